This design comes from an exercise in tuning for small area, a short achievable clock period and few clock cycles per item on the open sky130 flow, not from production work. RTL that was checked went through simulation tests only; none was proved equivalent to the original. Order is by start time. A run may have started before the one above it ended, and the first run may already hold edits. The series may have gaps, and a smaller design here may also do less where the tests do not look. Function not checked in runs 3 and 8: the RTL went through the layout flow alone. Power figures rest on the tool's default switching activity, not on a simulated workload.

===== flow/config.mk =====
export PLATFORM = sky130hd
export DESIGN_NAME = datapathTop
export DESIGN_NICKNAME = datapathTop
export VERILOG_FILES = /design/flow/design.v
export SDC_FILE = /design/flow/constraint.sdc
export NUM_CORES = 4
export LEC_CHECK = 0
export CAP_MARGIN = 20
export CORE_MARGIN = 2
export CORE_UTILIZATION = 45
export PLACE_DENSITY = 0.6
export SLEW_MARGIN = 20

===== flow/constraint.sdc =====
create_clock -name core_clock -period 14.0 [get_ports {clock}]
set_input_delay 2.8000 -clock core_clock [delete_from_list [all_inputs] [get_ports {clock}]]
set_output_delay 2.8000 -clock core_clock [all_outputs]
set_load 0.01 [all_outputs]

===== flow/design.v =====
package datapathPkg;
    typedef logic [32-1:0] word_t;
    typedef logic [$clog2(16)-1:0] regIdx_t;
    typedef enum logic [4:0] {
        opAdd, opSub, opAnd, opOr, opShl, opShr, opMul,
        opAddi, opAndi, opOri,
        opIn, opOut, opMfhi, opMflo
    } opcode_e;
    typedef enum logic [4:0] {
        srcR0, srcR1, srcR2, srcR3, srcR4, srcR5, srcR6, srcR7,
        srcR8, srcR9, srcR10, srcR11, srcR12, srcR13, srcR14, srcR15,
        srcHi, srcLo, srcZHigh, srcZLow, srcInPort, srcConst
    } busSrc_e;
    typedef logic [srcConst:0] busEnable_t;
    typedef struct packed {
        opcode_e opcode;
        regIdx_t ra;
        regIdx_t rb;
        regIdx_t rc;
        logic [14:0] unused;
    } regFormat_t;
    typedef struct packed {
        opcode_e opcode;
        regIdx_t ra;
        regIdx_t rb;
        logic [19-1:0] imm;
    } immFormat_t;
    typedef union packed {
        regFormat_t regForm;
        immFormat_t immForm;
    } instr_t;
endpackage
module busMux
(
    input  datapathPkg::busEnable_t busEnable,
    input  datapathPkg::word_t [16-1:0] regValues,
    input  datapathPkg::word_t      hi,
    input  datapathPkg::word_t      lo,
    input  datapathPkg::word_t      zHigh,
    input  datapathPkg::word_t      zLow,
    input  datapathPkg::word_t      inPort,
    input  datapathPkg::word_t      constant,
    output datapathPkg::word_t      bus
);
    datapathPkg::busSrc_e srcSel;
    always_comb
    begin
        srcSel = datapathPkg::srcConst;
        for (int i = 0; i <= datapathPkg::srcConst; i++)
        begin
            if (busEnable[i])
            begin
                srcSel = datapathPkg::busSrc_e'(i);
            end
        end
    end
    always_comb
    begin
        case (srcSel)
            datapathPkg::srcHi:     bus = hi;
            datapathPkg::srcLo:     bus = lo;
            datapathPkg::srcZHigh:  bus = zHigh;
            datapathPkg::srcZLow:   bus = zLow;
            datapathPkg::srcInPort: bus = inPort;
            datapathPkg::srcConst:  bus = constant;
            default:                bus = regValues[srcSel[3:0]];
        endcase
    end
endmodule
module instrDecode
(
    input  logic                    clock,
    input  logic                    rstN,
    input  logic                    instrValid,
    input  datapathPkg::instr_t     instr,
    output datapathPkg::busEnable_t busEnable,
    output logic                    yLoad,
    output logic                    zLoad,
    output logic                    regLoad,
    output logic                    hiLoad,
    output logic                    loLoad,
    output logic                    outLoad,
    output datapathPkg::regIdx_t    destReg,
    output datapathPkg::opcode_e    aluOp,
    output datapathPkg::word_t      constant,
    output logic                    done
);
    datapathPkg::instr_t instrQ;
    logic [2:0]          stepQ;
    logic                isImm;
    always_ff @(posedge clock)
    begin
        if (!rstN)
            stepQ <= 3'd0;
        else if (stepQ == 3'd0)
        begin
            if (instrValid)
                stepQ <= 3'd1;
        end
        else if (done)
            stepQ <= 3'd0;
        else
            stepQ <= stepQ + 3'd1;
    end
    always_ff @(posedge clock)
    begin
        if (instrValid && stepQ == 3'd0)
            instrQ <= instr;
    end
    assign aluOp   = instrQ.regForm.opcode;
    assign destReg = instrQ.regForm.ra;
    assign isImm   = (aluOp == datapathPkg::opAddi) || (aluOp == datapathPkg::opAndi) ||
                     (aluOp == datapathPkg::opOri);
    assign constant = {{(32 - 19){instrQ.immForm.imm[19-1]}},
                       instrQ.immForm.imm};
    always_comb
    begin
        busEnable = '0;
        yLoad     = 1'b0;
        zLoad     = 1'b0;
        regLoad   = 1'b0;
        hiLoad    = 1'b0;
        loLoad    = 1'b0;
        outLoad   = 1'b0;
        done      = 1'b0;
        case (aluOp)
            datapathPkg::opIn, datapathPkg::opMfhi, datapathPkg::opMflo:
                if (stepQ == 3'd1)
                begin
                    if (aluOp == datapathPkg::opIn)
                        busEnable[datapathPkg::srcInPort] = 1'b1;
                    else if (aluOp == datapathPkg::opMfhi)
                        busEnable[datapathPkg::srcHi] = 1'b1;
                    else
                        busEnable[datapathPkg::srcLo] = 1'b1;
                    regLoad = 1'b1;
                    done    = 1'b1;
                end
            datapathPkg::opOut:
                if (stepQ == 3'd1)
                begin
                    busEnable[instrQ.regForm.ra] = 1'b1;
                    outLoad = 1'b1;
                    done    = 1'b1;
                end
            datapathPkg::opAdd, datapathPkg::opSub, datapathPkg::opAnd, datapathPkg::opOr,
            datapathPkg::opShl, datapathPkg::opShr, datapathPkg::opMul,
            datapathPkg::opAddi, datapathPkg::opAndi, datapathPkg::opOri:
                case (stepQ)
                    3'd1:
                    begin
                        busEnable[instrQ.regForm.rb] = 1'b1;
                        yLoad = 1'b1;
                    end
                    3'd2:
                    begin
                        if (isImm)
                            busEnable[datapathPkg::srcConst] = 1'b1;
                        else
                            busEnable[instrQ.regForm.rc] = 1'b1;
                        zLoad = 1'b1;
                    end
                    3'd3:
                    begin
                        busEnable[datapathPkg::srcZLow] = 1'b1;
                        if (aluOp == datapathPkg::opMul)
                            loLoad = 1'b1;
                        else
                        begin
                            regLoad = 1'b1;
                            done    = 1'b1;
                        end
                    end
                    3'd4:
                    begin
                        busEnable[datapathPkg::srcZHigh] = 1'b1;
                        hiLoad = 1'b1;
                        done   = 1'b1;
                    end
                    default:
                    begin
                    end
                endcase
            default:
                done = (stepQ == 3'd1);
        endcase
    end
endmodule
module aluExecute
(
    input  logic                 clock,
    input  logic                 rstN,
    input  datapathPkg::word_t   bus,
    input  logic                 yLoad,
    input  logic                 zLoad,
    input  datapathPkg::opcode_e aluOp,
    output datapathPkg::word_t   zHigh,
    output datapathPkg::word_t   zLow
);
    datapathPkg::word_t              yQ;
    logic [2*32-1:0]     zQ;
    logic [2*32-1:0]     result;
    logic signed [2*32-1:0] product;
    always_ff @(posedge clock)
    begin
        if (yLoad)
            yQ <= bus;
    end
    assign product = $signed(yQ) * $signed(bus);
    always_comb
    begin
        result = '0;
        case (aluOp)
            datapathPkg::opAdd, datapathPkg::opAddi:
                result[32-1:0] = yQ + bus;
            datapathPkg::opSub:
                result[32-1:0] = yQ - bus;
            datapathPkg::opAnd, datapathPkg::opAndi:
                result[32-1:0] = yQ & bus;
            datapathPkg::opOr, datapathPkg::opOri:
                result[32-1:0] = yQ | bus;
            datapathPkg::opShl:
                result[32-1:0] = yQ << bus[4:0];
            datapathPkg::opShr:
                result[32-1:0] = yQ >> bus[4:0];
            datapathPkg::opMul:
                result = product;
            default:
                result = '0;
        endcase
    end
    always_ff @(posedge clock)
    begin
        if (!rstN)
            zQ <= '0;
        else if (zLoad)
            zQ <= result;
    end
    assign zHigh = zQ[2*32-1:32];
    assign zLow  = zQ[32-1:0];
endmodule
module resultRegs
(
    input  logic                 clock,
    input  logic                 rstN,
    input  datapathPkg::word_t   bus,
    input  logic                 regLoad,
    input  logic                 hiLoad,
    input  logic                 loLoad,
    input  logic                 outLoad,
    input  datapathPkg::regIdx_t destReg,
    output datapathPkg::word_t [16-1:0] regValues,
    output datapathPkg::word_t   hi,
    output datapathPkg::word_t   lo,
    output datapathPkg::word_t   outPort
);
    always_ff @(posedge clock)
    begin
        if (!rstN)
        begin
            for (int i = 0; i < 16; i++)
            begin
                regValues[i] <= '0;
            end
        end
        else if (regLoad)
            regValues[destReg] <= bus;
    end
    always_ff @(posedge clock)
    begin
        if (!rstN)
        begin
            hi      <= '0;
            lo      <= '0;
            outPort <= '0;
        end
        else
        begin
            if (hiLoad)
                hi <= bus;
            if (loLoad)
                lo <= bus;
            if (outLoad)
                outPort <= bus;
        end
    end
endmodule
module datapathTop
(
    input  logic                clock,
    input  logic                rstN,
    input  logic                instrValid,
    input  datapathPkg::instr_t instr,
    input  datapathPkg::word_t  inPort,
    output logic                done,
    output datapathPkg::word_t  outPort
);
    datapathPkg::busEnable_t busEnable;
    datapathPkg::word_t      bus;
    datapathPkg::word_t      constant;
    datapathPkg::word_t      zHigh;
    datapathPkg::word_t      zLow;
    datapathPkg::word_t      hi;
    datapathPkg::word_t      lo;
    datapathPkg::word_t [16-1:0] regValues;
    datapathPkg::regIdx_t    destReg;
    datapathPkg::opcode_e    aluOp;
    logic                    yLoad;
    logic                    zLoad;
    logic                    regLoad;
    logic                    hiLoad;
    logic                    loLoad;
    logic                    outLoad;
    instrDecode instrDecode_i
    (
        .clock      (clock),
        .rstN       (rstN),
        .instrValid (instrValid),
        .instr      (instr),
        .busEnable  (busEnable),
        .yLoad      (yLoad),
        .zLoad      (zLoad),
        .regLoad    (regLoad),
        .hiLoad     (hiLoad),
        .loLoad     (loLoad),
        .outLoad    (outLoad),
        .destReg    (destReg),
        .aluOp      (aluOp),
        .constant   (constant),
        .done       (done)
    );
    busMux busMux_i
    (
        .busEnable (busEnable),
        .regValues (regValues),
        .hi        (hi),
        .lo        (lo),
        .zHigh     (zHigh),
        .zLow      (zLow),
        .inPort    (inPort),
        .constant  (constant),
        .bus       (bus)
    );
    aluExecute aluExecute_i
    (
        .clock (clock),
        .rstN  (rstN),
        .bus   (bus),
        .yLoad (yLoad),
        .zLoad (zLoad),
        .aluOp (aluOp),
        .zHigh (zHigh),
        .zLow  (zLow)
    );
    resultRegs resultRegs_i
    (
        .clock     (clock),
        .rstN      (rstN),
        .bus       (bus),
        .regLoad   (regLoad),
        .hiLoad    (hiLoad),
        .loLoad    (loLoad),
        .outLoad   (outLoad),
        .destReg   (destReg),
        .regValues (regValues),
        .hi        (hi),
        .lo        (lo),
        .outPort   (outPort)
    );
endmodule

===== flow/run.sh =====
#!/bin/bash
# synth_recipe.tcl (not shown) runs the flow's synth.tcl, then flattens the netlist and writes it again
# the make line also repeats each setting of config.mk as NAME=value (left out here)
make -C /OpenROAD-flow-scripts/flow DESIGN_CONFIG=/design/flow/config.mk WORK_HOME=/design/flow/orfs CLKGATE_MAP_FILE= SYNTH_SCRIPT=/design/flow/synth_recipe.tcl finish

==> results.toml, run 1 <==
[status]
status = "no timing/DRC/antenna violations"

[placed_design]
gp_congestion = 1.010
dp_hpwl_mm = 243.8
placed_area_um2 = 80300
post-place-ws_ns = 0.1160
io_buffers = 99

[route]
wl_per_cell_um = 31.19
vias = 69680
ant_nets = 0
drt_iter0_drc = 8863
vias_per_cell = 6.344
wl_mm = 342.6
first_pass_iters = 7
route.detailed.drc = 0

[synth]
synth_warnings = 4
synth-edff-count = 64
synth_ff_type = "dfxtp_1"
syn_area_um2 = 75960
avgSynthCellArea_um2 = 8.572
async_reset_ff_share_pct = 0
synthesis.nets = 10250
seq_area_frac_synth_pct = 20.32
synth_seq_cells = 739
syn_inst = 8861
ys_types = 111

[min_path]
min_from = "resultRegs_i.regValues[264]$_SDFFE_PN0P_"
hold_path_class = "reg -> reg"

[global_routing]
grt_pass1_wl_mm = 493.8
grt_max_degree = 190
antenna_found_initial = 20
grt_overflow = 0
track_usage_pct = 39.05
first_global_vias = 70030

[setup_path]
r2r_start = "instrDecode_i.instrQ[23]$_DFFE_PP_"
critPathSlowestCell = "edfxtp_1"
worst_ep_required_time_ns = 14.59
crit_buf_inv = 8
startpoint_type = "register"
startpoint = "instrDecode_i.instrQ[23]$_DFFE_PP_"
crit_type = "reg -> reg"
crit_arrival_ns = 14.10
max_stage_delay_ns = 0.55
cp_common_cell = "fa_1"
worstSetupEndpointType = "register"
worst-path-max-fanout = 21
crit_family = "compound AO/OA/AOI/OAI gates"

[sta]
tns_ns = 0
grt_setup_unrepaired = "false"
maxSlewViolCount = 0
postLayoutSetupSlackWorst_ns = 0.4850
whs_ns = 0.4508
clock_skew_ns = 0.06850
period_share_pct = 96.54
period_minus_slack_ns = 13.51
max_freq_mhz = 73.99
relSlewSlack_pct = 16.53
tightest_slew_ns = 1.245
hold_viol_final = 0
setup_viol = 0

[clock_network]
clockBufferDepth = 3
cts_tree = "done"
htree_levels = 3
clock_latency_ns = 0.75
cts_root_buf = "clkbuf_16"
postCtsHoldBufs = 0
numCtsBuffers = 82
cts.clk_slew.worst_paths_ns = 0.06
cts.sinks = 739

[floorplan]
io_pins = 100
dieArea_um2 = 172100
die_h_um = 414.8
coreArea_um2 = 167400
num_rows = 150
dieWidth_um = 414.8
initial_utilization_pct = 45.37

[finish]
n_fill_cell = 15930
drive_above_1_share_pct = 8.134
layout_commonest_cell = "nand2_1"
final_nets = 10100
syn2layout_area_growth_pct = 9.696
postLayoutCellArea_um2 = 83320
multi_input_area_um2 = 54210
layout_common_cells = "nand2_1 (1,149), inv_1 (1,095), fa_1 (1,083)"
regArea_um2 = 15430

[run]
drv_cap = 0
-- flip-flops by register name, summed over array words and instances, names as in the netlist --
name,cells
resultRegs_i.regValues,512
resultRegs_i.hi,32
aluExecute_i.yQ,32
instrDecode_i.stepQ,3
instrDecode_i.instrQ,32
resultRegs_i.lo,32
aluExecute_i.zQ,64
resultRegs_i.outPort,32
-- layout make-up --
cell class / instances / share of cell area [%]
Antenna cell: 1 / 0.003003
Clock buffer: 124 / 2.909
Clock inverter: 23 / 0.3739
Inverter: 1105 / 4.998
Multi-Input combinational cell: 6321 / 65.06
Sequential cell: 739 / 18.52
Tap cell: 2204 / 3.310
Timing Repair Buffer: 466 / 4.826
-- through the flow --
| stage | utilization (%) | std cells |
|---|---|---|
| finish | 49.77 | 10980 |
| global route | 49.77 | 10980 |
| detailed placement | 47.97 | 10820 |
| CTS | 49.61 | 10970 |
| global placement | 47.95 | 10820 |
| floorplan | - | 8861 |
-- cells in the mapped netlist, drive strengths merged (85+ instances only) --
master	count	share of area, %
nor2	764	3.8
nand2	1157	5.7
fa	1083	29
clkbuf	536	2.6
xnor2	85	0.98
nand3	152	1.0
a21oi	394	2.6
buf	161	1.0
inv	1104	5.5
dfxtp	675	18
a211oi	94	0.96
a22oi	491	4.9
and3	98	0.81
and2	453	3.7
o21ai	195	1.3
ha	237	3.9
mux2i	86	1.1
-- worst register-to-register path, delay by kind of cell (launching register included) --
family          cells  cell delay [ns]
simple gates        7             1.61
flops               1             0.55
fa+ha+maj          10             4.77
xor+xnor            1             0.10
buf+inv             8             1.41
compound gates     19             4.96
-- final timing paths --
path,to,slack [ns],cells past startpoint
setup reg to reg,aluExecute_i.zQ[58]$_SDFFE_PN0P_,0.49,45
hold / removal,resultRegs_i.regValues[264]$_SDFFE_PN0P_,0.45,2
hold reg to reg,resultRegs_i.regValues[264]$_SDFFE_PN0P_,0.45,2
setup / recovery,aluExecute_i.zQ[58]$_SDFFE_PN0P_,0.49,45
-- cell families (layout without fill, tap and decap cells) --
group | after synthesis | in the layout | share of synthesized area (%)
AO/OA/AOI/OAI | 1842 | 1843 | 17.12
XOR/XNOR | 132 | 132 | 1.522
adder cells (fa/ha/maj) | 1320 | 1320 | 32.45
buffers and inverters | 1802 | 1718 | 9.157
flip-flops | 739 | 739 | 20.32
multiplexers | 136 | 136 | 2.082
other | 0 | 1 | 0
AND/OR/NAND/NOR | 2890 | 2890 | 17.35
-- metal layers --
metal	vias to the layer above	share of wire (%)	GRT usage, %
met5	-	0.019	0
met4	10	7.6	23.70
met3	1066	11	9.449
met2	4400	43	59.38
met1	35160	38	50.30
li1	29050	-	-
-- repair_timing --
action,CTS,global route
resized for setup,2,25
setup buffers,0,12
setup endpoints to repair,3,23
pin swaps,0,4
cloned,0,1
Testbench counts, summed over its fixed seeds: cycles 79,723, instrs 24,000.
Power of run 1 is left out: the tool's default activity adds up to more than one toggle a clock period on the data nets, which glitch-free logic cannot reach.
==> run 2, diff against run 1 <==
==> flow/design.v (replaced) <==
package datapathPkg;
    typedef logic [32-1:0] word_t;
    typedef logic [$clog2(16)-1:0] regIdx_t;
    typedef enum logic [4:0] {
        opAdd, opSub, opAnd, opOr, opShl, opShr, opMul,
        opAddi, opAndi, opOri,
        opIn, opOut, opMfhi, opMflo
    } opcode_e;
endpackage
module busMux
(
    input  datapathPkg::word_t [16-1:0] regValues,
    input  datapathPkg::regIdx_t sel,
    output datapathPkg::word_t   data
);
    assign data = regValues[sel];
endmodule
module instrDecode
(
    input  logic                 clock,
    input  logic                 rstN,
    input  logic                 instrValid,
    input  logic [31:0]          instr,
    output logic                 busy,
    output logic                 done,
    output logic [1:0]           step,
    output datapathPkg::opcode_e op,
    output datapathPkg::regIdx_t ra,
    output logic [18:0]          imm,
    output datapathPkg::regIdx_t selA,
    output datapathPkg::regIdx_t selB
);
    datapathPkg::regIdx_t rbQ;
    logic                 isMulIn;
    assign isMulIn = (instr[31:27] == datapathPkg::opMul);
    always_ff @(posedge clock)
    begin
        if (!rstN)
        begin
            busy <= 1'b0;
            done <= 1'b0;
        end
        else if (!busy)
        begin
            busy <= instrValid;
            done <= instrValid && !isMulIn;
        end
        else
        begin
            busy <= !done;
            done <= (op == datapathPkg::opMul) && (step == 2'd2);
        end
    end
    always_ff @(posedge clock)
    begin
        if (!busy)
            step <= 2'd0;
        else
            step <= step + 2'd1;
    end
    always_ff @(posedge clock)
    begin
        if (!busy)
        begin
            op  <= datapathPkg::opcode_e'(instr[31:27]);
            ra  <= instr[26:23];
            rbQ <= instr[22:19];
            imm <= instr[18:0];
        end
    end
    assign selA = busy ? rbQ : instr[22:19];
    assign selB = busy ? imm[18:15] : (instr[30] ? instr[26:23] : instr[18:15]);
endmodule
module aluExecute
(
    input  datapathPkg::opcode_e op,
    input  datapathPkg::word_t   a,
    input  datapathPkg::word_t   b,
    input  logic [18:0]          imm,
    input  datapathPkg::word_t   inPort,
    input  datapathPkg::word_t   hi,
    input  datapathPkg::word_t   lo,
    input  logic [1:0]           step,
    output datapathPkg::word_t   result,
    output datapathPkg::word_t   hiNext,
    output datapathPkg::word_t   loNext
);
    datapathPkg::word_t  opB;
    logic                isImm;
    assign isImm = (op == datapathPkg::opAddi) || (op == datapathPkg::opAndi) ||
                   (op == datapathPkg::opOri);
    assign opB   = isImm ? {{(32 - 19){imm[19-1]}}, imm} : b;
    always_comb
    begin
        case (op)
            datapathPkg::opAdd, datapathPkg::opAddi: result = a + opB;
            datapathPkg::opSub:                      result = a - opB;
            datapathPkg::opAnd, datapathPkg::opAndi: result = a & opB;
            datapathPkg::opOr,  datapathPkg::opOri:  result = a | opB;
            datapathPkg::opShl:                      result = a << opB[4:0];
            datapathPkg::opShr:                      result = a >> opB[4:0];
            datapathPkg::opMfhi:                     result = hi;
            datapathPkg::opMflo:                     result = lo;
            default:                                 result = inPort;
        endcase
    end
    logic [7:0]                digit;
    logic signed [8:0]         digitS;
    logic signed [39:0]        acc;
    logic signed [39:0]        sum;
    assign digit  = b[8*step +: 8];
    assign digitS = {(step == 2'd3) & digit[7], digit};
    assign acc    = (step == 2'd0) ? 40'sd0 : $signed({{8{hi[31]}}, hi});
    assign sum    = acc + $signed(a) * digitS;
    assign hiNext = sum[39:8];
    assign loNext = {sum[7:0], lo[31:8]};
endmodule
module resultRegs
(
    input  logic                 clock,
    input  logic                 rstN,
    input  logic                 regWrite,
    input  datapathPkg::regIdx_t destReg,
    input  datapathPkg::word_t   result,
    input  logic                 hiloWrite,
    input  datapathPkg::word_t   hiNext,
    input  datapathPkg::word_t   loNext,
    input  logic                 outWrite,
    input  datapathPkg::word_t   outData,
    output datapathPkg::word_t [16-1:0] regValues,
    output datapathPkg::word_t   hi,
    output datapathPkg::word_t   lo,
    output datapathPkg::word_t   outPort
);
    datapathPkg::word_t wData;
    assign wData = rstN ? result : '0;
    always_ff @(posedge clock)
    begin
        for (int i = 0; i < 16; i++)
        begin
            if (!rstN || (regWrite && destReg == 4'(i)))
                regValues[i] <= wData;
        end
    end
    always_ff @(posedge clock)
    begin
        if (!rstN || hiloWrite)
        begin
            hi <= rstN ? hiNext : '0;
            lo <= rstN ? loNext : '0;
        end
        if (!rstN || outWrite)
            outPort <= rstN ? outData : '0;
    end
endmodule
module datapathTop
(
    input  logic                clock,
    input  logic                rstN,
    input  logic                instrValid,
    input  logic [31:0]         instr,
    input  datapathPkg::word_t  inPort,
    output logic                done,
    output datapathPkg::word_t  outPort
);
    datapathPkg::word_t [16-1:0] regValues;
    datapathPkg::word_t   hi;
    datapathPkg::word_t   lo;
    datapathPkg::word_t   hiNext;
    datapathPkg::word_t   loNext;
    datapathPkg::word_t   portA;
    datapathPkg::word_t   portB;
    datapathPkg::word_t   aQ;
    datapathPkg::word_t   bQ;
    datapathPkg::word_t   result;
    datapathPkg::opcode_e op;
    datapathPkg::regIdx_t ra;
    datapathPkg::regIdx_t selA;
    datapathPkg::regIdx_t selB;
    logic [18:0]          imm;
    logic [1:0]           step;
    logic                 busy;
    logic                 writesReg;
    instrDecode instrDecode_i
    (
        .clock      (clock),
        .rstN       (rstN),
        .instrValid (instrValid),
        .instr      (instr),
        .busy       (busy),
        .done       (done),
        .step       (step),
        .op         (op),
        .ra         (ra),
        .imm        (imm),
        .selA       (selA),
        .selB       (selB)
    );
    busMux portA_i (.regValues (regValues), .sel (selA), .data (portA));
    busMux portB_i (.regValues (regValues), .sel (selB), .data (portB));
    always_ff @(posedge clock)
    begin
        aQ <= portA;
        bQ <= portB;
    end
    aluExecute aluExecute_i
    (
        .op     (op),
        .a      (aQ),
        .b      (bQ),
        .imm    (imm),
        .inPort (inPort),
        .hi     (hi),
        .lo     (lo),
        .step   (step),
        .result (result),
        .hiNext (hiNext),
        .loNext (loNext)
    );
    assign writesReg = (op <= datapathPkg::opShr) ||
                       ((op >= datapathPkg::opAddi) && (op <= datapathPkg::opIn)) ||
                       (op == datapathPkg::opMfhi) || (op == datapathPkg::opMflo);
    resultRegs resultRegs_i
    (
        .clock     (clock),
        .rstN      (rstN),
        .regWrite  (done && writesReg),
        .destReg   (ra),
        .result    (result),
        .hiloWrite (busy && (op == datapathPkg::opMul)),
        .hiNext    (hiNext),
        .loNext    (loNext),
        .outWrite  (done && (op == datapathPkg::opOut)),
        .outData   (bQ),
        .regValues (regValues),
        .hi        (hi),
        .lo        (lo),
        .outPort   (outPort)
    );
endmodule
==> run 2 against run 1 <==
- still clean
- clock skew shrank 0.044 ns
- non-clock buffer count shrank 236
- hold slack gained 0.11 ns
- clock-buffer cell count shrank 22
==> results.toml, run 2 <==
[finish]
fin_util_pct = 50.33
top_register = "resultRegs_i.regValues"
final_nets = 5156
layout_commonest_cell = "nand2_1"
largest_register_ffs = 512
drive_above_1_share_pct = 10.29
finalNonFillerCells = 6184
syn2layout_area_growth_pct = 11.40
layout_common_cells = "nand2_1 (826), edfxtp_1 (636), inv_1 (323)"

[setup_path]
startpoint_type = "register"
startpoint = "instrDecode_i.op[1]$_DFFE_PN_"
r2r_slack_ns = 6.11
worst_ep_required_time_ns = 14.49
r2r_start = "instrDecode_i.op[1]$_DFFE_PN_"
crit_type = "reg -> reg"
worstRegToRegCells = 22
crit_arrival_ns = 8.38
worst-path-max-fanout = 35
crit_end = "resultRegs_i.regValues[286]$_DFFE_PP_"
worstSetupEndpointType = "register"
r2r-end = "resultRegs_i.regValues[286]$_DFFE_PP_"

[placed_design]
dp_hpwl_mm = 118.0
io_buffers = 99
placed_cells = 6027
gp_congestion = 1.069

[route]
route.detailed.drc = 0
first_pass_iters = 6
drt_iter0_drc = 4629
vias_per_cell = 6.228
wl_mm = 174.7
wl_per_cell_um = 28.26
ant_nets = 0
vias = 38520

[global_routing]
grt_overflow = 0
track_usage_pct = 31.08
first_global_vias = 37300
grt_max_degree = 129
grt_pass1_wl_mm = 254.4
antenna_found_initial = 12

[sta]
setup_viol = 0
hold_viol_final = 0
maxSlewViolCount = 0
tns_ns = 0
grt_setup_unrepaired = "false"
period_minus_slack_ns = 7.894
period_share_pct = 56.39
max_freq_mhz = 126.7
clock_skew_ns = 0.02494
tightest_slew_ns = 1.312
relSlewSlack_pct = 12.54

[floorplan]
io_pins = 100
initial_utilization_pct = 45.18
die_h_um = 334.1
num_rows = 121
dieArea_um2 = 111600
dieWidth_um = 334.1
coreArea_um2 = 108600

[synth]
synth_seq_cells = 708
synthesis.nets = 5171
syn_inst = 4711
synth_most_common_cell = "nand2_1"
synthTopCellsByCount = "nand2_1 (826), edfxtp_1 (636), inv_1 (325)"
avgSynthCellArea_um2 = 10.41
synth_ff_type = "edfxtp_1"
synth_warnings = 4
synth_top_cell_by_area = "edfxtp_1"
async_reset_ff_share_pct = 0
ys_types = 85
syn_area_um2 = 49040
seq_area_frac_synth_pct = 41.88
synth-edff-count = 636
netlist.area_leader.share_pct = 38.94
netlist_top_cells_area = "edfxtp_1 (39%), fa_1 (11%), nand2_1 (6.3%)"

[clock_network]
cts_root_buf = "clkbuf_16"
htree_levels = 3
clockBufferDepth = 3
clock_latency_ns = 0.67
cts_tree = "done"
numCtsBuffers = 80
postCtsHoldBufs = 0
cts.sinks = 708
post-cts-setup-buffers = 0
cts.clk_slew.worst_paths_ns = 0.06
cts_resized = 0

[min_path]
min_from = "instrDecode_i.done$_SDFF_PN0_"
hold_path_class = "reg -> reg"

[status]
status = "no timing/DRC/antenna violations"

[run]
drv_cap = 0
==> run 2: cell types whose count changed in the layout (fill, tap and decap cells not counted), moves of 158 or more <==
cell	previous run	this run
a21oi_1	387	157
a22oi_1	489	6
and2_1	451	186
buf_4	345	127
dfxtp_1	675	72
edfxtp_1	64	636
fa_1	1083	264
inv_1	1095	323
nand2_1	1149	826
nand3_1	151	309
nor2_1	736	156
==> run 2: stage by stage <==
stage	setup WS [ns]	cell area (um2)	hold WS, ns
finish	6.106	54640	0.5575
global route	5.690	54630	0.5847
CTS	6.285	54600	0.5568
detailed placement	6.265	51850	0.5431
global placement	6.370	51840	0.5281
floorplan	7.430	49040	0.5231
==> run 2: kinds of logic (layout without fill, tap and decap cells) <==
group | count (synthesis) | in the layout | share of synthesized area (%)
XOR/XNOR | 79 | 79 | 1.411
multiplexers | 295 | 295 | 9.574
adder cells (fa/ha/maj) | 419 | 419 | 14.60
other | 0 | 6 | 0
AO/OA/AOI/OAI | 772 | 772 | 10.40
flip-flops | 708 | 708 | 41.88
buffers and inverters | 657 | 710 | 5.273
AND/OR/NAND/NOR | 1781 | 1781 | 16.86
==> run 2: metal layers <==
metal  global-route usage (%)  wire (um)
met4                    15.70       9857
met2                    47.96      78110
met3                    6.599      16850
met5                        0         25
met1                    41.55      69900
==> run 2: final cells by class <==
type | instances | area [um2]
fillers | 9706 | 53910
multi-input cells | 3346 | 26290
flip-flops and latches | 708 | 20540
clock buffers | 102 | 2206
repair buffers | 230 | 2019
well taps | 1414 | 1769
inverters | 330 | 1249
clock inverters | 48 | 546.8
diodes | 6 | 15.01
==> run 2: critical path, cell delays in order, from the launching register on <==
cell and delay [ns]:
edfxtp_1 0.65, and4b_1 0.45, o21ai_2 0.89, nand2_4 0.50
inv_2 0.13, buf_4 0.45, ha_1 0.34, o2111a_1 0.37
and3_1 0.32, and2_1 0.19, o32ai_1 0.07, a21boi_0 0.35
ha_1 0.39, a21oi_1 0.17, nor2_1 0.07, nor2_1 0.12
nand2_1 0.10, a2111oi_0 0.95, o31ai_1 0.22, xor2_1 0.28
nand2_1 0.09, a31oi_1 0.29, buf_4 0.27
==> run 2: worst min path at each step <==
| stage | to | slack, ns | depth (start not counted) |
|---|---|---|---|
| 4_1_cts | resultRegs_i.lo[11]$_SDFFCE_PN0P_ | 0.56 | 1 |
| 3_3_place_gp | instrDecode_i.busy$_SDFF_PN0_ | 0.53 | 1 |
| 5_1_grt | instrDecode_i.busy$_SDFF_PN0_ | 0.58 | 1 |
| 6_report | instrDecode_i.busy$_SDFF_PN0_ | 0.56 | 1 |
| 3_5_place_dp | resultRegs_i.lo[11]$_SDFFCE_PN0P_ | 0.54 | 1 |
| 2_1_floorplan | resultRegs_i.lo[0]$_SDFFCE_PN0P_ | 0.52 | 1 |
Testbench counts for the RTL of run 2, summed over its fixed seeds: cycles 53,847, instrs 24,000.
Power of run 2 is left out for the same reason.
==> run 3, diff against run 2 <==
--- a/flow/design.v
+++ b/flow/design.v
@@ -133,7 +133,7 @@
     output datapathPkg::word_t   outPort
 );
     datapathPkg::word_t wData;
-    assign wData = rstN ? result : '0;
+    assign wData = result & {32{rstN}};
     always_ff @(posedge clock)
     begin
         for (int i = 0; i < 16; i++)
@@ -146,11 +146,11 @@
     begin
         if (!rstN || hiloWrite)
         begin
-            hi <= rstN ? hiNext : '0;
-            lo <= rstN ? loNext : '0;
+            hi <= hiNext & {32{rstN}};
+            lo <= loNext & {32{rstN}};
         end
         if (!rstN || outWrite)
-            outPort <= rstN ? outData : '0;
+            outPort <= outData & {32{rstN}};
     end
 endmodule
 module datapathTop
==> flow/flow/run.sh (new file) <==
#!/bin/bash
set -euo pipefail
MARGIN=$(cat flow/margin.txt)
bash standard.sh SETUP_SLACK_MARGIN=$MARGIN finish > standard.log 2>&1
==> flow/flow/margin.txt (new file) <==
9.5
==> flow/standard.sh (new file) <==
#!/bin/bash
# synth_recipe.tcl (not shown) runs the flow's synth.tcl, then flattens the netlist and writes it again
# the make line also repeats each setting of config.mk as NAME=value (left out here)
make -C /OpenROAD-flow-scripts/flow DESIGN_CONFIG=/design/flow/config.mk WORK_HOME=/design/flow/orfs CLKGATE_MAP_FILE= SYNTH_SCRIPT=/design/flow/synth_recipe.tcl "${@:-finish}"
removed: flow/run.sh
==> run 3 against run 2 <==
- still clean
- routed wire length is 18% higher
- first-iteration DRC count is 26% higher
- hold slack got worse by 0.017 ns
- utilization rose by 7.3 points
- synthesized area is 0.65% lower
- non-clock buffer count is 301 higher
==> results.toml, run 3 <==
[clock_network]
cts_tree = "done"
postCtsHoldBufs = 0
cts.sinks = 708
htree_levels = 3
clockBufferDepth = 3
numCtsBuffers = 79
clock_latency_ns = 0.69
cts_root_buf = "clkbuf_16"
cts.clk_slew.worst_paths_ns = 0.07

[route]
drt-met1-wl_mm = 73.57
wl_met2_mm = 88.85
highest_layer = "met5"
vias = 41760
wl_mm = 205.5
route.detailed.drc = 0
vias_per_cell = 6.457
first_pass_iters = 8
drt_iter0_drc = 5814
ant_nets = 0
wl_met3_mm = 24.98
wl_per_cell_um = 31.77

[min_path]
hold_path_class = "reg -> reg"
holdPathStages = 1

[synth]
synth-edff-count = 636
synthTopCellsByCount = "nand2_1 (817), edfxtp_1 (636), inv_1 (345)"
synth_seq_cells = 708
synth_warnings = 4
seq_area_frac_synth_pct = 42.15
synthesis.nets = 5137
netlist.area_leader.share_pct = 39.19
async_reset_ff_share_pct = 0
synth_most_common_cell = "nand2_1"
synth_top_cell_by_area = "edfxtp_1"
syn_area_um2 = 48730
avgSynthCellArea_um2 = 10.42
syn_inst = 4677
synth_ff_type = "edfxtp_1"
ys_types = 96
netlist_top_cells_area = "edfxtp_1 (39%), fa_1 (11%), mux4_2 (6.4%)"

[sta]
relSlewSlack_pct = 16.35
tns_ns = 0
maxSlewViolCount = 0
period_minus_slack_ns = 6.401
postLayoutSetupSlackWorst_ns = 7.599
setup_viol = 0
hold_viol_final = 0
max_freq_mhz = 156.2
tightest_slew_ns = 1.255
period_share_pct = 45.72
grt_setup_unrepaired = "true"
clock_skew_ns = 0.05039

[finish]
drive_above_1_share_pct = 23.84
largest_register_ffs = 512
syn2layout_area_growth_pct = 26.90
n_fill_cell = 8843
layout_commonest_cell = "nand2_1"
final_nets = 5448
layout_common_cells = "nand2_1 (802), edfxtp_1 (636), inv_1 (334)"
top_register = "resultRegs_i.regValues"
finalNonFillerCells = 6468

[placed_design]
placed_cells = 5963
gp_congestion = 1.035
dp_hpwl_mm = 116.0
io_buffers = 99
post-place-ws_ns = 6.738

[floorplan]
io_pins = 100
coreArea_um2 = 107200
num_rows = 120
dieWidth_um = 333.1
initial_utilization_pct = 45.45
dieArea_um2 = 110900
die_h_um = 333.1

[global_routing]
grt_overflow = 0
antenna_found_initial = 16
grt_pass1_wl_mm = 280.6
first_global_vias = 39920
grt_max_degree = 76
track_usage_pct = 35.20

[setup_path]
worstSetupEndpointType = "register"
crit_type = "reg -> reg"
worst_ep_required_time_ns = 14.44
crit_arrival_ns = 6.84
worst-path-max-fanout = 7
worstRegToRegCells = 22
startpoint_type = "register"

[run]
drv_cap = 0

[status]
status = "no timing/DRC/antenna violations"
==> run 3: cell type report <==
| cell class | count | area (um2) | share of cell area, % |
|---|---|---|---|
| sequential | 708 | 20610 | 33.34 |
| inverter | 351 | 1396 | 2.258 |
| clock inverter | 42 | 499.2 | 0.8074 |
| clock buffer | 105 | 2135 | 3.452 |
| antenna | 11 | 27.53 | 0.04452 |
| tap | 1403 | 1755 | 2.839 |
| timing repair buffer | 531 | 6414 | 10.37 |
| multi-input combinational | 3313 | 28960 | 46.83 |
| timing repair inverter | 4 | 37.54 | 0.06071 |
==> run 3: worst paths after layout <==
kind	slack (ns)	endpoint	from
worst min register to register	0.54	instrDecode_i.busy$_SDFF_PN0_	instrDecode_i.done$_SDFF_PN0_
worst min-delay path	0.54	instrDecode_i.busy$_SDFF_PN0_	instrDecode_i.done$_SDFF_PN0_
worst max register to register	7.60	resultRegs_i.hi[31]$_DFFE_PP_	bQ[29]$_DFF_P_
worst max-delay path	7.60	resultRegs_i.hi[31]$_DFFE_PP_	bQ[29]$_DFF_P_
==> run 3: cell families (layout without fill, tap and decap cells) <==
kind of cell | count (synthesis) | after routing | synth area share (%)
compound gates | 795 | 800 | 10.89
xor+xnor | 86 | 86 | 1.546
fa+ha+maj | 422 | 422 | 14.76
buf+inv | 673 | 1033 | 5.426
flops | 708 | 708 | 42.15
mux | 242 | 252 | 8.594
other cells | 0 | 11 | 0
simple gates | 1751 | 1753 | 16.63
==> run 3: per-layer routing <==
layer | up-vias | global-route usage, %
met3 | 738 | 8.431
met5 | - | 0
li1 | 17400 | -
met1 | 20740 | 44.55
met2 | 2873 | 53.43
met4 | 8 | 24.49
==> run 3: what timing repair did <==
item | 4_1_cts | 5_1_grt
pin swaps | 89 | 117
cloned | 44 | 21
setup buffers | 167 | 114
setup endpoints to repair | 1125 | 560
resized for setup | 392 | 277
==> run 3: through the flow <==
step | util (%) | instance area [um2] | hold slack, ns
after floorplan | - | 49800 | 0.5270
after global placement | 48.51 | 52000 | 0.5188
after detailed placement | 48.51 | 52010 | 0.5204
after CTS | 55.02 | 58990 | 0.5280
after global routing | 57.66 | 61820 | 0.5616
final | 57.68 | 61830 | 0.5401
==> run 3: critical path: stages, from the launching register on <==
cell       delay, ns
dfxtp_2         0.59
mux4_2          0.40
buf_12          0.15
clkbuf_16       0.15
nand2_1         0.07
fa_1            0.50
inv_1           0.07
fa_1            0.55
fa_1            0.42
fa_1            0.50
inv_1           0.05
fa_1            0.47
inv_1           0.04
ha_2            0.20
a21oi_2         0.17
o21ai_1         0.12
a221o_1         0.36
a22oi_2         0.19
nand2_2         0.16
a211oi_4        0.36
a211oi_2        0.13
o21ai_1         0.14
mux2_2          0.34
Power of run 3 is left out for the same reason.
==> run 4, diff against run 3 <==
==> flow/design.v (replaced) <==
package datapathPkg;
    typedef logic [32-1:0] word_t;
    typedef logic [$clog2(16)-1:0] regIdx_t;
    typedef enum logic [4:0] {
        opAdd, opSub, opAnd, opOr, opShl, opShr, opMul,
        opAddi, opAndi, opOri,
        opIn, opOut, opMfhi, opMflo
    } opcode_e;
endpackage
module busMux
(
    input  datapathPkg::word_t [16-1:0] regValues,
    input  datapathPkg::regIdx_t sel,
    output datapathPkg::word_t   data
);
    assign data = regValues[sel];
endmodule
module instrDecode
(
    input  logic                 clock,
    input  logic                 rstN,
    input  logic                 instrValid,
    input  logic [31:0]          instr,
    output logic                 busy,
    output logic                 done,
    output logic                 first,
    output datapathPkg::regIdx_t ra,
    output logic [18:0]          imm,
    output logic                 isImm,
    output logic                 isSub,
    output logic                 isShl,
    output logic [5:0]           resSel,
    output logic                 writesReg,
    output logic                 isOut,
    output logic                 isMul,
    output datapathPkg::regIdx_t selA,
    output datapathPkg::regIdx_t selB
);
    logic [4:0] opIn;
    logic [1:0] stepQ;
    assign opIn = instr[31:27];
    always_ff @(posedge clock)
    begin
        if (!rstN)
        begin
            busy <= 1'b0;
            done <= 1'b0;
        end
        else if (!busy)
        begin
            busy <= instrValid;
            done <= instrValid && (opIn != datapathPkg::opMul);
        end
        else
        begin
            busy <= !done;
            done <= isMul && (stepQ == 2'd2);
        end
    end
    always_ff @(posedge clock)
    begin
        if (!busy)
            stepQ <= 2'd0;
        else
            stepQ <= stepQ + 2'd1;
    end
    assign first = !stepQ[1] && !stepQ[0];
    always_ff @(posedge clock)
    begin
        if (!busy)
        begin
            ra        <= instr[26:23];
            imm       <= instr[18:0];
            isImm     <= (opIn == datapathPkg::opAddi) || (opIn == datapathPkg::opAndi) ||
                         (opIn == datapathPkg::opOri);
            isSub     <= (opIn == datapathPkg::opSub);
            isShl     <= (opIn == datapathPkg::opShl);
            resSel[0] <= (opIn == datapathPkg::opAdd) || (opIn == datapathPkg::opSub) ||
                         (opIn == datapathPkg::opAddi);
            resSel[1] <= (opIn == datapathPkg::opAnd) || (opIn == datapathPkg::opAndi);
            resSel[2] <= (opIn == datapathPkg::opOr)  || (opIn == datapathPkg::opOri);
            resSel[3] <= (opIn == datapathPkg::opShl) || (opIn == datapathPkg::opShr);
            resSel[4] <= (opIn == datapathPkg::opMfhi);
            resSel[5] <= (opIn == datapathPkg::opMflo);
            writesReg <= (opIn <= datapathPkg::opShr) ||
                         ((opIn >= datapathPkg::opAddi) && (opIn <= datapathPkg::opIn)) ||
                         (opIn == datapathPkg::opMfhi) || (opIn == datapathPkg::opMflo);
            isOut     <= (opIn == datapathPkg::opOut);
            isMul     <= (opIn == datapathPkg::opMul);
        end
    end
    assign selA = instr[22:19];
    assign selB = instr[30] ? instr[26:23] : instr[18:15];
endmodule
module aluExecute
(
    input  datapathPkg::word_t   a,
    input  datapathPkg::word_t   b,
    input  logic [18:0]          imm,
    input  logic                 isImm,
    input  logic                 isSub,
    input  logic                 isShl,
    input  logic [5:0]           resSel,
    input  datapathPkg::word_t   inPort,
    input  datapathPkg::word_t   hi,
    input  datapathPkg::word_t   lo,
    input  logic                 first,
    input  logic                 bPrev,
    output datapathPkg::word_t   result,
    output datapathPkg::word_t   hiNext,
    output datapathPkg::word_t   loNext
);
    datapathPkg::word_t  opB;
    datapathPkg::word_t  sum;
    datapathPkg::word_t  shIn;
    datapathPkg::word_t  shOut;
    datapathPkg::word_t  shRes;
    assign opB = isImm ? {{(32 - 19){imm[19-1]}}, imm} : b;
    assign sum = a + (opB ^ {32{isSub}}) + {{(32-1){1'b0}}, isSub};
    always_comb
    begin
        for (int i = 0; i < 32; i++)
            shIn[i] = isShl ? a[32-1-i] : a[i];
    end
    assign shOut = shIn >> opB[4:0];
    always_comb
    begin
        for (int i = 0; i < 32; i++)
            shRes[i] = isShl ? shOut[32-1-i] : shOut[i];
    end
    always_comb
    begin
        if (resSel[0])      result = sum;
        else if (resSel[1]) result = a & opB;
        else if (resSel[2]) result = a | opB;
        else if (resSel[3]) result = shRes;
        else if (resSel[4]) result = hi;
        else if (resSel[5]) result = lo;
        else                result = inPort;
    end
    logic [8:0]  bits;
    logic [39:0] rows [4];
    logic [3:0]  negs;
    logic [39:0] acc;
    logic [39:0] total;
    localparam logic [39:0] ROW_FIX = -(40'h1 << 31) - (40'h1 << 33) - (40'h1 << 35) -
                                      (40'h1 << 37) - (40'h1 << 39);
    assign bits = {b[7:0], bPrev};
    always_comb
    begin
        for (int k = 0; k < 4; k++)
        begin
            logic        one;
            logic        two;
            logic        neg;
            logic [33:0] mag;
            logic [33:0] p;
            one = bits[2*k] ^ bits[2*k+1];
            two = (bits[2*k+2] & !bits[2*k+1] & !bits[2*k]) |
                  (!bits[2*k+2] & bits[2*k+1] & bits[2*k]);
            neg = bits[2*k+2] & !(bits[2*k+1] & bits[2*k]);
            mag = one ? {{2{a[31]}}, a} : (two ? {a[31], a, 1'b0} : 34'd0);
            p   = neg ? ~mag : mag;
            rows[k] = 40'({!p[33], p[32:0]}) << (2*k);
            negs[k] = neg;
        end
    end
    assign acc = {8'd0, first | !hi[31], hi[30:0] & {31{!first}}};
    logic [39:0] nc;
    logic [39:0] s1, c1, s2, c2, s3, c3, s4, c4;
    assign nc = ROW_FIX | {33'd0, negs[3], 1'b0, negs[2], 1'b0, negs[1], 1'b0, negs[0]};
    assign s1 = rows[0] ^ rows[1] ^ rows[2];
    assign c1 = ((rows[0] & rows[1]) | (rows[0] & rows[2]) | (rows[1] & rows[2])) << 1;
    assign s2 = rows[3] ^ acc ^ nc;
    assign c2 = ((rows[3] & acc) | (rows[3] & nc) | (acc & nc)) << 1;
    assign s3 = s1 ^ c1 ^ s2;
    assign c3 = ((s1 & c1) | (s1 & s2) | (c1 & s2)) << 1;
    assign s4 = s3 ^ c3 ^ c2;
    assign c4 = ((s3 & c3) | (s3 & c2) | (c3 & c2)) << 1;
    assign total = s4 + c4;
    assign hiNext = total[39:8];
    assign loNext = {total[7:0], lo[31:8]};
endmodule
module resultRegs
(
    input  logic                 clock,
    input  logic                 rstN,
    input  logic                 regWrite,
    input  datapathPkg::regIdx_t destReg,
    input  datapathPkg::word_t   result,
    input  logic                 hiloWrite,
    input  datapathPkg::word_t   hiNext,
    input  datapathPkg::word_t   loNext,
    input  logic                 outWrite,
    input  datapathPkg::word_t   outData,
    output datapathPkg::word_t [16-1:0] regValues,
    output datapathPkg::word_t   hi,
    output datapathPkg::word_t   lo,
    output datapathPkg::word_t   outPort
);
    datapathPkg::word_t wData;
    assign wData = result & {32{rstN}};
    always_ff @(posedge clock)
    begin
        for (int i = 0; i < 16; i++)
        begin
            if (!rstN || (regWrite && destReg == 4'(i)))
                regValues[i] <= wData;
        end
    end
    always_ff @(posedge clock)
    begin
        if (!rstN || hiloWrite)
        begin
            hi <= hiNext & {32{rstN}};
            lo <= loNext & {32{rstN}};
        end
        if (!rstN || outWrite)
            outPort <= outData & {32{rstN}};
    end
endmodule
module datapathTop
(
    input  logic                clock,
    input  logic                rstN,
    input  logic                instrValid,
    input  logic [31:0]         instr,
    input  datapathPkg::word_t  inPort,
    output logic                done,
    output datapathPkg::word_t  outPort
);
    datapathPkg::word_t [16-1:0] regValues;
    datapathPkg::word_t   hi;
    datapathPkg::word_t   lo;
    datapathPkg::word_t   hiNext;
    datapathPkg::word_t   loNext;
    datapathPkg::word_t   portA;
    datapathPkg::word_t   portB;
    datapathPkg::word_t   aQ;
    datapathPkg::word_t   bQ;
    logic                 bPrev;
    datapathPkg::word_t   result;
    datapathPkg::regIdx_t ra;
    datapathPkg::regIdx_t selA;
    datapathPkg::regIdx_t selB;
    logic [18:0]          imm;
    logic                 isImm;
    logic                 isSub;
    logic                 isShl;
    logic [5:0]           resSel;
    logic                 writesReg;
    logic                 isOut;
    logic                 isMul;
    logic                 first;
    logic                 busy;
    instrDecode instrDecode_i
    (
        .clock      (clock),
        .rstN       (rstN),
        .instrValid (instrValid),
        .instr      (instr),
        .busy       (busy),
        .done       (done),
        .first      (first),
        .ra         (ra),
        .imm        (imm),
        .isImm      (isImm),
        .isSub      (isSub),
        .isShl      (isShl),
        .resSel     (resSel),
        .writesReg  (writesReg),
        .isOut      (isOut),
        .isMul      (isMul),
        .selA       (selA),
        .selB       (selB)
    );
    busMux portA_i (.regValues (regValues), .sel (selA), .data (portA));
    busMux portB_i (.regValues (regValues), .sel (selB), .data (portB));
    always_ff @(posedge clock)
    begin
        if (!busy)
        begin
            aQ    <= portA;
            bQ    <= portB;
            bPrev <= 1'b0;
        end
        else
        begin
            bQ    <= {8'd0, bQ[31:8]};
            bPrev <= bQ[7];
        end
    end
    aluExecute aluExecute_i
    (
        .a      (aQ),
        .b      (bQ),
        .imm    (imm),
        .isImm  (isImm),
        .isSub  (isSub),
        .isShl  (isShl),
        .resSel (resSel),
        .inPort (inPort),
        .hi     (hi),
        .lo     (lo),
        .first  (first),
        .bPrev  (bPrev),
        .result (result),
        .hiNext (hiNext),
        .loNext (loNext)
    );
    resultRegs resultRegs_i
    (
        .clock     (clock),
        .rstN      (rstN),
        .regWrite  (done && writesReg),
        .destReg   (ra),
        .result    (result),
        .hiloWrite (busy && isMul),
        .hiNext    (hiNext),
        .loNext    (loNext),
        .outWrite  (done && isOut),
        .outData   (bQ),
        .regValues (regValues),
        .hi        (hi),
        .lo        (lo),
        .outPort   (outPort)
    );
endmodule
==> run 4 against run 3 <==
- clock skew shrank 0.0012 ns
- final area fell by 13%
- utilization down 3.8 points
- worst setup slack improved by 0.91 ns
- flip-flop and latch count grew 4
- sequential share of layout area up 5.9 points
- critical path depth increased by 1
- cell count is 21% lower
- register-to-register slack better by 0.91 ns
- synthesized cell count decreased by 24%
- via count is 24% lower
- non-clock buffer count fell by 200
- highest routed layer unchanged
==> results.toml, run 4 <==
[synth]
synth-edff-count = 675
async_reset_ff_share_pct = 0
synth_warnings = 5
syn_inst = 3564
synth_top_cell_by_area = "edfxtp_1"
synth_seq_cells = 712
synth_most_common_cell = "edfxtp_1"
synthesis.nets = 3844
ys_types = 81
netlist_top_cells_area = "edfxtp_1 (45%), mux4_2 (15%), mux2i_1 (5.7%)"
seq_area_frac_synth_pct = 46.57
synth-adder-area-share_pct = 7.561
synthXorXnorAreaFrac_pct = 3.999
synth_compound_area_share_pct = 7.455
synth_ff_type = "edfxtp_1"
avgSynthCellArea_um2 = 12.66
synthTopCellsByCount = "edfxtp_1 (675), mux4_2 (303), nand2_1 (276)"
syn_area_um2 = 45110
synthMuxAreaShare_pct = 22.11
synth_comb_area_leader = "multiplexers"
netlist.area_leader.share_pct = 44.93
synth-simple-area-share_pct = 8.176

[sta]
maxSlewViolCount = 0
max_freq_mhz = 182.1
tightest_slew_ns = 1.023
clock_skew_ns = 0.04920
setup_viol = 0
period_share_pct = 39.22
grt_setup_unrepaired = "true"
relSlewSlack_pct = 31.80
tns_ns = 0
hold_viol_final = 0
period_minus_slack_ns = 5.491

[setup_path]
crit_buf_inv = 6
worstSetupEndpointType = "register"
crit_type = "reg -> reg"
cp_common_cell = "a21o_1"
max_stage_delay_ns = 0.56
worst_ep_required_time_ns = 14.53
crit_arrival_ns = 6.02
crit_family = "adder cells"
worst-path-max-fanout = 7
critPathSlowestCell = "fa_1"
path_cells = "ha_4 > a211oi_4 > buf_6 > buf_12 > buf_12 > buf_4 > nor2_1 > xor2_1 > fa_1 > inv_1 > fa_2 > fa_1 > inv_1 > ha_4 > a21o_1 > a21o_1 > a21o_1 > a31oi_2 > o31ai_2 > nor2b_1 > a211o_1 > or4_1 > nand3b_1"
startpoint_type = "register"

[clock_network]
cts.clk_slew.worst_paths_ns = 0.06
postCtsHoldBufs = 0
cts_root_buf = "clkbuf_16"
clock_latency_ns = 0.69
numCtsBuffers = 79
clockBufferDepth = 3
htree_levels = 3
cts_tree = "done"
cts.sinks = 712

[floorplan]
dieArea_um2 = 102800
io_pins = 100
die_h_um = 320.6
dieWidth_um = 320.6
coreArea_um2 = 99710
num_rows = 116
initial_utilization_pct = 45.24

[run]
drv_cap = 0

[route]
wl_mm = 151.0
ant_nets = 0
vias_per_cell = 6.256
vias = 31810
route.detailed.drc = 0
first_pass_iters = 5
drt_iter0_drc = 3758
wl_per_cell_um = 29.69

[finish]
layout_common_cells = "edfxtp_1 (675), mux4_2 (303), nand2_1 (268)"
drive_above_1_share_pct = 24.54
layout_commonest_cell = "edfxtp_1"
largest_register_ffs = 512
top_register = "resultRegs_i.regValues"
syn2layout_area_growth_pct = 19.00
n_fill_cell = 8292
final_nets = 3999

[global_routing]
grt_pass1_wl_mm = 216.2
antenna_found_initial = 7
first_global_vias = 31250
grt_max_degree = 70
grt_overflow = 0
track_usage_pct = 29.03

[placed_design]
gp_congestion = 0.9566
io_buffers = 99
dp_hpwl_mm = 92.25

[status]
status = "no timing/DRC/antenna violations"

[min_path]
hold_path_class = "reg -> reg"
-- run 4: changes by cell type after synthesis, sizes merged, moves of 134 or more --
cell   previous run  this run
nand2           818       276
inv             350       216
fa              264        98
nand3           289        55
mux2i            88       258
mux4            139       305
-- run 4: kinds of logic (layout without fill, tap and decap cells) --
kind of cell	after synthesis	in the layout
adder cells (fa/ha/maj)	214	214
multiplexers	606	606
AO/OA/AOI/OAI	546	547
buffers and inverters	474	694
AND/OR/NAND/NOR	806	806
other	0	2
XOR/XNOR	206	206
flip-flops	712	712
-- run 4: cell type report --
type | count | area (um2) | share of cell area (%)
inverter | 216 | 815.8 | 1.520
antenna | 2 | 5.005 | 0.009323
tap | 1298 | 1624 | 3.025
multi-input combinational | 2379 | 23760 | 44.25
clock buffer | 92 | 2056 | 3.829
sequential | 712 | 21040 | 39.19
timing repair buffer | 331 | 3727 | 6.943
clock inverter | 55 | 660.6 | 1.231
-- run 4: path summary, 6_finish.rpt --
| path | from | endpoint | slack (ns) | cells past startpoint |
|---|---|---|---|---|
| worst max register to register | bQ[3]$_DFF_P_ | resultRegs_i.hi[28]$_DFFE_PP_ | 8.51 | 23 |
| worst min register to register | instrDecode_i.stepQ[0]$_SDFF_PN0_ | instrDecode_i.stepQ[0]$_SDFF_PN0_ | 0.41 | 1 |
| worst min-delay path | instrDecode_i.stepQ[0]$_SDFF_PN0_ | instrDecode_i.stepQ[0]$_SDFF_PN0_ | 0.41 | 1 |
| worst max-delay path | bQ[3]$_DFF_P_ | resultRegs_i.hi[28]$_DFFE_PP_ | 8.51 | 23 |
-- run 4: metal layers --
layer  share of wire, %  vias to the layer above  GRT usage, %  wire (um)
met5              0.017                        -             0         26
met3                8.2                      318         4.925      12440
met2                 48                     1583         48.10      72910
met4                4.6                        4         12.19       7004
met1                 39                    16280         37.85      58600
li1                   -                    13630             -          -
-- run 4: what timing repair did --
action | in CTS | in global routing
resized for setup | 196 | 86
setup buffers | 97 | 29
endpoints found under the hold margin | 0 | 0
pin swaps | 39 | 29
endpoints found under the setup margin | 558 | 273
gates cloned | 14 | 4
-- run 4: through the flow --
| step | setup WS [ns] | cells | hold slack (ns) | utilization (%) | area (um2) |
|---|---|---|---|---|---|
| after detailed placement | 6.447 | 4792 | 0.4053 | 48.10 | 47960 |
| after CTS | 8.486 | 5050 | 0.4130 | 53.12 | 52970 |
| after global routing | 8.370 | 5084 | 0.4489 | 53.84 | 53680 |
| after global placement | 6.533 | 4790 | 0.4031 | 48.05 | 47910 |
| final | 8.509 | 5085 | 0.4100 | 53.84 | 53680 |
| after floorplan | 8.824 | 3564 | 0.3925 | - | 45770 |
-- run 4: worst reg2reg max path: stages, from the launching register on --
cell and delay [ns]:
dfxtp_4 0.41, ha_4 0.24, a211oi_4 0.20, buf_6 0.15, buf_12 0.13, buf_12 0.13
buf_4 0.14, nor2_1 0.06, xor2_1 0.16, fa_1 0.56, inv_1 0.06, fa_2 0.35
fa_1 0.51, inv_1 0.07, ha_4 0.27, a21o_1 0.20, a21o_1 0.19, a21o_1 0.20
a31oi_2 0.19, o31ai_2 0.10, nor2b_1 0.14, a211o_1 0.33, or4_1 0.48, nand3b_1 0.09
Testbench counts for the RTL of run 4, summed over its fixed seeds: cycles 53,847, instrs 24,000.
Power of run 4 is left out for the same reason.
==> run 5, diff against run 4 <==
==> flow/design.v (replaced) <==
package datapathPkg;
    typedef logic [32-1:0] word_t;
    typedef logic [$clog2(16)-1:0] regIdx_t;
    typedef enum logic [4:0] {
        opAdd, opSub, opAnd, opOr, opShl, opShr, opMul,
        opAddi, opAndi, opOri,
        opIn, opOut, opMfhi, opMflo
    } opcode_e;
endpackage
module busMux
(
    input  datapathPkg::word_t [16-1:0] regValues,
    input  logic [16-1:0]               regValid,
    input  datapathPkg::regIdx_t sel,
    output datapathPkg::word_t   data
);
    always_comb
    begin
        data = '0;
        for (int i = 0; i < 16; i++)
        begin
            if (sel == 4'(i) && regValid[i])
                data = data | regValues[i];
        end
    end
endmodule
module instrDecode
(
    input  logic                 clock,
    input  logic                 rstN,
    input  logic                 instrValid,
    input  logic [31:0]          instr,
    output logic                 busy,
    output logic                 done,
    input  logic                 mulFreeNext,
    output datapathPkg::regIdx_t ra,
    output logic [18:0]          imm,
    output logic                 isImm,
    output logic                 isSub,
    output logic                 isShl,
    output logic [5:0]           resSel,
    output logic                 writesReg,
    output logic                 isOut,
    output logic                 isMul,
    output datapathPkg::regIdx_t selA,
    output datapathPkg::regIdx_t selB
);
    logic [4:0] opIn;
    logic       usesMulIn;
    assign opIn = instr[31:27];
    assign usesMulIn = (opIn == datapathPkg::opMul) || (opIn == datapathPkg::opMfhi) ||
                       (opIn == datapathPkg::opMflo);
    always_ff @(posedge clock)
    begin
        if (!rstN)
        begin
            busy <= 1'b0;
            done <= 1'b0;
        end
        else if (!busy)
        begin
            busy <= instrValid;
            done <= instrValid && (!usesMulIn || mulFreeNext);
        end
        else if (done)
        begin
            busy <= 1'b0;
            done <= 1'b0;
        end
        else
            done <= mulFreeNext;
    end
    always_ff @(posedge clock)
    begin
        if (!busy)
        begin
            ra        <= instr[26:23];
            imm       <= instr[18:0];
            isImm     <= (opIn == datapathPkg::opAddi) || (opIn == datapathPkg::opAndi) ||
                         (opIn == datapathPkg::opOri);
            isSub     <= (opIn == datapathPkg::opSub);
            isShl     <= (opIn == datapathPkg::opShl);
            resSel[0] <= (opIn == datapathPkg::opAdd) || (opIn == datapathPkg::opSub) ||
                         (opIn == datapathPkg::opAddi);
            resSel[1] <= (opIn == datapathPkg::opAnd) || (opIn == datapathPkg::opAndi);
            resSel[2] <= (opIn == datapathPkg::opOr)  || (opIn == datapathPkg::opOri);
            resSel[3] <= (opIn == datapathPkg::opShl) || (opIn == datapathPkg::opShr);
            resSel[4] <= (opIn == datapathPkg::opMfhi);
            resSel[5] <= (opIn == datapathPkg::opMflo);
            writesReg <= (opIn <= datapathPkg::opShr) ||
                         ((opIn >= datapathPkg::opAddi) && (opIn <= datapathPkg::opIn)) ||
                         (opIn == datapathPkg::opMfhi) || (opIn == datapathPkg::opMflo);
            isOut     <= (opIn == datapathPkg::opOut);
            isMul     <= (opIn == datapathPkg::opMul);
        end
    end
    assign selA = instr[22:19];
    assign selB = instr[30] ? instr[26:23] : instr[18:15];
endmodule
module aluExecute
(
    input  logic                 clock,
    input  logic                 rstN,
    input  datapathPkg::word_t   a,
    input  datapathPkg::word_t   b,
    input  logic [18:0]          imm,
    input  logic                 isImm,
    input  logic                 isSub,
    input  logic                 isShl,
    input  logic [5:0]           resSel,
    input  datapathPkg::word_t   inPort,
    input  logic                 mulStart,
    output logic                 mulFreeNext,
    output datapathPkg::word_t   result
);
    datapathPkg::word_t  opB;
    datapathPkg::word_t  sum;
    datapathPkg::word_t  shIn;
    datapathPkg::word_t  shOut;
    datapathPkg::word_t  shRes;
    datapathPkg::word_t  hi;
    datapathPkg::word_t  lo;
    datapathPkg::word_t  loQ;
    assign opB = isImm ? {{(32 - 19){imm[19-1]}}, imm} : b;
    assign sum = a + (opB ^ {32{isSub}}) + {{(32-1){1'b0}}, isSub};
    always_comb
    begin
        for (int i = 0; i < 32; i++)
            shIn[i] = isShl ? a[32-1-i] : a[i];
    end
    assign shOut = shIn >> opB[4:0];
    always_comb
    begin
        for (int i = 0; i < 32; i++)
            shRes[i] = isShl ? shOut[32-1-i] : shOut[i];
    end
    always_comb
    begin
        if (resSel[0])      result = sum;
        else if (resSel[1]) result = a & opB;
        else if (resSel[2]) result = a | opB;
        else if (resSel[3]) result = shRes;
        else if (resSel[4]) result = hi;
        else if (resSel[5]) result = lo;
        else                result = inPort;
    end
    logic                 mulRun;
    logic [1:0]           mulCount;
    logic                 hiloValid;
    datapathPkg::word_t   mulA;
    logic [33:0]          hiS;
    logic [33:0]          hiC;
    logic                 hiCarry;
    logic [11:0]          boothQ;
    logic [11:0]          boothNext;
    localparam logic [31:0] ROW_OFFSETS_NEG = 32'h5555_5556;   
    assign mulFreeNext = !mulRun || (mulCount == 2'd3);
    always_ff @(posedge clock)
    begin
        if (!rstN)
        begin
            mulRun    <= 1'b0;
            hiloValid <= 1'b0;
        end
        else if (mulStart)
        begin
            mulRun    <= 1'b1;
            hiloValid <= 1'b1;
        end
        else if (mulCount == 2'd3)
            mulRun <= 1'b0;
    end
    always_ff @(posedge clock)
    begin
        if (!mulRun)
            mulCount <= 2'd0;
        else
            mulCount <= mulCount + 2'd1;
    end
    function automatic logic [11:0] boothEncode(input logic [8:0] bits);
        logic [11:0] code;
        for (int k = 0; k < 4; k++)
        begin
            code[3*k]   = bits[2*k] ^ bits[2*k+1];
            code[3*k+1] = (bits[2*k+2] & !bits[2*k+1] & !bits[2*k]) |
                          (!bits[2*k+2] & bits[2*k+1] & bits[2*k]);
            code[3*k+2] = bits[2*k+2] & !(bits[2*k+1] & bits[2*k]);
        end
        boothEncode = code;
    endfunction
    assign boothNext = mulStart ? boothEncode({b[7:0], 1'b0}) : boothEncode({loQ[15:8], loQ[7]});
    always_ff @(posedge clock)
    begin
        if (mulStart || mulRun)
            boothQ <= boothNext;
        if (mulStart)
            mulA <= a;
    end
    logic [41:0] rows [4];
    logic [41:0] nRow;
    logic [41:0] sE, cE, sA, cA, sB, cB, sD, cD, sF, cF;
    logic [8:0]  lowSum;
    always_comb
    begin
        for (int k = 0; k < 4; k++)
        begin
            logic [33:0] mag;
            logic [33:0] p;
            mag = boothQ[3*k] ? {{2{mulA[31]}}, mulA} :
                  (boothQ[3*k+1] ? {mulA[31], mulA, 1'b0} : 34'd0);
            p   = boothQ[3*k+2] ? ~mag : mag;
            rows[k] = 42'({!p[33], p[32:0]}) << (2*k);
        end
        rows[1][0] = hiCarry;
    end
    assign nRow = {35'd0, boothQ[11], 1'b0, boothQ[8], 1'b0, boothQ[5], 1'b0, boothQ[2]};
    assign sE = 42'(hiS) ^ 42'(hiC) ^ nRow;
    assign cE = ((42'(hiS) & 42'(hiC)) | (42'(hiS) & nRow) | (42'(hiC) & nRow)) << 1;
    assign sA = rows[0] ^ rows[1] ^ rows[2];
    assign cA = ((rows[0] & rows[1]) | (rows[0] & rows[2]) | (rows[1] & rows[2])) << 1;
    assign sB = rows[3] ^ sE ^ cE;
    assign cB = ((rows[3] & sE) | (rows[3] & cE) | (sE & cE)) << 1;
    assign sD = sA ^ cA ^ sB;
    assign cD = ((sA & cA) | (sA & sB) | (cA & sB)) << 1;
    assign sF = sD ^ cD ^ cB;
    assign cF = ((sD & cD) | (sD & cB) | (cD & cB)) << 1;
    assign lowSum = {1'b0, sF[7:0]} + {1'b0, cF[7:0]};
    always_ff @(posedge clock)
    begin
        if (mulStart)
        begin
            hiS     <= '0;
            hiC     <= '0;
            hiCarry <= 1'b0;
        end
        else if (mulRun)
        begin
            hiS     <= sF[41:8];
            hiC     <= cF[41:8];
            hiCarry <= lowSum[8];
        end
    end
    always_ff @(posedge clock)
    begin
        if (mulStart)
            loQ <= b;
        else if (mulRun)
            loQ <= {lowSum[7:0], loQ[31:8]};
    end
    logic [31:0] hS;
    logic [31:0] hC;
    assign hS = hiS[31:0] ^ hiC[31:0] ^ ROW_OFFSETS_NEG;
    assign hC = ((hiS[31:0] & hiC[31:0]) | (hiS[31:0] & ROW_OFFSETS_NEG) |
                 (hiC[31:0] & ROW_OFFSETS_NEG)) << 1;
    assign hi = (hS + hC + {31'd0, hiCarry}) & {32{hiloValid}};
    assign lo = loQ & {32{hiloValid}};
endmodule
module resultRegs
(
    input  logic                 clock,
    input  logic                 rstN,
    input  logic                 regWrite,
    input  datapathPkg::regIdx_t destReg,
    input  datapathPkg::word_t   result,
    input  logic                 outWrite,
    input  datapathPkg::word_t   outData,
    output datapathPkg::word_t [16-1:0] regValues,
    output logic [16-1:0]               regValid,
    output datapathPkg::word_t   outPort
);
    always_ff @(posedge clock)
    begin
        for (int i = 0; i < 16; i++)
        begin
            if (regWrite && destReg == 4'(i))
                regValues[i] <= result;
        end
    end
    always_ff @(posedge clock)
    begin
        for (int i = 0; i < 16; i++)
        begin
            if (!rstN)
                regValid[i] <= 1'b0;
            else if (regWrite && destReg == 4'(i))
                regValid[i] <= 1'b1;
        end
    end
    always_ff @(posedge clock)
    begin
        if (!rstN)
            outPort <= '0;
        else if (outWrite)
            outPort <= outData;
    end
endmodule
module datapathTop
(
    input  logic                clock,
    input  logic                rstN,
    input  logic                instrValid,
    input  logic [31:0]         instr,
    input  datapathPkg::word_t  inPort,
    output logic                done,
    output datapathPkg::word_t  outPort
);
    datapathPkg::word_t [16-1:0] regValues;
    logic [16-1:0] regValid;
    datapathPkg::word_t   portA;
    datapathPkg::word_t   portB;
    datapathPkg::word_t   aQ;
    datapathPkg::word_t   bQ;
    datapathPkg::word_t   result;
    datapathPkg::regIdx_t ra;
    datapathPkg::regIdx_t selA;
    datapathPkg::regIdx_t selB;
    logic [18:0]          imm;
    logic                 isImm;
    logic                 isSub;
    logic                 isShl;
    logic [5:0]           resSel;
    logic                 writesReg;
    logic                 isOut;
    logic                 isMul;
    logic                 busy;
    logic                 mulFreeNext;
    instrDecode instrDecode_i
    (
        .clock       (clock),
        .rstN        (rstN),
        .instrValid  (instrValid),
        .instr       (instr),
        .busy        (busy),
        .done        (done),
        .mulFreeNext (mulFreeNext),
        .ra          (ra),
        .imm         (imm),
        .isImm       (isImm),
        .isSub       (isSub),
        .isShl       (isShl),
        .resSel      (resSel),
        .writesReg   (writesReg),
        .isOut       (isOut),
        .isMul       (isMul),
        .selA        (selA),
        .selB        (selB)
    );
    busMux portA_i (.regValues (regValues), .regValid (regValid), .sel (selA), .data (portA));
    busMux portB_i (.regValues (regValues), .regValid (regValid), .sel (selB), .data (portB));
    always_ff @(posedge clock)
    begin
        if (!busy)
        begin
            aQ <= portA;
            bQ <= portB;
        end
    end
    aluExecute aluExecute_i
    (
        .clock       (clock),
        .rstN        (rstN),
        .a           (aQ),
        .b           (bQ),
        .imm         (imm),
        .isImm       (isImm),
        .isSub       (isSub),
        .isShl       (isShl),
        .resSel      (resSel),
        .inPort      (inPort),
        .mulStart    (done && isMul),
        .mulFreeNext (mulFreeNext),
        .result      (result)
    );
    resultRegs resultRegs_i
    (
        .clock     (clock),
        .rstN      (rstN),
        .regWrite  (done && writesReg),
        .destReg   (ra),
        .result    (result),
        .outWrite  (done && isOut),
        .outData   (bQ),
        .regValues (regValues),
        .regValid  (regValid),
        .outPort   (outPort)
    );
endmodule
==> flow/flow/margin.txt (replaced) <==
10.0
==> run 5 against run 4 <==
- still clean
- utilization up 3.0 points
- die area up 3.1%
- synthesized cell count up 13%
- final area up 8.2%
- register-to-register slack better by 1.2 ns
- sequential share of layout area up 0.48 points
- global-route usage up 7.4 points
- flip-flop and latch count up 94
- critical path type is now in -> reg
==> results.toml, run 5 <==
[status]
status = "no timing/DRC/antenna violations"

[run]
drv_cap = 0

[global_routing]
grt_max_degree = 77
first_global_vias = 37470
grt_pass1_wl_mm = 277.4
track_usage_pct = 36.43
grt_overflow = 0
antenna_found_initial = 9

[setup_path]
path_cells = "clkdlybuf4s50_1 > nor2b_1 > a21oi_1 > nor2_1 > nor2_1 > o211ai_1 > o211a_4"
r2r_slack_ns = 9.71
worst_ep_required_time_ns = 14.42
cp_common_cell = "nor2_1"
crit_arrival_ns = 4.73
crit_type = "in -> reg"
worst-path-max-fanout = 16
worstSetupEndpointType = "register"
r2r_start = "instrDecode_i.isImm$_DFFE_PN_"
max_stage_delay_ns = 0.49
startpoint_type = "input port"
r2r-end = "resultRegs_i.regValues[446]$_DFFE_PP_"
worstRegToRegCells = 16
critPathSlowestCell = "nor2_1"

[synth]
synth_most_common_cell = "edfxtp_1"
netlist_top_cells_area = "edfxtp_1 (44%), fa_1 (5.6%), dfxtp_1 (5.1%)"
synthTopCellsByCount = "edfxtp_1 (687), nand2_1 (282), a22o_1 (270)"
ys_types = 77
synthesis.nets = 4392
synth-edff-count = 687
syn_inst = 4043
async_reset_ff_share_pct = 0
netlist.area_leader.share_pct = 44.34
syn_area_um2 = 46530
avgSynthCellArea_um2 = 11.51
synth_ff_type = "edfxtp_1"
synth_top_cell_by_area = "edfxtp_1"
synth_seq_cells = 806
seq_area_frac_synth_pct = 49.46
synth_warnings = 6

[power]
p_leak_nw = 21.46
p_per_area_nw_per_um2 = 159.9
vdd_ir_drop_max_mv = 0.1577
power.total_w = 0.009283

[clock_network]
htree_levels = 3
postCtsHoldBufs = 0
cts_tree = "done"
clock_latency_ns = 0.72
clockBufferDepth = 3
cts.clk_slew.worst_paths_ns = 0.06
cts_root_buf = "clkbuf_16"
cts.sinks = 806
numCtsBuffers = 86

[min_path]
hold-path-endpoint = "aluExecute_i.mulCount[0]$_SDFF_PN0_"
holdPathStages = 1
hold_path_class = "reg -> reg"
min_from = "aluExecute_i.mulCount[0]$_SDFF_PN0_"

[sta]
clock_skew_ns = 0.04740
period_share_pct = 30.83
relSlewSlack_pct = 29.77
hold_viol_final = 0
period_minus_slack_ns = 4.316
tns_ns = 0
max_freq_mhz = 231.7
maxSlewViolCount = 0
grt_setup_unrepaired = "true"
setup_viol = 0
tightest_slew_ns = 1.054

[finish]
largest_register_ffs = 512
final_nets = 4582
postLayoutCellArea_um2 = 58070
layout_commonest_cell = "edfxtp_1"
syn2layout_area_growth_pct = 24.79
finalNonFillerCells = 5675
top_register = "resultRegs_i.regValues"
drive_above_1_share_pct = 24.23
layout_common_cells = "edfxtp_1 (687), nand2_1 (278), a22o_1 (266)"

[route]
ant_nets = 0
drt_iter0_drc = 6009
wl_mm = 202.8
vias_per_cell = 6.863
vias = 38950
wl_per_cell_um = 35.74
first_pass_iters = 7
route.detailed.drc = 0

[placed_design]
io_buffers = 99
gp_congestion = 1.030
placed_area_um2 = 50270
dp_hpwl_mm = 111.7
placed_cells = 5275

[floorplan]
num_rows = 117
dieWidth_um = 325.6
initial_utilization_pct = 45.54
die_h_um = 325.6
dieArea_um2 = 106000
io_pins = 100
coreArea_um2 = 102200
## run 5: cell count changes in the layout (fill, tap and decap cells not counted), moves of 79 or more
cell / delta
mux4_2: -275
a22o_1: +262
a221oi_2: +221
mux2i_1: -121
a22oi_1: +106
xnor2_1: +103
xor2_1: -94
dfxtp_1: +79
## run 5: what timing repair did
item | 4_1_cts | 5_1_grt
cloned | 37 | 15
pin swaps | 68 | 60
endpoints found under the setup margin | 622 | 448
resized for setup | 514 | 150
setup buffers | 132 | 54
## run 5: cells by family after synthesis
logic type | share of synthesized area (%)
AO/OA/AOI/OAI | 19.37
XOR/XNOR | 4.179
adder cells (fa/ha/maj) | 9.681
buffers and inverters | 4.905
flip-flops | 49.46
multiplexers | 4.752
AND/OR/NAND/NOR | 7.661
## run 5: per-stage QoR
step | utilization, % | setup WS, ns | hold WS (ns)
CTS | 55.36 | 9.714 | 0.4270
floorplan | - | 9.579 | 0.3984
global placement | 49.17 | 7.974 | 0.4150
detailed placement | 49.19 | 7.858 | 0.4120
finish | 56.83 | 9.684 | 0.4258
global route | 56.82 | 9.591 | 0.4457
## run 5: final cells by class
class / instances / area, um2
antenna: 3 / 7.507
clock buffer: 111 / 2312
clock inverter: 48 / 503.0
fill: 8521 / 44110
inverter: 269 / 1031
multi-input combinational: 2664 / 24580
sequential: 806 / 23030
tap: 1368 / 1712
timing repair buffer: 406 / 4883
## run 5: worst max path at each step
| stage | startpoint | to | slack, ns | cells past startpoint |
|---|---|---|---|---|
| final | inPort[28] | resultRegs_i.regValues[284]$_DFFE_PP_ | 9.68 | 7 |
| after global routing | instrDecode_i.isImm$_DFFE_PN_ | resultRegs_i.regValues[284]$_DFFE_PP_ | 9.59 | 15 |
| after CTS | instrDecode_i.isImm$_DFFE_PN_ | resultRegs_i.regValues[220]$_DFFE_PP_ | 9.71 | 15 |
| after detailed placement | instr[30] | bQ[4]$_DFFE_PN_ | 7.86 | 6 |
| after global placement | instr[30] | bQ[30]$_DFFE_PN_ | 7.97 | 6 |
| after floorplan | instr[30] | bQ[24]$_DFFE_PN_ | 9.58 | 10 |
## run 5: critical path, delay by kind of cell
family          cells  cell delay, ns
compound gates      3            0.83
buf+inv             1            0.39
simple gates        3            0.70
## run 5: layer usage
| layer | GRT usage [%] | share of wire (%) | vias up |
|---|---|---|---|
| li1 | - | - | 15870 |
| met1 | 44.57 | 35 | 19280 |
| met2 | 56.54 | 44 | 2924 |
| met3 | 9.700 | 12 | 871 |
| met4 | 24.72 | 8.7 | 10 |
| met5 | 0 | 0.031 | - |
## run 5: power by group
group	internal [W]	switching, W
clock	0.00128	0.00104
sequential	0.00291	0.000171
combinational	0.00157	0.00232
Testbench counts for the RTL of run 5, summed over its fixed seeds: cycles 49,441, instrs 24,000.
==> run 6, diff against run 5 <==
--- a/flow/config.mk
+++ b/flow/config.mk
@@ -7,6 +7,8 @@
 export LEC_CHECK = 0
 export CAP_MARGIN = 20
 export CORE_MARGIN = 2
-export CORE_UTILIZATION = 45
-export PLACE_DENSITY = 0.6
+export CORE_UTILIZATION = 65
+export CTS_CLUSTER_DIAMETER = 100
+export CTS_CLUSTER_SIZE = 30
+export PLACE_DENSITY = 0.75
 export SLEW_MARGIN = 20
==> run 6 against run 5 <==
- clock power fell by 38%
- global-route usage grew 14 points
- hold slack improved by 0.0055 ns
- fmax up 1.3%
- worst setup slack better by 0.057 ns
- flip-flop and latch count stayed put
- critical endpoint is now resultRegs_i.regValues[158]$_DFFE_PP_
- largest power group unchanged
==> results.toml, run 6 <==
[floorplan]
num_rows = 98
dieArea_um2 = 73740
initial_utilization_pct = 65.43
coreArea_um2 = 71120
io_pins = 100
die_h_um = 271.6
dieWidth_um = 271.6

[sta]
relSlewSlack_pct = 22.63
whs_ns = 0.4313
postLayoutSetupSlackWorst_ns = 9.741
setup_viol = 0
grt_setup_unrepaired = "true"
period_share_pct = 30.42
hold_viol_final = 0
tightest_slew_ns = 1.156
tns_ns = 0
maxSlewViolCount = 0
period_minus_slack_ns = 4.259
max_freq_mhz = 234.8
clock_skew_ns = 0.09552

[finish]
layout_commonest_cell = "edfxtp_1"
syn2layout_area_growth_pct = 19.80
largest_register_ffs = 512
top_register = "resultRegs_i.regValues"
final_nets = 4483
layout_common_cells = "edfxtp_1 (687), nand2_1 (278), a22o_1 (265)"
drive_above_1_share_pct = 23.72

[setup_path]
worst_ep_required_time_ns = 14.46
crit_buf_inv = 6
worst-path-max-fanout = 8
crit_type = "reg -> reg"
cp_common_cell = "buf_6"
critPathSlowestCell = "edfxtp_1"
worstSetupEndpointType = "register"
crit_family = "compound AO/OA/AOI/OAI gates"
startpoint_type = "register"
max_stage_delay_ns = 0.41
path_cells = "buf_6 > buf_12 > mux2_4 > xor2_2 > ha_1 > a21o_1 > a211o_1 > o21a_2 > a2111oi_4 > o31a_1 > buf_6 > a311oi_4 > a31oi_4 > mux2i_2 > nor4_4 > buf_6 > buf_12 > buf_16"
crit_arrival_ns = 4.72

[placed_design]
gp_congestion = 1.055
dp_hpwl_mm = 110.8
io_buffers = 99
post-place-ws_ns = 8.048

[power]
swShare_pct = 40.87
p_switching_w = 0.003500
combPwrFrac_pct = 47.4
p_per_area_nw_per_um2 = 153.6
p_leak_nw = 20.57
power.total_w = 0.008563
p_clk_share_pct = 16.6
intPower_w = 0.005063
sequentialPowerShare_pct = 36.0
vdd_ir_drop_max_mv = 0.3488

[synth]
synth_warnings = 6
synthTopCellsByCount = "edfxtp_1 (687), nand2_1 (282), a22o_1 (270)"
avgSynthCellArea_um2 = 11.51
synthesis.nets = 4392
syn_area_um2 = 46530
async_reset_ff_share_pct = 0
netlist.area_leader.share_pct = 44.34
ys_types = 77
synth_most_common_cell = "edfxtp_1"
syn_inst = 4043
synth-edff-count = 687
netlist_top_cells_area = "edfxtp_1 (44%), fa_1 (5.6%), dfxtp_1 (5.1%)"
synth_seq_cells = 806
seq_area_frac_synth_pct = 49.46
synth_top_cell_by_area = "edfxtp_1"
synth_ff_type = "edfxtp_1"

[route]
ant_nets = 0
first_pass_iters = 12
route.detailed.drc = 0
wl_per_cell_um = 37.36
drt_iter0_drc = 7262
vias_per_cell = 7.877
vias = 40310
wl_mm = 191.2

[global_routing]
track_usage_pct = 50.04
grt_pass1_wl_mm = 265.7
first_global_vias = 39250
antenna_found_initial = 16
grt_max_degree = 74
grt_overflow = 0

[clock_network]
cts_tree = "done"
clockBufferDepth = 3
cts_root_buf = "clkbuf_16"
cts.clk_slew.worst_paths_ns = 0.11
cts.sinks = 806
clock_latency_ns = 0.69
numCtsBuffers = 40
htree_levels = 2
postCtsHoldBufs = 0

[status]
status = "no timing/DRC/antenna violations"

[min_path]
hold_path_class = "reg -> reg"

[run]
drv_cap = 0
[run 6: cell counts after synthesis]
No cell type changed its count.
[run 6: kinds of logic (layout without fill, tap and decap cells)]
group                    Yosys count  in the layout  synth area share (%)
AO/OA/AOI/OAI                   1197           1201                 19.37
flip-flops                       806            806                 49.46
AND/OR/NAND/NOR                  763            763                 7.661
buffers and inverters            591            700                 4.905
adder cells (fa/ha/maj)          282            282                 9.681
XOR/XNOR                         222            222                 4.179
multiplexers                     182            182                 4.752
other                              0             12                     0
[run 6: final cells by class]
type,instances,area (um2)
Sequential cell,806,23060
Tap cell,950,1189
Timing Repair Buffer,367,4374
Clock inverter,17,282.8
Fill cell,4062,15370
Antenna cell,12,30.03
Inverter,269,1036
Multi-Input combinational cell,2650,24750
Clock buffer,47,1027
[run 6: layer usage]
layer / routed length (um) / GRT usage (%) / vias to the layer above
met5: 100 / 1.027 / -
met4: 20780 / 40.79 / 16
met3: 28260 / 16.21 / 1434
met2: 82970 / 76.14 / 4159
met1: 59080 / 58.18 / 19150
li1: - / - / 15560
[run 6: stage by stage]
step / cell area (um2) / std cells / utilization [%]
after floorplan: 48580 / 4043 / -
after global placement: 49740 / 4864 / 69.94
after detailed placement: 49750 / 4865 / 69.95
after CTS: 54390 / 5063 / 76.48
after global routing: 55720 / 5109 / 78.35
final: 55740 / 5118 / 78.38
[run 6: timing repair]
item                                    4_1_cts  5_1_grt
endpoints found under the setup margin      616      509
pin swaps                                    86       78
gates resized for setup                     578      206
gates cloned                                 31        7
setup buffers                               103       33
[run 6: final timing paths]
check,startpoint,endpoint,slack (ns),depth (start not counted)
max,instrDecode_i.isImm$_DFFE_PN_,resultRegs_i.regValues[158]$_DFFE_PP_,9.74,18
min,aluExecute_i.mulCount[0]$_SDFF_PN0_,aluExecute_i.mulCount[0]$_SDFF_PN0_,0.43,1
max reg2reg,instrDecode_i.isImm$_DFFE_PN_,resultRegs_i.regValues[158]$_DFFE_PP_,9.74,18
min reg2reg,aluExecute_i.mulCount[0]$_SDFF_PN0_,aluExecute_i.mulCount[0]$_SDFF_PN0_,0.43,1
[run 6: power groups by stage]
| stage | sequential (W) | clock [W] | combinational [W] |
|---|---|---|---|
| after global placement | 0.00312 | 0 | 0.00312 |
| after floorplan | 0.00303 | 0 | 0.00223 |
| after detailed placement | 0.00312 | 0 | 0.00327 |
| after global routing | 0.00308 | 0.00148 | 0.00431 |
| final | 0.00308 | 0.00143 | 0.00406 |
| after CTS | 0.00307 | 0.00140 | 0.00371 |
==> run 7, diff against run 6 <==
==> flow/flow/margin.txt (replaced) <==
9.6
==> run 7 against run 6 <==
- critical path depth down 12
- routed wire length fell by 8.6%
- synthesized cell count did not move
- via count down 4.7%
- synthesized area did not move
- die area unchanged
- fmax shrank 6.5%
- combinational power fell by 12%
- power shrank 6.0%
- cell count down 2.8%
- sequential power barely moved
- clock-buffer cell count up 12
- critical endpoint is now aQ[1]$_DFFE_PN_
- largest power group unchanged
==> results.toml, run 7 <==
[status]
status = "no timing/DRC/antenna violations"

[route]
first_pass_iters = 9
vias = 38420
wl_per_cell_um = 35.12
wl_mm = 174.7
drt_iter0_drc = 6986
vias_per_cell = 7.722
ant_nets = 0
route.detailed.drc = 0

[sta]
relSlewSlack_pct = 24.82
max_freq_mhz = 219.6
tns_ns = 0
clock_skew_ns = 0.08841
period_minus_slack_ns = 4.555
setup_viol = 0
maxSlewViolCount = 0
grt_setup_unrepaired = "true"
hold_viol_final = 0
tightest_slew_ns = 1.128
period_share_pct = 32.53
postLayoutSetupSlackWorst_ns = 9.445

[synth]
synth_most_common_cell = "edfxtp_1"
synthesis.nets = 4392
netlist.area_leader.share_pct = 44.34
synth_warnings = 6
syn_inst = 4043
ys_types = 77
synth_ff_type = "edfxtp_1"
synth_top_cell_by_area = "edfxtp_1"
netlist_top_cells_area = "edfxtp_1 (44%), fa_1 (5.6%), dfxtp_1 (5.1%)"
avgSynthCellArea_um2 = 11.51
synth_seq_cells = 806
async_reset_ff_share_pct = 0
synth-edff-count = 687
synthTopCellsByCount = "edfxtp_1 (687), nand2_1 (282), a22o_1 (270)"
seq_area_frac_synth_pct = 49.46
syn_area_um2 = 46530

[clock_network]
cts.sinks = 806
cts.clk_slew.worst_paths_ns = 0.11
cts_tree = "done"
htree_levels = 2
clockBufferDepth = 3
numCtsBuffers = 40
postCtsHoldBufs = 0
clock_latency_ns = 0.67
cts_root_buf = "clkbuf_16"

[run]
drv_cap = 0

[min_path]
hold_path_class = "reg -> reg"

[finish]
regArea_um2 = 23020
final_nets = 4340
top_register = "resultRegs_i.regValues"
layout_common_cells = "edfxtp_1 (687), nand2_1 (279), a22o_1 (268)"
multi_input_area_um2 = 22470
syn2layout_area_growth_pct = 10.61
largest_register_ffs = 512
n_fill_cell = 4631
layout_commonest_cell = "edfxtp_1"
drive_above_1_share_pct = 11.14

[floorplan]
dieWidth_um = 271.6
initial_utilization_pct = 65.43
die_h_um = 271.6
num_rows = 98
io_pins = 100
dieArea_um2 = 73740
coreArea_um2 = 71120

[setup_path]
worst_ep_required_time_ns = 14.48
startpoint_type = "input port"
crit_type = "in -> reg"
worstSetupEndpointType = "register"
crit_arrival_ns = 5.03
worst-path-max-fanout = 32

[global_routing]
grt_pass1_wl_mm = 248.4
antenna_found_initial = 7
track_usage_pct = 46.11
grt_max_degree = 97
first_global_vias = 37560
grt_overflow = 0

[placed_design]
gp_congestion = 1.123
io_buffers = 99
dp_hpwl_mm = 113.3
post-place-ws_ns = 8.121

[power]
p_leak_nw = 18.84
p_per_area_nw_per_um2 = 156.5
vdd_ir_drop_max_mv = 0.1520
power.total_w = 0.008052
[run 7: cell counts after synthesis]
Identical to the previous run, type by type.
[run 7: path summary, 6_finish.rpt]
check / startpoint / to / slack [ns] / depth (start not counted)
worst max register to register: instrDecode_i.isImm$_DFFE_PN_ / resultRegs_i.regValues[475]$_DFFE_PP_ / 9.55 / 16
worst min-delay path: aluExecute_i.mulCount[0]$_SDFF_PN0_ / aluExecute_i.mulCount[0]$_SDFF_PN0_ / 0.43 / 1
worst max-delay path: instr[22] / aQ[1]$_DFFE_PN_ / 9.45 / 6
worst min register to register: aluExecute_i.mulCount[0]$_SDFF_PN0_ / aluExecute_i.mulCount[0]$_SDFF_PN0_ / 0.43 / 1
[run 7: what timing repair did]
action                     4_1_cts  5_1_grt
setup endpoints to repair      492      404
pin swaps                        6       16
gates cloned                     0        3
resized for setup               84      128
setup buffers                   14       15
[run 7: worst max-delay path: stages]
cell	delay (ns)
clkdlybuf4s50_1	0.54
nor2b_1	0.32
and3_1	0.23
buf_4	0.59
a221oi_1	0.21
nand4_1	0.28
[run 7: cells by family after synthesis]
| group | count (synthesis) | share of synthesized area (%) |
|---|---|---|
| xor+xnor | 222 | 4.179 |
| compound gates | 1197 | 19.37 |
| buf+inv | 591 | 4.905 |
| simple gates | 763 | 7.661 |
| mux | 182 | 4.752 |
| flops | 806 | 49.46 |
| fa+ha+maj | 282 | 9.681 |
[run 7: layout make-up]
class	count	area share (%)
antenna	2	0.009724
clock buffer	59	2.083
clock inverter	15	0.5251
inverter	269	1.984
multi-input combinational	2646	43.66
sequential	806	44.73
tap	950	2.309
timing repair buffer	228	4.702
[run 7: routing by layer]
layer	vias to the layer above	routed length, um	GRT usage [%]	part of all wire [%]
met2	3637	78550	72.01	45
met4	6	15400	32.58	8.8
li1	15240	-	-	-
met3	1083	23570	12.43	13
met5	-	47	0	0.027
met1	18450	57140	55.83	33
[run 7: power breakdown]
part | switching, W | total, W | internal (W)
Combinational | 0.00224 | 0.00356 | 0.00132
Clock | 0.000835 | 0.00141 | 0.000579
Sequential | 0.000173 | 0.00308 | 0.00290
[run 7: through the flow]
| step | hold WS (ns) | utilization [%] | cell area (um2) | instances |
|---|---|---|---|---|
| finish | 0.4305 | 72.37 | 51470 | 4975 |
| global route | 0.4528 | 72.37 | 51470 | 4974 |
| CTS | 0.4351 | 71.37 | 50760 | 4953 |
| detailed placement | 0.4191 | 68.81 | 48940 | 4865 |
| global placement | 0.4076 | 68.80 | 48930 | 4865 |
| floorplan | 0.3984 | - | 47370 | 4043 |
==> run 8, diff against run 7 <==
--- a/flow/design.v
+++ b/flow/design.v
@@ -12,6 +12,7 @@
     input  datapathPkg::word_t [16-1:0] regValues,
     input  logic [16-1:0]               regValid,
     input  datapathPkg::regIdx_t sel,
+    input  logic                 off,
     output datapathPkg::word_t   data
 );
     always_comb
@@ -19,7 +20,7 @@
         data = '0;
         for (int i = 0; i < 16; i++)
         begin
-            if (sel == 4'(i) && regValid[i])
+            if (sel == 4'(i) && regValid[i] && !off)
                 data = data | regValues[i];
         end
     end
@@ -34,11 +35,11 @@
     output logic                 done,
     input  logic                 mulFreeNext,
     output datapathPkg::regIdx_t ra,
-    output logic [18:0]          imm,
-    output logic                 isImm,
+    output logic                 isImmIn,
+    output logic                 isInIn,
     output logic                 isSub,
     output logic                 isShl,
-    output logic [5:0]           resSel,
+    output logic [6:0]           resSel,
     output logic                 writesReg,
     output logic                 isOut,
     output logic                 isMul,
@@ -48,6 +49,9 @@
     logic [4:0] opIn;
     logic       usesMulIn;
     assign opIn = instr[31:27];
+    assign isInIn  = (opIn == datapathPkg::opIn);
+    assign isImmIn = (opIn == datapathPkg::opAddi) || (opIn == datapathPkg::opAndi) ||
+                     (opIn == datapathPkg::opOri);
     assign usesMulIn = (opIn == datapathPkg::opMul) || (opIn == datapathPkg::opMfhi) ||
                        (opIn == datapathPkg::opMflo);
     always_ff @(posedge clock)
@@ -75,9 +79,6 @@
         if (!busy)
         begin
             ra        <= instr[26:23];
-            imm       <= instr[18:0];
-            isImm     <= (opIn == datapathPkg::opAddi) || (opIn == datapathPkg::opAndi) ||
-                         (opIn == datapathPkg::opOri);
             isSub     <= (opIn == datapathPkg::opSub);
             isShl     <= (opIn == datapathPkg::opShl);
             resSel[0] <= (opIn == datapathPkg::opAdd) || (opIn == datapathPkg::opSub) ||
@@ -87,6 +88,7 @@
             resSel[3] <= (opIn == datapathPkg::opShl) || (opIn == datapathPkg::opShr);
             resSel[4] <= (opIn == datapathPkg::opMfhi);
             resSel[5] <= (opIn == datapathPkg::opMflo);
+            resSel[6] <= (opIn == datapathPkg::opIn);
             writesReg <= (opIn <= datapathPkg::opShr) ||
                          ((opIn >= datapathPkg::opAddi) && (opIn <= datapathPkg::opIn)) ||
                          (opIn == datapathPkg::opMfhi) || (opIn == datapathPkg::opMflo);
@@ -103,12 +105,9 @@
     input  logic                 rstN,
     input  datapathPkg::word_t   a,
     input  datapathPkg::word_t   b,
-    input  logic [18:0]          imm,
-    input  logic                 isImm,
     input  logic                 isSub,
     input  logic                 isShl,
-    input  logic [5:0]           resSel,
-    input  datapathPkg::word_t   inPort,
+    input  logic [6:0]           resSel,
     input  logic                 mulStart,
     output logic                 mulFreeNext,
     output datapathPkg::word_t   result
@@ -121,7 +120,7 @@
     datapathPkg::word_t  hi;
     datapathPkg::word_t  lo;
     datapathPkg::word_t  loQ;
-    assign opB = isImm ? {{(32 - 19){imm[19-1]}}, imm} : b;
+    assign opB = b;
     assign sum = a + (opB ^ {32{isSub}}) + {{(32-1){1'b0}}, isSub};
     always_comb
     begin
@@ -134,16 +133,13 @@
         for (int i = 0; i < 32; i++)
             shRes[i] = isShl ? shOut[32-1-i] : shOut[i];
     end
-    always_comb
-    begin
-        if (resSel[0])      result = sum;
-        else if (resSel[1]) result = a & opB;
-        else if (resSel[2]) result = a | opB;
-        else if (resSel[3]) result = shRes;
-        else if (resSel[4]) result = hi;
-        else if (resSel[5]) result = lo;
-        else                result = inPort;
-    end
+    assign result = ({32{resSel[0]}} & sum) |
+                    ({32{resSel[1]}} & (a & opB)) |
+                    ({32{resSel[2]}} & (a | opB)) |
+                    ({32{resSel[3]}} & shRes) |
+                    ({32{resSel[4]}} & hi) |
+                    ({32{resSel[5]}} & lo) |
+                    ({32{resSel[6]}} & a);
     logic                 mulRun;
     logic [1:0]           mulCount;
     logic                 hiloValid;
@@ -197,8 +193,7 @@
             mulA <= a;
     end
     logic [41:0] rows [4];
-    logic [41:0] nRow;
-    logic [41:0] sE, cE, sA, cA, sB, cB, sD, cD, sF, cF;
+    logic [41:0] sA, cA, sB, cB, sD, cD, sF, cF;
     logic [8:0]  lowSum;
     always_comb
     begin
@@ -212,19 +207,19 @@
             rows[k] = 42'({!p[33], p[32:0]}) << (2*k);
         end
         rows[1][0] = hiCarry;
+        rows[2][0] = boothQ[2];
+        rows[2][2] = boothQ[5];
+        rows[3][4] = boothQ[8];
     end
-    assign nRow = {35'd0, boothQ[11], 1'b0, boothQ[8], 1'b0, boothQ[5], 1'b0, boothQ[2]};
-    assign sE = 42'(hiS) ^ 42'(hiC) ^ nRow;
-    assign cE = ((42'(hiS) & 42'(hiC)) | (42'(hiS) & nRow) | (42'(hiC) & nRow)) << 1;
     assign sA = rows[0] ^ rows[1] ^ rows[2];
     assign cA = ((rows[0] & rows[1]) | (rows[0] & rows[2]) | (rows[1] & rows[2])) << 1;
-    assign sB = rows[3] ^ sE ^ cE;
-    assign cB = ((rows[3] & sE) | (rows[3] & cE) | (sE & cE)) << 1;
+    assign sB = rows[3] ^ 42'(hiS) ^ 42'(hiC);
+    assign cB = ((rows[3] & 42'(hiS)) | (rows[3] & 42'(hiC)) | (42'(hiS) & 42'(hiC))) << 1;
     assign sD = sA ^ cA ^ sB;
     assign cD = ((sA & cA) | (sA & sB) | (cA & sB)) << 1;
     assign sF = sD ^ cD ^ cB;
     assign cF = ((sD & cD) | (sD & cB) | (cD & cB)) << 1;
-    assign lowSum = {1'b0, sF[7:0]} + {1'b0, cF[7:0]};
+    assign lowSum = {1'b0, sF[7:0]} + {1'b0, cF[7:0]} + {2'b0, boothQ[11], 6'd0};
     always_ff @(posedge clock)
     begin
         if (mulStart)
@@ -314,11 +309,11 @@
     datapathPkg::regIdx_t ra;
     datapathPkg::regIdx_t selA;
     datapathPkg::regIdx_t selB;
-    logic [18:0]          imm;
-    logic                 isImm;
+    logic                 isImmIn;
+    logic                 isInIn;
     logic                 isSub;
     logic                 isShl;
-    logic [5:0]           resSel;
+    logic [6:0]           resSel;
     logic                 writesReg;
     logic                 isOut;
     logic                 isMul;
@@ -334,8 +329,8 @@
         .done        (done),
         .mulFreeNext (mulFreeNext),
         .ra          (ra),
-        .imm         (imm),
-        .isImm       (isImm),
+        .isImmIn     (isImmIn),
+        .isInIn      (isInIn),
         .isSub       (isSub),
         .isShl       (isShl),
         .resSel      (resSel),
@@ -345,14 +340,15 @@
         .selA        (selA),
         .selB        (selB)
     );
-    busMux portA_i (.regValues (regValues), .regValid (regValid), .sel (selA), .data (portA));
-    busMux portB_i (.regValues (regValues), .regValid (regValid), .sel (selB), .data (portB));
+    busMux portA_i (.regValues (regValues), .regValid (regValid), .sel (selA), .off (isInIn), .data (portA));
+    busMux portB_i (.regValues (regValues), .regValid (regValid), .sel (selB), .off (isImmIn), .data (portB));
     always_ff @(posedge clock)
     begin
         if (!busy)
         begin
-            aQ <= portA;
-            bQ <= portB;
+            aQ <= portA | (inPort & {32{isInIn}});
+            bQ <= portB | ({{(32 - 19){instr[19-1]}},
+                            instr[19-1:0]} & {32{isImmIn}});
         end
     end
     aluExecute aluExecute_i
@@ -361,12 +357,9 @@
         .rstN        (rstN),
         .a           (aQ),
         .b           (bQ),
-        .imm         (imm),
-        .isImm       (isImm),
         .isSub       (isSub),
         .isShl       (isShl),
         .resSel      (resSel),
-        .inPort      (inPort),
         .mulStart    (done && isMul),
         .mulFreeNext (mulFreeNext),
         .result      (result)
==> flow/flow/margin.txt (replaced) <==
9.3
==> run 8 against run 7 <==
- still clean on timing, DRC and antenna
- via count is 3.5% lower
- hold slack better by 0.0014 ns
- combinational power is 12% lower
- synthesized cell count is 4.0% lower
- critical endpoint is now aQ[3]$_DFFE_PN_
- largest cell class unchanged
- highest routed layer unchanged
==> results.toml, run 8 <==
[sta]
clock_skew_ns = 0.06617
tns_ns = 0
hold_viol_final = 0
setup_viol = 0
tightest_slew_ns = 1.115
period_share_pct = 34.27
relSlewSlack_pct = 24.61
grt_setup_unrepaired = "true"
postLayoutSetupSlackWorst_ns = 9.202
maxSlewViolCount = 0
period_minus_slack_ns = 4.798
max_freq_mhz = 208.4

[global_routing]
first_global_vias = 36160
grt_max_degree = 91
grt_pass1_wl_mm = 236.9
track_usage_pct = 46.06
grt_overflow = 0
antenna_found_initial = 5

[setup_path]
path_cells = "buf_2 > nand3b_1 > nor3_4 > buf_12 > nor3b_2 > and3_1 > buf_6 > a222oi_1 > nand4_1 > or2_4"
crit_buf_inv = 3
crit_arrival_ns = 5.22
worstSetupEndpointType = "register"
worst-path-max-fanout = 32
max_stage_delay_ns = 0.47
startpoint_type = "input port"
critPathSlowestCell = "a222oi_1"
crit_type = "in -> reg"
crit_family = "simple AND/OR/NAND/NOR gates"
worst_ep_required_time_ns = 14.42

[route]
route.detailed.drc = 0
first_pass_iters = 13
ant_nets = 0
vias = 37090
wl_mm = 168.7
drt_iter0_drc = 8868
wl_per_cell_um = 35.38
vias_per_cell = 7.777

[clock_network]
numCtsBuffers = 38
cts_root_buf = "clkbuf_16"
clockBufferDepth = 3
clock_latency_ns = 0.66
cts.sinks = 787
cts.clk_slew.worst_paths_ns = 0.11
postCtsHoldBufs = 0
htree_levels = 2
cts_tree = "done"

[floorplan]
coreArea_um2 = 68470
io_pins = 100
dieWidth_um = 266.9
die_h_um = 266.9
num_rows = 96
dieArea_um2 = 71240
initial_utilization_pct = 65.62

[finish]
largest_register_ffs = 512
final_nets = 4177
layout_common_cells = "edfxtp_1 (668), a22oi_1 (370), nand2_1 (323)"
top_register = "resultRegs_i.regValues"
syn2layout_area_growth_pct = 9.405
drive_above_1_share_pct = 9.753
finalNonFillerCells = 4769
layout_commonest_cell = "edfxtp_1"

[synth]
synthesis.nets = 4203
syn_inst = 3883
seq_area_frac_synth_pct = 49.95
netlist.area_leader.share_pct = 44.65
synth_top_cell_by_area = "edfxtp_1"
ys_types = 92
synth-edff-count = 668
synth_most_common_cell = "edfxtp_1"
synthTopCellsByCount = "edfxtp_1 (668), a22oi_1 (375), nand2_1 (324)"
async_reset_ff_share_pct = 0
avgSynthCellArea_um2 = 11.57
synth_warnings = 6
synth_seq_cells = 787
netlist_top_cells_area = "edfxtp_1 (45%), a22oi_1 (6.3%), fa_1 (5.7%)"
synth_ff_type = "edfxtp_1"
syn_area_um2 = 44930

[power]
vdd_ir_drop_max_mv = 0.1522
p_per_area_nw_per_um2 = 153.3
p_leak_nw = 18.17

[placed_design]
io_buffers = 99
dp_hpwl_mm = 102.6
placed_cells = 4646
gp_congestion = 1.022
post-place-ws_ns = 7.026

[min_path]
hold_path_class = "reg -> reg"

[status]
status = "no timing/DRC/antenna violations"

[run]
drv_cap = 0
[run 8: cell count changes after synthesis, sizes merged, moves of 27 or more]
| cell | before | now |
|---|---|---|
| a21oi | 188 | 92 |
| a221oi | 268 | 62 |
| a222oi | 1 | 155 |
| a22o | 270 | 32 |
| a22oi | 111 | 375 |
| ha | 152 | 125 |
| mux2i | 136 | 94 |
| nand2 | 282 | 325 |
| nand3 | 25 | 77 |
| nor2 | 192 | 146 |
| nor2b | 51 | 21 |
| or2 | 7 | 35 |
| xnor2 | 170 | 124 |
| xor2 | 52 | 95 |
[run 8: path summary, 6_finish.rpt]
| check | start | endpoint | slack, ns | cells past startpoint |
|---|---|---|---|---|
| worst max-delay path | instr[31] | aQ[3]$_DFFE_PN_ | 9.20 | 10 |
| worst min-delay path | aluExecute_i.mulCount[0]$_SDFF_PN0_ | aluExecute_i.mulCount[0]$_SDFF_PN0_ | 0.43 | 1 |
| worst max register to register | aluExecute_i.boothQ[3]$_DFFE_PP_ | aluExecute_i.loQ[31]$_DFFE_PP_ | 9.32 | 17 |
| worst min register to register | aluExecute_i.mulCount[0]$_SDFF_PN0_ | aluExecute_i.mulCount[0]$_SDFF_PN0_ | 0.43 | 1 |
[run 8: per-layer routing]
layer  wire, um  global-route usage (%)  part of all wire (%)  vias to the layer above
met5         24                       0                 0.014                        -
met4      15070                   33.51                   8.9                        4
met3      26770                   13.94                    16                     1040
met2      72760                   69.85                    43                     3753
met1      54100                   56.11                    32                    17550
li1           -                       -                     -                    14740
[run 8: timing repair]
item,in CTS,in global routing
gates cloned,3,8
endpoints found under the setup margin,88,68
pin swaps,12,20
setup buffers,23,19
gates resized for setup,92,51
[run 8: cells by family (layout without fill, tap and decap cells)]
| group | after synthesis | in the layout | synth area share (%) |
|---|---|---|---|
| multiplexers | 153 | 153 | 4.501 |
| AND/OR/NAND/NOR | 818 | 818 | 8.709 |
| buffers and inverters | 591 | 594 | 5.152 |
| flip-flops | 787 | 787 | 49.95 |
| other | 0 | 1 | 0 |
| AO/OA/AOI/OAI | 1062 | 1062 | 18.23 |
| adder cells (fa/ha/maj) | 253 | 253 | 9.185 |
| XOR/XNOR | 219 | 219 | 4.269 |
[run 8: metrics by stage]
stage	cell area (um2)	hold WS, ns	total power (W)	util, %
2_1_floorplan	45460	0.3984	0.004881	-
6_report	49150	0.4319	0.007535	71.79
5_1_grt	49150	0.4505	0.007858	71.79
3_3_place_gp	46800	0.4073	0.005855	68.35
4_1_cts	48640	0.4376	0.007344	71.04
3_5_place_dp	46810	0.4201	0.005946	68.37
[run 8: worst register-to-register path: cells and delay by family (launching register included)]
family / cells / cell delay (ns)
adder cells (fa/ha/maj): 5 / 2.03
XOR/XNOR: 2 / 0.59
buffers and inverters: 4 / 0.52
AND/OR/NAND/NOR: 3 / 0.44
flip-flops: 1 / 0.44
AO/OA/AOI/OAI: 3 / 0.40
[run 8: cell type report]
cell class	instances	area (um2)
antenna	1	2.502
clock buffer	53	1007
clock inverter	16	281.5
fill	4604	19310
inverter	274	1032
multi-input combinational	2505	20660
sequential	787	22450
tap	882	1104
timing repair buffer	251	2616
[run 8: report_power, final]
part | internal, W | switching (W)
Sequential | 0.00282 | 0.000172
Clock | 0.000555 | 0.000843
Combinational | 0.00116 | 0.00199
Total | 0.00453 | 0.00301
==> run 9, diff against run 8 <==
--- a/flow/design.v
+++ b/flow/design.v
@@ -49,9 +49,8 @@
     logic [4:0] opIn;
     logic       usesMulIn;
     assign opIn = instr[31:27];
-    assign isInIn  = (opIn == datapathPkg::opIn);
-    assign isImmIn = (opIn == datapathPkg::opAddi) || (opIn == datapathPkg::opAndi) ||
-                     (opIn == datapathPkg::opOri);
+    assign isInIn  = opIn[3] & opIn[1];
+    assign isImmIn = (opIn[3] & !opIn[1]) | (opIn[2] & opIn[1] & opIn[0]);
     assign usesMulIn = (opIn == datapathPkg::opMul) || (opIn == datapathPkg::opMfhi) ||
                        (opIn == datapathPkg::opMflo);
     always_ff @(posedge clock)
==> flow/flow/margin.txt (replaced) <==
9.6
--- a/flow/config.mk
+++ b/flow/config.mk
@@ -8,7 +8,7 @@
 export CAP_MARGIN = 20
 export CORE_MARGIN = 2
 export CORE_UTILIZATION = 65
-export CTS_CLUSTER_DIAMETER = 100
-export CTS_CLUSTER_SIZE = 30
+export CTS_CLUSTER_DIAMETER = 80
+export CTS_CLUSTER_SIZE = 20
 export PLACE_DENSITY = 0.75
 export SLEW_MARGIN = 20
==> run 9 against run 8 <==
- final area is 2.2% higher
- sequential power increased by 1%
- largest power group unchanged
- fmax grew 6.0%
- non-clock buffer count fell by 13
- first-iteration DRC count fell by 4.4%
- routed wire length up 3.3%
- utilization grew 1.1 points
- register-to-register slack improved by 0.15 ns
- clock power up 17%
- highest routed layer unchanged
- synthesized area up 1.2%
- global-route usage is 1.9 points higher
- power rose by 7.2%
==> results.toml, run 9 <==
[synth]
synthesis.nets = 4329
synth_warnings = 6
netlist_top_cells_area = "edfxtp_1 (44%), a22oi_1 (6.8%), fa_1 (5.6%)"
synth-edff-count = 668
synth_top_cell_by_area = "edfxtp_1"
syn_inst = 4009
synthTopCellsByCount = "edfxtp_1 (668), a22oi_1 (413), nand2_1 (364)"
synth_most_common_cell = "edfxtp_1"
ys_types = 93
netlist.area_leader.share_pct = 44.12
async_reset_ff_share_pct = 0
synth_ff_type = "edfxtp_1"
syn_area_um2 = 45460
seq_area_frac_synth_pct = 49.36
synth_seq_cells = 787
avgSynthCellArea_um2 = 11.34

[status]
status = "no timing/DRC/antenna violations"

[floorplan]
dieWidth_um = 268.5
die_h_um = 268.5
dieArea_um2 = 72080
io_pins = 100
initial_utilization_pct = 65.94
coreArea_um2 = 68950
num_rows = 96

[min_path]
hold_path_class = "reg -> reg"

[sta]
grt_setup_unrepaired = "true"
maxSlewViolCount = 0
postLayoutSetupSlackWorst_ns = 9.472
tightest_slew_ns = 1.172
period_minus_slack_ns = 4.528
relSlewSlack_pct = 21.88
max_freq_mhz = 220.9
clock_skew_ns = 0.05837
whs_ns = 0.4420
setup_viol = 0
tns_ns = 0
period_share_pct = 32.34
hold_viol_final = 0

[setup_path]
crit_arrival_ns = 4.95
path_cells = "buf_12 > nor2b_4 > buf_12 > a22oi_2 > xnor2_1 > fa_1 > inv_1 > fa_1 > fa_1 > inv_1 > fa_1 > ha_1 > inv_2 > nor2_1 > nor2_2 > xor2_4 > o21ai_1"
worstSetupEndpointType = "register"
startpoint_type = "register"
worst-path-max-fanout = 6
worst_ep_required_time_ns = 14.42
max_stage_delay_ns = 0.53
critPathSlowestCell = "fa_1"
crit_type = "reg -> reg"
cp_common_cell = "fa_1"

[global_routing]
track_usage_pct = 48.01
first_global_vias = 37340
grt_max_degree = 94
grt_pass1_wl_mm = 249.1
grt_overflow = 0
antenna_found_initial = 7

[route]
wl_per_cell_um = 35.15
wl_mm = 174.3
ant_nets = 0
route.detailed.drc = 0
drt_iter0_drc = 8474
vias = 38300
vias_per_cell = 7.723
first_pass_iters = 15

[power]
vdd_ir_drop_max_mv = 0.1604
p_leak_nw = 18.99
p_per_area_nw_per_um2 = 160.7

[placed_design]
post-place-ws_ns = 7.372
placed_cells = 4817
gp_congestion = 1.057
dp_hpwl_mm = 106.4
io_buffers = 99

[clock_network]
htree_levels = 2
cts.clk_slew.worst_paths_ns = 0.09
postCtsHoldBufs = 0
cts_tree = "done"
clockBufferDepth = 3
cts.sinks = 787
numCtsBuffers = 52
clock_latency_ns = 0.70
cts_root_buf = "clkbuf_16"

[finish]
finalNonFillerCells = 4959
top_register = "resultRegs_i.regValues"
final_nets = 4302
syn2layout_area_growth_pct = 10.53
n_fill_cell = 4597
largest_register_ffs = 512
drive_above_1_share_pct = 10.21
layout_common_cells = "edfxtp_1 (668), a22oi_1 (397), nand2_1 (362)"
layout_commonest_cell = "edfxtp_1"

[run]
drv_cap = 0
==> run 9: cell types whose count changed after synthesis, moves of 23 or more <==
cell	previous run	this run
a221oi_1	62	105
or2_1	29	0
and3_1	43	85
a22oi_1	375	413
nor2_1	146	169
nand2_1	324	364
a222oi_1	155	92
==> run 9: layer usage <==
metal / vias to the layer above / global-route usage [%] / share of wire, %
met4: 4 / 38.03 / 10
met5: - / 0 / 0.015
met2: 4096 / 71.93 / 43
met3: 1208 / 14.54 / 16
met1: 17870 / 58.09 / 31
li1: 15130 / - / -
==> run 9: per-stage QoR <==
| stage | cell area, um2 | utilization [%] | power, W |
|---|---|---|---|
| detailed placement | 47450 | 68.83 | 0.006155 |
| global placement | 47450 | 68.82 | 0.006055 |
| floorplan | 46130 | - | 0.005025 |
| global route | 50240 | 72.87 | 0.008435 |
| CTS | 49840 | 72.29 | 0.007815 |
| finish | 50250 | 72.88 | 0.008076 |
==> run 9: logic make-up (layout without fill, tap and decap cells) <==
group | after synthesis | in the layout | share of synthesized area [%]
mux | 166 | 166 | 4.648
buf+inv | 603 | 617 | 5.237
simple gates | 874 | 877 | 8.903
compound gates | 1110 | 1110 | 18.60
flops | 787 | 787 | 49.36
other cells | 0 | 2 | 0
fa+ha+maj | 253 | 253 | 9.076
xor+xnor | 216 | 216 | 4.178
==> run 9: repair_timing <==
| action | 4_1_cts | 5_1_grt |
|---|---|---|
| resized for setup | 135 | 83 |
| endpoints found under the hold margin | 0 | 0 |
| pin swaps | 15 | 20 |
| setup endpoints to repair | 157 | 157 |
| cloned | 8 | 3 |
| setup buffers | 20 | 9 |
==> run 9: worst paths after layout <==
path / cells past startpoint / start / slack (ns) / to
min: 1 / aluExecute_i.mulCount[0]$_SDFF_PN0_ / 0.44 / aluExecute_i.mulCount[0]$_SDFF_PN0_
max reg2reg: 17 / aluExecute_i.boothQ[3]$_DFFE_PP_ / 9.47 / aluExecute_i.loQ[31]$_DFFE_PP_
min reg2reg: 1 / aluExecute_i.mulCount[0]$_SDFF_PN0_ / 0.44 / aluExecute_i.mulCount[0]$_SDFF_PN0_
max: 17 / aluExecute_i.boothQ[3]$_DFFE_PP_ / 9.47 / aluExecute_i.loQ[31]$_DFFE_PP_
==> run 9: cell type report <==
class | count | area, um2 | share of cell area, %
Clock inverter | 17 | 239.0 | 0.4756
Inverter | 281 | 1059 | 2.107
Timing Repair Buffer | 238 | 2476 | 4.928
Multi-Input combinational cell | 2622 | 21390 | 42.58
Clock buffer | 81 | 1463 | 2.911
Tap cell | 931 | 1165 | 2.318
Antenna cell | 2 | 5.005 | 0.009960
Sequential cell | 787 | 22450 | 44.68
==> run 9: worst max-delay path, delay by kind of cell, from the launching register on <==
kind,cells,cell delay (ns)
DFF,1,0.44
adders and majority gates,5,2.33
xor gates and xnor gates,2,0.44
and+or+nand+nor,3,0.41
buffers and inverters,5,0.50
AOI/OAI and AO/OA,2,0.15
==> run 9: power by group <==
part / internal (W) / switching, W / total (W)
Clock: 0.000754 / 0.000881 / 0.00164
Sequential: 0.00284 / 0.000186 / 0.00303
Combinational: 0.00126 / 0.00216 / 0.00341
Total: 0.00485 / 0.00322 / 0.00808
Testbench counts for the RTL of run 9, summed over its fixed seeds: cycles 49,441, instrs 24,000.
==> run 10, diff against run 9 <==
==> flow/flow/margin.txt (replaced) <==
10.0
--- a/flow/config.mk
+++ b/flow/config.mk
@@ -12,3 +12,4 @@
 export CTS_CLUSTER_SIZE = 20
 export PLACE_DENSITY = 0.75
 export SLEW_MARGIN = 20
+export TNS_END_PERCENT = 5
==> run 10 against run 9 <==
- the layout now fails its checks (capacitance limit, slew limit)
- power increased by 2.6%
- non-clock buffer count grew 73
- utilization up 1.8 points
- clock-buffer cell count stayed put
- die area unchanged
- via count grew 3.4%
==> results.toml, run 10 <==
[clock_network]
cts.clk_slew.worst_paths_ns = 0.08
clock_latency_ns = 0.70
cts_root_buf = "clkbuf_16"
postCtsHoldBufs = 0
clockBufferDepth = 3
numCtsBuffers = 51
htree_levels = 2
cts_tree = "done"
cts.sinks = 787

[setup_path]
crit_arrival_ns = 5.60
worst_ep_required_time_ns = 14.37
r2r-end = "aluExecute_i.loQ[29]$_DFFE_PP_"
crit_family = "adder cells"
worstSetupEndpointType = "register"
crit_cells = 15
r2r_slack_ns = 8.77
worst-path-max-fanout = 5
crit_buf_inv = 4
r2r_start = "aluExecute_i.boothQ[0]$_DFFE_PP_"
worstRegToRegCells = 15
max_stage_delay_ns = 1.30
startpoint_type = "register"
path_cells = "buf_12 > nor2b_4 > buf_12 > a22oi_1 > xnor2_1 > ha_1 > inv_1 > fa_1 > fa_1 > inv_1 > ha_1 > ha_2 > fa_2 > xnor2_1 > o21ai_0"
crit_type = "reg -> reg"
critPathSlowestCell = "xnor2_1"

[power]
combPwrFrac_pct = 43.6
p_switching_w = 0.003412
intPower_w = 0.004872
p_clk_share_pct = 19.7
vdd_ir_drop_max_mv = 0.2309
p_per_area_nw_per_um2 = 160.9
p_leak_nw = 19.26
swShare_pct = 41.19
sequentialPowerShare_pct = 36.7

[synth]
synth_top_cell_by_area = "edfxtp_1"
avgSynthCellArea_um2 = 11.34
netlist_top_cells_area = "edfxtp_1 (44%), a22oi_1 (6.8%), fa_1 (5.6%)"
synth_warnings = 6
ys_types = 93
synth_seq_cells = 787
syn_area_um2 = 45460
synth_ff_type = "edfxtp_1"
synthTopCellsByCount = "edfxtp_1 (668), a22oi_1 (413), nand2_1 (364)"
synth-edff-count = 668
seq_area_frac_synth_pct = 49.36
synthesis.nets = 4329
async_reset_ff_share_pct = 0
netlist.area_leader.share_pct = 44.12
syn_inst = 4009
synth_most_common_cell = "edfxtp_1"

[global_routing]
track_usage_pct = 49.86
grt_pass1_wl_mm = 257.5
first_global_vias = 38250
grt_max_degree = 55
grt_overflow = 0
antenna_found_initial = 10

[sta]
period_minus_slack_ns = 5.230
setup_viol = 0
tightest_slew_ns = 1.669
period_share_pct = 37.36
relSlewSlack_pct = -12.04
grt_setup_unrepaired = "true"
max_freq_mhz = 191.2
tns_ns = 0
hold_viol_final = 0
maxSlewViolCount = 2
clock_skew_ns = 0.03920
whs_ns = 0.4412

[finish]
top_register = "resultRegs_i.regValues"
syn2layout_area_growth_pct = 13.21
final_nets = 4373
drive_above_1_share_pct = 12.43
layout_common_cells = "edfxtp_1 (668), a22oi_1 (404), nand2_1 (360)"
layout_commonest_cell = "edfxtp_1"
largest_register_ffs = 512

[route]
route.detailed.drc = 0
vias = 39620
drt_iter0_drc = 9404
first_pass_iters = 13
vias_per_cell = 7.880
ant_nets = 0
wl_per_cell_um = 37.17
wl_mm = 186.9

[floorplan]
io_pins = 100
coreArea_um2 = 68950
initial_utilization_pct = 65.94
die_h_um = 268.5
dieWidth_um = 268.5
dieArea_um2 = 72080
num_rows = 96

[placed_design]
dp_hpwl_mm = 110.0
io_buffers = 99
gp_congestion = 1.002

[run]
drv_cap = 1

[status]
violations = "capacitance limit, slew limit"
status = "finished with violations"

[min_path]
holdPathStages = 1
hold-path-endpoint = "aluExecute_i.mulCount[0]$_SDFF_PN0_"
hold_path_class = "reg -> reg"
min_from = "aluExecute_i.mulCount[0]$_SDFF_PN0_"
==> run 10: how the worst max path moves through the flow <==
stage	startpoint	slack (ns)	endpoint
finish	aluExecute_i.boothQ[0]$_DFFE_PP_	8.77	aluExecute_i.loQ[29]$_DFFE_PP_
global placement	instr[30]	7.37	aQ[25]$_DFFE_PN_
floorplan	instr[28]	9.38	aQ[30]$_DFFE_PN_
global route	aluExecute_i.boothQ[0]$_DFFE_PP_	8.80	aluExecute_i.loQ[29]$_DFFE_PP_
detailed placement	instr[30]	7.21	aQ[31]$_DFFE_PN_
CTS	aluExecute_i.boothQ[3]$_DFFE_PP_	9.47	aluExecute_i.loQ[31]$_DFFE_PP_
==> run 10: per-stage QoR <==
step | util [%] | std cells | instance area (um2) | total power, W | setup WS, ns
after floorplan | - | 4009 | 45610 | 0.005021 | 9.379
after global placement | 68.48 | 4816 | 47210 | 0.006095 | 7.366
after detailed placement | 68.51 | 4817 | 47230 | 0.006190 | 7.214
after CTS | 72.99 | 4970 | 50320 | 0.007905 | 9.471
after global routing | 74.65 | 5027 | 51470 | 0.008599 | 8.797
final | 74.65 | 5028 | 51470 | 0.008284 | 8.770
==> run 10: layer usage <==
metal / up-vias / global-route usage [%] / share of wire (%)
li1: 15280 / - / -
met5: - / 0 / 0.060
met4: 14 / 39.92 / 11
met2: 4302 / 75.26 / 42
met1: 18550 / 56.84 / 30
met3: 1480 / 19.20 / 17
==> run 10: what timing repair did <==
item	4_1_cts	5_1_grt
gates resized for setup	217	138
setup buffers	43	43
cloned	14	12
endpoints found under the setup margin	351	484
pin swaps	31	37
==> run 10: layout make-up <==
type,instances,area (um2)
multi-input combinational,2621,21520
clock buffer,81,1420
fill,4394,17480
tap,931,1165
timing repair buffer,311,3627
sequential,787,22450
antenna,1,2.502
clock inverter,15,232.7
inverter,281,1059
==> run 10: power groups by stage <==
| stage | sequential (W) | combinational (W) | clock [W] |
|---|---|---|---|
| global placement | 0.00307 | 0.00303 | 0 |
| global route | 0.00304 | 0.00387 | 0.00169 |
| detailed placement | 0.00307 | 0.00312 | 0 |
| finish | 0.00304 | 0.00361 | 0.00163 |
| CTS | 0.00302 | 0.00328 | 0.00160 |
| floorplan | 0.00297 | 0.00205 | 0 |
==> run 10: cells by family after synthesis <==
family / share of synthesized area (%)
compound gates: 18.60
simple gates: 8.903
flops: 49.36
buf+inv: 5.237
fa+ha+maj: 9.076
xor+xnor: 4.178
mux: 4.648
==> run 10: worst register-to-register path: cells and delay by family (launching register included) <==
kind	cells	cell delay, ns
adder cells (fa/ha/maj)	6	2.12
XOR/XNOR	2	1.46
flip-flops	1	0.49
buffers and inverters	4	0.44
AO/OA/AOI/OAI	2	0.28
AND/OR/NAND/NOR	1	0.16
==> run 11, diff against run 10 <==
--- a/flow/design.v
+++ b/flow/design.v
@@ -147,6 +147,8 @@
     logic [33:0]          hiC;
     logic                 hiCarry;
     logic [11:0]          boothQ;
+    logic [7:0]           bTop;
+    logic                 first;
     logic [11:0]          boothNext;
     localparam logic [31:0] ROW_OFFSETS_NEG = 32'h5555_5556;   
     assign mulFreeNext = !mulRun || (mulCount == 2'd3);
@@ -172,6 +174,8 @@
         else
             mulCount <= mulCount + 2'd1;
     end
+    always_ff @(posedge clock)
+        first <= mulStart;
     function automatic logic [11:0] boothEncode(input logic [8:0] bits);
         logic [11:0] code;
         for (int k = 0; k < 4; k++)
@@ -205,29 +209,32 @@
             p   = boothQ[3*k+2] ? ~mag : mag;
             rows[k] = 42'({!p[33], p[32:0]}) << (2*k);
         end
-        rows[1][0] = hiCarry;
+        rows[1][0] = hiCarry & !first;
         rows[2][0] = boothQ[2];
         rows[2][2] = boothQ[5];
         rows[3][4] = boothQ[8];
     end
     assign sA = rows[0] ^ rows[1] ^ rows[2];
     assign cA = ((rows[0] & rows[1]) | (rows[0] & rows[2]) | (rows[1] & rows[2])) << 1;
-    assign sB = rows[3] ^ 42'(hiS) ^ 42'(hiC);
-    assign cB = ((rows[3] & 42'(hiS)) | (rows[3] & 42'(hiC)) | (42'(hiS) & 42'(hiC))) << 1;
+    logic [41:0] accS;
+    logic [41:0] accC;
+    assign accS = 42'(hiS & {34{!first}});
+    assign accC = 42'(hiC & {34{!first}});
+    logic [41:0] nRow;
+    logic [41:0] sE, cE;
+    assign nRow = {35'd0, boothQ[11], 6'd0};
+    assign sE = accS ^ accC ^ nRow;
+    assign cE = ((accS & accC) | (accS & nRow) | (accC & nRow)) << 1;
+    assign sB = rows[3] ^ sE ^ cE;
+    assign cB = ((rows[3] & sE) | (rows[3] & cE) | (sE & cE)) << 1;
     assign sD = sA ^ cA ^ sB;
     assign cD = ((sA & cA) | (sA & sB) | (cA & sB)) << 1;
     assign sF = sD ^ cD ^ cB;
     assign cF = ((sD & cD) | (sD & cB) | (cD & cB)) << 1;
-    assign lowSum = {1'b0, sF[7:0]} + {1'b0, cF[7:0]} + {2'b0, boothQ[11], 6'd0};
+    assign lowSum = {1'b0, sF[7:0]} + {1'b0, cF[7:0]};
     always_ff @(posedge clock)
     begin
-        if (mulStart)
-        begin
-            hiS     <= '0;
-            hiC     <= '0;
-            hiCarry <= 1'b0;
-        end
-        else if (mulRun)
+        if (mulRun)
         begin
             hiS     <= sF[41:8];
             hiC     <= cF[41:8];
@@ -237,9 +244,13 @@
     always_ff @(posedge clock)
     begin
         if (mulStart)
-            loQ <= b;
+            bTop <= b[31:24];
+        if (mulRun)
+            loQ[31:24] <= lowSum[7:0];
+        if (mulStart)
+            loQ[23:0] <= b[23:0];
         else if (mulRun)
-            loQ <= {lowSum[7:0], loQ[31:8]};
+            loQ[23:0] <= {first ? bTop : loQ[31:24], loQ[23:8]};
     end
     logic [31:0] hS;
     logic [31:0] hC;
==> flow/flow/margin.txt (replaced) <==
9.6
--- a/flow/config.mk
+++ b/flow/config.mk
@@ -12,4 +12,3 @@
 export CTS_CLUSTER_SIZE = 20
 export PLACE_DENSITY = 0.75
 export SLEW_MARGIN = 20
-export TNS_END_PERCENT = 5
==> run 11 against run 10 <==
- via count down 5.8%
- the run now finishes clean
- largest power group is now sequential cells
- sequential share of layout area up 2.6 points
- first-iteration DRC count down 9.9%
- final area down 1.8%
- utilization down 2.4 points
- largest cell class unchanged
- register-to-register slack better by 0.88 ns
- power down 12%
==> results.toml, run 11 <==
[setup_path]
r2r_start = "aluExecute_i.boothQ[3]$_DFFE_PP_"
worst-path-max-fanout = 32
worst_ep_required_time_ns = 14.42
crit_arrival_ns = 4.78
worstSetupEndpointType = "register"
worstRegToRegCells = 16
startpoint_type = "input port"
crit_type = "in -> reg"
startpoint = "instr[20]"

[synth]
synthesis.nets = 4250
syn_area_um2 = 45790
synth_ff_type = "edfxtp_1"
syn_inst = 3901
synthTopCellsByCount = "edfxtp_1 (741), a22oi_1 (411), nand2_1 (282)"
seq_area_frac_synth_pct = 51.00
avgSynthCellArea_um2 = 11.74
synth_most_common_cell = "edfxtp_1"
async_reset_ff_share_pct = 0
netlist_top_cells_area = "edfxtp_1 (49%), a22oi_1 (6.7%), fa_1 (5.6%)"
synth_top_cell_by_area = "edfxtp_1"
netlist.area_leader.share_pct = 48.60
synth-edff-count = 741
synth_warnings = 6
ys_types = 81
synth_seq_cells = 796

[min_path]
hold_path_class = "reg -> reg"
min_from = "aluExecute_i.mulCount[0]$_SDFF_PN0_"
holdPathStages = 1

[route]
vias_per_cell = 7.656
ant_nets = 0
route.detailed.drc = 0
wl_per_cell_um = 34.62
vias = 37310
first_pass_iters = 12
drt_iter0_drc = 8473
wl_mm = 168.7

[floorplan]
coreArea_um2 = 69910
num_rows = 97
initial_utilization_pct = 65.50
die_h_um = 269.4
dieWidth_um = 269.4
io_pins = 100
dieArea_um2 = 72580

[status]
status = "no timing/DRC/antenna violations"

[sta]
tns_ns = 0
grt_setup_unrepaired = "false"
period_share_pct = 31.17
whs_ns = 0.4301
max_freq_mhz = 229.1
hold_viol_final = 0
maxSlewViolCount = 0
setup_viol = 0
tightest_slew_ns = 1.163
clock_skew_ns = 0.06935
relSlewSlack_pct = 22.44
period_minus_slack_ns = 4.364

[power]
vdd_ir_drop_max_mv = 0.2129
p_per_area_nw_per_um2 = 143.8
p_leak_nw = 18.63
power.total_w = 0.007266

[clock_network]
cts_tree = "done"
clockBufferDepth = 3
htree_levels = 2
clock_latency_ns = 0.70
cts.sinks = 796
numCtsBuffers = 52
postCtsHoldBufs = 0
cts_root_buf = "clkbuf_16"
cts.clk_slew.worst_paths_ns = 0.08

[global_routing]
first_global_vias = 36610
grt_max_degree = 71
grt_overflow = 0
track_usage_pct = 45.46
antenna_found_initial = 8
grt_pass1_wl_mm = 242.7

[finish]
layout_commonest_cell = "edfxtp_1"
top_register = "resultRegs_i.regValues"
drive_above_1_share_pct = 10.38
largest_register_ffs = 512
fin_util_pct = 72.30
final_nets = 4236
layout_common_cells = "edfxtp_1 (741), a22oi_1 (404), nand2_1 (278)"
syn2layout_area_growth_pct = 10.38

[run]
drv_cap = 0

[placed_design]
dp_hpwl_mm = 103.0
gp_congestion = 1.026
io_buffers = 99
-- run 11: cell types whose count changed after synthesis, moves of 24 or more --
| cell | change |
|---|---|
| nand2_1 | -82 |
| edfxtp_1 | +73 |
| dfxtp_1 | -64 |
| mux2i_1 | -63 |
| xnor2_1 | +33 |
| clkbuf_1 | -29 |
| ha_1 | +29 |
| a21oi_1 | +26 |
| xor2_1 | -26 |
| mux2_2 | +24 |
| nor2b_1 | +24 |
-- run 11: worst paths after layout --
check | endpoint | slack [ns]
setup reg to reg | aluExecute_i.loQ[31]$_DFFE_PP_ | 9.65
hold / removal | aluExecute_i.mulCount[0]$_SDFF_PN0_ | 0.43
setup / recovery | aQ[4]$_DFFE_PN_ | 9.64
hold reg to reg | aluExecute_i.mulCount[0]$_SDFF_PN0_ | 0.43
-- run 11: cells by family (layout without fill, tap and decap cells) --
family / after synthesis / after routing / synth area share, %
simple gates: 781 / 783 / 8.077
xor+xnor: 222 / 222 / 4.246
mux: 116 / 116 / 3.492
buf+inv: 576 / 603 / 4.957
other cells: 0 / 4 / 0
fa+ha+maj: 282 / 282 / 9.804
flops: 796 / 796 / 51.00
compound gates: 1128 / 1128 / 18.42
-- run 11: power by group --
group	total [W]	internal, W	switching [W]
sequential	0.00306	0.00293	0.000131
clock	0.00163	0.000757	0.000876
combinational	0.00258	0.000919	0.00166
total	0.00727	0.00460	0.00266
-- run 11: final cells by class --
cell class / instances / area [um2]
Clock buffer: 81 / 1474
Antenna cell: 4 / 10.01
Fill cell: 4716 / 19370
Inverter: 275 / 1040
Timing Repair Buffer: 231 / 2426
Sequential cell: 796 / 23360
Tap cell: 940 / 1176
Multi-Input combinational cell: 2531 / 20820
Clock inverter: 16 / 234.0
-- run 11: critical path, cell delays in order --
cell             delay, ns
clkdlybuf4s50_1       0.50
and2_4                0.21
and3_1                0.17
buf_6                 0.25
a22o_1                0.31
a221oi_1              0.23
and3_1                0.20
nand3_1               0.08
-- run 11: metal layers --
metal	share of wire [%]	vias up	global-route usage [%]
li1	-	14870	-
met1	32	17550	55.91
met2	44	3837	69.64
met3	15	1049	13.91
met4	9.2	6	30.32
met5	0.040	-	0
-- run 11: what timing repair did --
| action | CTS | global route |
|---|---|---|
| setup endpoints to repair | 103 | 202 |
| cloned | 4 | 5 |
| setup buffers | 6 | 19 |
| pin swaps | 11 | 11 |
| resized for setup | 107 | 74 |
-- run 11: stage by stage --
stage / std cells / cell area, um2 / worst slack [ns]
4_1_cts: 4844 / 49980 / 9.547
2_1_floorplan: 3901 / 46340 / 9.446
3_5_place_dp: 4737 / 47840 / 7.736
5_1_grt: 4870 / 50530 / 9.513
6_report: 4874 / 50540 / 9.636
3_3_place_gp: 4737 / 47830 / 7.880
Testbench counts for the RTL of run 11, summed over its fixed seeds: cycles 49,441, instrs 24,000.
==> run 12, diff against run 11 <==
--- a/flow/design.v
+++ b/flow/design.v
@@ -120,7 +120,14 @@
     datapathPkg::word_t  lo;
     datapathPkg::word_t  loQ;
     assign opB = b;
-    assign sum = a + (opB ^ {32{isSub}}) + {{(32-1){1'b0}}, isSub};
+    ksAdd #(.W(32)) sumAdd_i
+    (
+        .a  (a),
+        .b  (opB ^ {32{isSub}}),
+        .ci (isSub),
+        .s  (sum),
+        .co ()
+    );
     always_comb
     begin
         for (int i = 0; i < 32; i++)
@@ -231,7 +238,14 @@
     assign cD = ((sA & cA) | (sA & sB) | (cA & sB)) << 1;
     assign sF = sD ^ cD ^ cB;
     assign cF = ((sD & cD) | (sD & cB) | (cD & cB)) << 1;
-    assign lowSum = {1'b0, sF[7:0]} + {1'b0, cF[7:0]};
+    ksAdd #(.W(8)) lowAdd_i
+    (
+        .a  (sF[7:0]),
+        .b  (cF[7:0]),
+        .ci (1'b0),
+        .s  (lowSum[7:0]),
+        .co (lowSum[8])
+    );
     always_ff @(posedge clock)
     begin
         if (mulRun)
@@ -257,9 +271,60 @@
     assign hS = hiS[31:0] ^ hiC[31:0] ^ ROW_OFFSETS_NEG;
     assign hC = ((hiS[31:0] & hiC[31:0]) | (hiS[31:0] & ROW_OFFSETS_NEG) |
                  (hiC[31:0] & ROW_OFFSETS_NEG)) << 1;
-    assign hi = (hS + hC + {31'd0, hiCarry}) & {32{hiloValid}};
+    datapathPkg::word_t hiSum;
+    ksAdd #(.W(32)) hiAdd_i
+    (
+        .a  (hS),
+        .b  (hC),
+        .ci (hiCarry),
+        .s  (hiSum),
+        .co ()
+    );
+    assign hi = hiSum & {32{hiloValid}};
     assign lo = loQ & {32{hiloValid}};
 endmodule
+module ksAdd
+#(
+    parameter int W = 32
+)
+(
+    input  logic [W-1:0] a,
+    input  logic [W-1:0] b,
+    input  logic         ci,
+    output logic [W-1:0] s,
+    output logic         co
+);
+    logic [W-1:0] g;
+    logic [W-1:0] p;
+    logic [W-1:0] gAll;
+    always_comb
+    begin
+        logic [W-1:0] gl;
+        logic [W-1:0] pl;
+        logic [W-1:0] gn;
+        logic [W-1:0] pn;
+        gl    = a & b;
+        pl    = a ^ b;
+        gl[0] = gl[0] | (pl[0] & ci);
+        for (int d = 1; d < W; d = d * 2)
+        begin
+            gn = gl;
+            pn = pl;
+            for (int i = d; i < W; i++)
+            begin
+                gn[i] = gl[i] | (pl[i] & gl[i-d]);
+                pn[i] = pl[i] & pl[i-d];
+            end
+            gl = gn;
+            pl = pn;
+        end
+        gAll = gl;
+    end
+    assign g  = a & b;
+    assign p  = a ^ b;
+    assign s  = p ^ {gAll[W-2:0], ci};
+    assign co = gAll[W-1];
+endmodule
 module resultRegs
 (
     input  logic                 clock,
==> run 12 against run 11 <==
- worst setup slack lost 0.073 ns
- sequential power about the same
- register-to-register slack lost 0.07 ns
- via count increased by 1.9%
- synthesized area increased by 0.74%
- highest routed layer unchanged
==> results.toml, run 12 <==
[floorplan]
num_rows = 97
initial_utilization_pct = 65.75
io_pins = 100
dieArea_um2 = 73110
dieWidth_um = 270.4
die_h_um = 270.4
coreArea_um2 = 70150

[placed_design]
io_buffers = 99
dp_hpwl_mm = 104.9
gp_congestion = 1.083

[setup_path]
worstSetupEndpointType = "register"
critPathSlowestCell = "buf_6"
crit_type = "in -> reg"
startpoint_type = "input port"
crit_arrival_ns = 4.96
max_stage_delay_ns = 0.42
worst-path-max-fanout = 32
path_cells = "dlygate4sd2_1 > nand2_1 > nor2_2 > and3_2 > buf_6 > a22o_1 > a221oi_1 > and3_1 > nand3_1"
worst_ep_required_time_ns = 14.52

[finish]
fin_util_pct = 71.95
drive_above_1_share_pct = 10.78
layout_common_cells = "edfxtp_1 (741), nand2_1 (335), a22oi_1 (316)"
multi_input_area_um2 = 21290
final_nets = 4237
n_fill_cell = 4790
regArea_um2 = 23360
largest_register_ffs = 512
syn2layout_area_growth_pct = 9.418
layout_commonest_cell = "edfxtp_1"
top_register = "resultRegs_i.regValues"

[route]
route.detailed.drc = 0
drt_iter0_drc = 8162
wl_per_cell_um = 36.17
wl_mm = 175.8
first_pass_iters = 14
vias = 38020
vias_per_cell = 7.821
ant_nets = 0

[synth]
synth_most_common_cell = "edfxtp_1"
seq_area_frac_synth_pct = 50.63
synth_top_cell_by_area = "edfxtp_1"
synth_warnings = 8
avgSynthCellArea_um2 = 11.74
synth_ff_type = "edfxtp_1"
syn_inst = 3930
ys_types = 84
async_reset_ff_share_pct = 0
synthTopCellsByCount = "edfxtp_1 (741), nand2_1 (337), a22oi_1 (327)"
syn_area_um2 = 46130
synth_seq_cells = 796
netlist.area_leader.share_pct = 48.24
netlist_top_cells_area = "edfxtp_1 (48%), fa_1 (5.6%), a22oi_1 (5.3%)"
synth-edff-count = 741
synthesis.nets = 4281

[global_routing]
grt_overflow = 0
track_usage_pct = 47.48
grt_max_degree = 64
grt_pass1_wl_mm = 252.1
first_global_vias = 37020
antenna_found_initial = 8

[min_path]
hold_path_class = "reg -> reg"

[status]
status = "no timing/DRC/antenna violations"

[clock_network]
cts.clk_slew.worst_paths_ns = 0.08
cts_tree = "done"
postCtsHoldBufs = 0
htree_levels = 2
cts_root_buf = "clkbuf_16"
numCtsBuffers = 50
clock_latency_ns = 0.68
clockBufferDepth = 3
cts.sinks = 796

[power]
p_leak_nw = 18.62
p_per_area_nw_per_um2 = 142.2
vdd_ir_drop_max_mv = 0.1441

[sta]
period_share_pct = 31.69
tightest_slew_ns = 1.080
maxSlewViolCount = 0
hold_viol_final = 0
clock_skew_ns = 0.05928
whs_ns = 0.4458
relSlewSlack_pct = 28.00
setup_viol = 0
grt_setup_unrepaired = "false"
tns_ns = 0
max_freq_mhz = 225.4
period_minus_slack_ns = 4.437

[run]
drv_cap = 0
-- run 12: changes by cell type in the layout (fill, tap and decap cells not counted), sizes merged, moves of 13 or more --
cell and change:
mux2 -28, nand4 -16, nand2 +54, a221o +18, a22oi -84, a21oi -28, buf -15, a22o +35
a221oi +32, and3 +24, clkbuf -16, mux4 +13
-- run 12: path summary, 6_finish.rpt --
kind	startpoint	to	slack (ns)	cells past startpoint
worst max-delay path	instr[20]	aQ[10]$_DFFE_PN_	9.56	9
worst min-delay path	aluExecute_i.mulCount[0]$_SDFF_PN0_	aluExecute_i.mulCount[0]$_SDFF_PN0_	0.45	1
worst max register to register	bQ[0]$_DFFE_PN_	resultRegs_i.regValues[320]$_DFFE_PP_	9.58	12
worst min register to register	aluExecute_i.mulCount[0]$_SDFF_PN0_	aluExecute_i.mulCount[0]$_SDFF_PN0_	0.45	1
-- run 12: final cells by class --
| type | count | share of cell area (%) |
|---|---|---|
| Antenna cell | 6 | 0.02975 |
| Clock inverter | 15 | 0.3743 |
| Inverter | 273 | 2.035 |
| Multi-Input combinational cell | 2552 | 42.18 |
| Clock buffer | 66 | 2.618 |
| Timing Repair Buffer | 213 | 4.145 |
| Tap cell | 940 | 2.330 |
| Sequential cell | 796 | 46.29 |
-- run 12: repair_timing --
item / in CTS / in global routing
setup buffers: 9 / 10
hold endpoints to repair: 0 / 0
resized for setup: 156 / 51
cloned: 9 / 2
pin swaps: 13 / 7
setup endpoints to repair: 338 / 287
-- run 12: cell families (layout without fill, tap and decap cells) --
logic type / after synthesis / in the layout / synth area share (%)
muxes: 111 / 111 / 3.567
buffers and inverters: 591 / 567 / 5.121
and+or+nand+nor: 842 / 851 / 8.572
adders and majority gates: 284 / 284 / 9.787
other: 0 / 6 / 0
xor gates and xnor gates: 216 / 216 / 4.101
DFF: 796 / 796 / 50.63
AOI/OAI and AO/OA: 1090 / 1090 / 18.23
-- run 12: critical path, delay by kind of cell --
family / cells / cell delay (ns)
AND/OR/NAND/NOR: 5 / 1.03
AO/OA/AOI/OAI: 2 / 0.26
buffers and inverters: 2 / 0.83
-- run 12: power by group --
part / leakage [nW] / switching (W) / internal (W)
Combinational: 10.5 / 0.00167 / 0.000911
Sequential: 7.34 / 0.000136 / 0.00293
Clock: 0.727 / 0.000848 / 0.000684
Total: 18.6 / 0.00265 / 0.00452
-- run 12: metrics by stage --
step | instance area, um2 | cells | worst slack, ns | power [W]
after floorplan | 46920 | 3930 | 9.301 | 0.004528
after global placement | 48130 | 4743 | 7.531 | 0.005382
after detailed placement | 48140 | 4743 | 7.466 | 0.005484
after CTS | 50160 | 4842 | 9.540 | 0.007029
after global routing | 50460 | 4856 | 9.573 | 0.007434
final | 50470 | 4861 | 9.563 | 0.007176
-- run 12: routing by layer --
metal / vias to the layer above / global-route usage [%] / wire length, um
li1: 14900 / - / -
met5: - / 0.5921 / 13
met1: 17960 / 58.32 / 54840
met3: 1115 / 14.94 / 28010
met2: 4036 / 71.76 / 76250
met4: 2 / 33.03 / 16690
Testbench counts for the RTL of run 12, summed over its fixed seeds: cycles 49,441, instrs 24,000.
==> run 13, diff against run 12 <==
--- a/flow/design.v
+++ b/flow/design.v
@@ -48,9 +48,11 @@
 );
     logic [4:0] opIn;
     logic       usesMulIn;
+    datapathPkg::regIdx_t selAQ;
+    datapathPkg::regIdx_t selBQ;
     assign opIn = instr[31:27];
-    assign isInIn  = opIn[3] & opIn[1];
-    assign isImmIn = (opIn[3] & !opIn[1]) | (opIn[2] & opIn[1] & opIn[0]);
+    assign isInIn  = !busy & opIn[3] & opIn[1];
+    assign isImmIn = !busy & ((opIn[3] & !opIn[1]) | (opIn[2] & opIn[1] & opIn[0]));
     assign usesMulIn = (opIn == datapathPkg::opMul) || (opIn == datapathPkg::opMfhi) ||
                        (opIn == datapathPkg::opMflo);
     always_ff @(posedge clock)
@@ -95,8 +97,16 @@
             isMul     <= (opIn == datapathPkg::opMul);
         end
     end
-    assign selA = instr[22:19];
-    assign selB = instr[30] ? instr[26:23] : instr[18:15];
+    always_ff @(posedge clock)
+    begin
+        if (!busy)
+        begin
+            selAQ <= instr[22:19];
+            selBQ <= instr[30] ? instr[26:23] : instr[18:15];
+        end
+    end
+    assign selA = busy ? selAQ : instr[22:19];
+    assign selB = busy ? selBQ : (instr[30] ? instr[26:23] : instr[18:15]);
 endmodule
 module aluExecute
 (
@@ -419,12 +429,9 @@
     busMux portB_i (.regValues (regValues), .regValid (regValid), .sel (selB), .off (isImmIn), .data (portB));
     always_ff @(posedge clock)
     begin
-        if (!busy)
-        begin
-            aQ <= portA | (inPort & {32{isInIn}});
-            bQ <= portB | ({{(32 - 19){instr[19-1]}},
-                            instr[19-1:0]} & {32{isImmIn}});
-        end
+        aQ <= portA | (inPort & {32{isInIn}});
+        bQ <= portB | ({{(32 - 19){instr[19-1]}},
+                        instr[19-1:0]} & {32{isImmIn}});
     end
     aluExecute aluExecute_i
     (
==> run 13 against run 12 <==
- power is 6.9% lower
- still clean on timing, DRC and antenna
- flip-flop and latch count is 8 higher
- register-to-register slack better by 0.03 ns
==> results.toml, run 13 <==
[setup_path]
worst-path-max-fanout = 38
startpoint_type = "register"
worst_ep_required_time_ns = 14.41
worstSetupEndpointType = "register"
crit_type = "reg -> reg"
crit_arrival_ns = 4.80

[synth]
netlist.area_leader.share_pct = 44.85
avgSynthCellArea_um2 = 11.74
synth_warnings = 8
synthesis.nets = 4213
synth_most_common_cell = "edfxtp_1"
synth_top_cell_by_area = "edfxtp_1"
synth_seq_cells = 804
seq_area_frac_synth_pct = 50.46
synth_ff_type = "edfxtp_1"
ys_types = 84
synth-edff-count = 677
async_reset_ff_share_pct = 0
syn_inst = 3862
netlist_top_cells_area = "edfxtp_1 (45%), fa_1 (5.7%), dfxtp_1 (5.6%)"
synthTopCellsByCount = "edfxtp_1 (677), a22oi_1 (338), nand2_1 (279)"
syn_area_um2 = 45330

[clock_network]
cts.sinks = 804
cts_root_buf = "clkbuf_16"
cts_tree = "done"
clock_latency_ns = 0.69
cts.clk_slew.worst_paths_ns = 0.08
htree_levels = 2
clockBufferDepth = 3
numCtsBuffers = 52
postCtsHoldBufs = 0

[finish]
final_nets = 4174
largest_register_ffs = 512
regArea_um2 = 22890
top_register = "resultRegs_i.regValues"
drive_above_1_share_pct = 9.180
layout_commonest_cell = "edfxtp_1"
layout_common_cells = "edfxtp_1 (677), a22oi_1 (330), nand2_1 (278)"
multi_input_area_um2 = 20620
n_fill_cell = 4686
syn2layout_area_growth_pct = 9.506

[global_routing]
antenna_found_initial = 5
grt_overflow = 0
grt_pass1_wl_mm = 241.8
first_global_vias = 36340
track_usage_pct = 46.77
grt_max_degree = 74

[status]
status = "no timing/DRC/antenna violations"

[floorplan]
num_rows = 96
coreArea_um2 = 68830
dieWidth_um = 268.1
dieArea_um2 = 71870
die_h_um = 268.1
initial_utilization_pct = 65.86
io_pins = 100

[route]
vias_per_cell = 7.689
wl_mm = 170.7
vias = 36920
ant_nets = 0
route.detailed.drc = 0
wl_per_cell_um = 35.54
drt_iter0_drc = 8651
first_pass_iters = 13

[sta]
maxSlewViolCount = 0
period_share_pct = 31.36
hold_viol_final = 0
tightest_slew_ns = 1.076
whs_ns = 0.4372
setup_viol = 0
tns_ns = 0
clock_skew_ns = 0.05493
grt_setup_unrepaired = "true"
relSlewSlack_pct = 27.25
max_freq_mhz = 227.8
period_minus_slack_ns = 4.390

[power]
p_leak_nw = 18.50
power.total_w = 0.006681
vdd_ir_drop_max_mv = 0.1514
p_per_area_nw_per_um2 = 134.6

[placed_design]
gp_congestion = 1.019
io_buffers = 99
dp_hpwl_mm = 104.0

[run]
drv_cap = 0

[min_path]
hold_path_class = "reg -> reg"
==> run 13: logic make-up after synthesis <==
family	after synthesis	synth area share, %
AOI/OAI and AO/OA	1072	18.33
DFF	804	50.46
and+or+nand+nor	794	8.504
buffers and inverters	577	4.966
adders and majority gates	284	9.959
xor gates and xnor gates	216	4.173
muxes	115	3.616
==> run 13: stage by stage <==
step                      instances  setup WS [ns]  instance area [um2]  util, %
after floorplan                3862          9.415                45720        -
after global placement         4683          7.968                47240    68.64
after detailed placement       4683          7.845                47250    68.64
after CTS                      4785          9.601                49210    71.50
after global routing           4799          9.555                49630    72.11
final                          4802          9.610                49640    72.12
==> run 13: worst paths after layout <==
kind,startpoint,endpoint,slack (ns),cells after the start
setup reg to reg,aluExecute_i.boothQ[3]$_DFFE_PP_,aluExecute_i.loQ[31]$_DFFE_PP_,9.61,11
hold / removal,aluExecute_i.mulCount[0]$_SDFF_PN0_,aluExecute_i.mulCount[0]$_SDFF_PN0_,0.44,1
setup / recovery,aluExecute_i.boothQ[3]$_DFFE_PP_,aluExecute_i.loQ[31]$_DFFE_PP_,9.61,11
hold reg to reg,aluExecute_i.mulCount[0]$_SDFF_PN0_,aluExecute_i.mulCount[0]$_SDFF_PN0_,0.44,1
==> run 13: what timing repair did <==
action,4_1_cts,5_1_grt
setup buffers,2,7
pin swaps,11,17
setup endpoints to repair,204,211
hold endpoints to repair,0,0
cloned,2,6
gates resized for setup,102,80
==> run 13: critical path, cell delays in order, from the launching register on <==
cell,delay (ns)
edfxtp_1,0.38
buf_4,0.28
nor2b_2,0.40
buf_4,0.38
a22oi_1,0.14
xnor2_1,0.23
fa_1,0.47
fa_1,0.52
fa_1,0.44
ha_1,0.38
a21oi_1,0.10
xnor2_1,0.38
==> run 13: power by group <==
group	internal (W)	switching [W]	total, W
clock network	0.000744	0.000886	0.00163
registers	0.00285	0.000102	0.00296
logic	0.000765	0.00133	0.00210
total	0.00436	0.00232	0.00668
==> run 13: cell type report <==
type | instances | share of cell area (%)
inverters | 265 | 2.011
multi-input cells | 2481 | 41.55
clock inverters | 18 | 0.5445
repair buffers | 219 | 4.593
well taps | 931 | 2.347
flip-flops and latches | 804 | 46.10
diodes | 4 | 0.02016
clock buffers | 80 | 2.833
==> run 13: layer usage <==
metal  wire length (um)  part of all wire, %  track usage [%]  vias up
met5                 30                0.018                0        -
met4              14340                  8.4            31.59        4
met3              27190                   16            14.07      926
met2              73160                   43            69.73     3753
met1              55940                   33            59.17    17550
li1                   -                    -                -    14690
Testbench counts for the RTL of run 13, summed over its fixed seeds: cycles 49,441, instrs 24,000.
==> run 14, diff against run 13 <==
==> flow/flow/margin.txt (replaced) <==
9.8
==> run 14 against run 13 <==
- sequential power is essentially flat
- via count grew 2.2%
- cell count grew 0.29%
- largest cell class unchanged
==> results.toml, run 14 <==
[power]
p_switching_w = 0.002328
sequentialPowerShare_pct = 44.0
p_per_area_nw_per_um2 = 133.2
combPwrFrac_pct = 32.0
p_clk_share_pct = 23.9
swShare_pct = 34.71
intPower_w = 0.004379
p_leak_nw = 18.75
vdd_ir_drop_max_mv = 0.1657

[synth]
async_reset_ff_share_pct = 0
syn_area_um2 = 45330
netlist.area_leader.share_pct = 44.85
synth_top_cell_by_area = "edfxtp_1"
synth-edff-count = 677
synth_most_common_cell = "edfxtp_1"
synthesis.nets = 4213
netlist_top_cells_area = "edfxtp_1 (45%), fa_1 (5.7%), dfxtp_1 (5.6%)"
synth_ff_type = "edfxtp_1"
seq_area_frac_synth_pct = 50.46
ys_types = 84
synth_warnings = 8
syn_inst = 3862
synth_seq_cells = 804
synthTopCellsByCount = "edfxtp_1 (677), a22oi_1 (338), nand2_1 (279)"
avgSynthCellArea_um2 = 11.74

[clock_network]
numCtsBuffers = 50
postCtsHoldBufs = 0
cts.sinks = 804
clockBufferDepth = 3
clock_latency_ns = 0.69
cts.clk_slew.worst_paths_ns = 0.09
cts_root_buf = "clkbuf_16"
cts_tree = "done"
htree_levels = 2

[setup_path]
worst-path-max-fanout = 6
critPathSlowestCell = "nor4b_1"
r2r_slack_ns = 9.85
max_stage_delay_ns = 0.89
path_cells = "clkdlybuf4s50_1 > nand2b_1 > nor4b_1"
worst_ep_required_time_ns = 14.32
worstSetupEndpointType = "register"
crit_arrival_ns = 4.59
worstRegToRegCells = 10
crit_type = "in -> reg"
startpoint_type = "input port"

[sta]
period_share_pct = 30.55
tns_ns = 0
postLayoutSetupSlackWorst_ns = 9.723
relSlewSlack_pct = 27.19
hold_viol_final = 0
max_freq_mhz = 233.8
setup_viol = 0
period_minus_slack_ns = 4.277
maxSlewViolCount = 0
grt_setup_unrepaired = "true"
clock_skew_ns = 0.04593
tightest_slew_ns = 1.091

[route]
ant_nets = 0
vias_per_cell = 7.834
drt_iter0_drc = 8518
vias = 37730
route.detailed.drc = 0
first_pass_iters = 12
wl_per_cell_um = 36.55
wl_mm = 176.0

[global_routing]
track_usage_pct = 48.18
first_global_vias = 36440
antenna_found_initial = 5
grt_overflow = 0
grt_max_degree = 80
grt_pass1_wl_mm = 247.8

[floorplan]
num_rows = 96
io_pins = 100
dieArea_um2 = 71870
initial_utilization_pct = 65.86
dieWidth_um = 268.1
coreArea_um2 = 68830
die_h_um = 268.1

[finish]
layout_commonest_cell = "edfxtp_1"
multi_input_area_um2 = 20940
top_register = "resultRegs_i.regValues"
drive_above_1_share_pct = 10.88
final_nets = 4189
regArea_um2 = 22890
syn2layout_area_growth_pct = 11.06
largest_register_ffs = 512
layout_common_cells = "edfxtp_1 (677), a22oi_1 (321), nand2_1 (277)"
n_fill_cell = 4610

[min_path]
holdPathStages = 1
hold_path_class = "reg -> reg"

[placed_design]
dp_hpwl_mm = 105.5
gp_congestion = 1.040
post-place-ws_ns = 8.033
io_buffers = 99

[run]
drv_cap = 0

[status]
status = "no timing/DRC/antenna violations"
run 14: worst max-delay path: cells and delay by family:
kind | cells | cell delay [ns]
buf+inv | 1 | 0.59
simple gates | 2 | 1.20
run 14: final cells by class:
type	count	share of cell area, %
clock inverters	13	0.4200
inverters	265	1.981
multi-input cells	2481	41.59
flip-flops and latches	804	45.46
well taps	931	2.314
repair buffers	236	5.410
diodes	5	0.02485
clock buffers	81	2.801
run 14: routing by layer:
layer  global-route usage [%]  wire length [um]  vias up  share of wire (%)
met3                    16.03             27880     1119                 16
met1                    58.65             56040    17930                 32
li1                         -                 -    14730                  -
met2                    71.68             74660     3941                 42
met5                   0.6757               136        -              0.077
met4                    35.78             17300        6                9.8
run 14: cell families (layout without fill, tap and decap cells):
family / Yosys count / in the layout / share of synthesized area, %
compound gates: 1072 / 1072 / 18.33
xor+xnor: 216 / 216 / 4.173
fa+ha+maj: 284 / 284 / 9.959
buf+inv: 577 / 595 / 4.966
flops: 804 / 804 / 50.46
mux: 115 / 115 / 3.616
other cells: 0 / 5 / 0
simple gates: 794 / 794 / 8.504
run 14: power by group through the flow:
stage	sequential [W]	combinational (W)	clock [W]
after floorplan	0.00295	0.00127	0
after global placement	0.00300	0.00191	0
after detailed placement	0.00300	0.00198	0
after CTS	0.00294	0.00206	0.00159
after global routing	0.00296	0.00231	0.00167
final	0.00295	0.00215	0.00160
run 14: worst paths after layout:
| path | from | end |
|---|---|---|
| min reg2reg | aluExecute_i.mulCount[0]$_SDFF_PN0_ | aluExecute_i.mulCount[0]$_SDFF_PN0_ |
| min | aluExecute_i.mulCount[0]$_SDFF_PN0_ | aluExecute_i.mulCount[0]$_SDFF_PN0_ |
| max | instr[31] | instrDecode_i.isMul$_DFFE_PN_ |
| max reg2reg | aluExecute_i.boothQ[11]$_DFFE_PP_ | aluExecute_i.loQ[31]$_DFFE_PP_ |
run 14: what timing repair did:
item / CTS / global route
endpoints found under the setup margin: 293 / 277
cloned: 9 / 6
resized for setup: 220 / 119
hold endpoints to repair: 0 / 0
pin swaps: 16 / 40
setup buffers: 7 / 10
run 14: stage by stage:
step                      utilization [%]  instance area (um2)  power [W]  hold slack [ns]  cells
after floorplan                         -                45760   0.004216           0.3984   3862
after global placement              68.65                47250   0.004909           0.4073   4684
after detailed placement            68.67                47260   0.004976           0.4160   4685
after CTS                           72.18                49680   0.006589           0.4301   4795
after global routing                73.13                50330   0.006933           0.4641   4811
final                               73.15                50340   0.006707           0.4325   4816
==> run 15, diff against run 14 <==
==> flow/flow/margin.txt (replaced) <==
10.1
==> run 15 against run 14 <==
- synthesized area did not move
- non-clock buffer count up 138
- sequential share of layout area down 2.4 points
- via count increased by 7.6%
- largest power group unchanged
- highest routed layer unchanged
==> results.toml, run 15 <==
[route]
vias_per_cell = 8.188
wl_per_cell_um = 40.39
route.detailed.drc = 0
vias = 40610
drt_iter0_drc = 10590
first_pass_iters = 23
wl_mm = 200.3
ant_nets = 0

[power]
vdd_ir_drop_max_mv = 0.1487
p_leak_nw = 19.92
p_per_area_nw_per_um2 = 128.4

[synth]
ys_types = 84
avgSynthCellArea_um2 = 11.74
syn_area_um2 = 45330
synth_warnings = 8
synthesis.nets = 4213
syn_inst = 3862
synthTopCellsByCount = "edfxtp_1 (677), a22oi_1 (338), nand2_1 (279)"
netlist.area_leader.share_pct = 44.85
synth-edff-count = 677
synth_top_cell_by_area = "edfxtp_1"
synth_most_common_cell = "edfxtp_1"
seq_area_frac_synth_pct = 50.46
synth_ff_type = "edfxtp_1"
synth_seq_cells = 804
netlist_top_cells_area = "edfxtp_1 (45%), fa_1 (5.7%), dfxtp_1 (5.6%)"
async_reset_ff_share_pct = 0

[global_routing]
grt_overflow = 0
antenna_found_initial = 12
track_usage_pct = 53.05
grt_pass1_wl_mm = 269.3
first_global_vias = 38430
grt_max_degree = 76

[clock_network]
postCtsHoldBufs = 0
cts_tree = "done"
cts_root_buf = "clkbuf_16"
numCtsBuffers = 51
clockBufferDepth = 3
htree_levels = 2
clock_latency_ns = 0.72
cts.sinks = 804
cts.clk_slew.worst_paths_ns = 0.09

[sta]
tightest_slew_ns = 1.058
postLayoutSetupSlackWorst_ns = 9.611
grt_setup_unrepaired = "true"
setup_viol = 0
period_share_pct = 31.35
clock_skew_ns = 0.05907
maxSlewViolCount = 0
hold_viol_final = 0
max_freq_mhz = 227.9
tns_ns = 0
relSlewSlack_pct = 29.44
period_minus_slack_ns = 4.389

[placed_design]
dp_hpwl_mm = 107.4
post-place-ws_ns = 8.115
gp_congestion = 1.033
io_buffers = 99

[finish]
syn2layout_area_growth_pct = 17.54
layout_common_cells = "edfxtp_1 (677), a22oi_1 (293), nand2_1 (275)"
largest_register_ffs = 512
top_register = "resultRegs_i.regValues"
fin_util_pct = 77.41
n_fill_cell = 4029
drive_above_1_share_pct = 18.67
layout_commonest_cell = "edfxtp_1"
final_nets = 4331

[setup_path]
path_cells = "buf_12 > mux2i_4 > o21ai_2 > nand2b_4 > nor2_2 > and3_4 > buf_12 > clkbuf_16 > buf_12 > a22oi_2 > and3_1 > nand3_1"
startpoint_type = "input port"
critPathSlowestCell = "and3_4"
worst-path-max-fanout = 7
worstSetupEndpointType = "register"
worst_ep_required_time_ns = 14.55
cp_common_cell = "buf_12"
crit_type = "in -> reg"
crit_arrival_ns = 4.94
max_stage_delay_ns = 0.25

[floorplan]
num_rows = 96
dieWidth_um = 268.1
io_pins = 100
initial_utilization_pct = 65.86
dieArea_um2 = 71870
coreArea_um2 = 68830
die_h_um = 268.1

[min_path]
hold_path_class = "reg -> reg"

[run]
drv_cap = 0

[status]
status = "no timing/DRC/antenna violations"
[run 15: metrics by stage]
stage | hold slack, ns | total power [W] | cell area [um2] | std cells
after floorplan | 0.3984 | 0.004217 | 45790 | 3862
after global placement | 0.4072 | 0.004851 | 47270 | 4683
after detailed placement | 0.4144 | 0.004909 | 47280 | 4684
after CTS | 0.4326 | 0.006547 | 51400 | 4867
after global routing | 0.4629 | 0.007028 | 53260 | 4954
final | 0.4295 | 0.006841 | 53280 | 4960
[run 15: worst max-delay path: cells and delay by family]
kind	cells	cell delay, ns
AO/OA/AOI/OAI	2	0.40
buffers and inverters	4	0.65
multiplexers	1	0.18
AND/OR/NAND/NOR	5	0.88
[run 15: what timing repair did]
item	CTS	global route
cloned	31	16
pin swaps	122	139
gates resized for setup	570	182
setup endpoints to repair	519	521
setup buffers	57	69
[run 15: final timing paths]
| path | from | end | slack (ns) | depth (start not counted) |
|---|---|---|---|---|
| setup / recovery | instr[30] | bQ[11]$_DFF_P_ | 9.61 | 12 |
| hold reg to reg | aluExecute_i.mulCount[0]$_SDFF_PN0_ | aluExecute_i.mulCount[0]$_SDFF_PN0_ | 0.43 | 1 |
| setup reg to reg | aluExecute_i.hiS[1]$_DFFE_PP_ | resultRegs_i.regValues[221]$_DFFE_PP_ | 9.90 | 13 |
| hold / removal | aluExecute_i.mulCount[0]$_SDFF_PN0_ | aluExecute_i.mulCount[0]$_SDFF_PN0_ | 0.43 | 1 |
[run 15: kinds of logic after synthesis]
group | after synthesis | synth area share [%]
muxes | 115 | 3.616
DFF | 804 | 50.46
AOI/OAI and AO/OA | 1072 | 18.33
xor gates and xnor gates | 216 | 4.173
adders and majority gates | 284 | 9.959
buffers and inverters | 577 | 4.966
and+or+nand+nor | 794 | 8.504
[run 15: area by class of cell]
class | instances | area (um2) | share of cell area [%]
flip-flops and latches | 804 | 22940 | 43.06
repair buffers | 374 | 4785 | 8.980
clock inverters | 15 | 201.4 | 0.3781
inverters | 265 | 1005 | 1.886
well taps | 931 | 1165 | 2.186
diodes | 7 | 17.52 | 0.03288
clock buffers | 80 | 1416 | 2.658
multi-input cells | 2484 | 21750 | 40.82
[run 15: routing by layer]
metal / wire (um) / up-vias / share of wire (%) / track usage [%]
li1: - / 15050 / - / -
met1: 59520 / 18960 / 30 / 61.84
met2: 79780 / 4852 / 40 / 74.73
met3: 37140 / 1726 / 19 / 24.95
met4: 23570 / 18 / 12 / 43.17
met5: 327 / - / 0.16 / 0.1351
[run 15: report_power, final]
group / switching, W / internal [W] / leakage, nW
Clock: 0.000917 / 0.000726 / 0.770
Combinational: 0.00136 / 0.000874 / 11.9
Sequential: 0.000108 / 0.00285 / 7.25
Total: 0.00239 / 0.00445 / 19.9
==> run 16, diff against run 15 <==
==> flow/flow/margin.txt (replaced) <==
9.95
==> run 16 against run 15 <==
- still clean on timing, DRC and antenna
- non-clock buffer count shrank 91
- clock-buffer cell count unchanged
- cell count decreased by 1.8%
- via count decreased by 5.8%
- critical path type unchanged
==> results.toml, run 16 <==
[setup_path]
crit_buf_inv = 2
r2r_start = "instrDecode_i.isShl$_DFFE_PN_"
crit_type = "in -> reg"
worstSetupEndpointType = "register"
critPathSlowestCell = "a222oi_1"
startpoint = "instr[20]"
r2r_slack_ns = 9.89
startpoint_type = "input port"
worst-path-max-fanout = 8
crit_end = "aQ[16]$_DFF_P_"
r2r-end = "resultRegs_i.regValues[182]$_DFFE_PP_"
crit_family = "simple AND/OR/NAND/NOR gates"
path_cells = "dlygate4sd2_1 > mux2i_2 > nor2_1 > and3_4 > bufbuf_16 > a222oi_1 > and4_1 > nand3_1"
worst_ep_required_time_ns = 14.56
crit_arrival_ns = 4.86
crit_cells = 8
worstRegToRegCells = 9
max_stage_delay_ns = 0.35

[finish]
postLayoutCellArea_um2 = 51270
top_register = "resultRegs_i.regValues"
syn2layout_area_growth_pct = 13.11
layout_commonest_cell = "edfxtp_1"
drive_above_1_share_pct = 14.30
final_nets = 4238
finalNonFillerCells = 4873
largest_register_ffs = 512
layout_common_cells = "edfxtp_1 (677), a22oi_1 (305), nand2_1 (277)"

[synth]
avgSynthCellArea_um2 = 11.74
synth_ff_type = "edfxtp_1"
synthesis.nets = 4213
async_reset_ff_share_pct = 0
synth_most_common_cell = "edfxtp_1"
syn_inst = 3862
synth-edff-count = 677
ys_types = 84
seq_area_frac_synth_pct = 50.46
netlist_top_cells_area = "edfxtp_1 (45%), fa_1 (5.7%), dfxtp_1 (5.6%)"
synthTopCellsByCount = "edfxtp_1 (677), a22oi_1 (338), nand2_1 (279)"
synth_top_cell_by_area = "edfxtp_1"
synth_warnings = 8
syn_area_um2 = 45330
synth_seq_cells = 804
netlist.area_leader.share_pct = 44.85

[global_routing]
grt_max_degree = 85
top_usage_layer = "met2"
first_global_vias = 36510
grt_overflow = 0
track_usage_pct = 48.67
use_met3_pct = 19.12
grt_pass1_wl_mm = 250.2
met1_usage_pct = 58.75
antenna_found_initial = 13
grt_use_met2_pct = 71.35

[sta]
clock_skew_ns = 0.08553
maxSlewViolCount = 0
period_minus_slack_ns = 4.300
relSlewSlack_pct = 14.29
tns_ns = 0
period_share_pct = 30.72
max_freq_mhz = 232.5
grt_setup_unrepaired = "true"
tightest_slew_ns = 1.270
hold_viol_final = 0
setup_viol = 0

[placed_design]
placed_area_um2 = 47260
gp_congestion = 1.063
io_buffers = 99
placed_cells = 4685
dp_hpwl_mm = 105.0

[power]
vdd_ir_drop_max_mv = 0.1236
p_per_area_nw_per_um2 = 129.6
p_leak_nw = 19.01

[clock_network]
cts.clk_slew.worst_paths_ns = 0.09
numCtsBuffers = 50
cts.sinks = 804
clock_latency_ns = 0.71
cts_root_buf = "clkbuf_16"
htree_levels = 2
postCtsHoldBufs = 0
cts_tree = "done"
clockBufferDepth = 3

[floorplan]
dieArea_um2 = 71870
dieWidth_um = 268.1
io_pins = 100
die_h_um = 268.1
coreArea_um2 = 68830
num_rows = 96
initial_utilization_pct = 65.86

[min_path]
hold_path_class = "reg -> reg"

[route]
wl_per_cell_um = 37.02
first_pass_iters = 17
drt_iter0_drc = 8403
vias = 38240
wl_mm = 180.4
vias_per_cell = 7.847
route.detailed.drc = 0
ant_nets = 0

[status]
status = "no timing/DRC/antenna violations"

[run]
drv_cap = 0
==> run 16: layer usage <==
metal | part of all wire [%] | wire length (um) | vias up
met5 | 0.071 | 128 | -
met4 | 10 | 17960 | 12
met3 | 17 | 30350 | 1223
met2 | 42 | 75560 | 4126
met1 | 31 | 56380 | 18020
li1 | - | - | 14860
==> run 16: cells by family (layout without fill, tap and decap cells) <==
logic type               after synthesis  count (layout)  share of synthesized area (%)
XOR/XNOR                             216             216                          4.173
adder cells (fa/ha/maj)              284             284                          9.959
other                                  0              13                              0
flip-flops                           804             804                          50.46
AND/OR/NAND/NOR                      794             794                          8.504
buffers and inverters                577             642                          4.966
multiplexers                         115             115                          3.616
AO/OA/AOI/OAI                       1072            1074                          18.33
==> run 16: per-stage QoR <==
step	utilization (%)	setup WS [ns]	power [W]	hold WS (ns)
2_1_floorplan	-	9.415	0.004217	0.3984
3_3_place_gp	68.67	8.064	0.004839	0.4066
3_5_place_dp	68.67	8.006	0.004886	0.4524
4_1_cts	73.42	9.841	0.006484	0.4661
5_1_grt	74.46	9.690	0.006872	0.4694
6_report	74.49	9.700	0.006646	0.4597
==> run 16: area by class of cell <==
type                    count  area [um2]
multi-input cells        2483       21180
flip-flops and latches    804       22920
clock buffers              80        1416
inverters                 265       996.0
diodes                     13       32.53
fillers                  4372       17550
repair buffers            283        3343
well taps                 931        1165
clock inverters            14       215.2
==> run 16: what timing repair did <==
item	in CTS	in global routing
pin swaps	39	59
setup buffers	39	15
setup endpoints to repair	399	313
gates resized for setup	381	118
hold endpoints to repair	0	0
gates cloned	19	8
==> run 16: worst min path at each step <==
stage | startpoint | to | slack (ns) | depth (start not counted)
detailed placement | aluExecute_i.mulCount[0]$_SDFF_PN0_ | aluExecute_i.mulCount[0]$_SDFF_PN0_ | 0.45 | 1
floorplan | aluExecute_i.mulCount[0]$_SDFF_PN0_ | aluExecute_i.mulCount[0]$_SDFF_PN0_ | 0.40 | 1
global route | aluExecute_i.mulCount[0]$_SDFF_PN0_ | aluExecute_i.mulCount[0]$_SDFF_PN0_ | 0.47 | 1
CTS | aluExecute_i.mulCount[0]$_SDFF_PN0_ | aluExecute_i.mulCount[0]$_SDFF_PN0_ | 0.47 | 1
global placement | aluExecute_i.mulCount[0]$_SDFF_PN0_ | aluExecute_i.mulCount[0]$_SDFF_PN0_ | 0.41 | 1
finish | aluExecute_i.mulCount[0]$_SDFF_PN0_ | aluExecute_i.mulCount[0]$_SDFF_PN0_ | 0.46 | 1
==> run 16: report_power, final <==
part | leakage [nW] | internal, W | switching, W | total, W
Combinational | 11.0 | 0.000780 | 0.00130 | 0.00208
Sequential | 7.24 | 0.00285 | 0.000100 | 0.00295
Clock | 0.781 | 0.000739 | 0.000871 | 0.00161
Total | 19.0 | 0.00437 | 0.00227 | 0.00665

[afterwards: timing with drivers on the ports]
The results above use ideal ports. As a check the final layouts listed here were re-extracted and re-timed, cells and wires unchanged. Step 1 sets driving cells, clkbuf_16 on the clock port and buf_2 on the other inputs (assumed; they add their load-dependent delay and slew). Step 2 also shifts input and output timing later by t, the mid clock arrival at the registers, as if the neighbouring blocks saw the same clock. a / b / c = no drivers / after step 1 / after step 2; a / b = the first two.
| run | shift t [ns] | slack for setup (ns) | clock arrival spread, ns | worst data-port slew with drivers (ns) | pins driven straight from the clock port |
|---|---|---|---|---|---|
| run 1 | 0.796 | 0.485 / 0.485 / 0.485 | 0.069 / 0.068 | 0.08 | 1 |
| run 2 | 0.732 | 6.106 / 6.106 / 6.106 | 0.025 / 0.025 | 0.08 | 1 |
| run 3 | 0.734 | 7.599 / 7.599 / 7.599 | 0.051 / 0.051 | 0.07 | 1 |
| run 4 | 0.739 | 8.509 / 8.509 / 8.509 | 0.050 / 0.050 | 0.08 | 1 |
| run 5 | 0.766 | 9.684 / 9.711 / 8.966 | 0.048 / 0.049 | 0.31 | 1 |
| run 6 | 0.719 | 9.741 / 9.741 / 9.161 | 0.100 / 0.100 | 0.12 | 1 |
| run 7 | 0.708 | 9.445 / 9.452 / 8.745 | 0.097 / 0.097 | 0.08 | 1 |
| run 8 | 0.699 | 9.202 / 9.213 / 8.514 | 0.067 / 0.066 | 0.15 | 1 |
| run 9 | 0.743 | 9.472 / 9.472 / 8.894 | 0.059 / 0.060 | 0.16 | 1 |
| run 10 | 0.753 | 8.770 / 8.770 / 8.770 | 0.040 / 0.040 | 0.19 | 1 |
| run 11 | 0.736 | 9.636 / 9.572 / 8.931 | 0.070 / 0.071 | 0.08 | 1 |
| run 12 | 0.724 | 9.563 / 9.554 / 8.871 | 0.060 / 0.059 | 0.05 | 1 |
| run 13 | 0.734 | 9.610 / 9.547 / 8.901 | 0.061 / 0.061 | 0.09 | 1 |
| run 14 | 0.733 | 9.723 / 9.722 / 8.989 | 0.046 / 0.046 | 0.14 | 1 |
| run 15 | 0.762 | 9.611 / 9.527 / 8.765 | 0.060 / 0.061 | 0.19 | 1 |
| run 16 | 0.730 | 9.700 / 9.665 / 8.936 | 0.086 / 0.085 | 0.14 | 1 |
The setup slack of run 15, which loses most, moves by -0.084 ns with the drivers and by -0.846 ns with both steps.
